This is an optimization exercise on Yosys and OpenROAD, whose aim is small area and few clock cycles per item, not a production implementation.
At most, simulation tests tie the RTL to the original design; equivalence was not proved.
The runs stand in the order in which they began. Some may have run side by side, so a run need not build on the results above it, and the first need not be the original design.
Not every run is shown, and edits may drop behaviour that the tests do not exercise.
For runs 6, 8, 10 and 11, only the layout was checked, not whether the RTL still works.

[design/flow/design.v]
package cplx_pkg;
  localparam int CPLX_WIDTH      = 16;
  localparam int CPLX_NREQ       = 4;
  localparam int CPLX_FIFO_DEPTH = 4;
  localparam int CPLX_ID_W       = $clog2(CPLX_NREQ);
  localparam int CPLX_RW         = 2*CPLX_WIDTH + 1;
  typedef enum logic {
    CPLX_ADD = 1'b0,
    CPLX_MUL = 1'b1
  } cplx_op_e;
  typedef struct packed {
    logic signed [CPLX_WIDTH-1:0] re;
    logic signed [CPLX_WIDTH-1:0] im;
  } cplx_opnd_t;
  typedef struct packed {
    logic [CPLX_ID_W-1:0]      id;
    cplx_op_e                  op;
    logic signed [CPLX_RW-1:0] re;
    logic signed [CPLX_RW-1:0] im;
  } cplx_res_t;
endpackage
module cplx_alu_core
#(
  parameter int WIDTH = cplx_pkg::CPLX_WIDTH,
  parameter int IDW   = cplx_pkg::CPLX_ID_W
) (
  input  logic                    clk,
  input  logic                    rst_n,
  input  logic                    in_valid,
  input  logic [IDW-1:0]          in_id,
  input  cplx_pkg::cplx_op_e                in_op,
  input  logic signed [WIDTH-1:0] in_a_re,
  input  logic signed [WIDTH-1:0] in_a_im,
  input  logic signed [WIDTH-1:0] in_b_re,
  input  logic signed [WIDTH-1:0] in_b_im,
  output logic                    out_valid,
  output logic [IDW-1:0]          out_id,
  output cplx_pkg::cplx_op_e                out_op,
  output logic signed [2*WIDTH:0] out_re,
  output logic signed [2*WIDTH:0] out_im
);
  localparam int RW = 2*WIDTH + 1;
  logic                    s1_valid_q, s1_valid_d;
  logic [IDW-1:0]          s1_id_q, s1_id_d;
  cplx_pkg::cplx_op_e                s1_op_q, s1_op_d;
  logic signed [WIDTH-1:0] s1_a_re_q, s1_a_re_d, s1_a_im_q, s1_a_im_d;
  logic signed [WIDTH-1:0] s1_b_re_q, s1_b_re_d, s1_b_im_q, s1_b_im_d;
  logic                    s2_valid_q, s2_valid_d;
  logic [IDW-1:0]          s2_id_q, s2_id_d;
  cplx_pkg::cplx_op_e                s2_op_q, s2_op_d;
  logic signed [RW-1:0]    s2_re_q, s2_re_d, s2_im_q, s2_im_d;
  logic signed [RW-1:0]    ar, ai, br, bi;
  always_comb begin
    s1_valid_d = in_valid;
    s1_id_d    = s1_id_q;
    s1_op_d    = s1_op_q;
    s1_a_re_d  = s1_a_re_q;
    s1_a_im_d  = s1_a_im_q;
    s1_b_re_d  = s1_b_re_q;
    s1_b_im_d  = s1_b_im_q;
    if (in_valid) begin
      s1_id_d   = in_id;
      s1_op_d   = in_op;
      s1_a_re_d = in_a_re;
      s1_a_im_d = in_a_im;
      s1_b_re_d = in_b_re;
      s1_b_im_d = in_b_im;
    end
    ar = {{(RW-WIDTH){s1_a_re_q[WIDTH-1]}}, s1_a_re_q};
    ai = {{(RW-WIDTH){s1_a_im_q[WIDTH-1]}}, s1_a_im_q};
    br = {{(RW-WIDTH){s1_b_re_q[WIDTH-1]}}, s1_b_re_q};
    bi = {{(RW-WIDTH){s1_b_im_q[WIDTH-1]}}, s1_b_im_q};
    s2_valid_d = s1_valid_q;
    s2_id_d    = s2_id_q;
    s2_op_d    = s2_op_q;
    s2_re_d    = s2_re_q;
    s2_im_d    = s2_im_q;
    if (s1_valid_q) begin
      s2_id_d = s1_id_q;
      s2_op_d = s1_op_q;
      if (s1_op_q == cplx_pkg::CPLX_MUL) begin
        s2_re_d = ar * br - ai * bi;
        s2_im_d = ar * bi + ai * br;
      end else begin
        s2_re_d = ar + br;
        s2_im_d = ai + bi;
      end
    end
  end
  always_ff @(posedge clk or negedge rst_n) begin
    if (!rst_n) begin
      s1_valid_q <= 1'b0;
      s1_id_q    <= '0;
      s1_op_q    <= cplx_pkg::CPLX_ADD;
      s1_a_re_q  <= '0;
      s1_a_im_q  <= '0;
      s1_b_re_q  <= '0;
      s1_b_im_q  <= '0;
      s2_valid_q <= 1'b0;
      s2_id_q    <= '0;
      s2_op_q    <= cplx_pkg::CPLX_ADD;
      s2_re_q    <= '0;
      s2_im_q    <= '0;
    end else begin
      s1_valid_q <= s1_valid_d;
      s1_id_q    <= s1_id_d;
      s1_op_q    <= s1_op_d;
      s1_a_re_q  <= s1_a_re_d;
      s1_a_im_q  <= s1_a_im_d;
      s1_b_re_q  <= s1_b_re_d;
      s1_b_im_q  <= s1_b_im_d;
      s2_valid_q <= s2_valid_d;
      s2_id_q    <= s2_id_d;
      s2_op_q    <= s2_op_d;
      s2_re_q    <= s2_re_d;
      s2_im_q    <= s2_im_d;
    end
  end
  assign out_valid = s2_valid_q;
  assign out_id    = s2_id_q;
  assign out_op    = s2_op_q;
  assign out_re    = s2_re_q;
  assign out_im    = s2_im_q;
endmodule
module cplx_alu_sched
#(
  parameter int WIDTH      = cplx_pkg::CPLX_WIDTH,
  parameter int NREQ       = cplx_pkg::CPLX_NREQ,
  parameter int FIFO_DEPTH = cplx_pkg::CPLX_FIFO_DEPTH
) (
  input  logic                              clk,
  input  logic                              rst_n,
  input  logic [NREQ-1:0]                   req_valid,
  output logic [NREQ-1:0]                   req_ready,
  input  logic [NREQ-1:0]                   req_op,
  input  logic [NREQ-1:0][WIDTH-1:0]        req_a_re,
  input  logic [NREQ-1:0][WIDTH-1:0]        req_a_im,
  input  logic [NREQ-1:0][WIDTH-1:0]        req_b_re,
  input  logic [NREQ-1:0][WIDTH-1:0]        req_b_im,
  output logic                              rsp_valid,
  input  logic                              rsp_ready,
  output logic [$clog2(NREQ)-1:0]           rsp_id,
  output logic                              rsp_op,
  output logic signed [2*WIDTH:0]           rsp_re,
  output logic signed [2*WIDTH:0]           rsp_im,
  output logic                              busy
);
  localparam int IDW = $clog2(NREQ);
  localparam int RW  = 2*WIDTH + 1;
  localparam int AW  = $clog2(FIFO_DEPTH);
  localparam int CW  = $clog2(FIFO_DEPTH + 1);
  localparam logic [CW-1:0] DEPTH_C = CW'(FIFO_DEPTH);
  localparam int EW  = IDW + 1 + 2*RW;
  logic [IDW-1:0] ptr_q, ptr_d;
  logic [CW-1:0]  cnt_q, cnt_d;
  logic [CW-1:0]  fill_q, fill_d;
  logic [AW-1:0]  wr_ptr_q, wr_ptr_d, rd_ptr_q, rd_ptr_d;
  logic [EW-1:0]  mem_q [FIFO_DEPTH];
  logic [EW-1:0]  head;
  logic           issue_ok, gnt_found, issue, push, pop;
  logic [IDW-1:0] gnt_idx, cand_idx;
  logic                 core_valid;
  logic [IDW-1:0]       core_id;
  cplx_pkg::cplx_op_e             core_op;
  logic signed [RW-1:0] core_re, core_im;
  assign issue_ok = (cnt_q < DEPTH_C);
  always_comb begin
    gnt_found = 1'b0;
    gnt_idx   = '0;
    for (int i = 1; i <= NREQ; i++) begin
      cand_idx = IDW'((int'(ptr_q) + i) % NREQ);
      if (!gnt_found && req_valid[cand_idx]) begin
        gnt_found = 1'b1;
        gnt_idx   = cand_idx;
      end
    end
    issue     = gnt_found && issue_ok && rst_n;
    req_ready = '0;
    if (issue) req_ready[gnt_idx] = 1'b1;
    ptr_d = ptr_q;
    if (issue) ptr_d = gnt_idx;
  end
  cplx_alu_core #(
    .WIDTH (WIDTH),
    .IDW   (IDW)
  ) u_core (
    .clk       (clk),
    .rst_n     (rst_n),
    .in_valid  (issue),
    .in_id     (gnt_idx),
    .in_op     (req_op[gnt_idx]),
    .in_a_re   (req_a_re[gnt_idx]),
    .in_a_im   (req_a_im[gnt_idx]),
    .in_b_re   (req_b_re[gnt_idx]),
    .in_b_im   (req_b_im[gnt_idx]),
    .out_valid (core_valid),
    .out_id    (core_id),
    .out_op    (core_op),
    .out_re    (core_re),
    .out_im    (core_im)
  );
  always_comb begin
    push     = core_valid;
    pop      = rsp_valid & rsp_ready;
    wr_ptr_d = wr_ptr_q;
    rd_ptr_d = rd_ptr_q;
    if (push) wr_ptr_d = wr_ptr_q + AW'(1);
    if (pop) rd_ptr_d = rd_ptr_q + AW'(1);
    fill_d = fill_q + CW'(push) - CW'(pop);
    cnt_d  = cnt_q + CW'(issue) - CW'(pop);
  end
  always_ff @(posedge clk or negedge rst_n) begin
    if (!rst_n) begin
      ptr_q    <= IDW'(NREQ - 1);
      cnt_q    <= '0;
      fill_q   <= '0;
      wr_ptr_q <= '0;
      rd_ptr_q <= '0;
    end else begin
      ptr_q    <= ptr_d;
      cnt_q    <= cnt_d;
      fill_q   <= fill_d;
      wr_ptr_q <= wr_ptr_d;
      rd_ptr_q <= rd_ptr_d;
    end
  end
  always_ff @(posedge clk or negedge rst_n) begin
    if (!rst_n) begin
      for (int i = 0; i < FIFO_DEPTH; i++) mem_q[i] <= '0;
    end else if (push) begin
      mem_q[wr_ptr_q] <= {core_id, core_op, core_re, core_im};
    end
  end
  assign head      = mem_q[rd_ptr_q];
  assign rsp_valid = (fill_q != '0);
  assign rsp_id    = head[EW-1 -: IDW];
  assign rsp_op    = head[2*RW];
  assign rsp_re    = head[2*RW-1 -: RW];
  assign rsp_im    = head[RW-1:0];
  assign busy      = (cnt_q != '0);
endmodule
[design/flow/run.sh]
#!/bin/bash
# synth_recipe.tcl (not shown) runs the flow's synth.tcl, then flattens the netlist and writes it again
# the make line also repeats each setting of config.mk as NAME=value (left out here)
make -C /OpenROAD-flow-scripts/flow DESIGN_CONFIG=/design/flow/config.mk WORK_HOME=/design/flow/orfs CLKGATE_MAP_FILE= SYNTH_SCRIPT=/design/flow/synth_recipe.tcl finish
[design/flow/config.mk]
export PLATFORM = sky130hd
export DESIGN_NAME = cplx_alu_sched
export DESIGN_NICKNAME = cplx_alu_sched
export VERILOG_FILES = /design/flow/design.v
export SDC_FILE = /design/flow/constraint.sdc
export NUM_CORES = 4
export LEC_CHECK = 0
export CAP_MARGIN = 20
export CORE_MARGIN = 2
export CORE_UTILIZATION = 40
export SLEW_MARGIN = 20
[design/flow/constraint.sdc]
create_clock -name core_clock -period 10.0 [get_ports {clk}]
set_input_delay 2.0000 -clock core_clock [delete_from_list [all_inputs] [get_ports {clk}]]
set_output_delay 2.0000 -clock core_clock [all_outputs]
set_load 0.01 [all_outputs]
==> results of run 1 <==
==> final timing paths <==
check | slack, ps | endpoint
setup / recovery | 670 | u_core.s2_re_q[31]$_DFFE_PN0P_
hold / removal | 480 | mem_q[0][14]$_DFFE_PN0P_
max in group asynchronous | 6060 | mem_q[3][58]$_DFFE_PN0P_
setup reg to reg | 670 | u_core.s2_re_q[31]$_DFFE_PN0P_
min in group asynchronous | 1240 | u_core.s1_a_im_q[6]$_DFFE_PN0P_
hold reg to reg | 480 | mem_q[0][14]$_DFFE_PN0P_
==> metal layers <==
layer	GRT usage	part of all wire	wire, um
met5	0	0.00013	24
met4	0.0727	0.032	6130
met3	0.0607	0.084	16200
met2	0.383	0.45	87100
met1	0.327	0.43	82400
==> placed cells by master, fill, tap and decap left out, types with 37 or more instances in the layout <==
| cell type | netlist | routed |
|---|---|---|
| xnor2_1 | 139 | 139 |
| mux2_2 | 249 | 249 |
| a21o_1 | 76 | 75 |
| clkbuf_16 | 0 | 49 |
| nand2_1 | 967 | 963 |
| o21ai_0 | 253 | 253 |
| mux2i_1 | 77 | 77 |
| a21oi_1 | 197 | 196 |
| buf_4 | 1 | 138 |
| clkdlybuf4s50_1 | 0 | 340 |
| fa_1 | 1054 | 1054 |
| nor2b_1 | 37 | 37 |
| ha_1 | 438 | 434 |
| inv_1 | 1302 | 1302 |
| nor2_1 | 222 | 222 |
| and2_1 | 477 | 477 |
| nor3_1 | 45 | 44 |
| nand2b_1 | 46 | 46 |
| nand3_1 | 95 | 95 |
| xor2_1 | 61 | 61 |
| a222oi_1 | 69 | 69 |
| dfrtp_1 | 424 | 417 |
==> cell type report <==
cell class,count,area (um^2)
Sequential cell,426,10700
Inverter,1302,4890
Multi-Input combinational cell,4816,46700
Clock buffer,72,1440
Tap cell,2072,2590
Clock inverter,20,240
Timing Repair Buffer,481,4480
Antenna cell,3,7.51
Fill cell,15300,87000
==> through the flow <==
step | hold slack [ps] | cells | instance area (um^2) | utilization | setup WS [ps]
after global routing | 511 | 9189 | 71000 | 0.449 | 452
after CTS | 484 | 9189 | 71000 | 0.449 | 1010
after global placement | 460 | 9097 | 69300 | 0.439 | 1160
after floorplan | 352 | 6893 | 63500 | - | 2340
final | 478 | 9192 | 71000 | 0.449 | 667
after detailed placement | 470 | 9097 | 69300 | 0.439 | 1130
==> registers in the layout, indices dropped and copies added, names as in the netlist <==
signal             count
fill_q                 3
mem_q                276
u_core.s1_b_im_q      16
u_core.s2_id_q         2
u_core.s1_a_im_q      16
rd_ptr_q               2
u_core.s1_id_q         2
cnt_q                  3
u_core.s1_a_re_q      16
u_core.s2_op_q         1
u_core.s2_im_q        33
u_core.s1_op_q         1
ptr_q                  2
wr_ptr_q               2
u_core.s2_re_q        33
u_core.s2_valid_q      1
u_core.s1_b_re_q      16
u_core.s1_valid_q      1
==> critical path, delay by kind of cell (launching register included) <==
kind / cells / cell delay, ps
and+or+nand+nor: 2 / 200
AOI/OAI and AO/OA: 9 / 2150
xor gates and xnor gates: 1 / 840
buffers and inverters: 3 / 460
muxes: 1 / 350
DFF: 1 / 950
adders and majority gates: 9 / 4230
==> logic make-up (layout without fill, tap and decap cells) <==
group           count (synthesis)  count (layout)  synth area share
simple gates                 1958            1958             0.144
buf+inv                      1651            1875            0.0978
fa+ha+maj                    1492            1492             0.419
compound gates                840             840            0.0874
flops                         426             426             0.168
mux                           326             326            0.0563
xor+xnor                      200             200            0.0276
other cells                     0               3                 0
==> run notes, run 1 <==
post-route ant nets 0; Synth Flop Type dfrtp_1; critical path arrival 9900 ps; Worst-path clk slew 60 ps; Max Transition Viols Final 0; area fraction of the dominant cell type after synthesis 0.332; crit-path max cell delay 950 ps; Worst Path Required 10560 ps; worst min path class reg2reg; Initial Utilization 0.402; WS Path Type reg2reg; slowest stage cell on the critical path dfrtp_1; Finish-stage setup viols 0; post-route DRC violation count 0; number of synthesis warnings 3; number of flops mapped to enable cells by yosys 0; core box area 158000 um^2; syn_area_per_cell 9.21 um^2; Crit path top cell by count fa_1; Vias 48200; maxcap violations 0; HPWL after DPL 153000 um; drt wl/cell 20.9 um; Mapped Area 63500 um^2; CTS Sinks 426; net count after synthesis 8652; post-layout min period 9330 ps; largest net degree at the start of global routing 87; critical-path maximum fanout 13; cell count after synthesis 6893; vias in the first global route 51200; DRT Pass-1 Iters 7; worst-case clock buffer depth 3; worst-margin pin slew 1210 ps; root buf cell clkbuf_16; total gr overflow 0; Synth area leaders fa_1, dfrtp_1, ha_1; Std-Cell Rows 146; most frequent cell after synthesis inv_1; hold path depth 2; WL final 192000 um; Post-CTS Resized 0; first-pass GRT wire length 300000 um; crit path from u_core.s1_a_im_q[10]$_DFFE_PN0P_; Post-synth top cells inv_1, fa_1, nand2_1; antenna violations before repair 13; synthesis-to-finish area growth 11.9%; status complete, no violations; Boundary Pins 342; Starting DRT DRC Count 3659; CTS tree done; Critical Path Source Type flop; Global Route Usage Sum 0.242; PortBufs 341; CTS H-tree lvls 2; share of layout cells above drive strength 1 0.0748; worst hold start mem_q[0][14]$_DFFE_PN0P_; die span in x 402 um; ys async rst share 1.00; die area 162000 um^2; RSZ-0062 raised after global routing no; GPL Wtd Cong 0.954; register area share after synthesis 0.168; NumNets Final 8835; headroom to the max-slew limit 0.189; Setup Fix Bufs, Post-CTS 0; R2R Path Start u_core.s1_a_im_q[10]$_DFFE_PN0P_; post-synthesis cell type count 85; Worst Skew 86.1 ps; reg2reg path depth 25; setup tns final 0 ps; chip height 402 um; Num CTS Buffers 49; crit end category flop; #FFs+latches synth 426; DR vias/cell 5.24; Hold Violations, Final 0; clock latency on the worst-skew pair 680 ps; period utilisation layout 0.933; # hold bufs at CTS 0; Max Freq 0.107 GHz; area leader, netlist fa_1
Testbench counts, summed over its fixed seeds: cycles 3,681, items 3,200.
Power of run 1 is left out: the tool's default activity adds up to more than one toggle a clock period on the data nets, which glitch-free logic cannot reach.
==> run 2, diff against run 1 <==
==> design/flow/design.v (replaced) <==
package cplx_pkg;
  localparam int CPLX_WIDTH      = 16;
  localparam int CPLX_NREQ       = 4;
  localparam int CPLX_FIFO_DEPTH = 4;
  localparam int CPLX_ID_W       = $clog2(CPLX_NREQ);
  localparam int CPLX_RW         = 2*CPLX_WIDTH + 1;
  typedef enum logic {
    CPLX_ADD = 1'b0,
    CPLX_MUL = 1'b1
  } cplx_op_e;
  typedef struct packed {
    logic signed [CPLX_WIDTH-1:0] re;
    logic signed [CPLX_WIDTH-1:0] im;
  } cplx_opnd_t;
  typedef struct packed {
    logic [CPLX_ID_W-1:0]      id;
    cplx_op_e                  op;
    logic signed [CPLX_RW-1:0] re;
    logic signed [CPLX_RW-1:0] im;
  } cplx_res_t;
endpackage
module cplx_alu_core
#(
  parameter int WIDTH = cplx_pkg::CPLX_WIDTH
) (
  input  logic             im_sel,
  input  logic [WIDTH-1:0] a_re,
  input  logic [WIDTH-1:0] a_im,
  input  logic [WIDTH-1:0] b_re,
  input  logic [WIDTH-1:0] b_im,
  output logic [2*WIDTH:0] res
);
  logic [15:0] x1, x2, y1, y2;
  logic sub;
  logic [32:0] row_a, row_b;
  logic p0_one0, p0_two0, p0_neg0, p0_pp0_0, p0_pp0_1, p0_pp0_2, p0_pp0_3, p0_pp0_4;
  logic p0_pp0_5, p0_pp0_6, p0_pp0_7, p0_pp0_8, p0_pp0_9, p0_pp0_10, p0_pp0_11, p0_pp0_12;
  logic p0_pp0_13, p0_pp0_14, p0_pp0_15, p0_pp0_16, p0_ns0, p0_one1, p0_two1, p0_neg1;
  logic p0_pp1_0, p0_pp1_1, p0_pp1_2, p0_pp1_3, p0_pp1_4, p0_pp1_5, p0_pp1_6, p0_pp1_7;
  logic p0_pp1_8, p0_pp1_9, p0_pp1_10, p0_pp1_11, p0_pp1_12, p0_pp1_13, p0_pp1_14, p0_pp1_15;
  logic p0_pp1_16, p0_ns1, p0_one2, p0_two2, p0_neg2, p0_pp2_0, p0_pp2_1, p0_pp2_2;
  logic p0_pp2_3, p0_pp2_4, p0_pp2_5, p0_pp2_6, p0_pp2_7, p0_pp2_8, p0_pp2_9, p0_pp2_10;
  logic p0_pp2_11, p0_pp2_12, p0_pp2_13, p0_pp2_14, p0_pp2_15, p0_pp2_16, p0_ns2, p0_one3;
  logic p0_two3, p0_neg3, p0_pp3_0, p0_pp3_1, p0_pp3_2, p0_pp3_3, p0_pp3_4, p0_pp3_5;
  logic p0_pp3_6, p0_pp3_7, p0_pp3_8, p0_pp3_9, p0_pp3_10, p0_pp3_11, p0_pp3_12, p0_pp3_13;
  logic p0_pp3_14, p0_pp3_15, p0_pp3_16, p0_ns3, p0_one4, p0_two4, p0_neg4, p0_pp4_0;
  logic p0_pp4_1, p0_pp4_2, p0_pp4_3, p0_pp4_4, p0_pp4_5, p0_pp4_6, p0_pp4_7, p0_pp4_8;
  logic p0_pp4_9, p0_pp4_10, p0_pp4_11, p0_pp4_12, p0_pp4_13, p0_pp4_14, p0_pp4_15, p0_pp4_16;
  logic p0_ns4, p0_one5, p0_two5, p0_neg5, p0_pp5_0, p0_pp5_1, p0_pp5_2, p0_pp5_3;
  logic p0_pp5_4, p0_pp5_5, p0_pp5_6, p0_pp5_7, p0_pp5_8, p0_pp5_9, p0_pp5_10, p0_pp5_11;
  logic p0_pp5_12, p0_pp5_13, p0_pp5_14, p0_pp5_15, p0_pp5_16, p0_ns5, p0_one6, p0_two6;
  logic p0_neg6, p0_pp6_0, p0_pp6_1, p0_pp6_2, p0_pp6_3, p0_pp6_4, p0_pp6_5, p0_pp6_6;
  logic p0_pp6_7, p0_pp6_8, p0_pp6_9, p0_pp6_10, p0_pp6_11, p0_pp6_12, p0_pp6_13, p0_pp6_14;
  logic p0_pp6_15, p0_pp6_16, p0_ns6, p0_one7, p0_two7, p0_neg7, p0_pp7_0, p0_pp7_1;
  logic p0_pp7_2, p0_pp7_3, p0_pp7_4, p0_pp7_5, p0_pp7_6, p0_pp7_7, p0_pp7_8, p0_pp7_9;
  logic p0_pp7_10, p0_pp7_11, p0_pp7_12, p0_pp7_13, p0_pp7_14, p0_pp7_15, p0_pp7_16, p0_ns7;
  logic p1_one0, p1_two0, p1_neg0, p1_pp0_0, p1_pp0_1, p1_pp0_2, p1_pp0_3, p1_pp0_4;
  logic p1_pp0_5, p1_pp0_6, p1_pp0_7, p1_pp0_8, p1_pp0_9, p1_pp0_10, p1_pp0_11, p1_pp0_12;
  logic p1_pp0_13, p1_pp0_14, p1_pp0_15, p1_pp0_16, p1_ns0, p1_one1, p1_two1, p1_neg1;
  logic p1_pp1_0, p1_pp1_1, p1_pp1_2, p1_pp1_3, p1_pp1_4, p1_pp1_5, p1_pp1_6, p1_pp1_7;
  logic p1_pp1_8, p1_pp1_9, p1_pp1_10, p1_pp1_11, p1_pp1_12, p1_pp1_13, p1_pp1_14, p1_pp1_15;
  logic p1_pp1_16, p1_ns1, p1_one2, p1_two2, p1_neg2, p1_pp2_0, p1_pp2_1, p1_pp2_2;
  logic p1_pp2_3, p1_pp2_4, p1_pp2_5, p1_pp2_6, p1_pp2_7, p1_pp2_8, p1_pp2_9, p1_pp2_10;
  logic p1_pp2_11, p1_pp2_12, p1_pp2_13, p1_pp2_14, p1_pp2_15, p1_pp2_16, p1_ns2, p1_one3;
  logic p1_two3, p1_neg3, p1_pp3_0, p1_pp3_1, p1_pp3_2, p1_pp3_3, p1_pp3_4, p1_pp3_5;
  logic p1_pp3_6, p1_pp3_7, p1_pp3_8, p1_pp3_9, p1_pp3_10, p1_pp3_11, p1_pp3_12, p1_pp3_13;
  logic p1_pp3_14, p1_pp3_15, p1_pp3_16, p1_ns3, p1_one4, p1_two4, p1_neg4, p1_pp4_0;
  logic p1_pp4_1, p1_pp4_2, p1_pp4_3, p1_pp4_4, p1_pp4_5, p1_pp4_6, p1_pp4_7, p1_pp4_8;
  logic p1_pp4_9, p1_pp4_10, p1_pp4_11, p1_pp4_12, p1_pp4_13, p1_pp4_14, p1_pp4_15, p1_pp4_16;
  logic p1_ns4, p1_one5, p1_two5, p1_neg5, p1_pp5_0, p1_pp5_1, p1_pp5_2, p1_pp5_3;
  logic p1_pp5_4, p1_pp5_5, p1_pp5_6, p1_pp5_7, p1_pp5_8, p1_pp5_9, p1_pp5_10, p1_pp5_11;
  logic p1_pp5_12, p1_pp5_13, p1_pp5_14, p1_pp5_15, p1_pp5_16, p1_ns5, p1_one6, p1_two6;
  logic p1_neg6, p1_pp6_0, p1_pp6_1, p1_pp6_2, p1_pp6_3, p1_pp6_4, p1_pp6_5, p1_pp6_6;
  logic p1_pp6_7, p1_pp6_8, p1_pp6_9, p1_pp6_10, p1_pp6_11, p1_pp6_12, p1_pp6_13, p1_pp6_14;
  logic p1_pp6_15, p1_pp6_16, p1_ns6, p1_one7, p1_two7, p1_neg7, p1_pp7_0, p1_pp7_1;
  logic p1_pp7_2, p1_pp7_3, p1_pp7_4, p1_pp7_5, p1_pp7_6, p1_pp7_7, p1_pp7_8, p1_pp7_9;
  logic p1_pp7_10, p1_pp7_11, p1_pp7_12, p1_pp7_13, p1_pp7_14, p1_pp7_15, p1_pp7_16, p1_ns7;
  logic s1, c2, s3, c4, s5, c6, s7, c8;
  logic s9, c10, s11, c12, s13, c14, s15, c16;
  logic s17, c18, s19, c20, s21, c22, s23, c24;
  logic s25, c26, s27, c28, s29, c30, s31, c32;
  logic s33, c34, s35, c36, s37, c38, s39, c40;
  logic s41, c42, s43, c44, s45, c46, s47, c48;
  logic s49, c50, s51, c52, s53, c54, s55, c56;
  logic s57, c58, s59, c60, s61, c62, s63, c64;
  logic s65, c66, s67, c68, s69, c70, s71, c72;
  logic s73, c74, s75, c76, s77, c78, s79, c80;
  logic s81, c82, s83, c84, s85, c86, s87, c88;
  logic s89, c90, s91, c92, s93, c94, s95, c96;
  logic s97, c98, s99, c100, s101, c102, s103, c104;
  logic s105, c106, s107, c108, s109, c110, s111, c112;
  logic s113, c114, s115, c116, s117, c118, s119, c120;
  logic s121, c122, s123, c124, s125, c126, s127, c128;
  logic s129, c130, s131, c132, s133, c134, s135, c136;
  logic s137, c138, s139, c140, s141, c142, s143, c144;
  logic s145, c146, s147, c148, s149, c150, s151, c152;
  logic s153, c154, s155, c156, s157, c158, s159, c160;
  logic s161, c162, s163, c164, s165, c166, s167, c168;
  logic s169, c170, s171, c172, s173, c174, s175, c176;
  logic s177, c178, s179, c180, s181, c182, s183, c184;
  logic s185, c186, s187, c188, s189, c190, s191, c192;
  logic s193, c194, s195, c196, s197, c198, s199, c200;
  logic s201, c202, s203, c204, s205, c206, s207, c208;
  logic s209, c210, s211, c212, s213, c214, s215, c216;
  logic s217, c218, s219, c220, s221, c222, s223, c224;
  logic s225, c226, s227, c228, s229, c230, s231, c232;
  logic s233, c234, s235, c236, s237, c238, s239, c240;
  logic s241, c242, s243, c244, s245, c246, s247, c248;
  logic s249, c250, s251, c252, s253, c254, s255, c256;
  logic s257, c258, s259, c260, s261, c262, s263, c264;
  logic s265, c266, s267, c268, s269, c270, s271, c272;
  logic s273, c274, s275, c276, s277, c278, s279, c280;
  logic s281, c282, s283, c284, s285, c286, s287, c288;
  logic s289, c290, s291, c292, s293, c294, s295, c296;
  logic s297, c298, s299, c300, s301, c302, s303, c304;
  logic s305, c306, s307, c308, s309, c310, s311, c312;
  logic s313, c314, s315, c316, s317, c318, s319, c320;
  logic s321, c322, s323, c324, s325, c326, s327, c328;
  logic s329, c330, s331, c332, s333, c334, s335, c336;
  logic s337, c338, s339, c340, s341, c342, s343, c344;
  logic s345, c346, s347, c348, s349, c350, s351, c352;
  logic s353, c354, s355, c356, s357, c358, s359, c360;
  logic s361, c362, s363, c364, s365, c366, s367, c368;
  logic s369, c370, s371, c372, s373, c374, s375, c376;
  logic s377, c378, s379, c380, s381, c382, s383, c384;
  logic s385, c386, s387, c388, s389, c390, s391, c392;
  logic s393, c394, s395, c396, s397, c398, s399, c400;
  logic s401, c402, s403, c404, s405, c406, s407, c408;
  logic s409, c410, s411, c412, s413, c414, s415, c416;
  logic s417, c418, s419, c420, s421, c422, s423, c424;
  logic s425, c426, s427, c428, s429, c430, s431, c432;
  logic s433, c434, s435, c436, s437, c438, s439, c440;
  logic s441, c442, s443, c444, s445, c446, s447, c448;
  logic s449, c450, s451, c452, s453, c454, s455, c456;
  logic s457, c458, s459, c460, s461, c462, s463, c464;
  logic s465, c466, s467, c468, s469, c470, s471, c472;
  logic s473, c474, s475, c476, s477, c478, s479, c480;
  logic s481, c482, s483, c484, s485, c486, s487, c488;
  logic s489, c490, s491, c492, s493, c494, s495, c496;
  logic s497, c498, s499, c500, s501, c502, s503, c504;
  logic s505, c506, s507, c508, s509, c510, s511, c512;
  assign x1  = a_re;
  assign x2  = a_im;
  assign y1  = im_sel ? b_im : b_re;
  assign y2  = im_sel ? b_re : b_im;
  assign sub = ~im_sel;
  assign p0_one0 = y1[0] ^ 1'b0;
  assign p0_two0 = (y1[1] & ~y1[0] & ~1'b0) | (~y1[1] & y1[0] & 1'b0);
  assign p0_neg0 = y1[1];
  assign p0_pp0_0 = ((p0_one0 & x1[0]) | (p0_two0 & 1'b0)) ^ p0_neg0;
  assign p0_pp0_1 = ((p0_one0 & x1[1]) | (p0_two0 & x1[0])) ^ p0_neg0;
  assign p0_pp0_2 = ((p0_one0 & x1[2]) | (p0_two0 & x1[1])) ^ p0_neg0;
  assign p0_pp0_3 = ((p0_one0 & x1[3]) | (p0_two0 & x1[2])) ^ p0_neg0;
  assign p0_pp0_4 = ((p0_one0 & x1[4]) | (p0_two0 & x1[3])) ^ p0_neg0;
  assign p0_pp0_5 = ((p0_one0 & x1[5]) | (p0_two0 & x1[4])) ^ p0_neg0;
  assign p0_pp0_6 = ((p0_one0 & x1[6]) | (p0_two0 & x1[5])) ^ p0_neg0;
  assign p0_pp0_7 = ((p0_one0 & x1[7]) | (p0_two0 & x1[6])) ^ p0_neg0;
  assign p0_pp0_8 = ((p0_one0 & x1[8]) | (p0_two0 & x1[7])) ^ p0_neg0;
  assign p0_pp0_9 = ((p0_one0 & x1[9]) | (p0_two0 & x1[8])) ^ p0_neg0;
  assign p0_pp0_10 = ((p0_one0 & x1[10]) | (p0_two0 & x1[9])) ^ p0_neg0;
  assign p0_pp0_11 = ((p0_one0 & x1[11]) | (p0_two0 & x1[10])) ^ p0_neg0;
  assign p0_pp0_12 = ((p0_one0 & x1[12]) | (p0_two0 & x1[11])) ^ p0_neg0;
  assign p0_pp0_13 = ((p0_one0 & x1[13]) | (p0_two0 & x1[12])) ^ p0_neg0;
  assign p0_pp0_14 = ((p0_one0 & x1[14]) | (p0_two0 & x1[13])) ^ p0_neg0;
  assign p0_pp0_15 = ((p0_one0 & x1[15]) | (p0_two0 & x1[14])) ^ p0_neg0;
  assign p0_pp0_16 = ((p0_one0 & x1[15]) | (p0_two0 & x1[15])) ^ p0_neg0;
  assign p0_ns0 = ~p0_pp0_16;
  assign p0_one1 = y1[2] ^ y1[1];
  assign p0_two1 = (y1[3] & ~y1[2] & ~y1[1]) | (~y1[3] & y1[2] & y1[1]);
  assign p0_neg1 = y1[3];
  assign p0_pp1_0 = ((p0_one1 & x1[0]) | (p0_two1 & 1'b0)) ^ p0_neg1;
  assign p0_pp1_1 = ((p0_one1 & x1[1]) | (p0_two1 & x1[0])) ^ p0_neg1;
  assign p0_pp1_2 = ((p0_one1 & x1[2]) | (p0_two1 & x1[1])) ^ p0_neg1;
  assign p0_pp1_3 = ((p0_one1 & x1[3]) | (p0_two1 & x1[2])) ^ p0_neg1;
  assign p0_pp1_4 = ((p0_one1 & x1[4]) | (p0_two1 & x1[3])) ^ p0_neg1;
  assign p0_pp1_5 = ((p0_one1 & x1[5]) | (p0_two1 & x1[4])) ^ p0_neg1;
  assign p0_pp1_6 = ((p0_one1 & x1[6]) | (p0_two1 & x1[5])) ^ p0_neg1;
  assign p0_pp1_7 = ((p0_one1 & x1[7]) | (p0_two1 & x1[6])) ^ p0_neg1;
  assign p0_pp1_8 = ((p0_one1 & x1[8]) | (p0_two1 & x1[7])) ^ p0_neg1;
  assign p0_pp1_9 = ((p0_one1 & x1[9]) | (p0_two1 & x1[8])) ^ p0_neg1;
  assign p0_pp1_10 = ((p0_one1 & x1[10]) | (p0_two1 & x1[9])) ^ p0_neg1;
  assign p0_pp1_11 = ((p0_one1 & x1[11]) | (p0_two1 & x1[10])) ^ p0_neg1;
  assign p0_pp1_12 = ((p0_one1 & x1[12]) | (p0_two1 & x1[11])) ^ p0_neg1;
  assign p0_pp1_13 = ((p0_one1 & x1[13]) | (p0_two1 & x1[12])) ^ p0_neg1;
  assign p0_pp1_14 = ((p0_one1 & x1[14]) | (p0_two1 & x1[13])) ^ p0_neg1;
  assign p0_pp1_15 = ((p0_one1 & x1[15]) | (p0_two1 & x1[14])) ^ p0_neg1;
  assign p0_pp1_16 = ((p0_one1 & x1[15]) | (p0_two1 & x1[15])) ^ p0_neg1;
  assign p0_ns1 = ~p0_pp1_16;
  assign p0_one2 = y1[4] ^ y1[3];
  assign p0_two2 = (y1[5] & ~y1[4] & ~y1[3]) | (~y1[5] & y1[4] & y1[3]);
  assign p0_neg2 = y1[5];
  assign p0_pp2_0 = ((p0_one2 & x1[0]) | (p0_two2 & 1'b0)) ^ p0_neg2;
  assign p0_pp2_1 = ((p0_one2 & x1[1]) | (p0_two2 & x1[0])) ^ p0_neg2;
  assign p0_pp2_2 = ((p0_one2 & x1[2]) | (p0_two2 & x1[1])) ^ p0_neg2;
  assign p0_pp2_3 = ((p0_one2 & x1[3]) | (p0_two2 & x1[2])) ^ p0_neg2;
  assign p0_pp2_4 = ((p0_one2 & x1[4]) | (p0_two2 & x1[3])) ^ p0_neg2;
  assign p0_pp2_5 = ((p0_one2 & x1[5]) | (p0_two2 & x1[4])) ^ p0_neg2;
  assign p0_pp2_6 = ((p0_one2 & x1[6]) | (p0_two2 & x1[5])) ^ p0_neg2;
  assign p0_pp2_7 = ((p0_one2 & x1[7]) | (p0_two2 & x1[6])) ^ p0_neg2;
  assign p0_pp2_8 = ((p0_one2 & x1[8]) | (p0_two2 & x1[7])) ^ p0_neg2;
  assign p0_pp2_9 = ((p0_one2 & x1[9]) | (p0_two2 & x1[8])) ^ p0_neg2;
  assign p0_pp2_10 = ((p0_one2 & x1[10]) | (p0_two2 & x1[9])) ^ p0_neg2;
  assign p0_pp2_11 = ((p0_one2 & x1[11]) | (p0_two2 & x1[10])) ^ p0_neg2;
  assign p0_pp2_12 = ((p0_one2 & x1[12]) | (p0_two2 & x1[11])) ^ p0_neg2;
  assign p0_pp2_13 = ((p0_one2 & x1[13]) | (p0_two2 & x1[12])) ^ p0_neg2;
  assign p0_pp2_14 = ((p0_one2 & x1[14]) | (p0_two2 & x1[13])) ^ p0_neg2;
  assign p0_pp2_15 = ((p0_one2 & x1[15]) | (p0_two2 & x1[14])) ^ p0_neg2;
  assign p0_pp2_16 = ((p0_one2 & x1[15]) | (p0_two2 & x1[15])) ^ p0_neg2;
  assign p0_ns2 = ~p0_pp2_16;
  assign p0_one3 = y1[6] ^ y1[5];
  assign p0_two3 = (y1[7] & ~y1[6] & ~y1[5]) | (~y1[7] & y1[6] & y1[5]);
  assign p0_neg3 = y1[7];
  assign p0_pp3_0 = ((p0_one3 & x1[0]) | (p0_two3 & 1'b0)) ^ p0_neg3;
  assign p0_pp3_1 = ((p0_one3 & x1[1]) | (p0_two3 & x1[0])) ^ p0_neg3;
  assign p0_pp3_2 = ((p0_one3 & x1[2]) | (p0_two3 & x1[1])) ^ p0_neg3;
  assign p0_pp3_3 = ((p0_one3 & x1[3]) | (p0_two3 & x1[2])) ^ p0_neg3;
  assign p0_pp3_4 = ((p0_one3 & x1[4]) | (p0_two3 & x1[3])) ^ p0_neg3;
  assign p0_pp3_5 = ((p0_one3 & x1[5]) | (p0_two3 & x1[4])) ^ p0_neg3;
  assign p0_pp3_6 = ((p0_one3 & x1[6]) | (p0_two3 & x1[5])) ^ p0_neg3;
  assign p0_pp3_7 = ((p0_one3 & x1[7]) | (p0_two3 & x1[6])) ^ p0_neg3;
  assign p0_pp3_8 = ((p0_one3 & x1[8]) | (p0_two3 & x1[7])) ^ p0_neg3;
  assign p0_pp3_9 = ((p0_one3 & x1[9]) | (p0_two3 & x1[8])) ^ p0_neg3;
  assign p0_pp3_10 = ((p0_one3 & x1[10]) | (p0_two3 & x1[9])) ^ p0_neg3;
  assign p0_pp3_11 = ((p0_one3 & x1[11]) | (p0_two3 & x1[10])) ^ p0_neg3;
  assign p0_pp3_12 = ((p0_one3 & x1[12]) | (p0_two3 & x1[11])) ^ p0_neg3;
  assign p0_pp3_13 = ((p0_one3 & x1[13]) | (p0_two3 & x1[12])) ^ p0_neg3;
  assign p0_pp3_14 = ((p0_one3 & x1[14]) | (p0_two3 & x1[13])) ^ p0_neg3;
  assign p0_pp3_15 = ((p0_one3 & x1[15]) | (p0_two3 & x1[14])) ^ p0_neg3;
  assign p0_pp3_16 = ((p0_one3 & x1[15]) | (p0_two3 & x1[15])) ^ p0_neg3;
  assign p0_ns3 = ~p0_pp3_16;
  assign p0_one4 = y1[8] ^ y1[7];
  assign p0_two4 = (y1[9] & ~y1[8] & ~y1[7]) | (~y1[9] & y1[8] & y1[7]);
  assign p0_neg4 = y1[9];
  assign p0_pp4_0 = ((p0_one4 & x1[0]) | (p0_two4 & 1'b0)) ^ p0_neg4;
  assign p0_pp4_1 = ((p0_one4 & x1[1]) | (p0_two4 & x1[0])) ^ p0_neg4;
  assign p0_pp4_2 = ((p0_one4 & x1[2]) | (p0_two4 & x1[1])) ^ p0_neg4;
  assign p0_pp4_3 = ((p0_one4 & x1[3]) | (p0_two4 & x1[2])) ^ p0_neg4;
  assign p0_pp4_4 = ((p0_one4 & x1[4]) | (p0_two4 & x1[3])) ^ p0_neg4;
  assign p0_pp4_5 = ((p0_one4 & x1[5]) | (p0_two4 & x1[4])) ^ p0_neg4;
  assign p0_pp4_6 = ((p0_one4 & x1[6]) | (p0_two4 & x1[5])) ^ p0_neg4;
  assign p0_pp4_7 = ((p0_one4 & x1[7]) | (p0_two4 & x1[6])) ^ p0_neg4;
  assign p0_pp4_8 = ((p0_one4 & x1[8]) | (p0_two4 & x1[7])) ^ p0_neg4;
  assign p0_pp4_9 = ((p0_one4 & x1[9]) | (p0_two4 & x1[8])) ^ p0_neg4;
  assign p0_pp4_10 = ((p0_one4 & x1[10]) | (p0_two4 & x1[9])) ^ p0_neg4;
  assign p0_pp4_11 = ((p0_one4 & x1[11]) | (p0_two4 & x1[10])) ^ p0_neg4;
  assign p0_pp4_12 = ((p0_one4 & x1[12]) | (p0_two4 & x1[11])) ^ p0_neg4;
  assign p0_pp4_13 = ((p0_one4 & x1[13]) | (p0_two4 & x1[12])) ^ p0_neg4;
  assign p0_pp4_14 = ((p0_one4 & x1[14]) | (p0_two4 & x1[13])) ^ p0_neg4;
  assign p0_pp4_15 = ((p0_one4 & x1[15]) | (p0_two4 & x1[14])) ^ p0_neg4;
  assign p0_pp4_16 = ((p0_one4 & x1[15]) | (p0_two4 & x1[15])) ^ p0_neg4;
  assign p0_ns4 = ~p0_pp4_16;
  assign p0_one5 = y1[10] ^ y1[9];
  assign p0_two5 = (y1[11] & ~y1[10] & ~y1[9]) | (~y1[11] & y1[10] & y1[9]);
  assign p0_neg5 = y1[11];
  assign p0_pp5_0 = ((p0_one5 & x1[0]) | (p0_two5 & 1'b0)) ^ p0_neg5;
  assign p0_pp5_1 = ((p0_one5 & x1[1]) | (p0_two5 & x1[0])) ^ p0_neg5;
  assign p0_pp5_2 = ((p0_one5 & x1[2]) | (p0_two5 & x1[1])) ^ p0_neg5;
  assign p0_pp5_3 = ((p0_one5 & x1[3]) | (p0_two5 & x1[2])) ^ p0_neg5;
  assign p0_pp5_4 = ((p0_one5 & x1[4]) | (p0_two5 & x1[3])) ^ p0_neg5;
  assign p0_pp5_5 = ((p0_one5 & x1[5]) | (p0_two5 & x1[4])) ^ p0_neg5;
  assign p0_pp5_6 = ((p0_one5 & x1[6]) | (p0_two5 & x1[5])) ^ p0_neg5;
  assign p0_pp5_7 = ((p0_one5 & x1[7]) | (p0_two5 & x1[6])) ^ p0_neg5;
  assign p0_pp5_8 = ((p0_one5 & x1[8]) | (p0_two5 & x1[7])) ^ p0_neg5;
  assign p0_pp5_9 = ((p0_one5 & x1[9]) | (p0_two5 & x1[8])) ^ p0_neg5;
  assign p0_pp5_10 = ((p0_one5 & x1[10]) | (p0_two5 & x1[9])) ^ p0_neg5;
  assign p0_pp5_11 = ((p0_one5 & x1[11]) | (p0_two5 & x1[10])) ^ p0_neg5;
  assign p0_pp5_12 = ((p0_one5 & x1[12]) | (p0_two5 & x1[11])) ^ p0_neg5;
  assign p0_pp5_13 = ((p0_one5 & x1[13]) | (p0_two5 & x1[12])) ^ p0_neg5;
  assign p0_pp5_14 = ((p0_one5 & x1[14]) | (p0_two5 & x1[13])) ^ p0_neg5;
  assign p0_pp5_15 = ((p0_one5 & x1[15]) | (p0_two5 & x1[14])) ^ p0_neg5;
  assign p0_pp5_16 = ((p0_one5 & x1[15]) | (p0_two5 & x1[15])) ^ p0_neg5;
  assign p0_ns5 = ~p0_pp5_16;
  assign p0_one6 = y1[12] ^ y1[11];
  assign p0_two6 = (y1[13] & ~y1[12] & ~y1[11]) | (~y1[13] & y1[12] & y1[11]);
  assign p0_neg6 = y1[13];
  assign p0_pp6_0 = ((p0_one6 & x1[0]) | (p0_two6 & 1'b0)) ^ p0_neg6;
  assign p0_pp6_1 = ((p0_one6 & x1[1]) | (p0_two6 & x1[0])) ^ p0_neg6;
  assign p0_pp6_2 = ((p0_one6 & x1[2]) | (p0_two6 & x1[1])) ^ p0_neg6;
  assign p0_pp6_3 = ((p0_one6 & x1[3]) | (p0_two6 & x1[2])) ^ p0_neg6;
  assign p0_pp6_4 = ((p0_one6 & x1[4]) | (p0_two6 & x1[3])) ^ p0_neg6;
  assign p0_pp6_5 = ((p0_one6 & x1[5]) | (p0_two6 & x1[4])) ^ p0_neg6;
  assign p0_pp6_6 = ((p0_one6 & x1[6]) | (p0_two6 & x1[5])) ^ p0_neg6;
  assign p0_pp6_7 = ((p0_one6 & x1[7]) | (p0_two6 & x1[6])) ^ p0_neg6;
  assign p0_pp6_8 = ((p0_one6 & x1[8]) | (p0_two6 & x1[7])) ^ p0_neg6;
  assign p0_pp6_9 = ((p0_one6 & x1[9]) | (p0_two6 & x1[8])) ^ p0_neg6;
  assign p0_pp6_10 = ((p0_one6 & x1[10]) | (p0_two6 & x1[9])) ^ p0_neg6;
  assign p0_pp6_11 = ((p0_one6 & x1[11]) | (p0_two6 & x1[10])) ^ p0_neg6;
  assign p0_pp6_12 = ((p0_one6 & x1[12]) | (p0_two6 & x1[11])) ^ p0_neg6;
  assign p0_pp6_13 = ((p0_one6 & x1[13]) | (p0_two6 & x1[12])) ^ p0_neg6;
  assign p0_pp6_14 = ((p0_one6 & x1[14]) | (p0_two6 & x1[13])) ^ p0_neg6;
  assign p0_pp6_15 = ((p0_one6 & x1[15]) | (p0_two6 & x1[14])) ^ p0_neg6;
  assign p0_pp6_16 = ((p0_one6 & x1[15]) | (p0_two6 & x1[15])) ^ p0_neg6;
  assign p0_ns6 = ~p0_pp6_16;
  assign p0_one7 = y1[14] ^ y1[13];
  assign p0_two7 = (y1[15] & ~y1[14] & ~y1[13]) | (~y1[15] & y1[14] & y1[13]);
  assign p0_neg7 = y1[15];
  assign p0_pp7_0 = ((p0_one7 & x1[0]) | (p0_two7 & 1'b0)) ^ p0_neg7;
  assign p0_pp7_1 = ((p0_one7 & x1[1]) | (p0_two7 & x1[0])) ^ p0_neg7;
  assign p0_pp7_2 = ((p0_one7 & x1[2]) | (p0_two7 & x1[1])) ^ p0_neg7;
  assign p0_pp7_3 = ((p0_one7 & x1[3]) | (p0_two7 & x1[2])) ^ p0_neg7;
  assign p0_pp7_4 = ((p0_one7 & x1[4]) | (p0_two7 & x1[3])) ^ p0_neg7;
  assign p0_pp7_5 = ((p0_one7 & x1[5]) | (p0_two7 & x1[4])) ^ p0_neg7;
  assign p0_pp7_6 = ((p0_one7 & x1[6]) | (p0_two7 & x1[5])) ^ p0_neg7;
  assign p0_pp7_7 = ((p0_one7 & x1[7]) | (p0_two7 & x1[6])) ^ p0_neg7;
  assign p0_pp7_8 = ((p0_one7 & x1[8]) | (p0_two7 & x1[7])) ^ p0_neg7;
  assign p0_pp7_9 = ((p0_one7 & x1[9]) | (p0_two7 & x1[8])) ^ p0_neg7;
  assign p0_pp7_10 = ((p0_one7 & x1[10]) | (p0_two7 & x1[9])) ^ p0_neg7;
  assign p0_pp7_11 = ((p0_one7 & x1[11]) | (p0_two7 & x1[10])) ^ p0_neg7;
  assign p0_pp7_12 = ((p0_one7 & x1[12]) | (p0_two7 & x1[11])) ^ p0_neg7;
  assign p0_pp7_13 = ((p0_one7 & x1[13]) | (p0_two7 & x1[12])) ^ p0_neg7;
  assign p0_pp7_14 = ((p0_one7 & x1[14]) | (p0_two7 & x1[13])) ^ p0_neg7;
  assign p0_pp7_15 = ((p0_one7 & x1[15]) | (p0_two7 & x1[14])) ^ p0_neg7;
  assign p0_pp7_16 = ((p0_one7 & x1[15]) | (p0_two7 & x1[15])) ^ p0_neg7;
  assign p0_ns7 = ~p0_pp7_16;
  assign p1_one0 = y2[0] ^ 1'b0;
  assign p1_two0 = (y2[1] & ~y2[0] & ~1'b0) | (~y2[1] & y2[0] & 1'b0);
  assign p1_neg0 = y2[1] ^ sub;
  assign p1_pp0_0 = ((p1_one0 & x2[0]) | (p1_two0 & 1'b0)) ^ p1_neg0;
  assign p1_pp0_1 = ((p1_one0 & x2[1]) | (p1_two0 & x2[0])) ^ p1_neg0;
  assign p1_pp0_2 = ((p1_one0 & x2[2]) | (p1_two0 & x2[1])) ^ p1_neg0;
  assign p1_pp0_3 = ((p1_one0 & x2[3]) | (p1_two0 & x2[2])) ^ p1_neg0;
  assign p1_pp0_4 = ((p1_one0 & x2[4]) | (p1_two0 & x2[3])) ^ p1_neg0;
  assign p1_pp0_5 = ((p1_one0 & x2[5]) | (p1_two0 & x2[4])) ^ p1_neg0;
  assign p1_pp0_6 = ((p1_one0 & x2[6]) | (p1_two0 & x2[5])) ^ p1_neg0;
  assign p1_pp0_7 = ((p1_one0 & x2[7]) | (p1_two0 & x2[6])) ^ p1_neg0;
  assign p1_pp0_8 = ((p1_one0 & x2[8]) | (p1_two0 & x2[7])) ^ p1_neg0;
  assign p1_pp0_9 = ((p1_one0 & x2[9]) | (p1_two0 & x2[8])) ^ p1_neg0;
  assign p1_pp0_10 = ((p1_one0 & x2[10]) | (p1_two0 & x2[9])) ^ p1_neg0;
  assign p1_pp0_11 = ((p1_one0 & x2[11]) | (p1_two0 & x2[10])) ^ p1_neg0;
  assign p1_pp0_12 = ((p1_one0 & x2[12]) | (p1_two0 & x2[11])) ^ p1_neg0;
  assign p1_pp0_13 = ((p1_one0 & x2[13]) | (p1_two0 & x2[12])) ^ p1_neg0;
  assign p1_pp0_14 = ((p1_one0 & x2[14]) | (p1_two0 & x2[13])) ^ p1_neg0;
  assign p1_pp0_15 = ((p1_one0 & x2[15]) | (p1_two0 & x2[14])) ^ p1_neg0;
  assign p1_pp0_16 = ((p1_one0 & x2[15]) | (p1_two0 & x2[15])) ^ p1_neg0;
  assign p1_ns0 = ~p1_pp0_16;
  assign p1_one1 = y2[2] ^ y2[1];
  assign p1_two1 = (y2[3] & ~y2[2] & ~y2[1]) | (~y2[3] & y2[2] & y2[1]);
  assign p1_neg1 = y2[3] ^ sub;
  assign p1_pp1_0 = ((p1_one1 & x2[0]) | (p1_two1 & 1'b0)) ^ p1_neg1;
  assign p1_pp1_1 = ((p1_one1 & x2[1]) | (p1_two1 & x2[0])) ^ p1_neg1;
  assign p1_pp1_2 = ((p1_one1 & x2[2]) | (p1_two1 & x2[1])) ^ p1_neg1;
  assign p1_pp1_3 = ((p1_one1 & x2[3]) | (p1_two1 & x2[2])) ^ p1_neg1;
  assign p1_pp1_4 = ((p1_one1 & x2[4]) | (p1_two1 & x2[3])) ^ p1_neg1;
  assign p1_pp1_5 = ((p1_one1 & x2[5]) | (p1_two1 & x2[4])) ^ p1_neg1;
  assign p1_pp1_6 = ((p1_one1 & x2[6]) | (p1_two1 & x2[5])) ^ p1_neg1;
  assign p1_pp1_7 = ((p1_one1 & x2[7]) | (p1_two1 & x2[6])) ^ p1_neg1;
  assign p1_pp1_8 = ((p1_one1 & x2[8]) | (p1_two1 & x2[7])) ^ p1_neg1;
  assign p1_pp1_9 = ((p1_one1 & x2[9]) | (p1_two1 & x2[8])) ^ p1_neg1;
  assign p1_pp1_10 = ((p1_one1 & x2[10]) | (p1_two1 & x2[9])) ^ p1_neg1;
  assign p1_pp1_11 = ((p1_one1 & x2[11]) | (p1_two1 & x2[10])) ^ p1_neg1;
  assign p1_pp1_12 = ((p1_one1 & x2[12]) | (p1_two1 & x2[11])) ^ p1_neg1;
  assign p1_pp1_13 = ((p1_one1 & x2[13]) | (p1_two1 & x2[12])) ^ p1_neg1;
  assign p1_pp1_14 = ((p1_one1 & x2[14]) | (p1_two1 & x2[13])) ^ p1_neg1;
  assign p1_pp1_15 = ((p1_one1 & x2[15]) | (p1_two1 & x2[14])) ^ p1_neg1;
  assign p1_pp1_16 = ((p1_one1 & x2[15]) | (p1_two1 & x2[15])) ^ p1_neg1;
  assign p1_ns1 = ~p1_pp1_16;
  assign p1_one2 = y2[4] ^ y2[3];
  assign p1_two2 = (y2[5] & ~y2[4] & ~y2[3]) | (~y2[5] & y2[4] & y2[3]);
  assign p1_neg2 = y2[5] ^ sub;
  assign p1_pp2_0 = ((p1_one2 & x2[0]) | (p1_two2 & 1'b0)) ^ p1_neg2;
  assign p1_pp2_1 = ((p1_one2 & x2[1]) | (p1_two2 & x2[0])) ^ p1_neg2;
  assign p1_pp2_2 = ((p1_one2 & x2[2]) | (p1_two2 & x2[1])) ^ p1_neg2;
  assign p1_pp2_3 = ((p1_one2 & x2[3]) | (p1_two2 & x2[2])) ^ p1_neg2;
  assign p1_pp2_4 = ((p1_one2 & x2[4]) | (p1_two2 & x2[3])) ^ p1_neg2;
  assign p1_pp2_5 = ((p1_one2 & x2[5]) | (p1_two2 & x2[4])) ^ p1_neg2;
  assign p1_pp2_6 = ((p1_one2 & x2[6]) | (p1_two2 & x2[5])) ^ p1_neg2;
  assign p1_pp2_7 = ((p1_one2 & x2[7]) | (p1_two2 & x2[6])) ^ p1_neg2;
  assign p1_pp2_8 = ((p1_one2 & x2[8]) | (p1_two2 & x2[7])) ^ p1_neg2;
  assign p1_pp2_9 = ((p1_one2 & x2[9]) | (p1_two2 & x2[8])) ^ p1_neg2;
  assign p1_pp2_10 = ((p1_one2 & x2[10]) | (p1_two2 & x2[9])) ^ p1_neg2;
  assign p1_pp2_11 = ((p1_one2 & x2[11]) | (p1_two2 & x2[10])) ^ p1_neg2;
  assign p1_pp2_12 = ((p1_one2 & x2[12]) | (p1_two2 & x2[11])) ^ p1_neg2;
  assign p1_pp2_13 = ((p1_one2 & x2[13]) | (p1_two2 & x2[12])) ^ p1_neg2;
  assign p1_pp2_14 = ((p1_one2 & x2[14]) | (p1_two2 & x2[13])) ^ p1_neg2;
  assign p1_pp2_15 = ((p1_one2 & x2[15]) | (p1_two2 & x2[14])) ^ p1_neg2;
  assign p1_pp2_16 = ((p1_one2 & x2[15]) | (p1_two2 & x2[15])) ^ p1_neg2;
  assign p1_ns2 = ~p1_pp2_16;
  assign p1_one3 = y2[6] ^ y2[5];
  assign p1_two3 = (y2[7] & ~y2[6] & ~y2[5]) | (~y2[7] & y2[6] & y2[5]);
  assign p1_neg3 = y2[7] ^ sub;
  assign p1_pp3_0 = ((p1_one3 & x2[0]) | (p1_two3 & 1'b0)) ^ p1_neg3;
  assign p1_pp3_1 = ((p1_one3 & x2[1]) | (p1_two3 & x2[0])) ^ p1_neg3;
  assign p1_pp3_2 = ((p1_one3 & x2[2]) | (p1_two3 & x2[1])) ^ p1_neg3;
  assign p1_pp3_3 = ((p1_one3 & x2[3]) | (p1_two3 & x2[2])) ^ p1_neg3;
  assign p1_pp3_4 = ((p1_one3 & x2[4]) | (p1_two3 & x2[3])) ^ p1_neg3;
  assign p1_pp3_5 = ((p1_one3 & x2[5]) | (p1_two3 & x2[4])) ^ p1_neg3;
  assign p1_pp3_6 = ((p1_one3 & x2[6]) | (p1_two3 & x2[5])) ^ p1_neg3;
  assign p1_pp3_7 = ((p1_one3 & x2[7]) | (p1_two3 & x2[6])) ^ p1_neg3;
  assign p1_pp3_8 = ((p1_one3 & x2[8]) | (p1_two3 & x2[7])) ^ p1_neg3;
  assign p1_pp3_9 = ((p1_one3 & x2[9]) | (p1_two3 & x2[8])) ^ p1_neg3;
  assign p1_pp3_10 = ((p1_one3 & x2[10]) | (p1_two3 & x2[9])) ^ p1_neg3;
  assign p1_pp3_11 = ((p1_one3 & x2[11]) | (p1_two3 & x2[10])) ^ p1_neg3;
  assign p1_pp3_12 = ((p1_one3 & x2[12]) | (p1_two3 & x2[11])) ^ p1_neg3;
  assign p1_pp3_13 = ((p1_one3 & x2[13]) | (p1_two3 & x2[12])) ^ p1_neg3;
  assign p1_pp3_14 = ((p1_one3 & x2[14]) | (p1_two3 & x2[13])) ^ p1_neg3;
  assign p1_pp3_15 = ((p1_one3 & x2[15]) | (p1_two3 & x2[14])) ^ p1_neg3;
  assign p1_pp3_16 = ((p1_one3 & x2[15]) | (p1_two3 & x2[15])) ^ p1_neg3;
  assign p1_ns3 = ~p1_pp3_16;
  assign p1_one4 = y2[8] ^ y2[7];
  assign p1_two4 = (y2[9] & ~y2[8] & ~y2[7]) | (~y2[9] & y2[8] & y2[7]);
  assign p1_neg4 = y2[9] ^ sub;
  assign p1_pp4_0 = ((p1_one4 & x2[0]) | (p1_two4 & 1'b0)) ^ p1_neg4;
  assign p1_pp4_1 = ((p1_one4 & x2[1]) | (p1_two4 & x2[0])) ^ p1_neg4;
  assign p1_pp4_2 = ((p1_one4 & x2[2]) | (p1_two4 & x2[1])) ^ p1_neg4;
  assign p1_pp4_3 = ((p1_one4 & x2[3]) | (p1_two4 & x2[2])) ^ p1_neg4;
  assign p1_pp4_4 = ((p1_one4 & x2[4]) | (p1_two4 & x2[3])) ^ p1_neg4;
  assign p1_pp4_5 = ((p1_one4 & x2[5]) | (p1_two4 & x2[4])) ^ p1_neg4;
  assign p1_pp4_6 = ((p1_one4 & x2[6]) | (p1_two4 & x2[5])) ^ p1_neg4;
  assign p1_pp4_7 = ((p1_one4 & x2[7]) | (p1_two4 & x2[6])) ^ p1_neg4;
  assign p1_pp4_8 = ((p1_one4 & x2[8]) | (p1_two4 & x2[7])) ^ p1_neg4;
  assign p1_pp4_9 = ((p1_one4 & x2[9]) | (p1_two4 & x2[8])) ^ p1_neg4;
  assign p1_pp4_10 = ((p1_one4 & x2[10]) | (p1_two4 & x2[9])) ^ p1_neg4;
  assign p1_pp4_11 = ((p1_one4 & x2[11]) | (p1_two4 & x2[10])) ^ p1_neg4;
  assign p1_pp4_12 = ((p1_one4 & x2[12]) | (p1_two4 & x2[11])) ^ p1_neg4;
  assign p1_pp4_13 = ((p1_one4 & x2[13]) | (p1_two4 & x2[12])) ^ p1_neg4;
  assign p1_pp4_14 = ((p1_one4 & x2[14]) | (p1_two4 & x2[13])) ^ p1_neg4;
  assign p1_pp4_15 = ((p1_one4 & x2[15]) | (p1_two4 & x2[14])) ^ p1_neg4;
  assign p1_pp4_16 = ((p1_one4 & x2[15]) | (p1_two4 & x2[15])) ^ p1_neg4;
  assign p1_ns4 = ~p1_pp4_16;
  assign p1_one5 = y2[10] ^ y2[9];
  assign p1_two5 = (y2[11] & ~y2[10] & ~y2[9]) | (~y2[11] & y2[10] & y2[9]);
  assign p1_neg5 = y2[11] ^ sub;
  assign p1_pp5_0 = ((p1_one5 & x2[0]) | (p1_two5 & 1'b0)) ^ p1_neg5;
  assign p1_pp5_1 = ((p1_one5 & x2[1]) | (p1_two5 & x2[0])) ^ p1_neg5;
  assign p1_pp5_2 = ((p1_one5 & x2[2]) | (p1_two5 & x2[1])) ^ p1_neg5;
  assign p1_pp5_3 = ((p1_one5 & x2[3]) | (p1_two5 & x2[2])) ^ p1_neg5;
  assign p1_pp5_4 = ((p1_one5 & x2[4]) | (p1_two5 & x2[3])) ^ p1_neg5;
  assign p1_pp5_5 = ((p1_one5 & x2[5]) | (p1_two5 & x2[4])) ^ p1_neg5;
  assign p1_pp5_6 = ((p1_one5 & x2[6]) | (p1_two5 & x2[5])) ^ p1_neg5;
  assign p1_pp5_7 = ((p1_one5 & x2[7]) | (p1_two5 & x2[6])) ^ p1_neg5;
  assign p1_pp5_8 = ((p1_one5 & x2[8]) | (p1_two5 & x2[7])) ^ p1_neg5;
  assign p1_pp5_9 = ((p1_one5 & x2[9]) | (p1_two5 & x2[8])) ^ p1_neg5;
  assign p1_pp5_10 = ((p1_one5 & x2[10]) | (p1_two5 & x2[9])) ^ p1_neg5;
  assign p1_pp5_11 = ((p1_one5 & x2[11]) | (p1_two5 & x2[10])) ^ p1_neg5;
  assign p1_pp5_12 = ((p1_one5 & x2[12]) | (p1_two5 & x2[11])) ^ p1_neg5;
  assign p1_pp5_13 = ((p1_one5 & x2[13]) | (p1_two5 & x2[12])) ^ p1_neg5;
  assign p1_pp5_14 = ((p1_one5 & x2[14]) | (p1_two5 & x2[13])) ^ p1_neg5;
  assign p1_pp5_15 = ((p1_one5 & x2[15]) | (p1_two5 & x2[14])) ^ p1_neg5;
  assign p1_pp5_16 = ((p1_one5 & x2[15]) | (p1_two5 & x2[15])) ^ p1_neg5;
  assign p1_ns5 = ~p1_pp5_16;
  assign p1_one6 = y2[12] ^ y2[11];
  assign p1_two6 = (y2[13] & ~y2[12] & ~y2[11]) | (~y2[13] & y2[12] & y2[11]);
  assign p1_neg6 = y2[13] ^ sub;
  assign p1_pp6_0 = ((p1_one6 & x2[0]) | (p1_two6 & 1'b0)) ^ p1_neg6;
  assign p1_pp6_1 = ((p1_one6 & x2[1]) | (p1_two6 & x2[0])) ^ p1_neg6;
  assign p1_pp6_2 = ((p1_one6 & x2[2]) | (p1_two6 & x2[1])) ^ p1_neg6;
  assign p1_pp6_3 = ((p1_one6 & x2[3]) | (p1_two6 & x2[2])) ^ p1_neg6;
  assign p1_pp6_4 = ((p1_one6 & x2[4]) | (p1_two6 & x2[3])) ^ p1_neg6;
  assign p1_pp6_5 = ((p1_one6 & x2[5]) | (p1_two6 & x2[4])) ^ p1_neg6;
  assign p1_pp6_6 = ((p1_one6 & x2[6]) | (p1_two6 & x2[5])) ^ p1_neg6;
  assign p1_pp6_7 = ((p1_one6 & x2[7]) | (p1_two6 & x2[6])) ^ p1_neg6;
  assign p1_pp6_8 = ((p1_one6 & x2[8]) | (p1_two6 & x2[7])) ^ p1_neg6;
  assign p1_pp6_9 = ((p1_one6 & x2[9]) | (p1_two6 & x2[8])) ^ p1_neg6;
  assign p1_pp6_10 = ((p1_one6 & x2[10]) | (p1_two6 & x2[9])) ^ p1_neg6;
  assign p1_pp6_11 = ((p1_one6 & x2[11]) | (p1_two6 & x2[10])) ^ p1_neg6;
  assign p1_pp6_12 = ((p1_one6 & x2[12]) | (p1_two6 & x2[11])) ^ p1_neg6;
  assign p1_pp6_13 = ((p1_one6 & x2[13]) | (p1_two6 & x2[12])) ^ p1_neg6;
  assign p1_pp6_14 = ((p1_one6 & x2[14]) | (p1_two6 & x2[13])) ^ p1_neg6;
  assign p1_pp6_15 = ((p1_one6 & x2[15]) | (p1_two6 & x2[14])) ^ p1_neg6;
  assign p1_pp6_16 = ((p1_one6 & x2[15]) | (p1_two6 & x2[15])) ^ p1_neg6;
  assign p1_ns6 = ~p1_pp6_16;
  assign p1_one7 = y2[14] ^ y2[13];
  assign p1_two7 = (y2[15] & ~y2[14] & ~y2[13]) | (~y2[15] & y2[14] & y2[13]);
  assign p1_neg7 = y2[15] ^ sub;
  assign p1_pp7_0 = ((p1_one7 & x2[0]) | (p1_two7 & 1'b0)) ^ p1_neg7;
  assign p1_pp7_1 = ((p1_one7 & x2[1]) | (p1_two7 & x2[0])) ^ p1_neg7;
  assign p1_pp7_2 = ((p1_one7 & x2[2]) | (p1_two7 & x2[1])) ^ p1_neg7;
  assign p1_pp7_3 = ((p1_one7 & x2[3]) | (p1_two7 & x2[2])) ^ p1_neg7;
  assign p1_pp7_4 = ((p1_one7 & x2[4]) | (p1_two7 & x2[3])) ^ p1_neg7;
  assign p1_pp7_5 = ((p1_one7 & x2[5]) | (p1_two7 & x2[4])) ^ p1_neg7;
  assign p1_pp7_6 = ((p1_one7 & x2[6]) | (p1_two7 & x2[5])) ^ p1_neg7;
  assign p1_pp7_7 = ((p1_one7 & x2[7]) | (p1_two7 & x2[6])) ^ p1_neg7;
  assign p1_pp7_8 = ((p1_one7 & x2[8]) | (p1_two7 & x2[7])) ^ p1_neg7;
  assign p1_pp7_9 = ((p1_one7 & x2[9]) | (p1_two7 & x2[8])) ^ p1_neg7;
  assign p1_pp7_10 = ((p1_one7 & x2[10]) | (p1_two7 & x2[9])) ^ p1_neg7;
  assign p1_pp7_11 = ((p1_one7 & x2[11]) | (p1_two7 & x2[10])) ^ p1_neg7;
  assign p1_pp7_12 = ((p1_one7 & x2[12]) | (p1_two7 & x2[11])) ^ p1_neg7;
  assign p1_pp7_13 = ((p1_one7 & x2[13]) | (p1_two7 & x2[12])) ^ p1_neg7;
  assign p1_pp7_14 = ((p1_one7 & x2[14]) | (p1_two7 & x2[13])) ^ p1_neg7;
  assign p1_pp7_15 = ((p1_one7 & x2[15]) | (p1_two7 & x2[14])) ^ p1_neg7;
  assign p1_pp7_16 = ((p1_one7 & x2[15]) | (p1_two7 & x2[15])) ^ p1_neg7;
  assign p1_ns7 = ~p1_pp7_16;
  assign s1 = p0_pp0_10 ^ p0_pp1_8;
  assign c2 = p0_pp0_10 & p0_pp1_8;
  assign s3 = p0_pp0_12 ^ p0_pp1_10 ^ p0_pp2_8;
  assign c4 = (p0_pp0_12 & p0_pp1_10) | (p0_pp0_12 & p0_pp2_8) | (p0_pp1_10 & p0_pp2_8);
  assign s5 = p0_pp3_6 ^ p0_pp4_4;
  assign c6 = p0_pp3_6 & p0_pp4_4;
  assign s7 = p0_pp0_13 ^ p0_pp1_11 ^ p0_pp2_9;
  assign c8 = (p0_pp0_13 & p0_pp1_11) | (p0_pp0_13 & p0_pp2_9) | (p0_pp1_11 & p0_pp2_9);
  assign s9 = p0_pp3_7 ^ p0_pp4_5;
  assign c10 = p0_pp3_7 & p0_pp4_5;
  assign s11 = p0_pp0_14 ^ p0_pp1_12 ^ p0_pp2_10;
  assign c12 = (p0_pp0_14 & p0_pp1_12) | (p0_pp0_14 & p0_pp2_10) | (p0_pp1_12 & p0_pp2_10);
  assign s13 = p0_pp3_8 ^ p0_pp4_6 ^ p0_pp5_4;
  assign c14 = (p0_pp3_8 & p0_pp4_6) | (p0_pp3_8 & p0_pp5_4) | (p0_pp4_6 & p0_pp5_4);
  assign s15 = p0_pp6_2 ^ p0_pp7_0 ^ p0_neg7;
  assign c16 = (p0_pp6_2 & p0_pp7_0) | (p0_pp6_2 & p0_neg7) | (p0_pp7_0 & p0_neg7);
  assign s17 = p1_pp0_14 ^ p1_pp1_12;
  assign c18 = p1_pp0_14 & p1_pp1_12;
  assign s19 = p0_pp0_15 ^ p0_pp1_13 ^ p0_pp2_11;
  assign c20 = (p0_pp0_15 & p0_pp1_13) | (p0_pp0_15 & p0_pp2_11) | (p0_pp1_13 & p0_pp2_11);
  assign s21 = p0_pp3_9 ^ p0_pp4_7 ^ p0_pp5_5;
  assign c22 = (p0_pp3_9 & p0_pp4_7) | (p0_pp3_9 & p0_pp5_5) | (p0_pp4_7 & p0_pp5_5);
  assign s23 = p0_pp6_3 ^ p0_pp7_1 ^ p1_pp0_15;
  assign c24 = (p0_pp6_3 & p0_pp7_1) | (p0_pp6_3 & p1_pp0_15) | (p0_pp7_1 & p1_pp0_15);
  assign s25 = p1_pp1_13 ^ p1_pp2_11;
  assign c26 = p1_pp1_13 & p1_pp2_11;
  assign s27 = p0_ns0 ^ p0_pp1_14 ^ p0_pp2_12;
  assign c28 = (p0_ns0 & p0_pp1_14) | (p0_ns0 & p0_pp2_12) | (p0_pp1_14 & p0_pp2_12);
  assign s29 = p0_pp3_10 ^ p0_pp4_8 ^ p0_pp5_6;
  assign c30 = (p0_pp3_10 & p0_pp4_8) | (p0_pp3_10 & p0_pp5_6) | (p0_pp4_8 & p0_pp5_6);
  assign s31 = p0_pp6_4 ^ p0_pp7_2 ^ p1_ns0;
  assign c32 = (p0_pp6_4 & p0_pp7_2) | (p0_pp6_4 & p1_ns0) | (p0_pp7_2 & p1_ns0);
  assign s33 = p1_pp1_14 ^ p1_pp2_12;
  assign c34 = p1_pp1_14 & p1_pp2_12;
  assign s35 = 1'b1 ^ p0_pp1_15 ^ p0_pp2_13;
  assign c36 = (1'b1 & p0_pp1_15) | (1'b1 & p0_pp2_13) | (p0_pp1_15 & p0_pp2_13);
  assign s37 = p0_pp3_11 ^ p0_pp4_9 ^ p0_pp5_7;
  assign c38 = (p0_pp3_11 & p0_pp4_9) | (p0_pp3_11 & p0_pp5_7) | (p0_pp4_9 & p0_pp5_7);
  assign s39 = p0_pp6_5 ^ p0_pp7_3 ^ p1_pp1_15;
  assign c40 = (p0_pp6_5 & p0_pp7_3) | (p0_pp6_5 & p1_pp1_15) | (p0_pp7_3 & p1_pp1_15);
  assign s41 = 1'b1 ^ p0_ns1 ^ p0_pp2_14;
  assign c42 = (1'b1 & p0_ns1) | (1'b1 & p0_pp2_14) | (p0_ns1 & p0_pp2_14);
  assign s43 = p0_pp3_12 ^ p0_pp4_10 ^ p0_pp5_8;
  assign c44 = (p0_pp3_12 & p0_pp4_10) | (p0_pp3_12 & p0_pp5_8) | (p0_pp4_10 & p0_pp5_8);
  assign s45 = p0_pp6_6 ^ p0_pp7_4;
  assign c46 = p0_pp6_6 & p0_pp7_4;
  assign s47 = p0_pp2_15 ^ p0_pp3_13 ^ p0_pp4_11;
  assign c48 = (p0_pp2_15 & p0_pp3_13) | (p0_pp2_15 & p0_pp4_11) | (p0_pp3_13 & p0_pp4_11);
  assign s49 = 1'b1 ^ p0_ns2;
  assign c50 = 1'b1 & p0_ns2;
  assign s51 = p0_pp0_6 ^ p0_pp1_4;
  assign c52 = p0_pp0_6 & p0_pp1_4;
  assign s53 = p0_pp0_8 ^ p0_pp1_6 ^ p0_pp2_4;
  assign c54 = (p0_pp0_8 & p0_pp1_6) | (p0_pp0_8 & p0_pp2_4) | (p0_pp1_6 & p0_pp2_4);
  assign s55 = p0_pp3_2 ^ p0_pp4_0;
  assign c56 = p0_pp3_2 & p0_pp4_0;
  assign s57 = p0_pp0_9 ^ p0_pp1_7 ^ p0_pp2_5;
  assign c58 = (p0_pp0_9 & p0_pp1_7) | (p0_pp0_9 & p0_pp2_5) | (p0_pp1_7 & p0_pp2_5);
  assign s59 = p0_pp3_3 ^ p0_pp4_1;
  assign c60 = p0_pp3_3 & p0_pp4_1;
  assign s61 = p0_pp2_6 ^ p0_pp3_4 ^ p0_pp4_2;
  assign c62 = (p0_pp2_6 & p0_pp3_4) | (p0_pp2_6 & p0_pp4_2) | (p0_pp3_4 & p0_pp4_2);
  assign s63 = p0_pp5_0 ^ p0_neg5 ^ p1_pp0_10;
  assign c64 = (p0_pp5_0 & p0_neg5) | (p0_pp5_0 & p1_pp0_10) | (p0_neg5 & p1_pp0_10);
  assign s65 = p1_pp1_8 ^ p1_pp2_6 ^ p1_pp3_4;
  assign c66 = (p1_pp1_8 & p1_pp2_6) | (p1_pp1_8 & p1_pp3_4) | (p1_pp2_6 & p1_pp3_4);
  assign s67 = p0_pp0_11 ^ p0_pp1_9 ^ p0_pp2_7;
  assign c68 = (p0_pp0_11 & p0_pp1_9) | (p0_pp0_11 & p0_pp2_7) | (p0_pp1_9 & p0_pp2_7);
  assign s69 = p0_pp3_5 ^ p0_pp4_3 ^ p0_pp5_1;
  assign c70 = (p0_pp3_5 & p0_pp4_3) | (p0_pp3_5 & p0_pp5_1) | (p0_pp4_3 & p0_pp5_1);
  assign s71 = p1_pp0_11 ^ p1_pp1_9 ^ p1_pp2_7;
  assign c72 = (p1_pp0_11 & p1_pp1_9) | (p1_pp0_11 & p1_pp2_7) | (p1_pp1_9 & p1_pp2_7);
  assign s73 = p1_pp3_5 ^ p1_pp4_3;
  assign c74 = p1_pp3_5 & p1_pp4_3;
  assign s75 = p0_pp5_2 ^ p0_pp6_0 ^ p0_neg6;
  assign c76 = (p0_pp5_2 & p0_pp6_0) | (p0_pp5_2 & p0_neg6) | (p0_pp6_0 & p0_neg6);
  assign s77 = p1_pp0_12 ^ p1_pp1_10 ^ p1_pp2_8;
  assign c78 = (p1_pp0_12 & p1_pp1_10) | (p1_pp0_12 & p1_pp2_8) | (p1_pp1_10 & p1_pp2_8);
  assign s79 = p1_pp3_6 ^ p1_pp4_4 ^ p1_pp5_2;
  assign c80 = (p1_pp3_6 & p1_pp4_4) | (p1_pp3_6 & p1_pp5_2) | (p1_pp4_4 & p1_pp5_2);
  assign s81 = p1_pp6_0 ^ p1_neg6 ^ s3;
  assign c82 = (p1_pp6_0 & p1_neg6) | (p1_pp6_0 & s3) | (p1_neg6 & s3);
  assign s83 = p0_pp5_3 ^ p0_pp6_1 ^ p1_pp0_13;
  assign c84 = (p0_pp5_3 & p0_pp6_1) | (p0_pp5_3 & p1_pp0_13) | (p0_pp6_1 & p1_pp0_13);
  assign s85 = p1_pp1_11 ^ p1_pp2_9 ^ p1_pp3_7;
  assign c86 = (p1_pp1_11 & p1_pp2_9) | (p1_pp1_11 & p1_pp3_7) | (p1_pp2_9 & p1_pp3_7);
  assign s87 = p1_pp4_5 ^ p1_pp5_3 ^ p1_pp6_1;
  assign c88 = (p1_pp4_5 & p1_pp5_3) | (p1_pp4_5 & p1_pp6_1) | (p1_pp5_3 & p1_pp6_1);
  assign s89 = c4 ^ c6 ^ s7;
  assign c90 = (c4 & c6) | (c4 & s7) | (c6 & s7);
  assign s91 = p1_pp2_10 ^ p1_pp3_8 ^ p1_pp4_6;
  assign c92 = (p1_pp2_10 & p1_pp3_8) | (p1_pp2_10 & p1_pp4_6) | (p1_pp3_8 & p1_pp4_6);
  assign s93 = p1_pp5_4 ^ p1_pp6_2 ^ p1_pp7_0;
  assign c94 = (p1_pp5_4 & p1_pp6_2) | (p1_pp5_4 & p1_pp7_0) | (p1_pp6_2 & p1_pp7_0);
  assign s95 = p1_neg7 ^ c8 ^ c10;
  assign c96 = (p1_neg7 & c8) | (p1_neg7 & c10) | (c8 & c10);
  assign s97 = s11 ^ s13 ^ s15;
  assign c98 = (s11 & s13) | (s11 & s15) | (s13 & s15);
  assign s99 = p1_pp3_9 ^ p1_pp4_7 ^ p1_pp5_5;
  assign c100 = (p1_pp3_9 & p1_pp4_7) | (p1_pp3_9 & p1_pp5_5) | (p1_pp4_7 & p1_pp5_5);
  assign s101 = p1_pp6_3 ^ p1_pp7_1 ^ c12;
  assign c102 = (p1_pp6_3 & p1_pp7_1) | (p1_pp6_3 & c12) | (p1_pp7_1 & c12);
  assign s103 = c14 ^ c16 ^ c18;
  assign c104 = (c14 & c16) | (c14 & c18) | (c16 & c18);
  assign s105 = s19 ^ s21 ^ s23;
  assign c106 = (s19 & s21) | (s19 & s23) | (s21 & s23);
  assign s107 = p1_pp3_10 ^ p1_pp4_8 ^ p1_pp5_6;
  assign c108 = (p1_pp3_10 & p1_pp4_8) | (p1_pp3_10 & p1_pp5_6) | (p1_pp4_8 & p1_pp5_6);
  assign s109 = p1_pp6_4 ^ p1_pp7_2 ^ c20;
  assign c110 = (p1_pp6_4 & p1_pp7_2) | (p1_pp6_4 & c20) | (p1_pp7_2 & c20);
  assign s111 = c22 ^ c24 ^ c26;
  assign c112 = (c22 & c24) | (c22 & c26) | (c24 & c26);
  assign s113 = s27 ^ s29 ^ s31;
  assign c114 = (s27 & s29) | (s27 & s31) | (s29 & s31);
  assign s115 = p1_pp2_13 ^ p1_pp3_11 ^ p1_pp4_9;
  assign c116 = (p1_pp2_13 & p1_pp3_11) | (p1_pp2_13 & p1_pp4_9) | (p1_pp3_11 & p1_pp4_9);
  assign s117 = p1_pp5_7 ^ p1_pp6_5 ^ p1_pp7_3;
  assign c118 = (p1_pp5_7 & p1_pp6_5) | (p1_pp5_7 & p1_pp7_3) | (p1_pp6_5 & p1_pp7_3);
  assign s119 = c28 ^ c30 ^ c32;
  assign c120 = (c28 & c30) | (c28 & c32) | (c30 & c32);
  assign s121 = c34 ^ s35 ^ s37;
  assign c122 = (c34 & s35) | (c34 & s37) | (s35 & s37);
  assign s123 = p1_ns1 ^ p1_pp2_14 ^ p1_pp3_12;
  assign c124 = (p1_ns1 & p1_pp2_14) | (p1_ns1 & p1_pp3_12) | (p1_pp2_14 & p1_pp3_12);
  assign s125 = p1_pp4_10 ^ p1_pp5_8 ^ p1_pp6_6;
  assign c126 = (p1_pp4_10 & p1_pp5_8) | (p1_pp4_10 & p1_pp6_6) | (p1_pp5_8 & p1_pp6_6);
  assign s127 = p1_pp7_4 ^ c36 ^ c38;
  assign c128 = (p1_pp7_4 & c36) | (p1_pp7_4 & c38) | (c36 & c38);
  assign s129 = c40 ^ s41 ^ s43;
  assign c130 = (c40 & s41) | (c40 & s43) | (s41 & s43);
  assign s131 = p0_pp5_9 ^ p0_pp6_7 ^ p0_pp7_5;
  assign c132 = (p0_pp5_9 & p0_pp6_7) | (p0_pp5_9 & p0_pp7_5) | (p0_pp6_7 & p0_pp7_5);
  assign s133 = p1_pp2_15 ^ p1_pp3_13 ^ p1_pp4_11;
  assign c134 = (p1_pp2_15 & p1_pp3_13) | (p1_pp2_15 & p1_pp4_11) | (p1_pp3_13 & p1_pp4_11);
  assign s135 = p1_pp5_9 ^ p1_pp6_7 ^ p1_pp7_5;
  assign c136 = (p1_pp5_9 & p1_pp6_7) | (p1_pp5_9 & p1_pp7_5) | (p1_pp6_7 & p1_pp7_5);
  assign s137 = c42 ^ c44 ^ c46;
  assign c138 = (c42 & c44) | (c42 & c46) | (c44 & c46);
  assign s139 = p0_pp3_14 ^ p0_pp4_12 ^ p0_pp5_10;
  assign c140 = (p0_pp3_14 & p0_pp4_12) | (p0_pp3_14 & p0_pp5_10) | (p0_pp4_12 & p0_pp5_10);
  assign s141 = p0_pp6_8 ^ p0_pp7_6 ^ p1_ns2;
  assign c142 = (p0_pp6_8 & p0_pp7_6) | (p0_pp6_8 & p1_ns2) | (p0_pp7_6 & p1_ns2);
  assign s143 = p1_pp3_14 ^ p1_pp4_12 ^ p1_pp5_10;
  assign c144 = (p1_pp3_14 & p1_pp4_12) | (p1_pp3_14 & p1_pp5_10) | (p1_pp4_12 & p1_pp5_10);
  assign s145 = p1_pp6_8 ^ p1_pp7_6 ^ c48;
  assign c146 = (p1_pp6_8 & p1_pp7_6) | (p1_pp6_8 & c48) | (p1_pp7_6 & c48);
  assign s147 = p0_pp3_15 ^ p0_pp4_13 ^ p0_pp5_11;
  assign c148 = (p0_pp3_15 & p0_pp4_13) | (p0_pp3_15 & p0_pp5_11) | (p0_pp4_13 & p0_pp5_11);
  assign s149 = p0_pp6_9 ^ p0_pp7_7 ^ p1_pp3_15;
  assign c150 = (p0_pp6_9 & p0_pp7_7) | (p0_pp6_9 & p1_pp3_15) | (p0_pp7_7 & p1_pp3_15);
  assign s151 = p1_pp4_13 ^ p1_pp5_11 ^ p1_pp6_9;
  assign c152 = (p1_pp4_13 & p1_pp5_11) | (p1_pp4_13 & p1_pp6_9) | (p1_pp5_11 & p1_pp6_9);
  assign s153 = 1'b1 ^ p0_ns3 ^ p0_pp4_14;
  assign c154 = (1'b1 & p0_ns3) | (1'b1 & p0_pp4_14) | (p0_ns3 & p0_pp4_14);
  assign s155 = p0_pp5_12 ^ p0_pp6_10 ^ p0_pp7_8;
  assign c156 = (p0_pp5_12 & p0_pp6_10) | (p0_pp5_12 & p0_pp7_8) | (p0_pp6_10 & p0_pp7_8);
  assign s157 = p1_ns3 ^ p1_pp4_14;
  assign c158 = p1_ns3 & p1_pp4_14;
  assign s159 = p0_pp4_15 ^ p0_pp5_13 ^ p0_pp6_11;
  assign c160 = (p0_pp4_15 & p0_pp5_13) | (p0_pp4_15 & p0_pp6_11) | (p0_pp5_13 & p0_pp6_11);
  assign s161 = 1'b1 ^ p0_ns4;
  assign c162 = 1'b1 & p0_ns4;
  assign s163 = p0_pp0_4 ^ p0_pp1_2 ^ p0_pp2_0;
  assign c164 = (p0_pp0_4 & p0_pp1_2) | (p0_pp0_4 & p0_pp2_0) | (p0_pp1_2 & p0_pp2_0);
  assign s165 = p0_pp0_5 ^ p0_pp1_3;
  assign c166 = p0_pp0_5 & p0_pp1_3;
  assign s167 = p0_pp2_2 ^ p0_pp3_0 ^ p0_neg3;
  assign c168 = (p0_pp2_2 & p0_pp3_0) | (p0_pp2_2 & p0_neg3) | (p0_pp3_0 & p0_neg3);
  assign s169 = p1_pp0_6 ^ p1_pp1_4 ^ p1_pp2_2;
  assign c170 = (p1_pp0_6 & p1_pp1_4) | (p1_pp0_6 & p1_pp2_2) | (p1_pp1_4 & p1_pp2_2);
  assign s171 = p0_pp0_7 ^ p0_pp1_5 ^ p0_pp2_3;
  assign c172 = (p0_pp0_7 & p0_pp1_5) | (p0_pp0_7 & p0_pp2_3) | (p0_pp1_5 & p0_pp2_3);
  assign s173 = p0_pp3_1 ^ p1_pp0_7 ^ p1_pp1_5;
  assign c174 = (p0_pp3_1 & p1_pp0_7) | (p0_pp3_1 & p1_pp1_5) | (p1_pp0_7 & p1_pp1_5);
  assign s175 = p1_pp2_3 ^ p1_pp3_1;
  assign c176 = p1_pp2_3 & p1_pp3_1;
  assign s177 = p0_neg4 ^ p1_pp0_8 ^ p1_pp1_6;
  assign c178 = (p0_neg4 & p1_pp0_8) | (p0_neg4 & p1_pp1_6) | (p1_pp0_8 & p1_pp1_6);
  assign s179 = p1_pp2_4 ^ p1_pp3_2 ^ p1_pp4_0;
  assign c180 = (p1_pp2_4 & p1_pp3_2) | (p1_pp2_4 & p1_pp4_0) | (p1_pp3_2 & p1_pp4_0);
  assign s181 = p1_neg4 ^ s53 ^ s55;
  assign c182 = (p1_neg4 & s53) | (p1_neg4 & s55) | (s53 & s55);
  assign s183 = p1_pp0_9 ^ p1_pp1_7 ^ p1_pp2_5;
  assign c184 = (p1_pp0_9 & p1_pp1_7) | (p1_pp0_9 & p1_pp2_5) | (p1_pp1_7 & p1_pp2_5);
  assign s185 = p1_pp3_3 ^ p1_pp4_1 ^ c54;
  assign c186 = (p1_pp3_3 & p1_pp4_1) | (p1_pp3_3 & c54) | (p1_pp4_1 & c54);
  assign s187 = c56 ^ s57 ^ s59;
  assign c188 = (c56 & s57) | (c56 & s59) | (s57 & s59);
  assign s189 = p1_pp4_2 ^ p1_pp5_0 ^ p1_neg5;
  assign c190 = (p1_pp4_2 & p1_pp5_0) | (p1_pp4_2 & p1_neg5) | (p1_pp5_0 & p1_neg5);
  assign s191 = s1 ^ c58 ^ c60;
  assign c192 = (s1 & c58) | (s1 & c60) | (c58 & c60);
  assign s193 = s61 ^ s63 ^ s65;
  assign c194 = (s61 & s63) | (s61 & s65) | (s63 & s65);
  assign s195 = p1_pp5_1 ^ c2 ^ c62;
  assign c196 = (p1_pp5_1 & c2) | (p1_pp5_1 & c62) | (c2 & c62);
  assign s197 = c64 ^ c66 ^ s67;
  assign c198 = (c64 & c66) | (c64 & s67) | (c66 & s67);
  assign s199 = s69 ^ s71 ^ s73;
  assign c200 = (s69 & s71) | (s69 & s73) | (s71 & s73);
  assign s201 = s5 ^ c68 ^ c70;
  assign c202 = (s5 & c68) | (s5 & c70) | (c68 & c70);
  assign s203 = c72 ^ c74 ^ s75;
  assign c204 = (c72 & c74) | (c72 & s75) | (c74 & s75);
  assign s205 = s77 ^ s79 ^ s81;
  assign c206 = (s77 & s79) | (s77 & s81) | (s79 & s81);
  assign s207 = s9 ^ c76 ^ c78;
  assign c208 = (s9 & c76) | (s9 & c78) | (c76 & c78);
  assign s209 = c80 ^ c82 ^ s83;
  assign c210 = (c80 & c82) | (c80 & s83) | (c82 & s83);
  assign s211 = s85 ^ s87 ^ s89;
  assign c212 = (s85 & s87) | (s85 & s89) | (s87 & s89);
  assign s213 = s17 ^ c84 ^ c86;
  assign c214 = (s17 & c84) | (s17 & c86) | (c84 & c86);
  assign s215 = c88 ^ c90 ^ s91;
  assign c216 = (c88 & c90) | (c88 & s91) | (c90 & s91);
  assign s217 = s93 ^ s95 ^ s97;
  assign c218 = (s93 & s95) | (s93 & s97) | (s95 & s97);
  assign s219 = s25 ^ c92 ^ c94;
  assign c220 = (s25 & c92) | (s25 & c94) | (c92 & c94);
  assign s221 = c96 ^ c98 ^ s99;
  assign c222 = (c96 & c98) | (c96 & s99) | (c98 & s99);
  assign s223 = s101 ^ s103 ^ s105;
  assign c224 = (s101 & s103) | (s101 & s105) | (s103 & s105);
  assign s225 = s33 ^ c100 ^ c102;
  assign c226 = (s33 & c100) | (s33 & c102) | (c100 & c102);
  assign s227 = c104 ^ c106 ^ s107;
  assign c228 = (c104 & c106) | (c104 & s107) | (c106 & s107);
  assign s229 = s109 ^ s111 ^ s113;
  assign c230 = (s109 & s111) | (s109 & s113) | (s111 & s113);
  assign s231 = s39 ^ c108 ^ c110;
  assign c232 = (s39 & c108) | (s39 & c110) | (c108 & c110);
  assign s233 = c112 ^ c114 ^ s115;
  assign c234 = (c112 & c114) | (c112 & s115) | (c114 & s115);
  assign s235 = s117 ^ s119 ^ s121;
  assign c236 = (s117 & s119) | (s117 & s121) | (s119 & s121);
  assign s237 = s45 ^ c116 ^ c118;
  assign c238 = (s45 & c116) | (s45 & c118) | (c116 & c118);
  assign s239 = c120 ^ c122 ^ s123;
  assign c240 = (c120 & c122) | (c120 & s123) | (c122 & s123);
  assign s241 = s125 ^ s127 ^ s129;
  assign c242 = (s125 & s127) | (s125 & s129) | (s127 & s129);
  assign s243 = s47 ^ c124 ^ c126;
  assign c244 = (s47 & c124) | (s47 & c126) | (c124 & c126);
  assign s245 = c128 ^ c130 ^ s131;
  assign c246 = (c128 & c130) | (c128 & s131) | (c130 & s131);
  assign s247 = s133 ^ s135 ^ s137;
  assign c248 = (s133 & s135) | (s133 & s137) | (s135 & s137);
  assign s249 = s49 ^ c132 ^ c134;
  assign c250 = (s49 & c132) | (s49 & c134) | (c132 & c134);
  assign s251 = c136 ^ c138 ^ s139;
  assign c252 = (c136 & c138) | (c136 & s139) | (c138 & s139);
  assign s253 = s141 ^ s143 ^ s145;
  assign c254 = (s141 & s143) | (s141 & s145) | (s143 & s145);
  assign s255 = p1_pp7_7 ^ c50 ^ c140;
  assign c256 = (p1_pp7_7 & c50) | (p1_pp7_7 & c140) | (c50 & c140);
  assign s257 = c142 ^ c144 ^ c146;
  assign c258 = (c142 & c144) | (c142 & c146) | (c144 & c146);
  assign s259 = s147 ^ s149 ^ s151;
  assign c260 = (s147 & s149) | (s147 & s151) | (s149 & s151);
  assign s261 = p1_pp5_12 ^ p1_pp6_10 ^ p1_pp7_8;
  assign c262 = (p1_pp5_12 & p1_pp6_10) | (p1_pp5_12 & p1_pp7_8) | (p1_pp6_10 & p1_pp7_8);
  assign s263 = c148 ^ c150 ^ c152;
  assign c264 = (c148 & c150) | (c148 & c152) | (c150 & c152);
  assign s265 = s153 ^ s155 ^ s157;
  assign c266 = (s153 & s155) | (s153 & s157) | (s155 & s157);
  assign s267 = p0_pp7_9 ^ p1_pp4_15 ^ p1_pp5_13;
  assign c268 = (p0_pp7_9 & p1_pp4_15) | (p0_pp7_9 & p1_pp5_13) | (p1_pp4_15 & p1_pp5_13);
  assign s269 = p1_pp6_11 ^ p1_pp7_9 ^ c154;
  assign c270 = (p1_pp6_11 & p1_pp7_9) | (p1_pp6_11 & c154) | (p1_pp7_9 & c154);
  assign s271 = c156 ^ c158 ^ s159;
  assign c272 = (c156 & c158) | (c156 & s159) | (c158 & s159);
  assign s273 = p0_pp5_14 ^ p0_pp6_12 ^ p0_pp7_10;
  assign c274 = (p0_pp5_14 & p0_pp6_12) | (p0_pp5_14 & p0_pp7_10) | (p0_pp6_12 & p0_pp7_10);
  assign s275 = p1_ns4 ^ p1_pp5_14 ^ p1_pp6_12;
  assign c276 = (p1_ns4 & p1_pp5_14) | (p1_ns4 & p1_pp6_12) | (p1_pp5_14 & p1_pp6_12);
  assign s277 = p1_pp7_10 ^ c160 ^ s161;
  assign c278 = (p1_pp7_10 & c160) | (p1_pp7_10 & s161) | (c160 & s161);
  assign s279 = p0_pp5_15 ^ p0_pp6_13 ^ p0_pp7_11;
  assign c280 = (p0_pp5_15 & p0_pp6_13) | (p0_pp5_15 & p0_pp7_11) | (p0_pp6_13 & p0_pp7_11);
  assign s281 = p1_pp5_15 ^ p1_pp6_13 ^ p1_pp7_11;
  assign c282 = (p1_pp5_15 & p1_pp6_13) | (p1_pp5_15 & p1_pp7_11) | (p1_pp6_13 & p1_pp7_11);
  assign s283 = 1'b1 ^ p0_ns5 ^ p0_pp6_14;
  assign c284 = (1'b1 & p0_ns5) | (1'b1 & p0_pp6_14) | (p0_ns5 & p0_pp6_14);
  assign s285 = p0_pp7_12 ^ p1_ns5;
  assign c286 = p0_pp7_12 & p1_ns5;
  assign s287 = p0_pp0_2 ^ p0_pp1_0 ^ p0_neg1;
  assign c288 = (p0_pp0_2 & p0_pp1_0) | (p0_pp0_2 & p0_neg1) | (p0_pp1_0 & p0_neg1);
  assign s289 = p0_pp0_3 ^ p0_pp1_1;
  assign c290 = p0_pp0_3 & p0_pp1_1;
  assign s291 = p0_neg2 ^ p1_pp0_4 ^ p1_pp1_2;
  assign c292 = (p0_neg2 & p1_pp0_4) | (p0_neg2 & p1_pp1_2) | (p1_pp0_4 & p1_pp1_2);
  assign s293 = p1_pp2_0 ^ p1_neg2;
  assign c294 = p1_pp2_0 & p1_neg2;
  assign s295 = p0_pp2_1 ^ p1_pp0_5 ^ p1_pp1_3;
  assign c296 = (p0_pp2_1 & p1_pp0_5) | (p0_pp2_1 & p1_pp1_3) | (p1_pp0_5 & p1_pp1_3);
  assign s297 = p1_pp2_1 ^ c164 ^ s165;
  assign c298 = (p1_pp2_1 & c164) | (p1_pp2_1 & s165) | (c164 & s165);
  assign s299 = p1_pp3_0 ^ p1_neg3 ^ s51;
  assign c300 = (p1_pp3_0 & p1_neg3) | (p1_pp3_0 & s51) | (p1_neg3 & s51);
  assign s301 = c166 ^ s167 ^ s169;
  assign c302 = (c166 & s167) | (c166 & s169) | (s167 & s169);
  assign s303 = c52 ^ c168 ^ c170;
  assign c304 = (c52 & c168) | (c52 & c170) | (c168 & c170);
  assign s305 = s171 ^ s173 ^ s175;
  assign c306 = (s171 & s173) | (s171 & s175) | (s173 & s175);
  assign s307 = c172 ^ c174 ^ c176;
  assign c308 = (c172 & c174) | (c172 & c176) | (c174 & c176);
  assign s309 = s177 ^ s179 ^ s181;
  assign c310 = (s177 & s179) | (s177 & s181) | (s179 & s181);
  assign s311 = c178 ^ c180 ^ c182;
  assign c312 = (c178 & c180) | (c178 & c182) | (c180 & c182);
  assign s313 = s183 ^ s185 ^ s187;
  assign c314 = (s183 & s185) | (s183 & s187) | (s185 & s187);
  assign s315 = c184 ^ c186 ^ c188;
  assign c316 = (c184 & c186) | (c184 & c188) | (c186 & c188);
  assign s317 = s189 ^ s191 ^ s193;
  assign c318 = (s189 & s191) | (s189 & s193) | (s191 & s193);
  assign s319 = c190 ^ c192 ^ c194;
  assign c320 = (c190 & c192) | (c190 & c194) | (c192 & c194);
  assign s321 = s195 ^ s197 ^ s199;
  assign c322 = (s195 & s197) | (s195 & s199) | (s197 & s199);
  assign s323 = c196 ^ c198 ^ c200;
  assign c324 = (c196 & c198) | (c196 & c200) | (c198 & c200);
  assign s325 = s201 ^ s203 ^ s205;
  assign c326 = (s201 & s203) | (s201 & s205) | (s203 & s205);
  assign s327 = c202 ^ c204 ^ c206;
  assign c328 = (c202 & c204) | (c202 & c206) | (c204 & c206);
  assign s329 = s207 ^ s209 ^ s211;
  assign c330 = (s207 & s209) | (s207 & s211) | (s209 & s211);
  assign s331 = c208 ^ c210 ^ c212;
  assign c332 = (c208 & c210) | (c208 & c212) | (c210 & c212);
  assign s333 = s213 ^ s215 ^ s217;
  assign c334 = (s213 & s215) | (s213 & s217) | (s215 & s217);
  assign s335 = c214 ^ c216 ^ c218;
  assign c336 = (c214 & c216) | (c214 & c218) | (c216 & c218);
  assign s337 = s219 ^ s221 ^ s223;
  assign c338 = (s219 & s221) | (s219 & s223) | (s221 & s223);
  assign s339 = c220 ^ c222 ^ c224;
  assign c340 = (c220 & c222) | (c220 & c224) | (c222 & c224);
  assign s341 = s225 ^ s227 ^ s229;
  assign c342 = (s225 & s227) | (s225 & s229) | (s227 & s229);
  assign s343 = c226 ^ c228 ^ c230;
  assign c344 = (c226 & c228) | (c226 & c230) | (c228 & c230);
  assign s345 = s231 ^ s233 ^ s235;
  assign c346 = (s231 & s233) | (s231 & s235) | (s233 & s235);
  assign s347 = c232 ^ c234 ^ c236;
  assign c348 = (c232 & c234) | (c232 & c236) | (c234 & c236);
  assign s349 = s237 ^ s239 ^ s241;
  assign c350 = (s237 & s239) | (s237 & s241) | (s239 & s241);
  assign s351 = c238 ^ c240 ^ c242;
  assign c352 = (c238 & c240) | (c238 & c242) | (c240 & c242);
  assign s353 = s243 ^ s245 ^ s247;
  assign c354 = (s243 & s245) | (s243 & s247) | (s245 & s247);
  assign s355 = c244 ^ c246 ^ c248;
  assign c356 = (c244 & c246) | (c244 & c248) | (c246 & c248);
  assign s357 = s249 ^ s251 ^ s253;
  assign c358 = (s249 & s251) | (s249 & s253) | (s251 & s253);
  assign s359 = c250 ^ c252 ^ c254;
  assign c360 = (c250 & c252) | (c250 & c254) | (c252 & c254);
  assign s361 = s255 ^ s257 ^ s259;
  assign c362 = (s255 & s257) | (s255 & s259) | (s257 & s259);
  assign s363 = c256 ^ c258 ^ c260;
  assign c364 = (c256 & c258) | (c256 & c260) | (c258 & c260);
  assign s365 = s261 ^ s263 ^ s265;
  assign c366 = (s261 & s263) | (s261 & s265) | (s263 & s265);
  assign s367 = c262 ^ c264 ^ c266;
  assign c368 = (c262 & c264) | (c262 & c266) | (c264 & c266);
  assign s369 = s267 ^ s269 ^ s271;
  assign c370 = (s267 & s269) | (s267 & s271) | (s269 & s271);
  assign s371 = c268 ^ c270 ^ c272;
  assign c372 = (c268 & c270) | (c268 & c272) | (c270 & c272);
  assign s373 = s273 ^ s275 ^ s277;
  assign c374 = (s273 & s275) | (s273 & s277) | (s275 & s277);
  assign s375 = c162 ^ c274 ^ c276;
  assign c376 = (c162 & c274) | (c162 & c276) | (c274 & c276);
  assign s377 = c278 ^ s279 ^ s281;
  assign c378 = (c278 & s279) | (c278 & s281) | (s279 & s281);
  assign s379 = p1_pp6_14 ^ p1_pp7_12 ^ c280;
  assign c380 = (p1_pp6_14 & p1_pp7_12) | (p1_pp6_14 & c280) | (p1_pp7_12 & c280);
  assign s381 = c282 ^ s283 ^ s285;
  assign c382 = (c282 & s283) | (c282 & s285) | (s283 & s285);
  assign s383 = p0_pp6_15 ^ p0_pp7_13 ^ p1_pp6_15;
  assign c384 = (p0_pp6_15 & p0_pp7_13) | (p0_pp6_15 & p1_pp6_15) | (p0_pp7_13 & p1_pp6_15);
  assign s385 = p1_pp7_13 ^ c284 ^ c286;
  assign c386 = (p1_pp7_13 & c284) | (p1_pp7_13 & c286) | (c284 & c286);
  assign s387 = 1'b1 ^ p0_ns6 ^ p0_pp7_14;
  assign c388 = (1'b1 & p0_ns6) | (1'b1 & p0_pp7_14) | (p0_ns6 & p0_pp7_14);
  assign s389 = p1_ns6 ^ p1_pp7_14;
  assign c390 = p1_ns6 & p1_pp7_14;
  assign s391 = p0_pp0_0 ^ p0_neg0;
  assign c392 = p0_pp0_0 & p0_neg0;
  assign s393 = p1_pp0_2 ^ p1_pp1_0;
  assign c394 = p1_pp0_2 & p1_pp1_0;
  assign s395 = p1_pp0_3 ^ p1_pp1_1 ^ c288;
  assign c396 = (p1_pp0_3 & p1_pp1_1) | (p1_pp0_3 & c288) | (p1_pp1_1 & c288);
  assign s397 = s163 ^ c290 ^ s291;
  assign c398 = (s163 & c290) | (s163 & s291) | (c290 & s291);
  assign s399 = c292 ^ c294 ^ s295;
  assign c400 = (c292 & c294) | (c292 & s295) | (c294 & s295);
  assign s401 = c296 ^ c298 ^ s299;
  assign c402 = (c296 & c298) | (c296 & s299) | (c298 & s299);
  assign s403 = c300 ^ c302 ^ s303;
  assign c404 = (c300 & c302) | (c300 & s303) | (c302 & s303);
  assign s405 = c304 ^ c306 ^ s307;
  assign c406 = (c304 & c306) | (c304 & s307) | (c306 & s307);
  assign s407 = c308 ^ c310 ^ s311;
  assign c408 = (c308 & c310) | (c308 & s311) | (c310 & s311);
  assign s409 = c312 ^ c314 ^ s315;
  assign c410 = (c312 & c314) | (c312 & s315) | (c314 & s315);
  assign s411 = c316 ^ c318 ^ s319;
  assign c412 = (c316 & c318) | (c316 & s319) | (c318 & s319);
  assign s413 = c320 ^ c322 ^ s323;
  assign c414 = (c320 & c322) | (c320 & s323) | (c322 & s323);
  assign s415 = c324 ^ c326 ^ s327;
  assign c416 = (c324 & c326) | (c324 & s327) | (c326 & s327);
  assign s417 = c328 ^ c330 ^ s331;
  assign c418 = (c328 & c330) | (c328 & s331) | (c330 & s331);
  assign s419 = c332 ^ c334 ^ s335;
  assign c420 = (c332 & c334) | (c332 & s335) | (c334 & s335);
  assign s421 = c336 ^ c338 ^ s339;
  assign c422 = (c336 & c338) | (c336 & s339) | (c338 & s339);
  assign s423 = c340 ^ c342 ^ s343;
  assign c424 = (c340 & c342) | (c340 & s343) | (c342 & s343);
  assign s425 = c344 ^ c346 ^ s347;
  assign c426 = (c344 & c346) | (c344 & s347) | (c346 & s347);
  assign s427 = c348 ^ c350 ^ s351;
  assign c428 = (c348 & c350) | (c348 & s351) | (c350 & s351);
  assign s429 = c352 ^ c354 ^ s355;
  assign c430 = (c352 & c354) | (c352 & s355) | (c354 & s355);
  assign s431 = c356 ^ c358 ^ s359;
  assign c432 = (c356 & c358) | (c356 & s359) | (c358 & s359);
  assign s433 = c360 ^ c362 ^ s363;
  assign c434 = (c360 & c362) | (c360 & s363) | (c362 & s363);
  assign s435 = c364 ^ c366 ^ s367;
  assign c436 = (c364 & c366) | (c364 & s367) | (c366 & s367);
  assign s437 = c368 ^ c370 ^ s371;
  assign c438 = (c368 & c370) | (c368 & s371) | (c370 & s371);
  assign s439 = c372 ^ c374 ^ s375;
  assign c440 = (c372 & c374) | (c372 & s375) | (c374 & s375);
  assign s441 = c376 ^ c378 ^ s379;
  assign c442 = (c376 & c378) | (c376 & s379) | (c378 & s379);
  assign s443 = c380 ^ c382 ^ s383;
  assign c444 = (c380 & c382) | (c380 & s383) | (c382 & s383);
  assign s445 = c384 ^ c386 ^ s387;
  assign c446 = (c384 & c386) | (c384 & s387) | (c386 & s387);
  assign s447 = p0_pp7_15 ^ p1_pp7_15 ^ c388;
  assign c448 = (p0_pp7_15 & p1_pp7_15) | (p0_pp7_15 & c388) | (p1_pp7_15 & c388);
  assign s449 = 1'b1 ^ p0_ns7;
  assign c450 = 1'b1 & p0_ns7;
  assign s451 = p1_pp0_0 ^ p1_neg0;
  assign c452 = p1_pp0_0 & p1_neg0;
  assign s453 = p0_pp0_1 ^ p1_pp0_1 ^ c392;
  assign c454 = (p0_pp0_1 & p1_pp0_1) | (p0_pp0_1 & c392) | (p1_pp0_1 & c392);
  assign s455 = p1_neg1 ^ s287 ^ s393;
  assign c456 = (p1_neg1 & s287) | (p1_neg1 & s393) | (s287 & s393);
  assign s457 = s289 ^ c394 ^ s395;
  assign c458 = (s289 & c394) | (s289 & s395) | (c394 & s395);
  assign s459 = s293 ^ c396 ^ s397;
  assign c460 = (s293 & c396) | (s293 & s397) | (c396 & s397);
  assign s461 = s297 ^ c398 ^ s399;
  assign c462 = (s297 & c398) | (s297 & s399) | (c398 & s399);
  assign s463 = s301 ^ c400 ^ s401;
  assign c464 = (s301 & c400) | (s301 & s401) | (c400 & s401);
  assign s465 = s305 ^ c402 ^ s403;
  assign c466 = (s305 & c402) | (s305 & s403) | (c402 & s403);
  assign s467 = s309 ^ c404 ^ s405;
  assign c468 = (s309 & c404) | (s309 & s405) | (c404 & s405);
  assign s469 = s313 ^ c406 ^ s407;
  assign c470 = (s313 & c406) | (s313 & s407) | (c406 & s407);
  assign s471 = s317 ^ c408 ^ s409;
  assign c472 = (s317 & c408) | (s317 & s409) | (c408 & s409);
  assign s473 = s321 ^ c410 ^ s411;
  assign c474 = (s321 & c410) | (s321 & s411) | (c410 & s411);
  assign s475 = s325 ^ c412 ^ s413;
  assign c476 = (s325 & c412) | (s325 & s413) | (c412 & s413);
  assign s477 = s329 ^ c414 ^ s415;
  assign c478 = (s329 & c414) | (s329 & s415) | (c414 & s415);
  assign s479 = s333 ^ c416 ^ s417;
  assign c480 = (s333 & c416) | (s333 & s417) | (c416 & s417);
  assign s481 = s337 ^ c418 ^ s419;
  assign c482 = (s337 & c418) | (s337 & s419) | (c418 & s419);
  assign s483 = s341 ^ c420 ^ s421;
  assign c484 = (s341 & c420) | (s341 & s421) | (c420 & s421);
  assign s485 = s345 ^ c422 ^ s423;
  assign c486 = (s345 & c422) | (s345 & s423) | (c422 & s423);
  assign s487 = s349 ^ c424 ^ s425;
  assign c488 = (s349 & c424) | (s349 & s425) | (c424 & s425);
  assign s489 = s353 ^ c426 ^ s427;
  assign c490 = (s353 & c426) | (s353 & s427) | (c426 & s427);
  assign s491 = s357 ^ c428 ^ s429;
  assign c492 = (s357 & c428) | (s357 & s429) | (c428 & s429);
  assign s493 = s361 ^ c430 ^ s431;
  assign c494 = (s361 & c430) | (s361 & s431) | (c430 & s431);
  assign s495 = s365 ^ c432 ^ s433;
  assign c496 = (s365 & c432) | (s365 & s433) | (c432 & s433);
  assign s497 = s369 ^ c434 ^ s435;
  assign c498 = (s369 & c434) | (s369 & s435) | (c434 & s435);
  assign s499 = s373 ^ c436 ^ s437;
  assign c500 = (s373 & c436) | (s373 & s437) | (c436 & s437);
  assign s501 = s377 ^ c438 ^ s439;
  assign c502 = (s377 & c438) | (s377 & s439) | (c438 & s439);
  assign s503 = s381 ^ c440 ^ s441;
  assign c504 = (s381 & c440) | (s381 & s441) | (c440 & s441);
  assign s505 = s385 ^ c442 ^ s443;
  assign c506 = (s385 & c442) | (s385 & s443) | (c442 & s443);
  assign s507 = s389 ^ c444 ^ s445;
  assign c508 = (s389 & c444) | (s389 & s445) | (c444 & s445);
  assign s509 = c390 ^ c446 ^ s447;
  assign c510 = (c390 & c446) | (c390 & s447) | (c446 & s447);
  assign s511 = p1_ns7 ^ c448 ^ s449;
  assign c512 = (p1_ns7 & c448) | (p1_ns7 & s449) | (c448 & s449);
  assign row_a = {1'b1, c450, c510, c508, c506, c504, c502, c500, c498, c496, c494, c492, c490, c488, c486, c484, c482, c480, c478, c476, c474, c472, c470, c468, c466, c464, c462, c460, c458, c456, c454, c452, s391};
  assign row_b = {1'b0, c512, s511, s509, s507, s505, s503, s501, s499, s497, s495, s493, s491, s489, s487, s485, s483, s481, s479, s477, s475, s473, s471, s469, s467, s465, s463, s461, s459, s457, s455, s453, s451};
  assign res   = row_a + row_b;
endmodule
module cplx_alu_sched
#(
  parameter int WIDTH      = cplx_pkg::CPLX_WIDTH,
  parameter int NREQ       = cplx_pkg::CPLX_NREQ,
  parameter int FIFO_DEPTH = cplx_pkg::CPLX_FIFO_DEPTH
) (
  input  logic                              clk,
  input  logic                              rst_n,
  input  logic [NREQ-1:0]                   req_valid,
  output logic [NREQ-1:0]                   req_ready,
  input  logic [NREQ-1:0]                   req_op,
  input  logic [NREQ-1:0][WIDTH-1:0]        req_a_re,
  input  logic [NREQ-1:0][WIDTH-1:0]        req_a_im,
  input  logic [NREQ-1:0][WIDTH-1:0]        req_b_re,
  input  logic [NREQ-1:0][WIDTH-1:0]        req_b_im,
  output logic                              rsp_valid,
  input  logic                              rsp_ready,
  output logic [$clog2(NREQ)-1:0]           rsp_id,
  output logic                              rsp_op,
  output logic signed [2*WIDTH:0]           rsp_re,
  output logic signed [2*WIDTH:0]           rsp_im,
  output logic                              busy
);
  localparam int IDW = $clog2(NREQ);
  localparam int RW  = 2*WIDTH + 1;
  logic                 pre_v_q, out_v_q;
  logic [IDW-1:0]       pre_id_q, out_id_q;
  logic signed [RW-1:0] pre_re_q;
  logic                 out_op_q;
  logic signed [RW-1:0] out_re_q, out_im_q;
  logic [IDW-1:0]       add_ptr_q, mul_ptr_q;
  logic                 nm_v_q;
  logic [IDW-1:0]       nm_id_q;
  logic [NREQ-1:0]      add_req, mul_req, mul_left;
  logic                 add_found, mul_found;
  logic [IDW-1:0]       add_pick, mul_pick, mul_base, cand;
  logic                 can_load, load_mul, load_add, do_pre;
  logic [IDW-1:0]       mac_id;
  logic signed [RW-1:0] mac_res;
  logic signed [RW-1:0] add_re, add_im;
  always_comb begin
    add_req = req_valid & ~req_op;
    mul_req = req_valid & req_op;
    add_found = 1'b0;
    add_pick  = '0;
    for (int i = 1; i <= NREQ; i++) begin
      cand = add_ptr_q + IDW'(i);
      if (!add_found && add_req[cand]) begin
        add_found = 1'b1;
        add_pick  = cand;
      end
    end
    can_load = rst_n && (!out_v_q || rsp_ready);
    load_mul = can_load && pre_v_q;
    load_add = can_load && !pre_v_q && add_found;
    do_pre   = rst_n && !pre_v_q && nm_v_q;
    mac_id   = pre_v_q ? pre_id_q : nm_id_q;
    req_ready = '0;
    if (load_mul) req_ready[pre_id_q] = 1'b1;
    if (load_add) req_ready[add_pick] = 1'b1;
    mul_left  = mul_req & ~req_ready;
    mul_base  = do_pre ? nm_id_q : mul_ptr_q;
    mul_found = 1'b0;
    mul_pick  = '0;
    for (int i = 1; i <= NREQ; i++) begin
      cand = mul_base + IDW'(i);
      if (!mul_found && mul_left[cand]) begin
        mul_found = 1'b1;
        mul_pick  = cand;
      end
    end
  end
  cplx_alu_core #(
    .WIDTH (WIDTH)
  ) u_core (
    .im_sel (pre_v_q),
    .a_re   (req_a_re[mac_id]),
    .a_im   (req_a_im[mac_id]),
    .b_re   (req_b_re[mac_id]),
    .b_im   (req_b_im[mac_id]),
    .res    (mac_res)
  );
  logic signed [WIDTH-1:0] add_a_re, add_a_im, add_b_re, add_b_im;
  assign add_a_re = req_a_re[add_pick];
  assign add_a_im = req_a_im[add_pick];
  assign add_b_re = req_b_re[add_pick];
  assign add_b_im = req_b_im[add_pick];
  assign add_re   = RW'(add_a_re) + RW'(add_b_re);
  assign add_im   = RW'(add_a_im) + RW'(add_b_im);
  always_ff @(posedge clk or negedge rst_n) begin
    if (!rst_n) begin
      pre_v_q   <= 1'b0;
      pre_id_q  <= '0;
      out_v_q   <= 1'b0;
      add_ptr_q <= IDW'(NREQ - 1);
      mul_ptr_q <= IDW'(NREQ - 1);
      nm_v_q    <= 1'b0;
      nm_id_q   <= '0;
    end else begin
      if (can_load) out_v_q <= load_mul || load_add;
      if (load_add) add_ptr_q <= add_pick;
      if (load_mul) pre_v_q <= 1'b0;
      if (do_pre) begin
        pre_v_q   <= 1'b1;
        pre_id_q  <= nm_id_q;
        mul_ptr_q <= nm_id_q;
      end
      nm_v_q  <= mul_found;
      nm_id_q <= mul_pick;
    end
  end
  always_ff @(posedge clk) begin
    if (do_pre) pre_re_q <= mac_res;
    if (load_mul) begin
      out_id_q <= pre_id_q;
      out_op_q <= 1'b1;
      out_re_q <= pre_re_q;
      out_im_q <= mac_res;
    end else if (load_add) begin
      out_id_q <= add_pick;
      out_op_q <= 1'b0;
      out_re_q <= add_re;
      out_im_q <= add_im;
    end
  end
  assign rsp_valid = out_v_q;
  assign rsp_id    = out_id_q;
  assign rsp_op    = out_op_q;
  assign rsp_re    = out_re_q;
  assign rsp_im    = out_im_q;
  assign busy      = out_v_q;
endmodule
==> run 2 against run 1 <==
- setup slack got worse by 250 ps
- hold slack got worse by 23 ps
- global-route usage up 11 points
- highest routed layer unchanged
- critical path depth grew 3
- wire length down 40%
- count of clock-buffer cells in the layout fell by 51
- still clean on timing, DRC and antenna
- die area fell by 61%
- via count is 45% lower
- cell area decreased by 58%
- synthesized cell count decreased by 54%
- sequential share of layout area shrank 4.0 points
- maximum frequency fell by 2.6%
- critical endpoint is now out_im_q[31]$_DFFE_PP_
==> run notes, run 2 <==
status complete, no violations; slowest stage cell on the critical path mux2i_1; Hold Violations, Final 0 (unchanged); RSZ-0062 raised after global routing no; Worst Skew 7.52 ps (-78.6 ps); number of flops mapped to enable cells by yosys 101 (+101); Setup Fix Bufs, Post-CTS 0 (unchanged); Synth Flop Type edfxtp_1; Crit path top cell by count fa_1; ys async rst share 0.0973 (-0.903); NumNets Final 4005 (-55%); antenna violations before repair 16 (+3); CTS tree done; clock latency on the worst-skew pair 420 ps (-260 ps); area fraction of the dominant cell type after synthesis 0.180 (-0.153); synthesis-to-finish area growth 21.6%; CTS H-tree lvls 4 (+2); #FFs+latches synth 113 (-73%); Std-Cell Rows 91 (-38%); Mapped Area 24800 um^2 (-61%); Boundary Pins 342 (unchanged); worst min path class reg2reg; Worst-path clk slew 50 ps (about the same); Initial Utilization 0.403 (+0.000982); vias in the first global route 25600 (-50%); DRT Pass-1 Iters 6 (-1); GPL Wtd Cong 1.03 (+8.0%); share of layout cells above drive strength 1 0.0971 (+0.0224); # hold bufs at CTS 0 (unchanged); WL final 114000 um (-40%); post-synthesis cell type count 77 (-9.4%); Max Freq 0.104 GHz (-2.6%); Critical Path Source Type input pin; first-pass GRT wire length 167000 um (-44%); Post-synth top cells nand2_1, inv_1, a21oi_1; Finish-stage setup viols 0 (unchanged); worst-margin pin slew 1210 ps (+2.26 ps); post-route DRC violation count 0 (unchanged); reg2reg path depth 29 (+16%); die span in x 253 um (-37%); Layout Utilization 0.490 (+0.0403); root buf cell clkbuf_16; hold path depth 2 (unchanged); Vias 26700 (-45%); headroom to the max-slew limit 0.192 (+0.00336); WS Path Type in2reg; number of synthesis warnings 1 (-2); post-route ant nets 0 (unchanged); worst-case clock buffer depth 2 (-1); largest registers out_im_q (33), out_re_q (33), pre_re_q (33); Global Route Usage Sum 0.352 (+0.110); net count after synthesis 3733 (-57%); DR vias/cell 6.29 (+20%); cell count after synthesis 3154 (-54%); Num CTS Buffers 17 (-65%); core box area 61500 um^2 (-61%); total gr overflow 0 (unchanged); commonest cells after routing, fill and taps aside nand2_1, clkdlybuf4s50_1, inv_1; chip height 253 um (-37%); setup tns final 0 ps (unchanged); critical-path maximum fanout 11 (-2); Worst Path Required 10170 ps (-390 ps); CTS Sinks 113 (-73%); largest net degree at the start of global routing 79 (-9.2%); register area share after synthesis 0.135 (-0.0334); most frequent cell after synthesis nand2_1; area leader, netlist fa_1; Starting DRT DRC Count 3832 (+4.7%); Synth area leaders fa_1, edfxtp_1, nand2_1; crit end category flop; crit-path max cell delay 720 ps (-230 ps); critical path arrival 9750 ps (-150 ps); Max Transition Viols Final 0 (unchanged); drt wl/cell 27.0 um (+29%); die area 63900 um^2 (-61%); PortBufs 341 (unchanged); maxcap violations 0 (unchanged); most common cell after layout, fill and taps aside nand2_1; post-layout min period 9580 ps (+246 ps); HPWL after DPL 92900 um (-39%); period utilisation layout 0.958 (+0.0246); syn_area_per_cell 7.85 um^2 (-15%); Post-CTS Resized 0 (unchanged)
==> run 2: layout make-up <==
cell class / count / area [um^2]
clock inverter: 11 / 139
inverter: 263 / 987
multi-input combinational: 2500 / 19300
clock buffer: 21 / 450
timing repair buffer: 531 / 4910
tap: 790 / 988
antenna: 11 / 27.5
sequential: 113 / 3330
fill: 5938 / 31400
==> run 2: final timing paths <==
path,from,end,slack [ps]
setup / recovery,req_b_im[26],out_im_q[31]$_DFFE_PP_,420
hold / removal,out_op_q$_SDFFE_PP1P_,out_op_q$_SDFFE_PP1P_,450
setup reg to reg,pre_v_q$_DFFE_PN0P_,out_im_q[31]$_DFFE_PP_,680
hold reg to reg,out_op_q$_SDFFE_PP1P_,out_op_q$_SDFFE_PP1P_,450
max in group asynchronous,rst_n,pre_v_q$_DFFE_PN0P_,7570
min in group asynchronous,rst_n,out_v_q$_DFFE_PN0P_,1980
==> run 2: logic make-up after synthesis <==
family | synth area share
AOI/OAI and AO/OA | 0.268
xor gates and xnor gates | 0.0738
adders and majority gates | 0.225
buffers and inverters | 0.0928
DFF | 0.135
muxes | 0.0587
and+or+nand+nor | 0.147
==> run 2: worst max-delay path, delay by kind of cell <==
| kind | cells | cell delay, ps |
|---|---|---|
| xor+xnor | 1 | 150 |
| compound gates | 10 | 1820 |
| fa+ha+maj | 7 | 3280 |
| simple gates | 2 | 320 |
| buf+inv | 6 | 1140 |
| mux | 2 | 1020 |
==> run 2: per-stage QoR <==
stage	setup WS, ps	area, um^2	std cells	hold slack (ps)
6_report	422	30100	4240	455
3_3_place_gp	151	29400	4195	436
4_1_cts	555	30000	4228	452
2_1_floorplan	1270	24800	3154	467
5_1_grt	168	30100	4239	477
3_5_place_dp	132	29500	4196	440
==> run 2: layer usage <==
metal  wire (um)  share of wire  vias to the layer above  GRT usage
met5          23        0.00020                        -          0
met4        5480          0.048                        4      0.139
met3       12300           0.11                      307     0.0750
met2       50000           0.44                     1740      0.549
met1       46600           0.41                    12900      0.476
li1            -              -                    11700          -
Testbench counts for the RTL of run 2, summed over its fixed seeds: cycles 3,896, items 3,200.
Power of run 2 is left out for the same reason.
==> run 3, diff against run 2 <==
==> design/flow/flow/run.sh (new file) <==
#!/bin/bash
# The standard layout, with the port buffers that global placement inserts made
# sky130_fd_sc_hd__buf_1 instead of the tool's default pick; every port still gets one.
set -euo pipefail
export BUFFER_PORTS_ARGS="-buffer_cell sky130_fd_sc_hd__buf_1"
bash standard.sh finish > standard.log 2>&1
==> design/flow/standard.sh (new file) <==
#!/bin/bash
# synth_recipe.tcl (not shown) runs the flow's synth.tcl, then flattens the netlist and writes it again
# the make line also repeats each setting of config.mk as NAME=value (left out here)
make -C /OpenROAD-flow-scripts/flow DESIGN_CONFIG=/design/flow/config.mk WORK_HOME=/design/flow/orfs CLKGATE_MAP_FILE= SYNTH_SCRIPT=/design/flow/synth_recipe.tcl "${@:-finish}"
removed: design/flow/run.sh
==> run 3 against run 2 <==
- non-clock buffer count shrank 36
- sequential share of layout area grew 0.95 points
- setup slack gained 400 ps
- wire length shrank 5.8%
- die area is the same
- hold slack gained 13 ps
- area after synthesis is the same
- register-to-register slack gained 140 ps
- synthesized cell count is the same
- critical path type unchanged
==> run notes, run 3 <==
headroom to the max-slew limit 0.208 (+0.0156); vias in the first global route 24100 (-5.9%); ys async rst share 0.0973 (unchanged); post-synthesis cell type count 77 (unchanged); die span in x 253 um (unchanged); worst-case clock buffer depth 2 (unchanged); Post-CTS Resized 0 (unchanged); Synth Flop Type edfxtp_1; Mapped Area 24800 um^2 (unchanged); met2 usage 0.506 (-0.0429); WL final 108000 um (-5.8%); register area share after synthesis 0.135 (unchanged); post-route DRC violation count 0 (unchanged); maxcap violations 0 (unchanged); cell count after synthesis 3154 (unchanged); RSZ-0062 raised after global routing no; critical path arrival 9350 ps (-400 ps); root buf cell clkbuf_16; largest registers out_im_q (33), out_re_q (33), pre_re_q (33); # hold bufs at CTS 0 (unchanged); crit path from req_b_re[9]; CTS H-tree lvls 4 (unchanged); gr busiest metal met2; die area 63900 um^2 (unchanged); worst hold start out_op_q$_SDFFE_PP1P_; Worst Path Required 10170 ps (about the same); syn_area_per_cell 7.85 um^2 (unchanged); area leader, netlist fa_1; Post-synth top cells nand2_1, inv_1, a21oi_1; total gr overflow 0 (unchanged); core box area 61500 um^2 (unchanged); #FFs+latches synth 113 (unchanged); Setup Fix Bufs, Post-CTS 0 (unchanged); Global Route Usage Sum 0.333 (-0.0196); synthesis-to-finish area growth 12.0%; number of synthesis warnings 1 (unchanged); chip height 253 um (unchanged); Num CTS Buffers 17 (unchanged); Initial Utilization 0.403 (unchanged); Max Transition Viols Final 0 (unchanged); reg-to-reg setup timing slack 820 ps (+140 ps); Boundary Pins 342 (unchanged); DR vias/cell 6.24 (-0.74%); PortBufs 341 (unchanged); Max Freq 0.109 GHz (+4.3%); post-layout min period 9180 ps (-398 ps); most common cell after layout, fill and taps aside nand2_1; M1 GR Usage 0.463 (-0.0136); area fraction of the dominant cell type after synthesis 0.180 (unchanged); Critical Path Source Type input pin; DRT Pass-1 Iters 6 (unchanged); antenna violations before repair 12 (-4); Worst-path clk slew 50 ps (about the same); Worst Skew 15.4 ps (+7.86 ps); drt wl/cell 25.7 um (-5.0%); post-route ant nets 0 (unchanged); clock latency on the worst-skew pair 420 ps (about the same); crit end category flop; Starting DRT DRC Count 4007 (+4.6%); M3 GR Usage 0.0739 (-0.00103); Vias 26300 (-1.6%); share of layout cells above drive strength 1 0.0899 (-0.00720); Std-Cell Rows 91 (unchanged); GPL Wtd Cong 1.02 (-0.68%); HPWL after DPL 86300 um (-7.1%); largest net degree at the start of global routing 92 (+16%); first-pass GRT wire length 159000 um (-5.3%); R2R Path Start pre_id_q[1]$_DFFE_PN0P_; most frequent cell after synthesis nand2_1; Hold Violations, Final 0 (unchanged); setup tns final 0 ps (unchanged); CTS Sinks 113 (unchanged); FILL cells 6281 (+5.8%); worst min path class reg2reg; commonest cells after routing, fill and taps aside nand2_1, buf_1, inv_1; WS Path Type in2reg; NumNets Final 3969 (-0.90%); status complete, no violations; CTS tree done; number of flops mapped to enable cells by yosys 101 (unchanged); net count after synthesis 3733 (unchanged); Synth area leaders fa_1, edfxtp_1, nand2_1; period utilisation layout 0.918 (-0.0398); worst-margin pin slew 1180 ps (-29.0 ps); critical-path maximum fanout 25 (+14); Finish-stage setup viols 0 (unchanged)
==> run 3: cell counts after synthesis <==
No cell type changed its count.
==> run 3: layer usage <==
metal	wire (um)	up-vias
met5	38	-
met4	4920	6
met3	12600	299
met2	46100	1681
met1	44100	12600
li1	-	11600
==> run 3: path summary, 6_finish.rpt <==
kind                                     endpoint  cells after the start
setup reg to reg           out_im_q[31]$_DFFE_PP_                     26
hold / removal              out_op_q$_SDFFE_PP1P_                      2
setup / recovery           out_im_q[31]$_DFFE_PP_                     27
hold reg to reg             out_op_q$_SDFFE_PP1P_                      2
max in group asynchronous     pre_v_q$_DFFE_PN0P_                      1
min in group asynchronous    nm_id_q[0]$_DFF_PN0_                      1
==> run 3: metrics by stage <==
stage | hold slack [ps] | cells | util | worst slack, ps | instance area [um^2]
5_1_grt | 486 | 4197 | 0.451 | 484 | 27700
2_1_floorplan | 467 | 3154 | - | 1270 | 24800
6_report | 468 | 4204 | 0.451 | 819 | 27700
3_5_place_dp | 461 | 4161 | 0.440 | 510 | 27100
4_1_cts | 470 | 4193 | 0.450 | 953 | 27700
3_3_place_gp | 433 | 4161 | 0.440 | 559 | 27100
==> run 3: kinds of logic after synthesis <==
family / share of synthesized area
xor+xnor: 0.0738
flops: 0.135
simple gates: 0.147
compound gates: 0.268
buf+inv: 0.0928
mux: 0.0587
fa+ha+maj: 0.225
==> run 3: cell type report <==
| type | count | area (um^2) | area share |
|---|---|---|---|
| multi-input combinational | 2500 | 19300 | 0.696 |
| sequential | 113 | 3330 | 0.120 |
| timing repair buffer | 495 | 2490 | 0.0897 |
| tap | 790 | 988 | 0.0356 |
| inverter | 263 | 987 | 0.0356 |
| clock buffer | 22 | 474 | 0.0171 |
| clock inverter | 10 | 134 | 0.00483 |
| antenna | 11 | 27.5 | 0.000993 |
==> run 3: worst max-delay path: stages <==
cell and delay (ps):
buf_1 180, mux4_2 550, nand2_1 90, nand2_1 210, buf_4 310, nor2_1 430
a21oi_1 100, a21oi_1 180, a221oi_1 80, fa_1 640, inv_1 90, fa_1 420
fa_1 510, inv_1 50, fa_1 420, fa_1 530, fa_1 430, ha_1 380
a21oi_1 170, o21a_1 170, o21ai_0 90, a31oi_1 210, nand3_1 190, a21o_1 230
a221o_1 330, xor2_1 160, a21bo_2 210
Power of run 3 is left out for the same reason.
==> run 4, diff against run 3 <==
--- a/design/flow/design.v
+++ b/design/flow/design.v
@@ -139,10 +139,10 @@
   logic s489, c490, s491, c492, s493, c494, s495, c496;
   logic s497, c498, s499, c500, s501, c502, s503, c504;
   logic s505, c506, s507, c508, s509, c510, s511, c512;
-  assign x1  = a_re;
-  assign x2  = a_im;
-  assign y1  = im_sel ? b_im : b_re;
-  assign y2  = im_sel ? b_re : b_im;
+  assign y1  = a_re;
+  assign y2  = a_im;
+  assign x1  = im_sel ? b_im : b_re;
+  assign x2  = im_sel ? b_re : b_im;
   assign sub = ~im_sel;
   assign p0_one0 = y1[0] ^ 1'b0;
   assign p0_two0 = (y1[1] & ~y1[0] & ~1'b0) | (~y1[1] & y1[0] & 1'b0);
@@ -994,7 +994,225 @@
   assign c512 = (p1_ns7 & c448) | (p1_ns7 & s449) | (c448 & s449);
   assign row_a = {1'b1, c450, c510, c508, c506, c504, c502, c500, c498, c496, c494, c492, c490, c488, c486, c484, c482, c480, c478, c476, c474, c472, c470, c468, c466, c464, c462, c460, c458, c456, c454, c452, s391};
   assign row_b = {1'b0, c512, s511, s509, s507, s505, s503, s501, s499, s497, s495, s493, s491, s489, s487, s485, s483, s481, s479, s477, s475, s473, s471, s469, s467, s465, s463, s461, s459, s457, s455, s453, s451};
-  assign res   = row_a + row_b;
+  logic [32:0] cg, cp;
+  assign cg = row_a & row_b;
+  assign cp = row_a ^ row_b;
+  logic pg_0_1, pp_0_1, pg_0_3, pp_0_3, pg_0_5, pp_0_5, pg_0_7, pp_0_7;
+  logic pg_0_9, pp_0_9, pg_0_11, pp_0_11, pg_0_13, pp_0_13, pg_0_15, pp_0_15;
+  logic pg_0_17, pp_0_17, pg_0_19, pp_0_19, pg_0_21, pp_0_21, pg_0_23, pp_0_23;
+  logic pg_0_25, pp_0_25, pg_0_27, pp_0_27, pg_0_29, pp_0_29, pg_0_31, pp_0_31;
+  logic pg_1_2, pp_1_2, pg_1_3, pp_1_3, pg_1_6, pp_1_6, pg_1_7, pp_1_7;
+  logic pg_1_10, pp_1_10, pg_1_11, pp_1_11, pg_1_14, pp_1_14, pg_1_15, pp_1_15;
+  logic pg_1_18, pp_1_18, pg_1_19, pp_1_19, pg_1_22, pp_1_22, pg_1_23, pp_1_23;
+  logic pg_1_26, pp_1_26, pg_1_27, pp_1_27, pg_1_30, pp_1_30, pg_1_31, pp_1_31;
+  logic pg_2_4, pp_2_4, pg_2_5, pp_2_5, pg_2_6, pp_2_6, pg_2_7, pp_2_7;
+  logic pg_2_12, pp_2_12, pg_2_13, pp_2_13, pg_2_14, pp_2_14, pg_2_15, pp_2_15;
+  logic pg_2_20, pp_2_20, pg_2_21, pp_2_21, pg_2_22, pp_2_22, pg_2_23, pp_2_23;
+  logic pg_2_28, pp_2_28, pg_2_29, pp_2_29, pg_2_30, pp_2_30, pg_2_31, pp_2_31;
+  logic pg_3_8, pp_3_8, pg_3_9, pp_3_9, pg_3_10, pp_3_10, pg_3_11, pp_3_11;
+  logic pg_3_12, pp_3_12, pg_3_13, pp_3_13, pg_3_14, pp_3_14, pg_3_15, pp_3_15;
+  logic pg_3_24, pp_3_24, pg_3_25, pp_3_25, pg_3_26, pp_3_26, pg_3_27, pp_3_27;
+  logic pg_3_28, pp_3_28, pg_3_29, pp_3_29, pg_3_30, pp_3_30, pg_3_31, pp_3_31;
+  logic pg_4_16, pp_4_16, pg_4_17, pp_4_17, pg_4_18, pp_4_18, pg_4_19, pp_4_19;
+  logic pg_4_20, pp_4_20, pg_4_21, pp_4_21, pg_4_22, pp_4_22, pg_4_23, pp_4_23;
+  logic pg_4_24, pp_4_24, pg_4_25, pp_4_25, pg_4_26, pp_4_26, pg_4_27, pp_4_27;
+  logic pg_4_28, pp_4_28, pg_4_29, pp_4_29, pg_4_30, pp_4_30, pg_4_31, pp_4_31;
+  logic pg_5_32, pp_5_32;
+  assign pg_0_1 = cg[1] | (cp[1] & cg[0]);
+  assign pp_0_1 = cp[1] & cp[0];
+  assign pg_0_3 = cg[3] | (cp[3] & cg[2]);
+  assign pp_0_3 = cp[3] & cp[2];
+  assign pg_0_5 = cg[5] | (cp[5] & cg[4]);
+  assign pp_0_5 = cp[5] & cp[4];
+  assign pg_0_7 = cg[7] | (cp[7] & cg[6]);
+  assign pp_0_7 = cp[7] & cp[6];
+  assign pg_0_9 = cg[9] | (cp[9] & cg[8]);
+  assign pp_0_9 = cp[9] & cp[8];
+  assign pg_0_11 = cg[11] | (cp[11] & cg[10]);
+  assign pp_0_11 = cp[11] & cp[10];
+  assign pg_0_13 = cg[13] | (cp[13] & cg[12]);
+  assign pp_0_13 = cp[13] & cp[12];
+  assign pg_0_15 = cg[15] | (cp[15] & cg[14]);
+  assign pp_0_15 = cp[15] & cp[14];
+  assign pg_0_17 = cg[17] | (cp[17] & cg[16]);
+  assign pp_0_17 = cp[17] & cp[16];
+  assign pg_0_19 = cg[19] | (cp[19] & cg[18]);
+  assign pp_0_19 = cp[19] & cp[18];
+  assign pg_0_21 = cg[21] | (cp[21] & cg[20]);
+  assign pp_0_21 = cp[21] & cp[20];
+  assign pg_0_23 = cg[23] | (cp[23] & cg[22]);
+  assign pp_0_23 = cp[23] & cp[22];
+  assign pg_0_25 = cg[25] | (cp[25] & cg[24]);
+  assign pp_0_25 = cp[25] & cp[24];
+  assign pg_0_27 = cg[27] | (cp[27] & cg[26]);
+  assign pp_0_27 = cp[27] & cp[26];
+  assign pg_0_29 = cg[29] | (cp[29] & cg[28]);
+  assign pp_0_29 = cp[29] & cp[28];
+  assign pg_0_31 = cg[31] | (cp[31] & cg[30]);
+  assign pp_0_31 = cp[31] & cp[30];
+  assign pg_1_2 = cg[2] | (cp[2] & pg_0_1);
+  assign pp_1_2 = cp[2] & pp_0_1;
+  assign pg_1_3 = pg_0_3 | (pp_0_3 & pg_0_1);
+  assign pp_1_3 = pp_0_3 & pp_0_1;
+  assign pg_1_6 = cg[6] | (cp[6] & pg_0_5);
+  assign pp_1_6 = cp[6] & pp_0_5;
+  assign pg_1_7 = pg_0_7 | (pp_0_7 & pg_0_5);
+  assign pp_1_7 = pp_0_7 & pp_0_5;
+  assign pg_1_10 = cg[10] | (cp[10] & pg_0_9);
+  assign pp_1_10 = cp[10] & pp_0_9;
+  assign pg_1_11 = pg_0_11 | (pp_0_11 & pg_0_9);
+  assign pp_1_11 = pp_0_11 & pp_0_9;
+  assign pg_1_14 = cg[14] | (cp[14] & pg_0_13);
+  assign pp_1_14 = cp[14] & pp_0_13;
+  assign pg_1_15 = pg_0_15 | (pp_0_15 & pg_0_13);
+  assign pp_1_15 = pp_0_15 & pp_0_13;
+  assign pg_1_18 = cg[18] | (cp[18] & pg_0_17);
+  assign pp_1_18 = cp[18] & pp_0_17;
+  assign pg_1_19 = pg_0_19 | (pp_0_19 & pg_0_17);
+  assign pp_1_19 = pp_0_19 & pp_0_17;
+  assign pg_1_22 = cg[22] | (cp[22] & pg_0_21);
+  assign pp_1_22 = cp[22] & pp_0_21;
+  assign pg_1_23 = pg_0_23 | (pp_0_23 & pg_0_21);
+  assign pp_1_23 = pp_0_23 & pp_0_21;
+  assign pg_1_26 = cg[26] | (cp[26] & pg_0_25);
+  assign pp_1_26 = cp[26] & pp_0_25;
+  assign pg_1_27 = pg_0_27 | (pp_0_27 & pg_0_25);
+  assign pp_1_27 = pp_0_27 & pp_0_25;
+  assign pg_1_30 = cg[30] | (cp[30] & pg_0_29);
+  assign pp_1_30 = cp[30] & pp_0_29;
+  assign pg_1_31 = pg_0_31 | (pp_0_31 & pg_0_29);
+  assign pp_1_31 = pp_0_31 & pp_0_29;
+  assign pg_2_4 = cg[4] | (cp[4] & pg_1_3);
+  assign pp_2_4 = cp[4] & pp_1_3;
+  assign pg_2_5 = pg_0_5 | (pp_0_5 & pg_1_3);
+  assign pp_2_5 = pp_0_5 & pp_1_3;
+  assign pg_2_6 = pg_1_6 | (pp_1_6 & pg_1_3);
+  assign pp_2_6 = pp_1_6 & pp_1_3;
+  assign pg_2_7 = pg_1_7 | (pp_1_7 & pg_1_3);
+  assign pp_2_7 = pp_1_7 & pp_1_3;
+  assign pg_2_12 = cg[12] | (cp[12] & pg_1_11);
+  assign pp_2_12 = cp[12] & pp_1_11;
+  assign pg_2_13 = pg_0_13 | (pp_0_13 & pg_1_11);
+  assign pp_2_13 = pp_0_13 & pp_1_11;
+  assign pg_2_14 = pg_1_14 | (pp_1_14 & pg_1_11);
+  assign pp_2_14 = pp_1_14 & pp_1_11;
+  assign pg_2_15 = pg_1_15 | (pp_1_15 & pg_1_11);
+  assign pp_2_15 = pp_1_15 & pp_1_11;
+  assign pg_2_20 = cg[20] | (cp[20] & pg_1_19);
+  assign pp_2_20 = cp[20] & pp_1_19;
+  assign pg_2_21 = pg_0_21 | (pp_0_21 & pg_1_19);
+  assign pp_2_21 = pp_0_21 & pp_1_19;
+  assign pg_2_22 = pg_1_22 | (pp_1_22 & pg_1_19);
+  assign pp_2_22 = pp_1_22 & pp_1_19;
+  assign pg_2_23 = pg_1_23 | (pp_1_23 & pg_1_19);
+  assign pp_2_23 = pp_1_23 & pp_1_19;
+  assign pg_2_28 = cg[28] | (cp[28] & pg_1_27);
+  assign pp_2_28 = cp[28] & pp_1_27;
+  assign pg_2_29 = pg_0_29 | (pp_0_29 & pg_1_27);
+  assign pp_2_29 = pp_0_29 & pp_1_27;
+  assign pg_2_30 = pg_1_30 | (pp_1_30 & pg_1_27);
+  assign pp_2_30 = pp_1_30 & pp_1_27;
+  assign pg_2_31 = pg_1_31 | (pp_1_31 & pg_1_27);
+  assign pp_2_31 = pp_1_31 & pp_1_27;
+  assign pg_3_8 = cg[8] | (cp[8] & pg_2_7);
+  assign pp_3_8 = cp[8] & pp_2_7;
+  assign pg_3_9 = pg_0_9 | (pp_0_9 & pg_2_7);
+  assign pp_3_9 = pp_0_9 & pp_2_7;
+  assign pg_3_10 = pg_1_10 | (pp_1_10 & pg_2_7);
+  assign pp_3_10 = pp_1_10 & pp_2_7;
+  assign pg_3_11 = pg_1_11 | (pp_1_11 & pg_2_7);
+  assign pp_3_11 = pp_1_11 & pp_2_7;
+  assign pg_3_12 = pg_2_12 | (pp_2_12 & pg_2_7);
+  assign pp_3_12 = pp_2_12 & pp_2_7;
+  assign pg_3_13 = pg_2_13 | (pp_2_13 & pg_2_7);
+  assign pp_3_13 = pp_2_13 & pp_2_7;
+  assign pg_3_14 = pg_2_14 | (pp_2_14 & pg_2_7);
+  assign pp_3_14 = pp_2_14 & pp_2_7;
+  assign pg_3_15 = pg_2_15 | (pp_2_15 & pg_2_7);
+  assign pp_3_15 = pp_2_15 & pp_2_7;
+  assign pg_3_24 = cg[24] | (cp[24] & pg_2_23);
+  assign pp_3_24 = cp[24] & pp_2_23;
+  assign pg_3_25 = pg_0_25 | (pp_0_25 & pg_2_23);
+  assign pp_3_25 = pp_0_25 & pp_2_23;
+  assign pg_3_26 = pg_1_26 | (pp_1_26 & pg_2_23);
+  assign pp_3_26 = pp_1_26 & pp_2_23;
+  assign pg_3_27 = pg_1_27 | (pp_1_27 & pg_2_23);
+  assign pp_3_27 = pp_1_27 & pp_2_23;
+  assign pg_3_28 = pg_2_28 | (pp_2_28 & pg_2_23);
+  assign pp_3_28 = pp_2_28 & pp_2_23;
+  assign pg_3_29 = pg_2_29 | (pp_2_29 & pg_2_23);
+  assign pp_3_29 = pp_2_29 & pp_2_23;
+  assign pg_3_30 = pg_2_30 | (pp_2_30 & pg_2_23);
+  assign pp_3_30 = pp_2_30 & pp_2_23;
+  assign pg_3_31 = pg_2_31 | (pp_2_31 & pg_2_23);
+  assign pp_3_31 = pp_2_31 & pp_2_23;
+  assign pg_4_16 = cg[16] | (cp[16] & pg_3_15);
+  assign pp_4_16 = cp[16] & pp_3_15;
+  assign pg_4_17 = pg_0_17 | (pp_0_17 & pg_3_15);
+  assign pp_4_17 = pp_0_17 & pp_3_15;
+  assign pg_4_18 = pg_1_18 | (pp_1_18 & pg_3_15);
+  assign pp_4_18 = pp_1_18 & pp_3_15;
+  assign pg_4_19 = pg_1_19 | (pp_1_19 & pg_3_15);
+  assign pp_4_19 = pp_1_19 & pp_3_15;
+  assign pg_4_20 = pg_2_20 | (pp_2_20 & pg_3_15);
+  assign pp_4_20 = pp_2_20 & pp_3_15;
+  assign pg_4_21 = pg_2_21 | (pp_2_21 & pg_3_15);
+  assign pp_4_21 = pp_2_21 & pp_3_15;
+  assign pg_4_22 = pg_2_22 | (pp_2_22 & pg_3_15);
+  assign pp_4_22 = pp_2_22 & pp_3_15;
+  assign pg_4_23 = pg_2_23 | (pp_2_23 & pg_3_15);
+  assign pp_4_23 = pp_2_23 & pp_3_15;
+  assign pg_4_24 = pg_3_24 | (pp_3_24 & pg_3_15);
+  assign pp_4_24 = pp_3_24 & pp_3_15;
+  assign pg_4_25 = pg_3_25 | (pp_3_25 & pg_3_15);
+  assign pp_4_25 = pp_3_25 & pp_3_15;
+  assign pg_4_26 = pg_3_26 | (pp_3_26 & pg_3_15);
+  assign pp_4_26 = pp_3_26 & pp_3_15;
+  assign pg_4_27 = pg_3_27 | (pp_3_27 & pg_3_15);
+  assign pp_4_27 = pp_3_27 & pp_3_15;
+  assign pg_4_28 = pg_3_28 | (pp_3_28 & pg_3_15);
+  assign pp_4_28 = pp_3_28 & pp_3_15;
+  assign pg_4_29 = pg_3_29 | (pp_3_29 & pg_3_15);
+  assign pp_4_29 = pp_3_29 & pp_3_15;
+  assign pg_4_30 = pg_3_30 | (pp_3_30 & pg_3_15);
+  assign pp_4_30 = pp_3_30 & pp_3_15;
+  assign pg_4_31 = pg_3_31 | (pp_3_31 & pg_3_15);
+  assign pp_4_31 = pp_3_31 & pp_3_15;
+  assign pg_5_32 = cg[32] | (cp[32] & pg_4_31);
+  assign pp_5_32 = cp[32] & pp_4_31;
+  assign res[0] = cp[0];
+  assign res[1] = cp[1] ^ cg[0];
+  assign res[2] = cp[2] ^ pg_0_1;
+  assign res[3] = cp[3] ^ pg_1_2;
+  assign res[4] = cp[4] ^ pg_1_3;
+  assign res[5] = cp[5] ^ pg_2_4;
+  assign res[6] = cp[6] ^ pg_2_5;
+  assign res[7] = cp[7] ^ pg_2_6;
+  assign res[8] = cp[8] ^ pg_2_7;
+  assign res[9] = cp[9] ^ pg_3_8;
+  assign res[10] = cp[10] ^ pg_3_9;
+  assign res[11] = cp[11] ^ pg_3_10;
+  assign res[12] = cp[12] ^ pg_3_11;
+  assign res[13] = cp[13] ^ pg_3_12;
+  assign res[14] = cp[14] ^ pg_3_13;
+  assign res[15] = cp[15] ^ pg_3_14;
+  assign res[16] = cp[16] ^ pg_3_15;
+  assign res[17] = cp[17] ^ pg_4_16;
+  assign res[18] = cp[18] ^ pg_4_17;
+  assign res[19] = cp[19] ^ pg_4_18;
+  assign res[20] = cp[20] ^ pg_4_19;
+  assign res[21] = cp[21] ^ pg_4_20;
+  assign res[22] = cp[22] ^ pg_4_21;
+  assign res[23] = cp[23] ^ pg_4_22;
+  assign res[24] = cp[24] ^ pg_4_23;
+  assign res[25] = cp[25] ^ pg_4_24;
+  assign res[26] = cp[26] ^ pg_4_25;
+  assign res[27] = cp[27] ^ pg_4_26;
+  assign res[28] = cp[28] ^ pg_4_27;
+  assign res[29] = cp[29] ^ pg_4_28;
+  assign res[30] = cp[30] ^ pg_4_29;
+  assign res[31] = cp[31] ^ pg_4_30;
+  assign res[32] = cp[32] ^ pg_4_31;
 endmodule
 module cplx_alu_sched
 #(
@@ -1027,9 +1245,10 @@
   logic                 out_op_q;
   logic signed [RW-1:0] out_re_q, out_im_q;
   logic [IDW-1:0]       add_ptr_q, mul_ptr_q;
-  logic                 nm_v_q;
   logic [IDW-1:0]       nm_id_q;
-  logic [NREQ-1:0]      add_req, mul_req, mul_left;
+  logic [NREQ-1:0]      add_req, mul_req, mul_left, taken;
+  logic                 taken_found;
+  logic [IDW-1:0]       taken_pick;
   logic                 add_found, mul_found;
   logic [IDW-1:0]       add_pick, mul_pick, mul_base, cand;
   logic                 can_load, load_mul, load_add, do_pre;
@@ -1051,22 +1270,30 @@
     can_load = rst_n && (!out_v_q || rsp_ready);
     load_mul = can_load && pre_v_q;
     load_add = can_load && !pre_v_q && add_found;
-    do_pre   = rst_n && !pre_v_q && nm_v_q;
+    do_pre   = rst_n && !pre_v_q && mul_req[nm_id_q];
     mac_id   = pre_v_q ? pre_id_q : nm_id_q;
     req_ready = '0;
     if (load_mul) req_ready[pre_id_q] = 1'b1;
     if (load_add) req_ready[add_pick] = 1'b1;
     mul_left  = mul_req & ~req_ready;
+    taken     = req_ready;
     mul_base  = do_pre ? nm_id_q : mul_ptr_q;
     mul_found = 1'b0;
     mul_pick  = '0;
+    taken_found = 1'b0;
+    taken_pick  = '0;
     for (int i = 1; i <= NREQ; i++) begin
       cand = mul_base + IDW'(i);
       if (!mul_found && mul_left[cand]) begin
         mul_found = 1'b1;
         mul_pick  = cand;
       end
+      if (!taken_found && taken[cand]) begin
+        taken_found = 1'b1;
+        taken_pick  = cand;
+      end
     end
+    if (!mul_found && taken_found) mul_pick = taken_pick;
   end
   cplx_alu_core #(
     .WIDTH (WIDTH)
@@ -1092,7 +1319,6 @@
       out_v_q   <= 1'b0;
       add_ptr_q <= IDW'(NREQ - 1);
       mul_ptr_q <= IDW'(NREQ - 1);
-      nm_v_q    <= 1'b0;
       nm_id_q   <= '0;
     end else begin
       if (can_load) out_v_q <= load_mul || load_add;
@@ -1103,8 +1329,7 @@
         pre_id_q  <= nm_id_q;
         mul_ptr_q <= nm_id_q;
       end
-      nm_v_q  <= mul_found;
-      nm_id_q <= mul_pick;
+      if (mul_found || taken_found) nm_id_q <= mul_pick;
     end
   end
   always_ff @(posedge clk) begin
==> run 4 against run 3 <==
- wire length is 15% lower
- cell area is 10% lower
- non-clock buffer count is 53 lower
- setup slack better by 330 ps
- hold slack better by 3.9 ps
- first-iteration DRC count is 36% lower
- via count is 20% lower
- maximum frequency is 3.7% higher
- count of clock-buffer cells in the layout is 12 lower
- critical path type unchanged
==> run notes, run 4 <==
worst min path class reg2reg; Worst Skew 27.7 ps (+12.3 ps); critical-path maximum fanout 24 (-4.0%); number of flops mapped to enable cells by yosys 101 (unchanged); largest net degree at the start of global routing 73 (-21%); most frequent cell after synthesis inv_1; worst hold start out_op_q$_SDFFE_PP1P_; first-pass GRT wire length 135000 um (-15%); Multi-input gate area 17300 um^2 (-10%); R2R Path Start pre_v_q$_DFFE_PN0P_; Worst Path Required 10130 ps (-40 ps); Critical Path Source Type input pin; share of layout cells above drive strength 1 0.100 (+0.0103); maxcap violations 0 (unchanged); post-route DRC violation count 0 (unchanged); HPWL after DPL 73900 um (-14%); RSZ-0062 raised after global routing no; CTS Sinks 112 (-0.88%); chip height 240 um (-5.1%); post-synthesis cell type count 82 (+6.5%); crit path from req_a_re[13]; net count after synthesis 2998 (-20%); area fraction of the dominant cell type after synthesis 0.203 (+0.0238); Global Route Usage Sum 0.317 (-0.0155); Synth area leaders fa_1, edfxtp_1, xnor2_1; GPL Wtd Cong 0.997 (-2.5%); area leader, netlist fa_1; vias in the first global route 20700 (-14%); NumNets Final 3270 (-18%); Synth Flop Type edfxtp_1; Worst-path clk slew 80 ps (+30 ps); reg-to-reg setup timing slack 1430 ps (+610 ps); # hold bufs at CTS 0 (unchanged); Post-synth top cells inv_1, fa_1, o22ai_1; antenna violations before repair 5 (-7); headroom to the max-slew limit 0.266 (+0.0581); status complete, no violations; FF+latch area 3310 um^2 (-0.68%); Max Transition Viols Final 0 (unchanged); DR vias/cell 6.13 (-1.8%); Layout Utilization 0.451 (about the same); FILL cells 5466 (-13%); syn_area_per_cell 9.21 um^2 (+17%); setup tns final 0 ps (unchanged); Starting DRT DRC Count 2564 (-36%); Mapped Area 22300 um^2 (-10%); post-route worst setup slack 1150 ps (+330 ps); Finish-stage setup viols 0 (unchanged); ys async rst share 0.0893 (-0.00806); Hold Violations, Final 0 (unchanged); period utilisation layout 0.885 (-0.0330); Initial Utilization 0.404 (+0.00135); CTS H-tree lvls 3 (-1); largest registers out_im_q (33), out_re_q (33), pre_re_q (33); post-layout min period 8850 ps (-330 ps); Place WS 829 ps (+319 ps); Max Freq 0.113 GHz (+3.7%); crit end category flop; Setup Fix Bufs, Post-CTS 0 (unchanged); die area 57500 um^2 (-9.9%); commonest cells after routing, fill and taps aside buf_1, inv_1, fa_1; worst-case clock buffer depth 2 (unchanged); total gr overflow 0 (unchanged); Num CTS Buffers 9 (-8); WS Path Type in2reg; Post-CTS Resized 0 (unchanged); root buf cell clkbuf_16; core box area 55100 um^2 (-10%); Boundary Pins 342 (unchanged); clock latency on the worst-skew pair 390 ps (-30 ps); worst-margin pin slew 1100 ps (-86.7 ps); critical path arrival 8980 ps (-370 ps); synthesis-to-finish area growth 11.6%; post-route ant nets 0 (unchanged); PortBufs 341 (unchanged); number of synthesis warnings 1 (unchanged); DRT Pass-1 Iters 6 (unchanged); register area share after synthesis 0.149 (+0.0140); #FFs+latches synth 112 (-0.88%); Std-Cell Rows 86 (-5.5%); drt wl/cell 26.7 um (+4.0%); die span in x 240 um (-5.1%); most common cell after layout, fill and taps aside buf_1; cell count after synthesis 2416 (-23%); Vias 21100 (-20%); CTS tree done; WL final 91800 um (-15%)
-- run 4: cell count changes in the layout (fill, tap and decap cells not counted), sizes merged, moves of 32 or more --
| cell | delta |
|---|---|
| and3 | +60 |
| o21ai | -158 |
| nand2 | -255 |
| nand3 | -45 |
| xor2 | +51 |
| o22ai | +32 |
| xnor2 | +63 |
| and2 | -67 |
| o221ai | -34 |
| a21oi | -126 |
| buf | -53 |
| nor2 | -56 |
-- run 4: layout make-up --
class | count | area share
multi-input combinational | 1890 | 0.698
antenna | 2 | 0.000202
clock buffer | 10 | 0.00922
tap | 748 | 0.0377
inverter | 233 | 0.0352
sequential | 112 | 0.133
clock inverter | 6 | 0.00307
timing repair buffer | 442 | 0.0836
-- run 4: worst paths after layout --
| kind | cells after the start | endpoint |
|---|---|---|
| min in group asynchronous | 2 | out_v_q$_DFFE_PN0P_ |
| max reg2reg | 24 | out_im_q[30]$_DFFE_PP_ |
| min reg2reg | 2 | out_op_q$_SDFFE_PP1P_ |
| min | 2 | out_op_q$_SDFFE_PP1P_ |
| max in group asynchronous | 2 | mul_ptr_q[0]$_DFF_PN1_ |
| max | 24 | out_im_q[30]$_DFFE_PP_ |
-- run 4: critical path, cell delays in order --
cell	delay, ps
buf_1	80
mux4_2	820
nor3b_1	270
a21oi_1	480
o22ai_1	200
xor2_1	220
fa_1	480
fa_1	560
inv_1	50
fa_1	470
inv_1	50
fa_1	380
fa_1	430
fa_1	500
ha_1	410
a21o_1	180
a21o_1	180
a21oi_1	150
o21ai_0	160
nand2_1	90
o31ai_1	130
a311oi_1	350
xnor2_1	120
a21bo_1	190
-- run 4: cell families after synthesis --
kind of cell               after synthesis  synth area share
muxes                                  159             0.112
buffers and inverters                  414            0.0768
xor gates and xnor gates               320             0.129
AOI/OAI and AO/OA                      619             0.180
adders and majority gates              315             0.253
and+or+nand+nor                        477            0.0996
DFF                                    112             0.149
-- run 4: per-layer routing --
metal  vias up  global-route usage  wire, um
met5         -                   0        44
met4         6               0.106      3650
met3       220              0.0983     11200
met2      1375               0.484     39700
met1     10400               0.427     37200
li1       9131                   -         -
-- run 4: stage by stage --
step / area, um^2 / hold WS [ps] / instances
finish: 24800 / 472 / 3443
CTS: 24800 / 475 / 3441
global placement: 24500 / 457 / 3425
detailed placement: 24500 / 464 / 3425
floorplan: 22300 / 456 / 2416
global route: 24800 / 492 / 3442
Testbench counts for the RTL of run 4, summed over its fixed seeds: cycles 3,828, items 3,200.
Power of run 4 is left out for the same reason.
==> run 5, diff against run 4 <==
--- a/design/flow/config.mk
+++ b/design/flow/config.mk
@@ -5,6 +5,7 @@
 export SDC_FILE = /design/flow/constraint.sdc
 export NUM_CORES = 4
 export LEC_CHECK = 0
+export ABC_AREA = 1
 export CAP_MARGIN = 20
 export CORE_MARGIN = 2
 export CORE_UTILIZATION = 40
==> run 5 against run 4 <==
- hold slack worse by 12 ps
- highest routed layer unchanged
- setup slack worse by 420 ps
- maximum frequency is 4.6% lower
==> run notes, run 5 <==
status complete, no violations; Hold WS 460 ps (-11.5 ps); synthesis-to-finish area growth 9.67%; Worst Skew 14.1 ps (-13.6 ps); register area share after synthesis 0.148 (-0.000930); Crit path top cell by count nand2_1; Critical Path Source Type input pin; DRT Pass-1 Iters 8 (+2); commonest cells after routing, fill and taps aside nand2_1, inv_1, buf_1; RSZ-0062 raised after global routing no; Multi-input gate area 16500 um^2 (-4.6%); headroom to the max-slew limit 0.197 (-0.0687); number of synthesis warnings 1 (unchanged); WS Path Type in2reg; Global Route Usage Sum 0.320 (+0.00258); post-route ant nets 0 (unchanged); slowest stage cell on the critical path o21ai_1; critical-path maximum fanout 15 (-38%); Hold Violations, Final 0 (unchanged); Post-Place Cell Area 24200 um^2 (-1.3%); worst-case clock buffer depth 2 (unchanged); CTS H-tree lvls 3 (unchanged); Initial Utilization 0.406 (+0.00175); Std-Cell Rows 86 (unchanged); crit end category flop; most frequent cell after synthesis nand2_1; setup tns final 0 ps (unchanged); HPWL after DPL 76100 um (+3.1%); worst min path class reg2reg; post-route cell area 24600 um^2 (-1.1%); root buf cell clkbuf_16; share of layout cells above drive strength 1 0.0719 (-0.0283); reg-to-reg setup timing slack 1050 ps (-380 ps); drt wl/cell 24.2 um (-9.2%); Synth Flop Type edfxtp_1; Num CTS Buffers 9 (unchanged); FILL cells 5592 (+2.3%); Vias 22500 (+6.7%); NumNets Final 3677 (+12%); PortBufs 341 (unchanged); Mapped Area 22400 um^2 (+0.63%); maxcap violations 0 (unchanged); worst-margin pin slew 1200 ps (+108 ps); placed cells 3831 (+12%); first-pass GRT wire length 138000 um (+2.3%); area leader, netlist fa_1; Finish-stage setup viols 0 (unchanged); crit-path leading delay family adder cells; #FFs+latches synth 112 (unchanged); antenna violations before repair 8 (+3); chip height 241 um (+0.31%); Max Transition Viols Final 0 (unchanged); WL final 93300 um (+1.6%); CTS Sinks 112 (unchanged); Worst-path clk slew 80 ps (about the same); Post-CTS Resized 0 (unchanged); largest net degree at the start of global routing 123 (+68%); Setup Fix Bufs, Post-CTS 0 (unchanged); core box area 55200 um^2 (+0.20%); Post-Layout Cell Count 3855 (+12%); Max Freq 0.108 GHz (-4.6%); cell count after synthesis 2855 (+18%); largest registers out_im_q (33), out_re_q (33), pre_re_q (33); number of flops mapped to enable cells by yosys 101 (unchanged); # hold bufs at CTS 0 (unchanged); period utilisation layout 0.927 (+0.0423); Boundary Pins 342 (unchanged); total gr overflow 0 (unchanged); GPL Wtd Cong 0.987 (-1.1%); clock latency on the worst-skew pair 380 ps (about the same); area fraction of the dominant cell type after synthesis 0.202 (-0.00127); ys async rst share 0.0893 (unchanged); vias in the first global route 21400 (+3.4%); die area 57900 um^2 (+0.62%); Worst Path Required 10120 ps (about the same); CTS tree done; Post-synth top cells nand2_1, inv_1, xor2_1; DR vias/cell 5.85 (-4.7%); Synth area leaders fa_1, edfxtp_1, xor2_1; crit-path max cell delay 550 ps (-270 ps); most common cell after layout, fill and taps aside nand2_1; post-route DRC violation count 0 (unchanged); post-layout min period 9270 ps (+423 ps); post-synthesis cell type count 63 (-23%); syn_area_per_cell 7.84 um^2 (-15%); Starting DRT DRC Count 2867 (+12%); critical path arrival 9390 ps (+410 ps); die span in x 241 um (+0.31%); FF+latch area 3310 um^2 (about the same); Worst Path Buf+Inv 8 (+5); net count after synthesis 3437 (+15%)
## run 5: kinds of logic after synthesis
logic type | share of synthesized area
AND/OR/NAND/NOR | 0.148
AO/OA/AOI/OAI | 0.210
buffers and inverters | 0.115
adder cells (fa/ha/maj) | 0.252
XOR/XNOR | 0.124
flip-flops | 0.148
multiplexers | 0.00318
## run 5: cell type report
class,count,area share
tap,748,0.0381
clock inverter,7,0.00423
antenna,7,0.000713
inverter,448,0.0687
sequential,112,0.135
multi-input combinational,2127,0.673
timing repair buffer,397,0.0713
clock buffer,9,0.00917
## run 5: final timing paths
kind                                           to                   from  cells past startpoint
hold reg to reg             out_op_q$_SDFFE_PP1P_  out_op_q$_SDFFE_PP1P_                      2
max in group asynchronous     pre_v_q$_DFFE_PN0P_                  rst_n                      1
hold / removal              out_op_q$_SDFFE_PP1P_  out_op_q$_SDFFE_PP1P_                      2
setup / recovery           out_im_q[29]$_DFFE_PP_           req_a_re[25]                     34
setup reg to reg           out_im_q[29]$_DFFE_PP_    pre_v_q$_DFFE_PN0P_                     37
min in group asynchronous     out_v_q$_DFFE_PN0P_                  rst_n                      1
## run 5: per-stage QoR
| stage | util | worst slack (ps) |
|---|---|---|
| floorplan | - | 1770 |
| CTS | 0.444 | 887 |
| global route | 0.445 | 261 |
| detailed placement | 0.438 | 508 |
| finish | 0.445 | 727 |
| global placement | 0.438 | 564 |
## run 5: worst register-to-register path, delay by kind of cell (launching register included)
| family | cells | cell delay [ps] |
|---|---|---|
| simple gates | 12 | 1460 |
| fa+ha+maj | 7 | 3220 |
| flops | 1 | 480 |
| xor+xnor | 2 | 280 |
| buf+inv | 9 | 1410 |
| compound gates | 7 | 1830 |
## run 5: per-layer routing
metal / vias up / global-route usage / wire length [um]
met2: 1329 / 0.479 / 39600
met3: 190 / 0.0582 / 9170
met4: 2 / 0.131 / 4250
met1: 11000 / 0.453 / 40200
li1: 10000 / - / -
met5: - / 0 / 16
Power of run 5 is left out for the same reason.
==> run 6, diff against run 5 <==
--- a/design/flow/design.v
+++ b/design/flow/design.v
@@ -482,516 +482,284 @@
   assign p1_ns7 = ~p1_pp7_16;
   assign s1 = p0_pp0_10 ^ p0_pp1_8;
   assign c2 = p0_pp0_10 & p0_pp1_8;
-  assign s3 = p0_pp0_12 ^ p0_pp1_10 ^ p0_pp2_8;
-  assign c4 = (p0_pp0_12 & p0_pp1_10) | (p0_pp0_12 & p0_pp2_8) | (p0_pp1_10 & p0_pp2_8);
+  assign {c4, s3} = {1'b0, p0_pp0_12} + {1'b0, p0_pp1_10} + {1'b0, p0_pp2_8};
   assign s5 = p0_pp3_6 ^ p0_pp4_4;
   assign c6 = p0_pp3_6 & p0_pp4_4;
-  assign s7 = p0_pp0_13 ^ p0_pp1_11 ^ p0_pp2_9;
-  assign c8 = (p0_pp0_13 & p0_pp1_11) | (p0_pp0_13 & p0_pp2_9) | (p0_pp1_11 & p0_pp2_9);
+  assign {c8, s7} = {1'b0, p0_pp0_13} + {1'b0, p0_pp1_11} + {1'b0, p0_pp2_9};
   assign s9 = p0_pp3_7 ^ p0_pp4_5;
   assign c10 = p0_pp3_7 & p0_pp4_5;
-  assign s11 = p0_pp0_14 ^ p0_pp1_12 ^ p0_pp2_10;
-  assign c12 = (p0_pp0_14 & p0_pp1_12) | (p0_pp0_14 & p0_pp2_10) | (p0_pp1_12 & p0_pp2_10);
-  assign s13 = p0_pp3_8 ^ p0_pp4_6 ^ p0_pp5_4;
-  assign c14 = (p0_pp3_8 & p0_pp4_6) | (p0_pp3_8 & p0_pp5_4) | (p0_pp4_6 & p0_pp5_4);
-  assign s15 = p0_pp6_2 ^ p0_pp7_0 ^ p0_neg7;
-  assign c16 = (p0_pp6_2 & p0_pp7_0) | (p0_pp6_2 & p0_neg7) | (p0_pp7_0 & p0_neg7);
+  assign {c12, s11} = {1'b0, p0_pp0_14} + {1'b0, p0_pp1_12} + {1'b0, p0_pp2_10};
+  assign {c14, s13} = {1'b0, p0_pp3_8} + {1'b0, p0_pp4_6} + {1'b0, p0_pp5_4};
+  assign {c16, s15} = {1'b0, p0_pp6_2} + {1'b0, p0_pp7_0} + {1'b0, p0_neg7};
   assign s17 = p1_pp0_14 ^ p1_pp1_12;
   assign c18 = p1_pp0_14 & p1_pp1_12;
-  assign s19 = p0_pp0_15 ^ p0_pp1_13 ^ p0_pp2_11;
-  assign c20 = (p0_pp0_15 & p0_pp1_13) | (p0_pp0_15 & p0_pp2_11) | (p0_pp1_13 & p0_pp2_11);
-  assign s21 = p0_pp3_9 ^ p0_pp4_7 ^ p0_pp5_5;
-  assign c22 = (p0_pp3_9 & p0_pp4_7) | (p0_pp3_9 & p0_pp5_5) | (p0_pp4_7 & p0_pp5_5);
-  assign s23 = p0_pp6_3 ^ p0_pp7_1 ^ p1_pp0_15;
-  assign c24 = (p0_pp6_3 & p0_pp7_1) | (p0_pp6_3 & p1_pp0_15) | (p0_pp7_1 & p1_pp0_15);
+  assign {c20, s19} = {1'b0, p0_pp0_15} + {1'b0, p0_pp1_13} + {1'b0, p0_pp2_11};
+  assign {c22, s21} = {1'b0, p0_pp3_9} + {1'b0, p0_pp4_7} + {1'b0, p0_pp5_5};
+  assign {c24, s23} = {1'b0, p0_pp6_3} + {1'b0, p0_pp7_1} + {1'b0, p1_pp0_15};
   assign s25 = p1_pp1_13 ^ p1_pp2_11;
   assign c26 = p1_pp1_13 & p1_pp2_11;
-  assign s27 = p0_ns0 ^ p0_pp1_14 ^ p0_pp2_12;
-  assign c28 = (p0_ns0 & p0_pp1_14) | (p0_ns0 & p0_pp2_12) | (p0_pp1_14 & p0_pp2_12);
-  assign s29 = p0_pp3_10 ^ p0_pp4_8 ^ p0_pp5_6;
-  assign c30 = (p0_pp3_10 & p0_pp4_8) | (p0_pp3_10 & p0_pp5_6) | (p0_pp4_8 & p0_pp5_6);
-  assign s31 = p0_pp6_4 ^ p0_pp7_2 ^ p1_ns0;
-  assign c32 = (p0_pp6_4 & p0_pp7_2) | (p0_pp6_4 & p1_ns0) | (p0_pp7_2 & p1_ns0);
+  assign {c28, s27} = {1'b0, p0_ns0} + {1'b0, p0_pp1_14} + {1'b0, p0_pp2_12};
+  assign {c30, s29} = {1'b0, p0_pp3_10} + {1'b0, p0_pp4_8} + {1'b0, p0_pp5_6};
+  assign {c32, s31} = {1'b0, p0_pp6_4} + {1'b0, p0_pp7_2} + {1'b0, p1_ns0};
   assign s33 = p1_pp1_14 ^ p1_pp2_12;
   assign c34 = p1_pp1_14 & p1_pp2_12;
-  assign s35 = 1'b1 ^ p0_pp1_15 ^ p0_pp2_13;
-  assign c36 = (1'b1 & p0_pp1_15) | (1'b1 & p0_pp2_13) | (p0_pp1_15 & p0_pp2_13);
-  assign s37 = p0_pp3_11 ^ p0_pp4_9 ^ p0_pp5_7;
-  assign c38 = (p0_pp3_11 & p0_pp4_9) | (p0_pp3_11 & p0_pp5_7) | (p0_pp4_9 & p0_pp5_7);
-  assign s39 = p0_pp6_5 ^ p0_pp7_3 ^ p1_pp1_15;
-  assign c40 = (p0_pp6_5 & p0_pp7_3) | (p0_pp6_5 & p1_pp1_15) | (p0_pp7_3 & p1_pp1_15);
-  assign s41 = 1'b1 ^ p0_ns1 ^ p0_pp2_14;
-  assign c42 = (1'b1 & p0_ns1) | (1'b1 & p0_pp2_14) | (p0_ns1 & p0_pp2_14);
-  assign s43 = p0_pp3_12 ^ p0_pp4_10 ^ p0_pp5_8;
-  assign c44 = (p0_pp3_12 & p0_pp4_10) | (p0_pp3_12 & p0_pp5_8) | (p0_pp4_10 & p0_pp5_8);
+  assign {c36, s35} = {1'b0, 1'b1} + {1'b0, p0_pp1_15} + {1'b0, p0_pp2_13};
+  assign {c38, s37} = {1'b0, p0_pp3_11} + {1'b0, p0_pp4_9} + {1'b0, p0_pp5_7};
+  assign {c40, s39} = {1'b0, p0_pp6_5} + {1'b0, p0_pp7_3} + {1'b0, p1_pp1_15};
+  assign {c42, s41} = {1'b0, 1'b1} + {1'b0, p0_ns1} + {1'b0, p0_pp2_14};
+  assign {c44, s43} = {1'b0, p0_pp3_12} + {1'b0, p0_pp4_10} + {1'b0, p0_pp5_8};
   assign s45 = p0_pp6_6 ^ p0_pp7_4;
   assign c46 = p0_pp6_6 & p0_pp7_4;
-  assign s47 = p0_pp2_15 ^ p0_pp3_13 ^ p0_pp4_11;
-  assign c48 = (p0_pp2_15 & p0_pp3_13) | (p0_pp2_15 & p0_pp4_11) | (p0_pp3_13 & p0_pp4_11);
+  assign {c48, s47} = {1'b0, p0_pp2_15} + {1'b0, p0_pp3_13} + {1'b0, p0_pp4_11};
   assign s49 = 1'b1 ^ p0_ns2;
   assign c50 = 1'b1 & p0_ns2;
   assign s51 = p0_pp0_6 ^ p0_pp1_4;
   assign c52 = p0_pp0_6 & p0_pp1_4;
-  assign s53 = p0_pp0_8 ^ p0_pp1_6 ^ p0_pp2_4;
-  assign c54 = (p0_pp0_8 & p0_pp1_6) | (p0_pp0_8 & p0_pp2_4) | (p0_pp1_6 & p0_pp2_4);
+  assign {c54, s53} = {1'b0, p0_pp0_8} + {1'b0, p0_pp1_6} + {1'b0, p0_pp2_4};
   assign s55 = p0_pp3_2 ^ p0_pp4_0;
   assign c56 = p0_pp3_2 & p0_pp4_0;
-  assign s57 = p0_pp0_9 ^ p0_pp1_7 ^ p0_pp2_5;
-  assign c58 = (p0_pp0_9 & p0_pp1_7) | (p0_pp0_9 & p0_pp2_5) | (p0_pp1_7 & p0_pp2_5);
+  assign {c58, s57} = {1'b0, p0_pp0_9} + {1'b0, p0_pp1_7} + {1'b0, p0_pp2_5};
   assign s59 = p0_pp3_3 ^ p0_pp4_1;
   assign c60 = p0_pp3_3 & p0_pp4_1;
-  assign s61 = p0_pp2_6 ^ p0_pp3_4 ^ p0_pp4_2;
-  assign c62 = (p0_pp2_6 & p0_pp3_4) | (p0_pp2_6 & p0_pp4_2) | (p0_pp3_4 & p0_pp4_2);
-  assign s63 = p0_pp5_0 ^ p0_neg5 ^ p1_pp0_10;
-  assign c64 = (p0_pp5_0 & p0_neg5) | (p0_pp5_0 & p1_pp0_10) | (p0_neg5 & p1_pp0_10);
-  assign s65 = p1_pp1_8 ^ p1_pp2_6 ^ p1_pp3_4;
-  assign c66 = (p1_pp1_8 & p1_pp2_6) | (p1_pp1_8 & p1_pp3_4) | (p1_pp2_6 & p1_pp3_4);
-  assign s67 = p0_pp0_11 ^ p0_pp1_9 ^ p0_pp2_7;
-  assign c68 = (p0_pp0_11 & p0_pp1_9) | (p0_pp0_11 & p0_pp2_7) | (p0_pp1_9 & p0_pp2_7);
-  assign s69 = p0_pp3_5 ^ p0_pp4_3 ^ p0_pp5_1;
-  assign c70 = (p0_pp3_5 & p0_pp4_3) | (p0_pp3_5 & p0_pp5_1) | (p0_pp4_3 & p0_pp5_1);
-  assign s71 = p1_pp0_11 ^ p1_pp1_9 ^ p1_pp2_7;
-  assign c72 = (p1_pp0_11 & p1_pp1_9) | (p1_pp0_11 & p1_pp2_7) | (p1_pp1_9 & p1_pp2_7);
+  assign {c62, s61} = {1'b0, p0_pp2_6} + {1'b0, p0_pp3_4} + {1'b0, p0_pp4_2};
+  assign {c64, s63} = {1'b0, p0_pp5_0} + {1'b0, p0_neg5} + {1'b0, p1_pp0_10};
+  assign {c66, s65} = {1'b0, p1_pp1_8} + {1'b0, p1_pp2_6} + {1'b0, p1_pp3_4};
+  assign {c68, s67} = {1'b0, p0_pp0_11} + {1'b0, p0_pp1_9} + {1'b0, p0_pp2_7};
+  assign {c70, s69} = {1'b0, p0_pp3_5} + {1'b0, p0_pp4_3} + {1'b0, p0_pp5_1};
+  assign {c72, s71} = {1'b0, p1_pp0_11} + {1'b0, p1_pp1_9} + {1'b0, p1_pp2_7};
   assign s73 = p1_pp3_5 ^ p1_pp4_3;
   assign c74 = p1_pp3_5 & p1_pp4_3;
-  assign s75 = p0_pp5_2 ^ p0_pp6_0 ^ p0_neg6;
-  assign c76 = (p0_pp5_2 & p0_pp6_0) | (p0_pp5_2 & p0_neg6) | (p0_pp6_0 & p0_neg6);
-  assign s77 = p1_pp0_12 ^ p1_pp1_10 ^ p1_pp2_8;
-  assign c78 = (p1_pp0_12 & p1_pp1_10) | (p1_pp0_12 & p1_pp2_8) | (p1_pp1_10 & p1_pp2_8);
-  assign s79 = p1_pp3_6 ^ p1_pp4_4 ^ p1_pp5_2;
-  assign c80 = (p1_pp3_6 & p1_pp4_4) | (p1_pp3_6 & p1_pp5_2) | (p1_pp4_4 & p1_pp5_2);
-  assign s81 = p1_pp6_0 ^ p1_neg6 ^ s3;
-  assign c82 = (p1_pp6_0 & p1_neg6) | (p1_pp6_0 & s3) | (p1_neg6 & s3);
-  assign s83 = p0_pp5_3 ^ p0_pp6_1 ^ p1_pp0_13;
-  assign c84 = (p0_pp5_3 & p0_pp6_1) | (p0_pp5_3 & p1_pp0_13) | (p0_pp6_1 & p1_pp0_13);
-  assign s85 = p1_pp1_11 ^ p1_pp2_9 ^ p1_pp3_7;
-  assign c86 = (p1_pp1_11 & p1_pp2_9) | (p1_pp1_11 & p1_pp3_7) | (p1_pp2_9 & p1_pp3_7);
-  assign s87 = p1_pp4_5 ^ p1_pp5_3 ^ p1_pp6_1;
-  assign c88 = (p1_pp4_5 & p1_pp5_3) | (p1_pp4_5 & p1_pp6_1) | (p1_pp5_3 & p1_pp6_1);
-  assign s89 = c4 ^ c6 ^ s7;
-  assign c90 = (c4 & c6) | (c4 & s7) | (c6 & s7);
-  assign s91 = p1_pp2_10 ^ p1_pp3_8 ^ p1_pp4_6;
-  assign c92 = (p1_pp2_10 & p1_pp3_8) | (p1_pp2_10 & p1_pp4_6) | (p1_pp3_8 & p1_pp4_6);
-  assign s93 = p1_pp5_4 ^ p1_pp6_2 ^ p1_pp7_0;
-  assign c94 = (p1_pp5_4 & p1_pp6_2) | (p1_pp5_4 & p1_pp7_0) | (p1_pp6_2 & p1_pp7_0);
-  assign s95 = p1_neg7 ^ c8 ^ c10;
-  assign c96 = (p1_neg7 & c8) | (p1_neg7 & c10) | (c8 & c10);
-  assign s97 = s11 ^ s13 ^ s15;
-  assign c98 = (s11 & s13) | (s11 & s15) | (s13 & s15);
-  assign s99 = p1_pp3_9 ^ p1_pp4_7 ^ p1_pp5_5;
-  assign c100 = (p1_pp3_9 & p1_pp4_7) | (p1_pp3_9 & p1_pp5_5) | (p1_pp4_7 & p1_pp5_5);
-  assign s101 = p1_pp6_3 ^ p1_pp7_1 ^ c12;
-  assign c102 = (p1_pp6_3 & p1_pp7_1) | (p1_pp6_3 & c12) | (p1_pp7_1 & c12);
-  assign s103 = c14 ^ c16 ^ c18;
-  assign c104 = (c14 & c16) | (c14 & c18) | (c16 & c18);
-  assign s105 = s19 ^ s21 ^ s23;
-  assign c106 = (s19 & s21) | (s19 & s23) | (s21 & s23);
-  assign s107 = p1_pp3_10 ^ p1_pp4_8 ^ p1_pp5_6;
-  assign c108 = (p1_pp3_10 & p1_pp4_8) | (p1_pp3_10 & p1_pp5_6) | (p1_pp4_8 & p1_pp5_6);
-  assign s109 = p1_pp6_4 ^ p1_pp7_2 ^ c20;
-  assign c110 = (p1_pp6_4 & p1_pp7_2) | (p1_pp6_4 & c20) | (p1_pp7_2 & c20);
-  assign s111 = c22 ^ c24 ^ c26;
-  assign c112 = (c22 & c24) | (c22 & c26) | (c24 & c26);
-  assign s113 = s27 ^ s29 ^ s31;
-  assign c114 = (s27 & s29) | (s27 & s31) | (s29 & s31);
-  assign s115 = p1_pp2_13 ^ p1_pp3_11 ^ p1_pp4_9;
-  assign c116 = (p1_pp2_13 & p1_pp3_11) | (p1_pp2_13 & p1_pp4_9) | (p1_pp3_11 & p1_pp4_9);
-  assign s117 = p1_pp5_7 ^ p1_pp6_5 ^ p1_pp7_3;
-  assign c118 = (p1_pp5_7 & p1_pp6_5) | (p1_pp5_7 & p1_pp7_3) | (p1_pp6_5 & p1_pp7_3);
-  assign s119 = c28 ^ c30 ^ c32;
-  assign c120 = (c28 & c30) | (c28 & c32) | (c30 & c32);
-  assign s121 = c34 ^ s35 ^ s37;
-  assign c122 = (c34 & s35) | (c34 & s37) | (s35 & s37);
-  assign s123 = p1_ns1 ^ p1_pp2_14 ^ p1_pp3_12;
-  assign c124 = (p1_ns1 & p1_pp2_14) | (p1_ns1 & p1_pp3_12) | (p1_pp2_14 & p1_pp3_12);
-  assign s125 = p1_pp4_10 ^ p1_pp5_8 ^ p1_pp6_6;
-  assign c126 = (p1_pp4_10 & p1_pp5_8) | (p1_pp4_10 & p1_pp6_6) | (p1_pp5_8 & p1_pp6_6);
-  assign s127 = p1_pp7_4 ^ c36 ^ c38;
-  assign c128 = (p1_pp7_4 & c36) | (p1_pp7_4 & c38) | (c36 & c38);
-  assign s129 = c40 ^ s41 ^ s43;
-  assign c130 = (c40 & s41) | (c40 & s43) | (s41 & s43);
-  assign s131 = p0_pp5_9 ^ p0_pp6_7 ^ p0_pp7_5;
-  assign c132 = (p0_pp5_9 & p0_pp6_7) | (p0_pp5_9 & p0_pp7_5) | (p0_pp6_7 & p0_pp7_5);
-  assign s133 = p1_pp2_15 ^ p1_pp3_13 ^ p1_pp4_11;
-  assign c134 = (p1_pp2_15 & p1_pp3_13) | (p1_pp2_15 & p1_pp4_11) | (p1_pp3_13 & p1_pp4_11);
-  assign s135 = p1_pp5_9 ^ p1_pp6_7 ^ p1_pp7_5;
-  assign c136 = (p1_pp5_9 & p1_pp6_7) | (p1_pp5_9 & p1_pp7_5) | (p1_pp6_7 & p1_pp7_5);
-  assign s137 = c42 ^ c44 ^ c46;
-  assign c138 = (c42 & c44) | (c42 & c46) | (c44 & c46);
-  assign s139 = p0_pp3_14 ^ p0_pp4_12 ^ p0_pp5_10;
-  assign c140 = (p0_pp3_14 & p0_pp4_12) | (p0_pp3_14 & p0_pp5_10) | (p0_pp4_12 & p0_pp5_10);
-  assign s141 = p0_pp6_8 ^ p0_pp7_6 ^ p1_ns2;
-  assign c142 = (p0_pp6_8 & p0_pp7_6) | (p0_pp6_8 & p1_ns2) | (p0_pp7_6 & p1_ns2);
-  assign s143 = p1_pp3_14 ^ p1_pp4_12 ^ p1_pp5_10;
-  assign c144 = (p1_pp3_14 & p1_pp4_12) | (p1_pp3_14 & p1_pp5_10) | (p1_pp4_12 & p1_pp5_10);
-  assign s145 = p1_pp6_8 ^ p1_pp7_6 ^ c48;
-  assign c146 = (p1_pp6_8 & p1_pp7_6) | (p1_pp6_8 & c48) | (p1_pp7_6 & c48);
-  assign s147 = p0_pp3_15 ^ p0_pp4_13 ^ p0_pp5_11;
-  assign c148 = (p0_pp3_15 & p0_pp4_13) | (p0_pp3_15 & p0_pp5_11) | (p0_pp4_13 & p0_pp5_11);
-  assign s149 = p0_pp6_9 ^ p0_pp7_7 ^ p1_pp3_15;
-  assign c150 = (p0_pp6_9 & p0_pp7_7) | (p0_pp6_9 & p1_pp3_15) | (p0_pp7_7 & p1_pp3_15);
-  assign s151 = p1_pp4_13 ^ p1_pp5_11 ^ p1_pp6_9;
-  assign c152 = (p1_pp4_13 & p1_pp5_11) | (p1_pp4_13 & p1_pp6_9) | (p1_pp5_11 & p1_pp6_9);
-  assign s153 = 1'b1 ^ p0_ns3 ^ p0_pp4_14;
-  assign c154 = (1'b1 & p0_ns3) | (1'b1 & p0_pp4_14) | (p0_ns3 & p0_pp4_14);
-  assign s155 = p0_pp5_12 ^ p0_pp6_10 ^ p0_pp7_8;
-  assign c156 = (p0_pp5_12 & p0_pp6_10) | (p0_pp5_12 & p0_pp7_8) | (p0_pp6_10 & p0_pp7_8);
+  assign {c76, s75} = {1'b0, p0_pp5_2} + {1'b0, p0_pp6_0} + {1'b0, p0_neg6};
+  assign {c78, s77} = {1'b0, p1_pp0_12} + {1'b0, p1_pp1_10} + {1'b0, p1_pp2_8};
+  assign {c80, s79} = {1'b0, p1_pp3_6} + {1'b0, p1_pp4_4} + {1'b0, p1_pp5_2};
+  assign {c82, s81} = {1'b0, p1_pp6_0} + {1'b0, p1_neg6} + {1'b0, s3};
+  assign {c84, s83} = {1'b0, p0_pp5_3} + {1'b0, p0_pp6_1} + {1'b0, p1_pp0_13};
+  assign {c86, s85} = {1'b0, p1_pp1_11} + {1'b0, p1_pp2_9} + {1'b0, p1_pp3_7};
+  assign {c88, s87} = {1'b0, p1_pp4_5} + {1'b0, p1_pp5_3} + {1'b0, p1_pp6_1};
+  assign {c90, s89} = {1'b0, c4} + {1'b0, c6} + {1'b0, s7};
+  assign {c92, s91} = {1'b0, p1_pp2_10} + {1'b0, p1_pp3_8} + {1'b0, p1_pp4_6};
+  assign {c94, s93} = {1'b0, p1_pp5_4} + {1'b0, p1_pp6_2} + {1'b0, p1_pp7_0};
+  assign {c96, s95} = {1'b0, p1_neg7} + {1'b0, c8} + {1'b0, c10};
+  assign {c98, s97} = {1'b0, s11} + {1'b0, s13} + {1'b0, s15};
+  assign {c100, s99} = {1'b0, p1_pp3_9} + {1'b0, p1_pp4_7} + {1'b0, p1_pp5_5};
+  assign {c102, s101} = {1'b0, p1_pp6_3} + {1'b0, p1_pp7_1} + {1'b0, c12};
+  assign {c104, s103} = {1'b0, c14} + {1'b0, c16} + {1'b0, c18};
+  assign {c106, s105} = {1'b0, s19} + {1'b0, s21} + {1'b0, s23};
+  assign {c108, s107} = {1'b0, p1_pp3_10} + {1'b0, p1_pp4_8} + {1'b0, p1_pp5_6};
+  assign {c110, s109} = {1'b0, p1_pp6_4} + {1'b0, p1_pp7_2} + {1'b0, c20};
+  assign {c112, s111} = {1'b0, c22} + {1'b0, c24} + {1'b0, c26};
+  assign {c114, s113} = {1'b0, s27} + {1'b0, s29} + {1'b0, s31};
+  assign {c116, s115} = {1'b0, p1_pp2_13} + {1'b0, p1_pp3_11} + {1'b0, p1_pp4_9};
+  assign {c118, s117} = {1'b0, p1_pp5_7} + {1'b0, p1_pp6_5} + {1'b0, p1_pp7_3};
+  assign {c120, s119} = {1'b0, c28} + {1'b0, c30} + {1'b0, c32};
+  assign {c122, s121} = {1'b0, c34} + {1'b0, s35} + {1'b0, s37};
+  assign {c124, s123} = {1'b0, p1_ns1} + {1'b0, p1_pp2_14} + {1'b0, p1_pp3_12};
+  assign {c126, s125} = {1'b0, p1_pp4_10} + {1'b0, p1_pp5_8} + {1'b0, p1_pp6_6};
+  assign {c128, s127} = {1'b0, p1_pp7_4} + {1'b0, c36} + {1'b0, c38};
+  assign {c130, s129} = {1'b0, c40} + {1'b0, s41} + {1'b0, s43};
+  assign {c132, s131} = {1'b0, p0_pp5_9} + {1'b0, p0_pp6_7} + {1'b0, p0_pp7_5};
+  assign {c134, s133} = {1'b0, p1_pp2_15} + {1'b0, p1_pp3_13} + {1'b0, p1_pp4_11};
+  assign {c136, s135} = {1'b0, p1_pp5_9} + {1'b0, p1_pp6_7} + {1'b0, p1_pp7_5};
+  assign {c138, s137} = {1'b0, c42} + {1'b0, c44} + {1'b0, c46};
+  assign {c140, s139} = {1'b0, p0_pp3_14} + {1'b0, p0_pp4_12} + {1'b0, p0_pp5_10};
+  assign {c142, s141} = {1'b0, p0_pp6_8} + {1'b0, p0_pp7_6} + {1'b0, p1_ns2};
+  assign {c144, s143} = {1'b0, p1_pp3_14} + {1'b0, p1_pp4_12} + {1'b0, p1_pp5_10};
+  assign {c146, s145} = {1'b0, p1_pp6_8} + {1'b0, p1_pp7_6} + {1'b0, c48};
+  assign {c148, s147} = {1'b0, p0_pp3_15} + {1'b0, p0_pp4_13} + {1'b0, p0_pp5_11};
+  assign {c150, s149} = {1'b0, p0_pp6_9} + {1'b0, p0_pp7_7} + {1'b0, p1_pp3_15};
+  assign {c152, s151} = {1'b0, p1_pp4_13} + {1'b0, p1_pp5_11} + {1'b0, p1_pp6_9};
+  assign {c154, s153} = {1'b0, 1'b1} + {1'b0, p0_ns3} + {1'b0, p0_pp4_14};
+  assign {c156, s155} = {1'b0, p0_pp5_12} + {1'b0, p0_pp6_10} + {1'b0, p0_pp7_8};
   assign s157 = p1_ns3 ^ p1_pp4_14;
   assign c158 = p1_ns3 & p1_pp4_14;
-  assign s159 = p0_pp4_15 ^ p0_pp5_13 ^ p0_pp6_11;
-  assign c160 = (p0_pp4_15 & p0_pp5_13) | (p0_pp4_15 & p0_pp6_11) | (p0_pp5_13 & p0_pp6_11);
+  assign {c160, s159} = {1'b0, p0_pp4_15} + {1'b0, p0_pp5_13} + {1'b0, p0_pp6_11};
   assign s161 = 1'b1 ^ p0_ns4;
   assign c162 = 1'b1 & p0_ns4;
-  assign s163 = p0_pp0_4 ^ p0_pp1_2 ^ p0_pp2_0;
-  assign c164 = (p0_pp0_4 & p0_pp1_2) | (p0_pp0_4 & p0_pp2_0) | (p0_pp1_2 & p0_pp2_0);
+  assign {c164, s163} = {1'b0, p0_pp0_4} + {1'b0, p0_pp1_2} + {1'b0, p0_pp2_0};
   assign s165 = p0_pp0_5 ^ p0_pp1_3;
   assign c166 = p0_pp0_5 & p0_pp1_3;
-  assign s167 = p0_pp2_2 ^ p0_pp3_0 ^ p0_neg3;
-  assign c168 = (p0_pp2_2 & p0_pp3_0) | (p0_pp2_2 & p0_neg3) | (p0_pp3_0 & p0_neg3);
-  assign s169 = p1_pp0_6 ^ p1_pp1_4 ^ p1_pp2_2;
-  assign c170 = (p1_pp0_6 & p1_pp1_4) | (p1_pp0_6 & p1_pp2_2) | (p1_pp1_4 & p1_pp2_2);
-  assign s171 = p0_pp0_7 ^ p0_pp1_5 ^ p0_pp2_3;
-  assign c172 = (p0_pp0_7 & p0_pp1_5) | (p0_pp0_7 & p0_pp2_3) | (p0_pp1_5 & p0_pp2_3);
-  assign s173 = p0_pp3_1 ^ p1_pp0_7 ^ p1_pp1_5;
-  assign c174 = (p0_pp3_1 & p1_pp0_7) | (p0_pp3_1 & p1_pp1_5) | (p1_pp0_7 & p1_pp1_5);
+  assign {c168, s167} = {1'b0, p0_pp2_2} + {1'b0, p0_pp3_0} + {1'b0, p0_neg3};
+  assign {c170, s169} = {1'b0, p1_pp0_6} + {1'b0, p1_pp1_4} + {1'b0, p1_pp2_2};
+  assign {c172, s171} = {1'b0, p0_pp0_7} + {1'b0, p0_pp1_5} + {1'b0, p0_pp2_3};
+  assign {c174, s173} = {1'b0, p0_pp3_1} + {1'b0, p1_pp0_7} + {1'b0, p1_pp1_5};
   assign s175 = p1_pp2_3 ^ p1_pp3_1;
   assign c176 = p1_pp2_3 & p1_pp3_1;
-  assign s177 = p0_neg4 ^ p1_pp0_8 ^ p1_pp1_6;
-  assign c178 = (p0_neg4 & p1_pp0_8) | (p0_neg4 & p1_pp1_6) | (p1_pp0_8 & p1_pp1_6);
-  assign s179 = p1_pp2_4 ^ p1_pp3_2 ^ p1_pp4_0;
-  assign c180 = (p1_pp2_4 & p1_pp3_2) | (p1_pp2_4 & p1_pp4_0) | (p1_pp3_2 & p1_pp4_0);
-  assign s181 = p1_neg4 ^ s53 ^ s55;
-  assign c182 = (p1_neg4 & s53) | (p1_neg4 & s55) | (s53 & s55);
-  assign s183 = p1_pp0_9 ^ p1_pp1_7 ^ p1_pp2_5;
-  assign c184 = (p1_pp0_9 & p1_pp1_7) | (p1_pp0_9 & p1_pp2_5) | (p1_pp1_7 & p1_pp2_5);
-  assign s185 = p1_pp3_3 ^ p1_pp4_1 ^ c54;
-  assign c186 = (p1_pp3_3 & p1_pp4_1) | (p1_pp3_3 & c54) | (p1_pp4_1 & c54);
-  assign s187 = c56 ^ s57 ^ s59;
-  assign c188 = (c56 & s57) | (c56 & s59) | (s57 & s59);
-  assign s189 = p1_pp4_2 ^ p1_pp5_0 ^ p1_neg5;
-  assign c190 = (p1_pp4_2 & p1_pp5_0) | (p1_pp4_2 & p1_neg5) | (p1_pp5_0 & p1_neg5);
-  assign s191 = s1 ^ c58 ^ c60;
-  assign c192 = (s1 & c58) | (s1 & c60) | (c58 & c60);
-  assign s193 = s61 ^ s63 ^ s65;
-  assign c194 = (s61 & s63) | (s61 & s65) | (s63 & s65);
-  assign s195 = p1_pp5_1 ^ c2 ^ c62;
-  assign c196 = (p1_pp5_1 & c2) | (p1_pp5_1 & c62) | (c2 & c62);
-  assign s197 = c64 ^ c66 ^ s67;
-  assign c198 = (c64 & c66) | (c64 & s67) | (c66 & s67);
-  assign s199 = s69 ^ s71 ^ s73;
-  assign c200 = (s69 & s71) | (s69 & s73) | (s71 & s73);
-  assign s201 = s5 ^ c68 ^ c70;
-  assign c202 = (s5 & c68) | (s5 & c70) | (c68 & c70);
-  assign s203 = c72 ^ c74 ^ s75;
-  assign c204 = (c72 & c74) | (c72 & s75) | (c74 & s75);
-  assign s205 = s77 ^ s79 ^ s81;
-  assign c206 = (s77 & s79) | (s77 & s81) | (s79 & s81);
-  assign s207 = s9 ^ c76 ^ c78;
-  assign c208 = (s9 & c76) | (s9 & c78) | (c76 & c78);
-  assign s209 = c80 ^ c82 ^ s83;
-  assign c210 = (c80 & c82) | (c80 & s83) | (c82 & s83);
-  assign s211 = s85 ^ s87 ^ s89;
-  assign c212 = (s85 & s87) | (s85 & s89) | (s87 & s89);
-  assign s213 = s17 ^ c84 ^ c86;
-  assign c214 = (s17 & c84) | (s17 & c86) | (c84 & c86);
-  assign s215 = c88 ^ c90 ^ s91;
-  assign c216 = (c88 & c90) | (c88 & s91) | (c90 & s91);
-  assign s217 = s93 ^ s95 ^ s97;
-  assign c218 = (s93 & s95) | (s93 & s97) | (s95 & s97);
-  assign s219 = s25 ^ c92 ^ c94;
-  assign c220 = (s25 & c92) | (s25 & c94) | (c92 & c94);
-  assign s221 = c96 ^ c98 ^ s99;
-  assign c222 = (c96 & c98) | (c96 & s99) | (c98 & s99);
-  assign s223 = s101 ^ s103 ^ s105;
-  assign c224 = (s101 & s103) | (s101 & s105) | (s103 & s105);
-  assign s225 = s33 ^ c100 ^ c102;
-  assign c226 = (s33 & c100) | (s33 & c102) | (c100 & c102);
-  assign s227 = c104 ^ c106 ^ s107;
-  assign c228 = (c104 & c106) | (c104 & s107) | (c106 & s107);
-  assign s229 = s109 ^ s111 ^ s113;
-  assign c230 = (s109 & s111) | (s109 & s113) | (s111 & s113);
-  assign s231 = s39 ^ c108 ^ c110;
-  assign c232 = (s39 & c108) | (s39 & c110) | (c108 & c110);
-  assign s233 = c112 ^ c114 ^ s115;
-  assign c234 = (c112 & c114) | (c112 & s115) | (c114 & s115);
-  assign s235 = s117 ^ s119 ^ s121;
-  assign c236 = (s117 & s119) | (s117 & s121) | (s119 & s121);
-  assign s237 = s45 ^ c116 ^ c118;
-  assign c238 = (s45 & c116) | (s45 & c118) | (c116 & c118);
-  assign s239 = c120 ^ c122 ^ s123;
-  assign c240 = (c120 & c122) | (c120 & s123) | (c122 & s123);
-  assign s241 = s125 ^ s127 ^ s129;
-  assign c242 = (s125 & s127) | (s125 & s129) | (s127 & s129);
-  assign s243 = s47 ^ c124 ^ c126;
-  assign c244 = (s47 & c124) | (s47 & c126) | (c124 & c126);
-  assign s245 = c128 ^ c130 ^ s131;
-  assign c246 = (c128 & c130) | (c128 & s131) | (c130 & s131);
-  assign s247 = s133 ^ s135 ^ s137;
-  assign c248 = (s133 & s135) | (s133 & s137) | (s135 & s137);
-  assign s249 = s49 ^ c132 ^ c134;
-  assign c250 = (s49 & c132) | (s49 & c134) | (c132 & c134);
-  assign s251 = c136 ^ c138 ^ s139;
-  assign c252 = (c136 & c138) | (c136 & s139) | (c138 & s139);
-  assign s253 = s141 ^ s143 ^ s145;
-  assign c254 = (s141 & s143) | (s141 & s145) | (s143 & s145);
-  assign s255 = p1_pp7_7 ^ c50 ^ c140;
-  assign c256 = (p1_pp7_7 & c50) | (p1_pp7_7 & c140) | (c50 & c140);
-  assign s257 = c142 ^ c144 ^ c146;
-  assign c258 = (c142 & c144) | (c142 & c146) | (c144 & c146);
-  assign s259 = s147 ^ s149 ^ s151;
-  assign c260 = (s147 & s149) | (s147 & s151) | (s149 & s151);
-  assign s261 = p1_pp5_12 ^ p1_pp6_10 ^ p1_pp7_8;
-  assign c262 = (p1_pp5_12 & p1_pp6_10) | (p1_pp5_12 & p1_pp7_8) | (p1_pp6_10 & p1_pp7_8);
-  assign s263 = c148 ^ c150 ^ c152;
-  assign c264 = (c148 & c150) | (c148 & c152) | (c150 & c152);
-  assign s265 = s153 ^ s155 ^ s157;
-  assign c266 = (s153 & s155) | (s153 & s157) | (s155 & s157);
-  assign s267 = p0_pp7_9 ^ p1_pp4_15 ^ p1_pp5_13;
-  assign c268 = (p0_pp7_9 & p1_pp4_15) | (p0_pp7_9 & p1_pp5_13) | (p1_pp4_15 & p1_pp5_13);
-  assign s269 = p1_pp6_11 ^ p1_pp7_9 ^ c154;
-  assign c270 = (p1_pp6_11 & p1_pp7_9) | (p1_pp6_11 & c154) | (p1_pp7_9 & c154);
-  assign s271 = c156 ^ c158 ^ s159;
-  assign c272 = (c156 & c158) | (c156 & s159) | (c158 & s159);
-  assign s273 = p0_pp5_14 ^ p0_pp6_12 ^ p0_pp7_10;
-  assign c274 = (p0_pp5_14 & p0_pp6_12) | (p0_pp5_14 & p0_pp7_10) | (p0_pp6_12 & p0_pp7_10);
-  assign s275 = p1_ns4 ^ p1_pp5_14 ^ p1_pp6_12;
-  assign c276 = (p1_ns4 & p1_pp5_14) | (p1_ns4 & p1_pp6_12) | (p1_pp5_14 & p1_pp6_12);
-  assign s277 = p1_pp7_10 ^ c160 ^ s161;
-  assign c278 = (p1_pp7_10 & c160) | (p1_pp7_10 & s161) | (c160 & s161);
-  assign s279 = p0_pp5_15 ^ p0_pp6_13 ^ p0_pp7_11;
-  assign c280 = (p0_pp5_15 & p0_pp6_13) | (p0_pp5_15 & p0_pp7_11) | (p0_pp6_13 & p0_pp7_11);
-  assign s281 = p1_pp5_15 ^ p1_pp6_13 ^ p1_pp7_11;
-  assign c282 = (p1_pp5_15 & p1_pp6_13) | (p1_pp5_15 & p1_pp7_11) | (p1_pp6_13 & p1_pp7_11);
-  assign s283 = 1'b1 ^ p0_ns5 ^ p0_pp6_14;
-  assign c284 = (1'b1 & p0_ns5) | (1'b1 & p0_pp6_14) | (p0_ns5 & p0_pp6_14);
+  assign {c178, s177} = {1'b0, p0_neg4} + {1'b0, p1_pp0_8} + {1'b0, p1_pp1_6};
+  assign {c180, s179} = {1'b0, p1_pp2_4} + {1'b0, p1_pp3_2} + {1'b0, p1_pp4_0};
+  assign {c182, s181} = {1'b0, p1_neg4} + {1'b0, s53} + {1'b0, s55};
+  assign {c184, s183} = {1'b0, p1_pp0_9} + {1'b0, p1_pp1_7} + {1'b0, p1_pp2_5};
+  assign {c186, s185} = {1'b0, p1_pp3_3} + {1'b0, p1_pp4_1} + {1'b0, c54};
+  assign {c188, s187} = {1'b0, c56} + {1'b0, s57} + {1'b0, s59};
+  assign {c190, s189} = {1'b0, p1_pp4_2} + {1'b0, p1_pp5_0} + {1'b0, p1_neg5};
+  assign {c192, s191} = {1'b0, s1} + {1'b0, c58} + {1'b0, c60};
+  assign {c194, s193} = {1'b0, s61} + {1'b0, s63} + {1'b0, s65};
+  assign {c196, s195} = {1'b0, p1_pp5_1} + {1'b0, c2} + {1'b0, c62};
+  assign {c198, s197} = {1'b0, c64} + {1'b0, c66} + {1'b0, s67};
+  assign {c200, s199} = {1'b0, s69} + {1'b0, s71} + {1'b0, s73};
+  assign {c202, s201} = {1'b0, s5} + {1'b0, c68} + {1'b0, c70};
+  assign {c204, s203} = {1'b0, c72} + {1'b0, c74} + {1'b0, s75};
+  assign {c206, s205} = {1'b0, s77} + {1'b0, s79} + {1'b0, s81};
+  assign {c208, s207} = {1'b0, s9} + {1'b0, c76} + {1'b0, c78};
+  assign {c210, s209} = {1'b0, c80} + {1'b0, c82} + {1'b0, s83};
+  assign {c212, s211} = {1'b0, s85} + {1'b0, s87} + {1'b0, s89};
+  assign {c214, s213} = {1'b0, s17} + {1'b0, c84} + {1'b0, c86};
+  assign {c216, s215} = {1'b0, c88} + {1'b0, c90} + {1'b0, s91};
+  assign {c218, s217} = {1'b0, s93} + {1'b0, s95} + {1'b0, s97};
+  assign {c220, s219} = {1'b0, s25} + {1'b0, c92} + {1'b0, c94};
+  assign {c222, s221} = {1'b0, c96} + {1'b0, c98} + {1'b0, s99};
+  assign {c224, s223} = {1'b0, s101} + {1'b0, s103} + {1'b0, s105};
+  assign {c226, s225} = {1'b0, s33} + {1'b0, c100} + {1'b0, c102};
+  assign {c228, s227} = {1'b0, c104} + {1'b0, c106} + {1'b0, s107};
+  assign {c230, s229} = {1'b0, s109} + {1'b0, s111} + {1'b0, s113};
+  assign {c232, s231} = {1'b0, s39} + {1'b0, c108} + {1'b0, c110};
+  assign {c234, s233} = {1'b0, c112} + {1'b0, c114} + {1'b0, s115};
+  assign {c236, s235} = {1'b0, s117} + {1'b0, s119} + {1'b0, s121};
+  assign {c238, s237} = {1'b0, s45} + {1'b0, c116} + {1'b0, c118};
+  assign {c240, s239} = {1'b0, c120} + {1'b0, c122} + {1'b0, s123};
+  assign {c242, s241} = {1'b0, s125} + {1'b0, s127} + {1'b0, s129};
+  assign {c244, s243} = {1'b0, s47} + {1'b0, c124} + {1'b0, c126};
+  assign {c246, s245} = {1'b0, c128} + {1'b0, c130} + {1'b0, s131};
+  assign {c248, s247} = {1'b0, s133} + {1'b0, s135} + {1'b0, s137};
+  assign {c250, s249} = {1'b0, s49} + {1'b0, c132} + {1'b0, c134};
+  assign {c252, s251} = {1'b0, c136} + {1'b0, c138} + {1'b0, s139};
+  assign {c254, s253} = {1'b0, s141} + {1'b0, s143} + {1'b0, s145};
+  assign {c256, s255} = {1'b0, p1_pp7_7} + {1'b0, c50} + {1'b0, c140};
+  assign {c258, s257} = {1'b0, c142} + {1'b0, c144} + {1'b0, c146};
+  assign {c260, s259} = {1'b0, s147} + {1'b0, s149} + {1'b0, s151};
+  assign {c262, s261} = {1'b0, p1_pp5_12} + {1'b0, p1_pp6_10} + {1'b0, p1_pp7_8};
+  assign {c264, s263} = {1'b0, c148} + {1'b0, c150} + {1'b0, c152};
+  assign {c266, s265} = {1'b0, s153} + {1'b0, s155} + {1'b0, s157};
+  assign {c268, s267} = {1'b0, p0_pp7_9} + {1'b0, p1_pp4_15} + {1'b0, p1_pp5_13};
+  assign {c270, s269} = {1'b0, p1_pp6_11} + {1'b0, p1_pp7_9} + {1'b0, c154};
+  assign {c272, s271} = {1'b0, c156} + {1'b0, c158} + {1'b0, s159};
+  assign {c274, s273} = {1'b0, p0_pp5_14} + {1'b0, p0_pp6_12} + {1'b0, p0_pp7_10};
+  assign {c276, s275} = {1'b0, p1_ns4} + {1'b0, p1_pp5_14} + {1'b0, p1_pp6_12};
+  assign {c278, s277} = {1'b0, p1_pp7_10} + {1'b0, c160} + {1'b0, s161};
+  assign {c280, s279} = {1'b0, p0_pp5_15} + {1'b0, p0_pp6_13} + {1'b0, p0_pp7_11};
+  assign {c282, s281} = {1'b0, p1_pp5_15} + {1'b0, p1_pp6_13} + {1'b0, p1_pp7_11};
+  assign {c284, s283} = {1'b0, 1'b1} + {1'b0, p0_ns5} + {1'b0, p0_pp6_14};
   assign s285 = p0_pp7_12 ^ p1_ns5;
   assign c286 = p0_pp7_12 & p1_ns5;
-  assign s287 = p0_pp0_2 ^ p0_pp1_0 ^ p0_neg1;
-  assign c288 = (p0_pp0_2 & p0_pp1_0) | (p0_pp0_2 & p0_neg1) | (p0_pp1_0 & p0_neg1);
+  assign {c288, s287} = {1'b0, p0_pp0_2} + {1'b0, p0_pp1_0} + {1'b0, p0_neg1};
   assign s289 = p0_pp0_3 ^ p0_pp1_1;
   assign c290 = p0_pp0_3 & p0_pp1_1;
-  assign s291 = p0_neg2 ^ p1_pp0_4 ^ p1_pp1_2;
-  assign c292 = (p0_neg2 & p1_pp0_4) | (p0_neg2 & p1_pp1_2) | (p1_pp0_4 & p1_pp1_2);
+  assign {c292, s291} = {1'b0, p0_neg2} + {1'b0, p1_pp0_4} + {1'b0, p1_pp1_2};
   assign s293 = p1_pp2_0 ^ p1_neg2;
   assign c294 = p1_pp2_0 & p1_neg2;
-  assign s295 = p0_pp2_1 ^ p1_pp0_5 ^ p1_pp1_3;
-  assign c296 = (p0_pp2_1 & p1_pp0_5) | (p0_pp2_1 & p1_pp1_3) | (p1_pp0_5 & p1_pp1_3);
-  assign s297 = p1_pp2_1 ^ c164 ^ s165;
-  assign c298 = (p1_pp2_1 & c164) | (p1_pp2_1 & s165) | (c164 & s165);
-  assign s299 = p1_pp3_0 ^ p1_neg3 ^ s51;
-  assign c300 = (p1_pp3_0 & p1_neg3) | (p1_pp3_0 & s51) | (p1_neg3 & s51);
-  assign s301 = c166 ^ s167 ^ s169;
-  assign c302 = (c166 & s167) | (c166 & s169) | (s167 & s169);
-  assign s303 = c52 ^ c168 ^ c170;
-  assign c304 = (c52 & c168) | (c52 & c170) | (c168 & c170);
-  assign s305 = s171 ^ s173 ^ s175;
-  assign c306 = (s171 & s173) | (s171 & s175) | (s173 & s175);
-  assign s307 = c172 ^ c174 ^ c176;
-  assign c308 = (c172 & c174) | (c172 & c176) | (c174 & c176);
-  assign s309 = s177 ^ s179 ^ s181;
-  assign c310 = (s177 & s179) | (s177 & s181) | (s179 & s181);
-  assign s311 = c178 ^ c180 ^ c182;
-  assign c312 = (c178 & c180) | (c178 & c182) | (c180 & c182);
-  assign s313 = s183 ^ s185 ^ s187;
-  assign c314 = (s183 & s185) | (s183 & s187) | (s185 & s187);
-  assign s315 = c184 ^ c186 ^ c188;
-  assign c316 = (c184 & c186) | (c184 & c188) | (c186 & c188);
-  assign s317 = s189 ^ s191 ^ s193;
-  assign c318 = (s189 & s191) | (s189 & s193) | (s191 & s193);
-  assign s319 = c190 ^ c192 ^ c194;
-  assign c320 = (c190 & c192) | (c190 & c194) | (c192 & c194);
-  assign s321 = s195 ^ s197 ^ s199;
-  assign c322 = (s195 & s197) | (s195 & s199) | (s197 & s199);
-  assign s323 = c196 ^ c198 ^ c200;
-  assign c324 = (c196 & c198) | (c196 & c200) | (c198 & c200);
-  assign s325 = s201 ^ s203 ^ s205;
-  assign c326 = (s201 & s203) | (s201 & s205) | (s203 & s205);
-  assign s327 = c202 ^ c204 ^ c206;
-  assign c328 = (c202 & c204) | (c202 & c206) | (c204 & c206);
-  assign s329 = s207 ^ s209 ^ s211;
-  assign c330 = (s207 & s209) | (s207 & s211) | (s209 & s211);
-  assign s331 = c208 ^ c210 ^ c212;
-  assign c332 = (c208 & c210) | (c208 & c212) | (c210 & c212);
-  assign s333 = s213 ^ s215 ^ s217;
-  assign c334 = (s213 & s215) | (s213 & s217) | (s215 & s217);
-  assign s335 = c214 ^ c216 ^ c218;
-  assign c336 = (c214 & c216) | (c214 & c218) | (c216 & c218);
-  assign s337 = s219 ^ s221 ^ s223;
-  assign c338 = (s219 & s221) | (s219 & s223) | (s221 & s223);
-  assign s339 = c220 ^ c222 ^ c224;
-  assign c340 = (c220 & c222) | (c220 & c224) | (c222 & c224);
-  assign s341 = s225 ^ s227 ^ s229;
-  assign c342 = (s225 & s227) | (s225 & s229) | (s227 & s229);
-  assign s343 = c226 ^ c228 ^ c230;
-  assign c344 = (c226 & c228) | (c226 & c230) | (c228 & c230);
-  assign s345 = s231 ^ s233 ^ s235;
-  assign c346 = (s231 & s233) | (s231 & s235) | (s233 & s235);
-  assign s347 = c232 ^ c234 ^ c236;
-  assign c348 = (c232 & c234) | (c232 & c236) | (c234 & c236);
-  assign s349 = s237 ^ s239 ^ s241;
-  assign c350 = (s237 & s239) | (s237 & s241) | (s239 & s241);
-  assign s351 = c238 ^ c240 ^ c242;
-  assign c352 = (c238 & c240) | (c238 & c242) | (c240 & c242);
-  assign s353 = s243 ^ s245 ^ s247;
-  assign c354 = (s243 & s245) | (s243 & s247) | (s245 & s247);
-  assign s355 = c244 ^ c246 ^ c248;
-  assign c356 = (c244 & c246) | (c244 & c248) | (c246 & c248);
-  assign s357 = s249 ^ s251 ^ s253;
-  assign c358 = (s249 & s251) | (s249 & s253) | (s251 & s253);
-  assign s359 = c250 ^ c252 ^ c254;
-  assign c360 = (c250 & c252) | (c250 & c254) | (c252 & c254);
-  assign s361 = s255 ^ s257 ^ s259;
-  assign c362 = (s255 & s257) | (s255 & s259) | (s257 & s259);
-  assign s363 = c256 ^ c258 ^ c260;
-  assign c364 = (c256 & c258) | (c256 & c260) | (c258 & c260);
-  assign s365 = s261 ^ s263 ^ s265;
-  assign c366 = (s261 & s263) | (s261 & s265) | (s263 & s265);
-  assign s367 = c262 ^ c264 ^ c266;
-  assign c368 = (c262 & c264) | (c262 & c266) | (c264 & c266);
-  assign s369 = s267 ^ s269 ^ s271;
-  assign c370 = (s267 & s269) | (s267 & s271) | (s269 & s271);
-  assign s371 = c268 ^ c270 ^ c272;
-  assign c372 = (c268 & c270) | (c268 & c272) | (c270 & c272);
-  assign s373 = s273 ^ s275 ^ s277;
-  assign c374 = (s273 & s275) | (s273 & s277) | (s275 & s277);
-  assign s375 = c162 ^ c274 ^ c276;
-  assign c376 = (c162 & c274) | (c162 & c276) | (c274 & c276);
-  assign s377 = c278 ^ s279 ^ s281;
-  assign c378 = (c278 & s279) | (c278 & s281) | (s279 & s281);
-  assign s379 = p1_pp6_14 ^ p1_pp7_12 ^ c280;
-  assign c380 = (p1_pp6_14 & p1_pp7_12) | (p1_pp6_14 & c280) | (p1_pp7_12 & c280);
-  assign s381 = c282 ^ s283 ^ s285;
-  assign c382 = (c282 & s283) | (c282 & s285) | (s283 & s285);
-  assign s383 = p0_pp6_15 ^ p0_pp7_13 ^ p1_pp6_15;
-  assign c384 = (p0_pp6_15 & p0_pp7_13) | (p0_pp6_15 & p1_pp6_15) | (p0_pp7_13 & p1_pp6_15);
-  assign s385 = p1_pp7_13 ^ c284 ^ c286;
-  assign c386 = (p1_pp7_13 & c284) | (p1_pp7_13 & c286) | (c284 & c286);
-  assign s387 = 1'b1 ^ p0_ns6 ^ p0_pp7_14;
-  assign c388 = (1'b1 & p0_ns6) | (1'b1 & p0_pp7_14) | (p0_ns6 & p0_pp7_14);
+  assign {c296, s295} = {1'b0, p0_pp2_1} + {1'b0, p1_pp0_5} + {1'b0, p1_pp1_3};
+  assign {c298, s297} = {1'b0, p1_pp2_1} + {1'b0, c164} + {1'b0, s165};
+  assign {c300, s299} = {1'b0, p1_pp3_0} + {1'b0, p1_neg3} + {1'b0, s51};
+  assign {c302, s301} = {1'b0, c166} + {1'b0, s167} + {1'b0, s169};
+  assign {c304, s303} = {1'b0, c52} + {1'b0, c168} + {1'b0, c170};
+  assign {c306, s305} = {1'b0, s171} + {1'b0, s173} + {1'b0, s175};
+  assign {c308, s307} = {1'b0, c172} + {1'b0, c174} + {1'b0, c176};
+  assign {c310, s309} = {1'b0, s177} + {1'b0, s179} + {1'b0, s181};
+  assign {c312, s311} = {1'b0, c178} + {1'b0, c180} + {1'b0, c182};
+  assign {c314, s313} = {1'b0, s183} + {1'b0, s185} + {1'b0, s187};
+  assign {c316, s315} = {1'b0, c184} + {1'b0, c186} + {1'b0, c188};
+  assign {c318, s317} = {1'b0, s189} + {1'b0, s191} + {1'b0, s193};
+  assign {c320, s319} = {1'b0, c190} + {1'b0, c192} + {1'b0, c194};
+  assign {c322, s321} = {1'b0, s195} + {1'b0, s197} + {1'b0, s199};
+  assign {c324, s323} = {1'b0, c196} + {1'b0, c198} + {1'b0, c200};
+  assign {c326, s325} = {1'b0, s201} + {1'b0, s203} + {1'b0, s205};
+  assign {c328, s327} = {1'b0, c202} + {1'b0, c204} + {1'b0, c206};
+  assign {c330, s329} = {1'b0, s207} + {1'b0, s209} + {1'b0, s211};
+  assign {c332, s331} = {1'b0, c208} + {1'b0, c210} + {1'b0, c212};
+  assign {c334, s333} = {1'b0, s213} + {1'b0, s215} + {1'b0, s217};
+  assign {c336, s335} = {1'b0, c214} + {1'b0, c216} + {1'b0, c218};
+  assign {c338, s337} = {1'b0, s219} + {1'b0, s221} + {1'b0, s223};
+  assign {c340, s339} = {1'b0, c220} + {1'b0, c222} + {1'b0, c224};
+  assign {c342, s341} = {1'b0, s225} + {1'b0, s227} + {1'b0, s229};
+  assign {c344, s343} = {1'b0, c226} + {1'b0, c228} + {1'b0, c230};
+  assign {c346, s345} = {1'b0, s231} + {1'b0, s233} + {1'b0, s235};
+  assign {c348, s347} = {1'b0, c232} + {1'b0, c234} + {1'b0, c236};
+  assign {c350, s349} = {1'b0, s237} + {1'b0, s239} + {1'b0, s241};
+  assign {c352, s351} = {1'b0, c238} + {1'b0, c240} + {1'b0, c242};
+  assign {c354, s353} = {1'b0, s243} + {1'b0, s245} + {1'b0, s247};
+  assign {c356, s355} = {1'b0, c244} + {1'b0, c246} + {1'b0, c248};
+  assign {c358, s357} = {1'b0, s249} + {1'b0, s251} + {1'b0, s253};
+  assign {c360, s359} = {1'b0, c250} + {1'b0, c252} + {1'b0, c254};
+  assign {c362, s361} = {1'b0, s255} + {1'b0, s257} + {1'b0, s259};
+  assign {c364, s363} = {1'b0, c256} + {1'b0, c258} + {1'b0, c260};
+  assign {c366, s365} = {1'b0, s261} + {1'b0, s263} + {1'b0, s265};
+  assign {c368, s367} = {1'b0, c262} + {1'b0, c264} + {1'b0, c266};
+  assign {c370, s369} = {1'b0, s267} + {1'b0, s269} + {1'b0, s271};
+  assign {c372, s371} = {1'b0, c268} + {1'b0, c270} + {1'b0, c272};
+  assign {c374, s373} = {1'b0, s273} + {1'b0, s275} + {1'b0, s277};
+  assign {c376, s375} = {1'b0, c162} + {1'b0, c274} + {1'b0, c276};
+  assign {c378, s377} = {1'b0, c278} + {1'b0, s279} + {1'b0, s281};
+  assign {c380, s379} = {1'b0, p1_pp6_14} + {1'b0, p1_pp7_12} + {1'b0, c280};
+  assign {c382, s381} = {1'b0, c282} + {1'b0, s283} + {1'b0, s285};
+  assign {c384, s383} = {1'b0, p0_pp6_15} + {1'b0, p0_pp7_13} + {1'b0, p1_pp6_15};
+  assign {c386, s385} = {1'b0, p1_pp7_13} + {1'b0, c284} + {1'b0, c286};
+  assign {c388, s387} = {1'b0, 1'b1} + {1'b0, p0_ns6} + {1'b0, p0_pp7_14};
   assign s389 = p1_ns6 ^ p1_pp7_14;
   assign c390 = p1_ns6 & p1_pp7_14;
   assign s391 = p0_pp0_0 ^ p0_neg0;
   assign c392 = p0_pp0_0 & p0_neg0;
   assign s393 = p1_pp0_2 ^ p1_pp1_0;
   assign c394 = p1_pp0_2 & p1_pp1_0;
-  assign s395 = p1_pp0_3 ^ p1_pp1_1 ^ c288;
-  assign c396 = (p1_pp0_3 & p1_pp1_1) | (p1_pp0_3 & c288) | (p1_pp1_1 & c288);
-  assign s397 = s163 ^ c290 ^ s291;
-  assign c398 = (s163 & c290) | (s163 & s291) | (c290 & s291);
-  assign s399 = c292 ^ c294 ^ s295;
-  assign c400 = (c292 & c294) | (c292 & s295) | (c294 & s295);
-  assign s401 = c296 ^ c298 ^ s299;
-  assign c402 = (c296 & c298) | (c296 & s299) | (c298 & s299);
-  assign s403 = c300 ^ c302 ^ s303;
-  assign c404 = (c300 & c302) | (c300 & s303) | (c302 & s303);
-  assign s405 = c304 ^ c306 ^ s307;
-  assign c406 = (c304 & c306) | (c304 & s307) | (c306 & s307);
-  assign s407 = c308 ^ c310 ^ s311;
-  assign c408 = (c308 & c310) | (c308 & s311) | (c310 & s311);
-  assign s409 = c312 ^ c314 ^ s315;
-  assign c410 = (c312 & c314) | (c312 & s315) | (c314 & s315);
-  assign s411 = c316 ^ c318 ^ s319;
-  assign c412 = (c316 & c318) | (c316 & s319) | (c318 & s319);
-  assign s413 = c320 ^ c322 ^ s323;
-  assign c414 = (c320 & c322) | (c320 & s323) | (c322 & s323);
-  assign s415 = c324 ^ c326 ^ s327;
-  assign c416 = (c324 & c326) | (c324 & s327) | (c326 & s327);
-  assign s417 = c328 ^ c330 ^ s331;
-  assign c418 = (c328 & c330) | (c328 & s331) | (c330 & s331);
-  assign s419 = c332 ^ c334 ^ s335;
-  assign c420 = (c332 & c334) | (c332 & s335) | (c334 & s335);
-  assign s421 = c336 ^ c338 ^ s339;
-  assign c422 = (c336 & c338) | (c336 & s339) | (c338 & s339);
-  assign s423 = c340 ^ c342 ^ s343;
-  assign c424 = (c340 & c342) | (c340 & s343) | (c342 & s343);
-  assign s425 = c344 ^ c346 ^ s347;
-  assign c426 = (c344 & c346) | (c344 & s347) | (c346 & s347);
-  assign s427 = c348 ^ c350 ^ s351;
-  assign c428 = (c348 & c350) | (c348 & s351) | (c350 & s351);
-  assign s429 = c352 ^ c354 ^ s355;
-  assign c430 = (c352 & c354) | (c352 & s355) | (c354 & s355);
-  assign s431 = c356 ^ c358 ^ s359;
-  assign c432 = (c356 & c358) | (c356 & s359) | (c358 & s359);
-  assign s433 = c360 ^ c362 ^ s363;
-  assign c434 = (c360 & c362) | (c360 & s363) | (c362 & s363);
-  assign s435 = c364 ^ c366 ^ s367;
-  assign c436 = (c364 & c366) | (c364 & s367) | (c366 & s367);
-  assign s437 = c368 ^ c370 ^ s371;
-  assign c438 = (c368 & c370) | (c368 & s371) | (c370 & s371);
-  assign s439 = c372 ^ c374 ^ s375;
-  assign c440 = (c372 & c374) | (c372 & s375) | (c374 & s375);
-  assign s441 = c376 ^ c378 ^ s379;
-  assign c442 = (c376 & c378) | (c376 & s379) | (c378 & s379);
-  assign s443 = c380 ^ c382 ^ s383;
-  assign c444 = (c380 & c382) | (c380 & s383) | (c382 & s383);
-  assign s445 = c384 ^ c386 ^ s387;
-  assign c446 = (c384 & c386) | (c384 & s387) | (c386 & s387);
-  assign s447 = p0_pp7_15 ^ p1_pp7_15 ^ c388;
-  assign c448 = (p0_pp7_15 & p1_pp7_15) | (p0_pp7_15 & c388) | (p1_pp7_15 & c388);
+  assign {c396, s395} = {1'b0, p1_pp0_3} + {1'b0, p1_pp1_1} + {1'b0, c288};
+  assign {c398, s397} = {1'b0, s163} + {1'b0, c290} + {1'b0, s291};
+  assign {c400, s399} = {1'b0, c292} + {1'b0, c294} + {1'b0, s295};
+  assign {c402, s401} = {1'b0, c296} + {1'b0, c298} + {1'b0, s299};
+  assign {c404, s403} = {1'b0, c300} + {1'b0, c302} + {1'b0, s303};
+  assign {c406, s405} = {1'b0, c304} + {1'b0, c306} + {1'b0, s307};
+  assign {c408, s407} = {1'b0, c308} + {1'b0, c310} + {1'b0, s311};
+  assign {c410, s409} = {1'b0, c312} + {1'b0, c314} + {1'b0, s315};
+  assign {c412, s411} = {1'b0, c316} + {1'b0, c318} + {1'b0, s319};
+  assign {c414, s413} = {1'b0, c320} + {1'b0, c322} + {1'b0, s323};
+  assign {c416, s415} = {1'b0, c324} + {1'b0, c326} + {1'b0, s327};
+  assign {c418, s417} = {1'b0, c328} + {1'b0, c330} + {1'b0, s331};
+  assign {c420, s419} = {1'b0, c332} + {1'b0, c334} + {1'b0, s335};
+  assign {c422, s421} = {1'b0, c336} + {1'b0, c338} + {1'b0, s339};
+  assign {c424, s423} = {1'b0, c340} + {1'b0, c342} + {1'b0, s343};
+  assign {c426, s425} = {1'b0, c344} + {1'b0, c346} + {1'b0, s347};
+  assign {c428, s427} = {1'b0, c348} + {1'b0, c350} + {1'b0, s351};
+  assign {c430, s429} = {1'b0, c352} + {1'b0, c354} + {1'b0, s355};
+  assign {c432, s431} = {1'b0, c356} + {1'b0, c358} + {1'b0, s359};
+  assign {c434, s433} = {1'b0, c360} + {1'b0, c362} + {1'b0, s363};
+  assign {c436, s435} = {1'b0, c364} + {1'b0, c366} + {1'b0, s367};
+  assign {c438, s437} = {1'b0, c368} + {1'b0, c370} + {1'b0, s371};
+  assign {c440, s439} = {1'b0, c372} + {1'b0, c374} + {1'b0, s375};
+  assign {c442, s441} = {1'b0, c376} + {1'b0, c378} + {1'b0, s379};
+  assign {c444, s443} = {1'b0, c380} + {1'b0, c382} + {1'b0, s383};
+  assign {c446, s445} = {1'b0, c384} + {1'b0, c386} + {1'b0, s387};
+  assign {c448, s447} = {1'b0, p0_pp7_15} + {1'b0, p1_pp7_15} + {1'b0, c388};
   assign s449 = 1'b1 ^ p0_ns7;
   assign c450 = 1'b1 & p0_ns7;
   assign s451 = p1_pp0_0 ^ p1_neg0;
   assign c452 = p1_pp0_0 & p1_neg0;
-  assign s453 = p0_pp0_1 ^ p1_pp0_1 ^ c392;
-  assign c454 = (p0_pp0_1 & p1_pp0_1) | (p0_pp0_1 & c392) | (p1_pp0_1 & c392);
-  assign s455 = p1_neg1 ^ s287 ^ s393;
-  assign c456 = (p1_neg1 & s287) | (p1_neg1 & s393) | (s287 & s393);
-  assign s457 = s289 ^ c394 ^ s395;
-  assign c458 = (s289 & c394) | (s289 & s395) | (c394 & s395);
-  assign s459 = s293 ^ c396 ^ s397;
-  assign c460 = (s293 & c396) | (s293 & s397) | (c396 & s397);
-  assign s461 = s297 ^ c398 ^ s399;
-  assign c462 = (s297 & c398) | (s297 & s399) | (c398 & s399);
-  assign s463 = s301 ^ c400 ^ s401;
-  assign c464 = (s301 & c400) | (s301 & s401) | (c400 & s401);
-  assign s465 = s305 ^ c402 ^ s403;
-  assign c466 = (s305 & c402) | (s305 & s403) | (c402 & s403);
-  assign s467 = s309 ^ c404 ^ s405;
-  assign c468 = (s309 & c404) | (s309 & s405) | (c404 & s405);
-  assign s469 = s313 ^ c406 ^ s407;
-  assign c470 = (s313 & c406) | (s313 & s407) | (c406 & s407);
-  assign s471 = s317 ^ c408 ^ s409;
-  assign c472 = (s317 & c408) | (s317 & s409) | (c408 & s409);
-  assign s473 = s321 ^ c410 ^ s411;
-  assign c474 = (s321 & c410) | (s321 & s411) | (c410 & s411);
-  assign s475 = s325 ^ c412 ^ s413;
-  assign c476 = (s325 & c412) | (s325 & s413) | (c412 & s413);
-  assign s477 = s329 ^ c414 ^ s415;
-  assign c478 = (s329 & c414) | (s329 & s415) | (c414 & s415);
-  assign s479 = s333 ^ c416 ^ s417;
-  assign c480 = (s333 & c416) | (s333 & s417) | (c416 & s417);
-  assign s481 = s337 ^ c418 ^ s419;
-  assign c482 = (s337 & c418) | (s337 & s419) | (c418 & s419);
-  assign s483 = s341 ^ c420 ^ s421;
-  assign c484 = (s341 & c420) | (s341 & s421) | (c420 & s421);
-  assign s485 = s345 ^ c422 ^ s423;
-  assign c486 = (s345 & c422) | (s345 & s423) | (c422 & s423);
-  assign s487 = s349 ^ c424 ^ s425;
-  assign c488 = (s349 & c424) | (s349 & s425) | (c424 & s425);
-  assign s489 = s353 ^ c426 ^ s427;
-  assign c490 = (s353 & c426) | (s353 & s427) | (c426 & s427);
-  assign s491 = s357 ^ c428 ^ s429;
-  assign c492 = (s357 & c428) | (s357 & s429) | (c428 & s429);
-  assign s493 = s361 ^ c430 ^ s431;
-  assign c494 = (s361 & c430) | (s361 & s431) | (c430 & s431);
-  assign s495 = s365 ^ c432 ^ s433;
-  assign c496 = (s365 & c432) | (s365 & s433) | (c432 & s433);
-  assign s497 = s369 ^ c434 ^ s435;
-  assign c498 = (s369 & c434) | (s369 & s435) | (c434 & s435);
-  assign s499 = s373 ^ c436 ^ s437;
-  assign c500 = (s373 & c436) | (s373 & s437) | (c436 & s437);
-  assign s501 = s377 ^ c438 ^ s439;
-  assign c502 = (s377 & c438) | (s377 & s439) | (c438 & s439);
-  assign s503 = s381 ^ c440 ^ s441;
-  assign c504 = (s381 & c440) | (s381 & s441) | (c440 & s441);
-  assign s505 = s385 ^ c442 ^ s443;
-  assign c506 = (s385 & c442) | (s385 & s443) | (c442 & s443);
-  assign s507 = s389 ^ c444 ^ s445;
-  assign c508 = (s389 & c444) | (s389 & s445) | (c444 & s445);
-  assign s509 = c390 ^ c446 ^ s447;
-  assign c510 = (c390 & c446) | (c390 & s447) | (c446 & s447);
-  assign s511 = p1_ns7 ^ c448 ^ s449;
-  assign c512 = (p1_ns7 & c448) | (p1_ns7 & s449) | (c448 & s449);
+  assign {c454, s453} = {1'b0, p0_pp0_1} + {1'b0, p1_pp0_1} + {1'b0, c392};
+  assign {c456, s455} = {1'b0, p1_neg1} + {1'b0, s287} + {1'b0, s393};
+  assign {c458, s457} = {1'b0, s289} + {1'b0, c394} + {1'b0, s395};
+  assign {c460, s459} = {1'b0, s293} + {1'b0, c396} + {1'b0, s397};
+  assign {c462, s461} = {1'b0, s297} + {1'b0, c398} + {1'b0, s399};
+  assign {c464, s463} = {1'b0, s301} + {1'b0, c400} + {1'b0, s401};
+  assign {c466, s465} = {1'b0, s305} + {1'b0, c402} + {1'b0, s403};
+  assign {c468, s467} = {1'b0, s309} + {1'b0, c404} + {1'b0, s405};
+  assign {c470, s469} = {1'b0, s313} + {1'b0, c406} + {1'b0, s407};
+  assign {c472, s471} = {1'b0, s317} + {1'b0, c408} + {1'b0, s409};
+  assign {c474, s473} = {1'b0, s321} + {1'b0, c410} + {1'b0, s411};
+  assign {c476, s475} = {1'b0, s325} + {1'b0, c412} + {1'b0, s413};
+  assign {c478, s477} = {1'b0, s329} + {1'b0, c414} + {1'b0, s415};
+  assign {c480, s479} = {1'b0, s333} + {1'b0, c416} + {1'b0, s417};
+  assign {c482, s481} = {1'b0, s337} + {1'b0, c418} + {1'b0, s419};
+  assign {c484, s483} = {1'b0, s341} + {1'b0, c420} + {1'b0, s421};
+  assign {c486, s485} = {1'b0, s345} + {1'b0, c422} + {1'b0, s423};
+  assign {c488, s487} = {1'b0, s349} + {1'b0, c424} + {1'b0, s425};
+  assign {c490, s489} = {1'b0, s353} + {1'b0, c426} + {1'b0, s427};
+  assign {c492, s491} = {1'b0, s357} + {1'b0, c428} + {1'b0, s429};
+  assign {c494, s493} = {1'b0, s361} + {1'b0, c430} + {1'b0, s431};
+  assign {c496, s495} = {1'b0, s365} + {1'b0, c432} + {1'b0, s433};
+  assign {c498, s497} = {1'b0, s369} + {1'b0, c434} + {1'b0, s435};
+  assign {c500, s499} = {1'b0, s373} + {1'b0, c436} + {1'b0, s437};
+  assign {c502, s501} = {1'b0, s377} + {1'b0, c438} + {1'b0, s439};
+  assign {c504, s503} = {1'b0, s381} + {1'b0, c440} + {1'b0, s441};
+  assign {c506, s505} = {1'b0, s385} + {1'b0, c442} + {1'b0, s443};
+  assign {c508, s507} = {1'b0, s389} + {1'b0, c444} + {1'b0, s445};
+  assign {c510, s509} = {1'b0, c390} + {1'b0, c446} + {1'b0, s447};
+  assign {c512, s511} = {1'b0, p1_ns7} + {1'b0, c448} + {1'b0, s449};
   assign row_a = {1'b1, c450, c510, c508, c506, c504, c502, c500, c498, c496, c494, c492, c490, c488, c486, c484, c482, c480, c478, c476, c474, c472, c470, c468, c466, c464, c462, c460, c458, c456, c454, c452, s391};
   assign row_b = {1'b0, c512, s511, s509, s507, s505, s503, s501, s499, s497, s495, s493, s491, s489, s487, s485, s483, s481, s479, s477, s475, s473, s471, s469, s467, s465, s463, s461, s459, s457, s455, s453, s451};
   logic [32:0] cg, cp;
==> run 6 against run 5 <==
- first-iteration DRC count fell by 9.3%
- still clean
- flip-flop and latch count unchanged
- critical path depth shrank 1
- critical endpoint is now out_im_q[27]$_DFFE_PP_
- global-route usage rose by 0.43 points
- die area fell by 0.82%
- area after synthesis fell by 0.84%
- via count shrank 1.7%
- largest cell class unchanged
==> run notes, run 6 <==
status complete, no violations; maxcap violations 0 (unchanged); crit end category flop; HPWL after DPL 76200 um (+0.13%); Crit path top cell by count fa_1; DR vias/cell 5.81 (-0.64%); post-route ant nets 0 (unchanged); ys async rst share 0.0893 (unchanged); PortBufs 341 (unchanged); worst min path class reg2reg; Synth Flop Type edfxtp_1; post-synthesis simple-gate area fraction 0.153 (+0.00458); net count after synthesis 3389 (-1.4%); post-synthesis compound-gate area fraction 0.205 (-0.00443); headroom to the max-slew limit 0.205 (+0.00808); largest registers out_im_q (33), out_re_q (33), pre_re_q (33); total gr overflow 0 (unchanged); FF+latch area 3310 um^2 (about the same); WS Path Type reg2reg; Num CTS Buffers 9 (unchanged); Synth area leaders fa_1, edfxtp_1, xor2_1; Critical Path Source Type flop; number of synthesis warnings 1 (unchanged); NumNets Final 3632 (-1.2%); Worst Skew 10.6 ps (-3.51 ps); vias in the first global route 21200 (-1.1%); period utilisation layout 0.922 (-0.00530); die area 57400 um^2 (-0.82%); critical path arrival 9310 ps (-80 ps); most frequent cell after synthesis nand2_1; area fraction of the dominant cell type after synthesis 0.203 (+0.000806); critical-path maximum fanout 45 (+30); WL final 93700 um (+0.47%); Max Transition Viols Final 0 (unchanged); hold path depth 2 (unchanged); worst-case clock buffer depth 2 (unchanged); Starting DRT DRC Count 2600 (-9.3%); reg2reg path depth 33 (-11%); syn_area_per_cell 7.91 um^2 (+0.86%); RSZ-0062 raised after global routing no; share of layout cells above drive strength 1 0.0681 (-0.00385); Worst-path clk slew 70 ps (about the same); Mapped Area 22200 um^2 (-0.84%); Max Freq 0.108 GHz (+0.57%); chip height 240 um (-0.41%); Global Route Usage Sum 0.324 (+0.00430); antenna violations before repair 10 (+2); post-route DRC violation count 0 (unchanged); worst-margin pin slew 1180 ps (-20.1 ps); Initial Utilization 0.404 (-0.00183); largest net degree at the start of global routing 93 (-24%); #FFs+latches synth 112 (unchanged); Std-Cell Rows 86 (unchanged); Post-CTS Resized 0 (unchanged); cell count after synthesis 2807 (-1.7%); FILL cells 5667 (+1.3%); Boundary Pins 342 (unchanged); clock latency on the worst-skew pair 370 ps (about the same); Hold Violations, Final 0 (unchanged); most common cell after layout, fill and taps aside nand2_1; post-layout min period 9220 ps (-53.0 ps); Worst Path Required 10090 ps (-30 ps); post-synthesis xor/xnor area fraction 0.128 (+0.00387); first-pass GRT wire length 138000 um (+0.41%); largest family of logic cells by synthesized area adder cells; crit-path max cell delay 590 ps (+40 ps); post-synthesis cell type count 63 (unchanged); drt wl/cell 24.6 um (+1.6%); setup tns final 0 ps (unchanged); Multi-input gate area 16500 um^2 (about the same); die span in x 240 um (-0.41%); area leader, netlist fa_1; core box area 55000 um^2 (-0.39%); slowest stage cell on the critical path clkinv_2; Vias 22200 (-1.7%); GPL Wtd Cong 0.996 (+0.95%); Layout Utilization 0.443 (-0.00201); CTS Sinks 112 (unchanged); synthesis-to-finish area growth 9.67% (about the same); DRT Pass-1 Iters 6 (-2); number of flops mapped to enable cells by yosys 101 (unchanged); CTS H-tree lvls 3 (unchanged); # hold bufs at CTS 0 (unchanged); adder-cell share of the synthesized area 0.254 (+0.00179); Setup Fix Bufs, Post-CTS 0 (unchanged); CTS tree done; register area share after synthesis 0.149 (+0.00125); Finish-stage setup viols 0 (unchanged); root buf cell clkbuf_16; Hold WS 463 ps (+3.11 ps); Post-synth top cells nand2_1, inv_1, xor2_1; commonest cells after routing, fill and taps aside nand2_1, inv_1, buf_1; mux contribution to synthesized area 0.00355 (+0.000365)
==> run 6: cell types whose count changed after synthesis, sizes merged, moves of 11 or more <==
| cell | change |
|---|---|
| o22a | -15 |
| o22ai | +17 |
| o21ai | -29 |
| a21oi | +16 |
| inv | -59 |
| xnor2 | +19 |
| xor2 | -11 |
==> run 6: layout make-up <==
type,instances,share of cell area
sequential,112,0.136
timing repair buffer,406,0.0736
multi-input combinational,2133,0.679
antenna,11,0.00113
inverter,388,0.0599
tap,748,0.0384
clock inverter,3,0.000925
clock buffer,13,0.0111
==> run 6: critical path, delay by kind of cell (launching register included) <==
kind / cells / cell delay, ps
flops: 1 / 360
compound gates: 10 / 2080
buf+inv: 7 / 1970
fa+ha+maj: 7 / 3450
simple gates: 7 / 720
xor+xnor: 2 / 320
==> run 6: kinds of logic (layout without fill, tap and decap cells) <==
logic type / count (synthesis) / in the layout
AO/OA/AOI/OAI: 686 / 686
XOR/XNOR: 318 / 318
adder cells (fa/ha/maj): 315 / 315
buffers and inverters: 562 / 810
flip-flops: 112 / 112
multiplexers: 7 / 7
other: 0 / 11
AND/OR/NAND/NOR: 807 / 807
==> run 6: worst paths after layout <==
kind	to	startpoint	slack [ps]
worst min-delay path	out_op_q$_SDFFE_PP1P_	out_op_q$_SDFFE_PP1P_	460
worst min register to register	out_op_q$_SDFFE_PP1P_	out_op_q$_SDFFE_PP1P_	460
worst max register to register	out_im_q[27]$_DFFE_PP_	pre_v_q$_DFFE_PN0P_	780
min in group asynchronous	out_v_q$_DFFE_PN0P_	rst_n	1660
worst max-delay path	out_im_q[27]$_DFFE_PP_	pre_v_q$_DFFE_PN0P_	780
max in group asynchronous	nm_id_q[1]$_DFFE_PN0P_	rst_n	7890
==> run 6: metal layers <==
| metal | up-vias | global-route usage | share of wire | wire (um) |
|---|---|---|---|---|
| li1 | 9967 | - | - | - |
| met1 | 10800 | 0.444 | 0.42 | 39500 |
| met2 | 1197 | 0.498 | 0.44 | 40800 |
| met3 | 189 | 0.0769 | 0.10 | 9760 |
| met4 | 0 | 0.112 | 0.039 | 3680 |
| met5 | - | 0 | 0 | 0 |
==> run 6: through the flow <==
| step | instances | setup WS [ps] | cell area, um^2 |
|---|---|---|---|
| 3_5_place_dp | 3786 | 567 | 24000 |
| 2_1_floorplan | 2807 | 1580 | 22200 |
| 6_report | 3814 | 780 | 24400 |
| 4_1_cts | 3802 | 886 | 24300 |
| 3_3_place_gp | 3786 | 644 | 24000 |
| 5_1_grt | 3812 | 225 | 24300 |
Power of run 6 is left out for the same reason.
==> run 7, diff against run 6 <==
--- a/design/flow/design.v
+++ b/design/flow/design.v
@@ -1073,13 +1073,36 @@
     .b_im   (req_b_im[mac_id]),
     .res    (mac_res)
   );
+  localparam int LO = (WIDTH + 2) / 2;
+  function automatic logic signed [WIDTH:0] add_sum(input logic [WIDTH-1:0] a,
+                                                   input logic [WIDTH-1:0] b);
+    logic [WIDTH:0] ae, be, s0, s1;
+    logic           c, c0, c1;
+    ae = {a[WIDTH-1], a};
+    be = {b[WIDTH-1], b};
+    c  = 1'b0;
+    for (int i = 0; i < LO; i++) begin
+      s0[i] = ae[i] ^ be[i] ^ c;
+      c     = (ae[i] & be[i]) | (ae[i] & c) | (be[i] & c);
+    end
+    s1 = s0;
+    c0 = 1'b0;
+    c1 = 1'b1;
+    for (int i = LO; i <= WIDTH; i++) begin
+      s0[i] = ae[i] ^ be[i] ^ c0;
+      s1[i] = ae[i] ^ be[i] ^ c1;
+      c0    = (ae[i] & be[i]) | (ae[i] & c0) | (be[i] & c0);
+      c1    = (ae[i] & be[i]) | (ae[i] & c1) | (be[i] & c1);
+    end
+    add_sum = c ? s1 : s0;
+  endfunction
   logic signed [WIDTH-1:0] add_a_re, add_a_im, add_b_re, add_b_im;
   assign add_a_re = req_a_re[add_pick];
   assign add_a_im = req_a_im[add_pick];
   assign add_b_re = req_b_re[add_pick];
   assign add_b_im = req_b_im[add_pick];
-  assign add_re   = RW'(add_a_re) + RW'(add_b_re);
-  assign add_im   = RW'(add_a_im) + RW'(add_b_im);
+  assign add_re   = RW'(add_sum(add_a_re, add_b_re));
+  assign add_im   = RW'(add_sum(add_a_im, add_b_im));
   always_ff @(posedge clk or negedge rst_n) begin
     if (!rst_n) begin
       pre_v_q   <= 1'b0;
==> run 7 against run 6 <==
- utilization rose by 0.26 points
- still clean
- maximum frequency rose by 0.95%
- flip-flop and latch count did not move
- via count fell by 1.4%
- clock skew rose by 4.1 ps
- first-iteration DRC count fell by 4.1%
==> run notes, run 7 <==
status complete, no violations; net count after synthesis 3350 (-1.2%); post-synthesis cell type count 64 (+1.6%); Boundary Pins 342 (unchanged); most common cell after layout, fill and taps aside nand2_1; area leader, netlist fa_1; number of synthesis warnings 1 (unchanged); Setup Fix Bufs, Post-CTS 0 (unchanged); Post-synth top cells nand2_1, inv_1, xor2_1; Post-CTS Resized 0 (unchanged); post-synthesis compound-gate area fraction 0.182 (-0.0229); DR vias/cell 5.86 (+0.88%); most frequent cell after synthesis nand2_1; R2R Path Start nm_id_q[0]$_DFFE_PN0P_; reg2reg path depth 34 (+3.0%); first-pass GRT wire length 139000 um (+0.32%); post-synthesis simple-gate area fraction 0.172 (+0.0189); WS Path Type in2reg; CTS tree done; DRT Pass-1 Iters 8 (+2); clock latency on the worst-skew pair 360 ps (about the same); headroom to the max-slew limit 0.284 (+0.0791); post-route DRC violation count 0 (unchanged); HPWL after DPL 76700 um (+0.60%); post-synthesis xor/xnor area fraction 0.126 (-0.00212); Max Transition Viols Final 0 (unchanged); critical path arrival 9220 ps (-90 ps); crit end category flop; critical-path maximum fanout 17 (-62%); period utilisation layout 0.913 (-0.00872); Mapped Area 21600 um^2 (-2.8%); vias in the first global route 20800 (-1.6%); crit-path max cell delay 560 ps (-30 ps); area fraction of the dominant cell type after synthesis 0.222 (+0.0188); Worst-path clk slew 80 ps (about the same); antenna violations before repair 6 (-4); placed cells 3704 (-2.2%); Synth Flop Type edfxtp_1; worst-case clock buffer depth 2 (unchanged); Vias 21800 (-1.4%); Worst Skew 14.7 ps (+4.11 ps); maxcap violations 0 (unchanged); slowest stage cell on the critical path fa_1; syn_area_per_cell 7.79 um^2 (-1.5%); register area share after synthesis 0.153 (+0.00427); largest net degree at the start of global routing 142 (+53%); commonest cells after routing, fill and taps aside nand2_1, inv_1, buf_1; worst min path class reg2reg; NumNets Final 3600 (-0.88%); # hold bufs at CTS 0 (unchanged); largest registers out_im_q (33), out_re_q (33), pre_re_q (33); adder-cell share of the synthesized area 0.265 (+0.0110); CTS Sinks 112 (unchanged); synthesis-to-finish area growth 10.6%; root buf cell clkbuf_16; PortBufs 341 (unchanged); post-layout min period 9130 ps (-87.2 ps); mux contribution to synthesized area 0.00400 (+0.000450); Critical Path Source Type input pin; core box area 53600 um^2 (-2.5%); Hold Violations, Final 0 (unchanged); setup tns final 0 ps (unchanged); Max Freq 0.109 GHz (+0.95%); RSZ-0062 raised after global routing no; Hold Path Sink out_op_q$_SDFFE_PP1P_; reg-to-reg setup timing slack 1310 ps (+530 ps); worst hold start out_op_q$_SDFFE_PP1P_; Worst Path Required 10090 ps (about the same); WL final 94400 um (+0.70%); Finish-stage setup viols 0 (unchanged); CTS H-tree lvls 3 (unchanged); die span in x 236 um (-1.4%); Std-Cell Rows 85 (-1.2%); FF-to-FF End out_im_q[31]$_DFFE_PP_; largest family of logic cells by synthesized area adder cells; Starting DRT DRC Count 2494 (-4.1%); post-route ant nets 0 (unchanged); number of flops mapped to enable cells by yosys 101 (unchanged); Post-Layout Cell Count 3726 (-2.3%); cell count after synthesis 2770 (-1.3%); worst-margin pin slew 1070 ps (-118 ps); Global Route Usage Sum 0.332 (+0.00799); total gr overflow 0 (unchanged); ys async rst share 0.0893 (unchanged); die area 55800 um^2 (-2.7%); #FFs+latches synth 112 (unchanged); Synth area leaders fa_1, edfxtp_1, xor2_1; Initial Utilization 0.403 (-0.00113); GPL Wtd Cong 0.998 (+0.23%); share of layout cells above drive strength 1 0.0651 (-0.00294); drt wl/cell 25.3 um (+3.1%); Num CTS Buffers 9 (unchanged); chip height 236 um (-1.4%); hold path depth 2 (unchanged)
==> run 7: cell types whose count changed after synthesis, sizes merged, moves of 29 or more <==
cell	delta
buf	-61
clkbuf	+57
inv	-29
nand2	+54
nor2	+31
o221ai	-40
==> run 7: how the worst max path moves through the flow <==
stage	depth (start not counted)	endpoint	start	slack (ps)
floorplan	30	out_im_q[31]$_DFFE_PP_	req_a_re[35]	1370
global placement	31	out_im_q[32]$_DFFE_PP_	req_a_re[35]	620
detailed placement	31	out_im_q[31]$_DFFE_PP_	req_a_re[35]	590
CTS	31	out_im_q[31]$_DFFE_PP_	req_a_re[35]	950
global route	30	out_im_q[31]$_DFFE_PP_	req_a_re[39]	450
finish	30	out_im_q[31]$_DFFE_PP_	req_a_re[39]	870
==> run 7: cells by family after synthesis <==
logic type	count (synthesis)
and+or+nand+nor	866
AOI/OAI and AO/OA	625
buffers and inverters	535
adders and majority gates	313
xor gates and xnor gates	311
DFF	112
muxes	8
==> run 7: per-layer routing <==
metal / vias up / part of all wire / track usage / routed length, um
met4: 2 / 0.041 / 0.109 / 3830
met5: - / 0.00019 / 0 / 18
met3: 199 / 0.088 / 0.0527 / 8330
li1: 9722 / - / - / -
met1: 10700 / 0.42 / 0.459 / 39900
met2: 1175 / 0.45 / 0.531 / 42300
==> run 7: stage by stage <==
stage	utilization	setup slack (ps)	hold slack [ps]	instance area, um^2
after floorplan	-	1370	472	21600
after global placement	0.440	616	493	23600
after detailed placement	0.440	591	494	23600
after CTS	0.445	950	506	23800
after global routing	0.445	453	523	23900
final	0.446	867	508	23900
==> run 7: area by class of cell <==
class	count	area, um^2
fill	5450	29700
tap	696	871
timing repair buffer	409	1840
clock buffer	10	229
sequential	112	3310
antenna	6	15.0
multi-input combinational	2123	16200
inverter	365	1380
clock inverter	5	35.0
==> run 7: worst max-delay path, delay by kind of cell <==
kind | cells | cell delay [ps]
fa+ha+maj | 7 | 3420
compound gates | 8 | 1500
simple gates | 9 | 1440
buf+inv | 5 | 630
xor+xnor | 1 | 230
Testbench counts for the RTL of run 7, summed over its fixed seeds: cycles 3,828, items 3,200.
Power of run 7 is left out for the same reason.
==> run 8, diff against run 7 <==
--- a/design/flow/design.v
+++ b/design/flow/design.v
@@ -1009,9 +1009,10 @@
   localparam int RW  = 2*WIDTH + 1;
   logic                 pre_v_q, out_v_q;
   logic [IDW-1:0]       pre_id_q, out_id_q;
-  logic signed [RW-1:0] pre_re_q;
+  logic signed [2*WIDTH-1:0] pre_re_q;
   logic                 out_op_q;
-  logic signed [RW-1:0] out_re_q, out_im_q;
+  logic signed [2*WIDTH-1:0] out_re_q;
+  logic signed [RW-1:0] out_im_q;
   logic [IDW-1:0]       add_ptr_q, mul_ptr_q;
   logic [IDW-1:0]       nm_id_q;
   logic [NREQ-1:0]      add_req, mul_req, mul_left, taken;
@@ -1124,7 +1125,7 @@
     end
   end
   always_ff @(posedge clk) begin
-    if (do_pre) pre_re_q <= mac_res;
+    if (do_pre) pre_re_q <= mac_res[2*WIDTH-1:0];
     if (load_mul) begin
       out_id_q <= pre_id_q;
       out_op_q <= 1'b1;
@@ -1133,14 +1134,14 @@
     end else if (load_add) begin
       out_id_q <= add_pick;
       out_op_q <= 1'b0;
-      out_re_q <= add_re;
+      out_re_q <= add_re[2*WIDTH-1:0];
       out_im_q <= add_im;
     end
   end
   assign rsp_valid = out_v_q;
   assign rsp_id    = out_id_q;
   assign rsp_op    = out_op_q;
-  assign rsp_re    = out_re_q;
+  assign rsp_re    = RW'(out_re_q);
   assign rsp_im    = out_im_q;
   assign busy      = out_v_q;
 endmodule
==> design/flow/flow/run.sh (replaced) <==
#!/bin/bash
# The standard layout, with two changes to how the layout is made:
#  - the port buffers that global placement inserts are sky130_fd_sc_hd__buf_1 instead of the
#    tool's default pick (every port still gets one);
#  - after global routing's timing repair, gates on paths with positive slack are downsized
#    (ORFS's RECOVER_POWER step, on all such paths).
set -euo pipefail
export BUFFER_PORTS_ARGS="-buffer_cell sky130_fd_sc_hd__buf_1"
export RECOVER_POWER=100
bash standard.sh finish > standard.log 2>&1
--- a/design/flow/config.mk
+++ b/design/flow/config.mk
@@ -8,5 +8,6 @@
 export ABC_AREA = 1
 export CAP_MARGIN = 20
 export CORE_MARGIN = 2
-export CORE_UTILIZATION = 40
+export CORE_UTILIZATION = 60
+export PLACE_DENSITY = 0.75
 export SLEW_MARGIN = 20
==> run 8 against run 7 <==
- the layout now fails its checks (capacitance limit, slew limit)
- hold slack lost 19 ps
- die area shrank 33%
- synthesized cell count grew 0.76%
- clock skew shrank 7.9 ps
- flip-flop and latch count shrank 2
- maximum frequency shrank 2.7%
- via count grew 1.8%
- largest cell class unchanged
- highest routed layer unchanged
==> run notes, run 8 <==
post-synthesis cell type count 58 (-9.4%); post-route ant nets 0 (unchanged); Finish-stage setup viols 0 (unchanged); Blocking Checks capacitance limit, slew limit; most common cell after layout, fill and taps aside nand2_1; worst-case clock buffer depth 2 (unchanged); register area share after synthesis 0.151 (-0.00248); Max Freq 0.107 GHz (-2.7%); antenna violations before repair 1 (-5); critical path arrival 9580 ps (+360 ps); # diodes 0 (-6); commonest cells after routing, fill and taps aside nand2_1, inv_1, buf_1; Post-CTS Resized 0 (unchanged); Max Transition Viols Final 210 (+210); vias in the first global route 21400 (+2.7%); die area 37400 um^2 (-33%); FF+latch area 3250 um^2 (-1.8%); DR vias/cell 6.32 (+7.8%); slowest stage cell on the critical path nand2_1; Critical Path Source Type input pin; CTS Sinks 110 (-1.8%); Synth Flop Type edfxtp_1; Setup Fix Bufs, Post-CTS 0 (unchanged); CTS H-tree lvls 3 (unchanged); Worst Path Required 10190 ps (+100 ps); post-layout min period 9390 ps (+256 ps); Mapped Area 21500 um^2 (-0.20%); Vias 22200 (+1.8%); most frequent cell after synthesis nand2_1; maxcap violations 4 (+4); syn_area_per_cell 7.72 um^2 (-0.95%); largest registers out_im_q (33), out_re_q (32), pre_re_q (32); Hold WS 489 ps (-18.7 ps); Crit path top cell by count fa_1; synthesis-to-finish area growth 9.24%; critical-path maximum fanout 20 (+3); worst-margin pin slew 3480 ps (+2410 ps); status complete, but fails checks; root buf cell clkbuf_16; #FFs+latches synth 110 (-1.8%); FILL cells 3139 (-42%); Std-Cell Rows 69 (-19%); max reg flops 33; cell count after synthesis 2791 (+0.76%); drt wl/cell 23.5 um (-7.0%); area leader, netlist fa_1; RSZ-0062 raised after global routing no; Worst Skew 6.79 ps (-7.91 ps); area fraction of the dominant cell type after synthesis 0.222 (+0.000438); core box area 35500 um^2 (-34%); Multi-input gate area 16100 um^2 (-0.87%); CTS tree done; WL final 82800 um (-12%); # hold bufs at CTS 0 (unchanged); net count after synthesis 3373 (+0.69%); headroom to the max-slew limit -1.32 (-1.60); post-route DRC violation count 0 (unchanged); Hold Violations, Final 0 (unchanged); setup tns final 0 ps (unchanged); HPWL after DPL 67200 um (-12%); Boundary Pins 342 (unchanged); largest register by flop count out_im_q; crit-path max cell delay 700 ps (+140 ps); share of layout cells above drive strength 1 0.0550 (-0.0102); GPL Wtd Cong 1.06 (+5.9%); number of flops mapped to enable cells by yosys 99 (-2.0%); Global Route Usage Sum 0.436 (+0.104); chip height 193 um (-18%); Num CTS Buffers 9 (unchanged); R2R Path Start pre_v_q$_DFFE_PN0P_; number of synthesis warnings 1 (unchanged); DRT Pass-1 Iters 6 (-2); period utilisation layout 0.939 (+0.0256); crit end category flop; largest net degree at the start of global routing 130 (-8.5%); first-pass GRT wire length 126000 um (-9.3%); Post-synth top cells nand2_1, inv_1, xor2_1; Synth area leaders fa_1, edfxtp_1, xor2_1; NumNets Final 3634 (+0.94%); PortBufs 341 (unchanged); WS Path Type in2reg; ys async rst share 0.0909 (+0.00162); worst hold start out_op_q$_SDFFE_PP1P_; clock latency on the worst-skew pair 360 ps (about the same); total gr overflow 0 (unchanged); Starting DRT DRC Count 2759 (+11%); die span in x 193 um (-18%); crit path from req_op[0]; Initial Utilization 0.607 (+0.204); worst min path class reg2reg; Worst-path clk slew 70 ps (about the same)
==> run 8: per-stage QoR <==
stage | instance area (um^2) | utilization | std cells | setup WS (ps)
2_1_floorplan | 21500 | - | 2791 | 1150
3_3_place_gp | 23300 | 0.658 | 3502 | 726
3_5_place_dp | 23300 | 0.658 | 3502 | 598
4_1_cts | 23600 | 0.666 | 3517 | 926
5_1_grt | 23500 | 0.663 | 3517 | 213
6_report | 23500 | 0.663 | 3517 | 610
==> run 8: worst max-delay path, delay by kind of cell <==
family,cells,cell delay (ps)
fa+ha+maj,8,3330
simple gates,13,2720
buf+inv,7,1240
compound gates,1,260
==> run 8: cell families after synthesis <==
group / share of synthesized area
flip-flops: 0.151
multiplexers: 0.00406
adder cells (fa/ha/maj): 0.266
XOR/XNOR: 0.128
AO/OA/AOI/OAI: 0.181
buffers and inverters: 0.102
AND/OR/NAND/NOR: 0.168
==> run 8: layout make-up <==
class,instances,share of cell area
Multi-Input combinational cell,2121,0.682
Sequential cell,110,0.138
Timing Repair Buffer,421,0.0810
Tap cell,461,0.0245
Clock buffer,10,0.00973
Inverter,389,0.0623
Clock inverter,5,0.00197
==> run 8: worst paths after layout <==
check | to | slack (ps) | cells after the start
min | out_op_q$_SDFFE_PP1P_ | 490 | 2
max in group asynchronous | nm_id_q[1]$_DFFE_PN0P_ | 7960 | 1
min in group asynchronous | pre_v_q$_DFFE_PN0P_ | 1630 | 1
max reg2reg | out_im_q[28]$_DFFE_PP_ | 800 | 34
min reg2reg | out_op_q$_SDFFE_PP1P_ | 490 | 2
max | out_im_q[28]$_DFFE_PP_ | 610 | 29
==> run 8: routing by layer <==
layer | up-vias | wire, um | global-route usage
li1 | 9751 | - | -
met1 | 10500 | 31300 | 0.576
met2 | 1700 | 34900 | 0.654
met3 | 290 | 12400 | 0.150
met4 | 2 | 4250 | 0.183
met5 | - | 13 | 0
Power of run 8 is left out for the same reason.
==> run 9, diff against run 8 <==
--- a/design/flow/design.v
+++ b/design/flow/design.v
@@ -1009,10 +1009,9 @@
   localparam int RW  = 2*WIDTH + 1;
   logic                 pre_v_q, out_v_q;
   logic [IDW-1:0]       pre_id_q, out_id_q;
-  logic signed [2*WIDTH-1:0] pre_re_q;
+  logic signed [RW-1:0] pre_re_q;
   logic                 out_op_q;
-  logic signed [2*WIDTH-1:0] out_re_q;
-  logic signed [RW-1:0] out_im_q;
+  logic signed [RW-1:0] out_re_q, out_im_q;
   logic [IDW-1:0]       add_ptr_q, mul_ptr_q;
   logic [IDW-1:0]       nm_id_q;
   logic [NREQ-1:0]      add_req, mul_req, mul_left, taken;
@@ -1125,7 +1124,7 @@
     end
   end
   always_ff @(posedge clk) begin
-    if (do_pre) pre_re_q <= mac_res[2*WIDTH-1:0];
+    if (do_pre) pre_re_q <= mac_res;
     if (load_mul) begin
       out_id_q <= pre_id_q;
       out_op_q <= 1'b1;
@@ -1134,14 +1133,14 @@
     end else if (load_add) begin
       out_id_q <= add_pick;
       out_op_q <= 1'b0;
-      out_re_q <= add_re[2*WIDTH-1:0];
+      out_re_q <= add_re;
       out_im_q <= add_im;
     end
   end
   assign rsp_valid = out_v_q;
   assign rsp_id    = out_id_q;
   assign rsp_op    = out_op_q;
-  assign rsp_re    = RW'(out_re_q);
+  assign rsp_re    = out_re_q;
   assign rsp_im    = out_im_q;
   assign busy      = out_v_q;
 endmodule
==> design/flow/flow/run.sh (replaced) <==
#!/bin/bash
# The standard layout, with the port buffers that global placement inserts made
# sky130_fd_sc_hd__buf_1 instead of the tool's default pick; every port still gets one.
set -euo pipefail
export BUFFER_PORTS_ARGS="-buffer_cell sky130_fd_sc_hd__buf_1"
bash standard.sh finish > standard.log 2>&1
==> run 9 against run 8 <==
- now clean on timing, DRC and antenna
- sequential share of layout area increased by 0.29 points
- area after synthesis rose by 0.20%
- non-clock buffer count is 26 lower
- cell area down 0.25%
- hold slack lost 9.9 ps
- largest cell class unchanged
- clock skew rose by 7.6 ps
- critical path type unchanged
- synthesized cell count down 0.75%
- critical path depth increased by 2
==> run notes, run 9 <==
chip height 194 um (about the same); net count after synthesis 3350 (-0.68%); Worst-path clk slew 80 ps (about the same); Critical Path Source Type input pin; Hold Violations, Final 0 (unchanged); largest net degree at the start of global routing 142 (+9.2%); largest registers out_im_q (33), out_re_q (33), pre_re_q (33); critical path arrival 9480 ps (-100 ps); core box area 35500 um^2 (unchanged); number of flops mapped to enable cells by yosys 101 (+2.0%); Max Transition Viols Final 0 (-100%); Initial Utilization 0.608 (+0.00120); reg-to-reg setup timing slack 960 ps (+160 ps); DR vias/cell 6.43 (+1.7%); most frequent cell after synthesis nand2_1; share of layout cells above drive strength 1 0.0614 (+0.00647); number of synthesis warnings 1 (unchanged); Finish-stage setup viols 0 (unchanged); worst min path class reg2reg; Worst Path Required 10080 ps (-110 ps); reg2reg path depth 34 (unchanged); HPWL after DPL 68200 um (+1.5%); DRT Pass-1 Iters 12 (+6); most common cell after layout, fill and taps aside nand2_1; PortBufs 341 (unchanged); crit-path max cell delay 620 ps (-80 ps); period utilisation layout 0.940 (about the same); critical-path maximum fanout 16 (-20%); Mapped Area 21600 um^2 (+0.20%); crit path from req_a_re[35]; root buf cell clkbuf_16; synthesis-to-finish area growth 8.75%; area leader, netlist fa_1; antenna violations before repair 1 (unchanged); first-pass GRT wire length 128000 um (+1.6%); Starting DRT DRC Count 3062 (+11%); WL final 85300 um (+2.9%); CTS tree done; Worst Skew 14.3 ps (+7.55 ps); worst-case clock buffer depth 2 (unchanged); die span in x 194 um (about the same); ys async rst share 0.0893 (-0.00162); GPL Wtd Cong 1.08 (+1.8%); Setup Fix Bufs, Post-CTS 0 (unchanged); die area 37500 um^2 (+0.20%); Vias 22300 (+0.48%); register area share after synthesis 0.153 (+0.00248); WS Path Type in2reg; total gr overflow 0 (unchanged); Max Freq 0.106 GHz (about the same); drt wl/cell 24.5 um (+4.2%); Crit path top cell by count nand2_1; Boundary Pins 342 (unchanged); FF-to-FF End out_im_q[31]$_DFFE_PP_; post-synthesis cell type count 64 (+10%); status complete, no violations; #FFs+latches synth 112 (+1.8%); Synth Flop Type edfxtp_1; Post-synth top cells nand2_1, inv_1, xor2_1; FF+latch area 3310 um^2 (+1.8%); Std-Cell Rows 69 (unchanged); post-layout min period 9400 ps (+7.61 ps); headroom to the max-slew limit 0.269 (+1.59); Worst setup endpoint out_im_q[31]$_DFFE_PP_; Multi-input gate area 16200 um^2 (+0.88%); cell count after synthesis 2770 (-0.75%); CTS H-tree lvls 3 (unchanged); area fraction of the dominant cell type after synthesis 0.222 (-0.000438); vias in the first global route 21100 (-1.4%); # hold bufs at CTS 0 (unchanged); commonest cells after routing, fill and taps aside nand2_1, inv_1, buf_1; post-route DRC violation count 0 (unchanged); clock latency on the worst-skew pair 360 ps (about the same); crit end category flop; Hold WS 479 ps (-9.87 ps); maxcap violations 0 (-4); Layout Utilization 0.662 (-0.00169); post-route ant nets 0 (unchanged); worst hold start out_op_q$_SDFFE_PP1P_; NumNets Final 3586 (-1.3%); worst-margin pin slew 1090 ps (-2380 ps); FILL cells 3081 (-1.8%); post-route cell area 23500 um^2 (-0.25%); Num CTS Buffers 9 (unchanged); R2R Path Start pre_v_q$_DFFE_PN0P_; RSZ-0062 raised after global routing no; slowest stage cell on the critical path fa_1; Post-CTS Resized 0 (unchanged); Post-Place Cell Area 23200 um^2 (-0.65%); Global Route Usage Sum 0.444 (+0.00810); CTS Sinks 112 (+1.8%); syn_area_per_cell 7.79 um^2 (+0.96%); Synth area leaders fa_1, edfxtp_1, xor2_1; setup tns final 0 ps (unchanged)
==> run 9: cell types whose count changed after synthesis, sizes merged, moves of 10 or more <==
cell / before / now
o221ai: 37 / 22
inv: 382 / 359
o22ai: 263 / 285
or2: 22 / 32
nand2: 596 / 583
a21oi: 72 / 85
a22oi: 16 / 6
==> run 9: worst min-delay path by stage <==
stage	end	slack [ps]	depth (start not counted)
floorplan	out_op_q$_SDFFE_PP1P_	470	2
global placement	out_op_q$_SDFFE_PP1P_	470	2
detailed placement	out_op_q$_SDFFE_PP1P_	470	2
CTS	out_op_q$_SDFFE_PP1P_	480	2
global route	out_op_q$_SDFFE_PP1P_	510	2
finish	out_op_q$_SDFFE_PP1P_	480	2
==> run 9: worst max-delay path: cells and delay by family <==
| kind | cells | cell delay (ps) |
|---|---|---|
| buffers and inverters | 5 | 480 |
| adders and majority gates | 7 | 3470 |
| xor gates and xnor gates | 1 | 230 |
| and+or+nand+nor | 10 | 1530 |
| AOI/OAI and AO/OA | 8 | 1730 |
==> run 9: logic make-up (layout without fill, tap and decap cells) <==
group                      Yosys count  in the layout  synth area share
AOI/OAI and AO/OA                  625            625             0.182
xor gates and xnor gates           311            311             0.126
adders and majority gates          313            313             0.265
buffers and inverters              535            776            0.0979
DFF                                112            112             0.153
muxes                                8              8           0.00400
other                                0              2                 0
and+or+nand+nor                    866            866             0.172
==> run 9: layout make-up <==
cell class,count,area share
clock buffer,10,0.00975
tap,461,0.0246
inverter,365,0.0587
clock inverter,6,0.00219
antenna,2,0.000213
multi-input combinational,2123,0.690
timing repair buffer,395,0.0734
sequential,112,0.141
==> run 9: layer usage <==
metal / up-vias / GRT usage / wire, um
met5: - / 0.0153 / 78
met4: 2 / 0.189 / 4880
met3: 299 / 0.137 / 12200
met2: 1675 / 0.683 / 36800
met1: 10700 / 0.581 / 31300
li1: 9688 / - / -
==> run 9: per-stage QoR <==
stage,setup WS (ps),instances
floorplan,1370,2770
global placement,696,3456
detailed placement,488,3456
CTS,794,3472
global route,334,3472
finish,603,3474
Testbench counts for the RTL of run 9, summed over its fixed seeds: cycles 3,828, items 3,200.
Power of run 9 is left out for the same reason.
==> run 10, diff against run 9 <==
--- a/design/flow/design.v
+++ b/design/flow/design.v
@@ -1009,9 +1009,10 @@
   localparam int RW  = 2*WIDTH + 1;
   logic                 pre_v_q, out_v_q;
   logic [IDW-1:0]       pre_id_q, out_id_q;
-  logic signed [RW-1:0] pre_re_q;
+  logic signed [2*WIDTH-1:0] pre_re_q;
   logic                 out_op_q;
-  logic signed [RW-1:0] out_re_q, out_im_q;
+  logic signed [2*WIDTH-1:0] out_re_q;
+  logic signed [RW-1:0] out_im_q;
   logic [IDW-1:0]       add_ptr_q, mul_ptr_q;
   logic [IDW-1:0]       nm_id_q;
   logic [NREQ-1:0]      add_req, mul_req, mul_left, taken;
@@ -1124,7 +1125,7 @@
     end
   end
   always_ff @(posedge clk) begin
-    if (do_pre) pre_re_q <= mac_res;
+    if (do_pre) pre_re_q <= mac_res[2*WIDTH-1:0];
     if (load_mul) begin
       out_id_q <= pre_id_q;
       out_op_q <= 1'b1;
@@ -1133,14 +1134,14 @@
     end else if (load_add) begin
       out_id_q <= add_pick;
       out_op_q <= 1'b0;
-      out_re_q <= add_re;
+      out_re_q <= add_re[2*WIDTH-1:0];
       out_im_q <= add_im;
     end
   end
   assign rsp_valid = out_v_q;
   assign rsp_id    = out_id_q;
   assign rsp_op    = out_op_q;
-  assign rsp_re    = out_re_q;
+  assign rsp_re    = RW'(out_re_q);
   assign rsp_im    = out_im_q;
   assign busy      = out_v_q;
 endmodule
==> run 10 against run 9 <==
- flip-flop and latch count shrank 2
- global-route usage shrank 0.81 points
- register-to-register slack lost 50 ps
- non-clock buffer count grew 26
- sequential share of layout area shrank 0.34 points
- setup slack gained 200 ps
- critical path depth shrank 2
- cell count grew 1.2%
- wire length shrank 3.0%
- via count shrank 0.58%
- first-iteration DRC count shrank 5.0%
==> run notes, run 10 <==
#FFs+latches synth 110 (-1.8%); Worst Path Buf+Inv 6 (+1); worst min path class reg2reg; area leader, netlist fa_1; post-route ant nets 0 (unchanged); DRT Pass-1 Iters 6 (-6); net count after synthesis 3373 (+0.69%); Hold Path Sink out_op_q$_SDFFE_PP1P_; Worst Skew 7.91 ps (-6.43 ps); core box area 35500 um^2 (unchanged); DR WL met2 35000 um (-4.8%); number of synthesis warnings 1 (unchanged); Std-Cell Rows 69 (unchanged); CTS H-tree lvls 3 (unchanged); Post-synth top cells nand2_1, inv_1, xor2_1; Finish-stage setup viols 0 (unchanged); clock latency on the worst-skew pair 360 ps (about the same); crit-path max cell delay 550 ps (-70 ps); cell count after synthesis 2791 (+0.76%); Max Transition Viols Final 0 (unchanged); Vias 22200 (-0.58%); WS Path Type in2reg; slowest stage cell on the critical path fa_1; crit end category flop; mux contribution to synthesized area 0.00407 (+0.0000660); most frequent cell after synthesis nand2_1; worst-case clock buffer depth 2 (unchanged); Global Route Usage Sum 0.436 (-0.00810); Mapped Area 21500 um^2 (-0.20%); root buf cell clkbuf_16; Starting DRT DRC Count 2908 (-5.0%); FF-to-FF End out_im_q[28]$_DFFE_PP_; largest net degree at the start of global routing 130 (-8.5%); post-layout min period 9190 ps (-203 ps); period utilisation layout 0.919 (-0.0203); area fraction of the dominant cell type after synthesis 0.222 (+0.000438); # diodes 0 (-2); CTS Sinks 110 (-1.8%); Crit path top cell by count fa_1; R2R Path Start pre_v_q$_DFFE_PN0P_; post-synthesis cell type count 58 (-9.4%); headroom to the max-slew limit 0.252 (-0.0171); Num CTS Buffers 9 (unchanged); synthesis-to-finish area growth 9.63%; max reg flops 33; post-synthesis compound-gate area fraction 0.181 (-0.00103); Synth area leaders fa_1, edfxtp_1, xor2_1; largest register by flop count out_im_q; critical-path maximum fanout 18 (+2); post-synthesis xor/xnor area fraction 0.128 (+0.00147); maxcap violations 0 (unchanged); # hold bufs at CTS 0 (unchanged); ys async rst share 0.0909 (+0.00162); worst-margin pin slew 1110 ps (+20.8 ps); post-synthesis simple-gate area fraction 0.168 (-0.00419); Boundary Pins 342 (unchanged); NumNets Final 3634 (+1.3%); largest family of logic cells by synthesized area adder cells; total gr overflow 0 (unchanged); syn_area_per_cell 7.72 um^2 (-0.95%); met3 wire length 12000 um (-1.9%); die span in x 193 um (about the same); RSZ-0062 raised after global routing no; Max Freq 0.109 GHz (+2.2%); FILL cells 3118 (+1.2%); Max Used Layer met5; reg-to-reg setup timing slack 910 ps (-50 ps); vias in the first global route 21400 (+1.4%); reg2reg path depth 34 (unchanged); Setup Fix Bufs, Post-CTS 0 (unchanged); HPWL after DPL 67200 um (-1.5%); crit-path leading delay family adder cells; adder-cell share of the synthesized area 0.266 (+0.00168); WL final 82700 um (-3.0%); Synth Flop Type edfxtp_1; die area 37400 um^2 (-0.20%); PortBufs 341 (unchanged); share of layout cells above drive strength 1 0.0615 (+0.0000769); first-pass GRT wire length 126000 um (-1.5%); GPL Wtd Cong 1.06 (-1.7%); critical path arrival 9280 ps (-200 ps); worst hold start out_op_q$_SDFFE_PP1P_; Initial Utilization 0.607 (-0.00120); chip height 193 um (about the same); commonest cells after routing, fill and taps aside nand2_1, inv_1, buf_1; Post-CTS Resized 0 (unchanged); CTS tree done; DR vias/cell 6.31 (-1.8%); largest registers out_im_q (33), out_re_q (32), pre_re_q (32); post-route DRC violation count 0 (unchanged); status complete, no violations; antenna violations before repair 1 (unchanged); FF+latch area 3250 um^2 (-1.8%); Hold Violations, Final 0 (unchanged); most common cell after layout, fill and taps aside nand2_1; setup tns final 0 ps (unchanged); hold path depth 2 (unchanged); number of flops mapped to enable cells by yosys 99 (-2.0%); DRT met1 WL 31500 um (+0.59%); drt wl/cell 23.5 um (-4.2%); register area share after synthesis 0.151 (-0.00248); Worst Path Required 10080 ps (about the same); Worst-path clk slew 70 ps (about the same); Multi-input gate area 16100 um^2 (-0.42%); Critical Path Source Type input pin
## run 10: final cells by class
cell class / count / area share
clock buffers: 10 / 0.00969
multi-input cells: 2121 / 0.683
clock inverters: 5 / 0.00196
inverters: 389 / 0.0621
repair buffers: 421 / 0.0812
flip-flops and latches: 110 / 0.138
well taps: 461 / 0.0244
## run 10: cell families (layout without fill, tap and decap cells)
group                      count (synthesis)  in the layout
AOI/OAI and AO/OA                        616            616
xor gates and xnor gates                 314            314
adders and majority gates                315            315
buffers and inverters                    560            825
DFF                                      110            110
muxes                                      8              8
and+or+nand+nor                          868            868
## run 10: worst register-to-register path: cells and delay by family, from the launching register on
family,cells,cell delay [ps]
AOI/OAI and AO/OA,7,1120
DFF,1,330
and+or+nand+nor,10,1740
adders and majority gates,7,3380
xor gates and xnor gates,2,360
buffers and inverters,8,1860
## run 10: metrics by stage
stage | std cells | util | cell area [um^2] | setup WS [ps] | hold slack [ps]
floorplan | 2791 | - | 21500 | 1150 | 472
global placement | 3502 | 0.658 | 23300 | 726 | 461
detailed placement | 3502 | 0.658 | 23300 | 598 | 475
CTS | 3517 | 0.666 | 23600 | 926 | 486
global route | 3517 | 0.666 | 23600 | 363 | 513
finish | 3517 | 0.666 | 23600 | 806 | 490
## run 10: worst max path at each step
stage                              startpoint                     end  depth (start not counted)
after floorplan                  req_a_re[51]  out_im_q[22]$_DFFE_PP_                         33
after CTS                        req_a_re[13]  out_im_q[28]$_DFFE_PP_                         29
after detailed placement         req_a_re[13]  out_im_q[28]$_DFFE_PP_                         29
final                            req_a_re[13]  out_im_q[28]$_DFFE_PP_                         29
after global placement           req_a_re[13]  out_im_q[31]$_DFFE_PP_                         29
after global routing      pre_v_q$_DFFE_PN0P_  out_im_q[22]$_DFFE_PP_                         37
## run 10: routing by layer
metal  track usage  up-vias
met1         0.576    10500
met4         0.183        2
li1              -     9753
met3         0.150      300
met5             0        -
met2         0.654     1635
Power of run 10 is left out for the same reason.
==> run 11, diff against run 10 <==
--- a/design/flow/config.mk
+++ b/design/flow/config.mk
@@ -6,8 +6,9 @@
 export NUM_CORES = 4
 export LEC_CHECK = 0
 export ABC_AREA = 1
-export CAP_MARGIN = 20
+export CAP_MARGIN = 5
 export CORE_MARGIN = 2
 export CORE_UTILIZATION = 60
+export CTS_BUF_LIST = sky130_fd_sc_hd__clkbuf_4 sky130_fd_sc_hd__clkbuf_8
 export PLACE_DENSITY = 0.75
-export SLEW_MARGIN = 20
+export SLEW_MARGIN = 5
==> run 11 against run 10 <==
- still clean on timing, DRC and antenna
- non-clock buffer count unchanged
- wire length down 0.28%
- cell count unchanged
- count of clock-buffer cells in the layout unchanged
- critical path depth unchanged
- cell area down 0.43%
- hold slack worse by 1.6 ps
- area after synthesis unchanged
- utilization down 0.29 points
- maximum frequency up 0.77%
==> run notes, run 11 <==
worst-margin pin slew 1160 ps (+50.4 ps); NumNets Final 3634 (unchanged); total gr overflow 0 (unchanged); most common cell after layout, fill and taps aside nand2_1; max reg flops 33 (unchanged); GPL Wtd Cong 1.06 (unchanged); PortBufs 341 (unchanged); Worst-path clk slew 100 ps (+30 ps); largest net degree at the start of global routing 130 (unchanged); Worst Path Required 10110 ps (+30 ps); Num CTS Buffers 9 (unchanged); DR vias/cell 6.29 (-0.37%); post-route ant nets 0 (unchanged); Setup Fix Bufs, Post-CTS 0 (unchanged); chip height 193 um (unchanged); Starting DRT DRC Count 2870 (-1.3%); Mapped Area 21500 um^2 (unchanged); crit-path max cell delay 550 ps (about the same); Initial Utilization 0.607 (unchanged); #FFs+latches synth 110 (unchanged); number of flops mapped to enable cells by yosys 99 (unchanged); HPWL after DPL 67200 um (unchanged); Worst Skew 9.45 ps (+1.54 ps); area fraction of the dominant cell type after synthesis 0.222 (unchanged); commonest cells after routing, fill and taps aside nand2_1, inv_1, buf_1; Global Route Usage Sum 0.435 (-0.00148); post-layout min period 9120 ps (-70.2 ps); Post-CTS Resized 0 (unchanged); CTS H-tree lvls 3 (unchanged); Vias 22100 (-0.37%); root buf cell clkbuf_8; Max Transition Viols Final 0 (unchanged); syn_area_per_cell 7.72 um^2 (unchanged); register area share after synthesis 0.151 (unchanged); WL final 82500 um (-0.28%); die span in x 193 um (unchanged); die area 37400 um^2 (unchanged); Critical Path Source Type input pin; DRT Pass-1 Iters 6 (unchanged); Hold Violations, Final 0 (unchanged); antenna violations before repair 2 (+1); post-route DRC violation count 0 (unchanged); area leader, netlist fa_1; core box area 35500 um^2 (unchanged); headroom to the max-slew limit 0.218 (-0.0338); Synth Flop Type edfxtp_1; clock latency on the worst-skew pair 380 ps (+20 ps); net count after synthesis 3373 (unchanged); # hold bufs at CTS 0 (unchanged); critical-path maximum fanout 18 (unchanged); Boundary Pins 342 (unchanged); ys async rst share 0.0909 (unchanged); worst min path class reg2reg; RSZ-0062 raised after global routing no; critical path arrival 9240 ps (-40 ps); number of synthesis warnings 1 (unchanged); share of layout cells above drive strength 1 0.0615 (unchanged); FILL cells 3126 (+0.26%); first-pass GRT wire length 125000 um (-0.27%); synthesis-to-finish area growth 9.16%; vias in the first global route 21400 (+0.051%); period utilisation layout 0.912 (-0.00702); CTS tree done; WS Path Type in2reg; largest register by flop count out_im_q; post-synthesis cell type count 58 (unchanged); CTS Sinks 110 (unchanged); drt wl/cell 23.5 um (-0.28%); maxcap violations 0 (unchanged); cell count after synthesis 2791 (unchanged); status complete, no violations; Finish-stage setup viols 0 (unchanged); largest registers out_im_q (33), out_re_q (32), pre_re_q (32); setup tns final 0 ps (unchanged); Std-Cell Rows 69 (unchanged); Post-synth top cells nand2_1, inv_1, xor2_1; Synth area leaders fa_1, edfxtp_1, xor2_1; # diodes 0 (unchanged); crit end category flop; Max Freq 0.110 GHz (+0.77%); Crit path top cell by count fa_1; most frequent cell after synthesis nand2_1; slowest stage cell on the critical path fa_1; worst-case clock buffer depth 2 (unchanged)
-- run 11: final timing paths --
kind / slack, ps / end / start / cells after the start
min in group asynchronous: 1590 / pre_id_q[0]$_DFFE_PN0P_ / rst_n / 1
worst max-delay path: 880 / out_im_q[28]$_DFFE_PP_ / req_a_re[13] / 29
worst min register to register: 490 / out_op_q$_SDFFE_PP1P_ / out_op_q$_SDFFE_PP1P_ / 2
worst max register to register: 920 / out_im_q[28]$_DFFE_PP_ / pre_v_q$_DFFE_PN0P_ / 34
worst min-delay path: 490 / out_op_q$_SDFFE_PP1P_ / out_op_q$_SDFFE_PP1P_ / 2
max in group asynchronous: 8020 / nm_id_q[0]$_DFFE_PN0P_ / rst_n / 1
-- run 11: layout make-up --
class / instances / area, um^2 / area share
clock inverters: 5 / 46.3 / 0.00197
clock buffers: 10 / 131 / 0.00559
well taps: 461 / 577 / 0.0245
multi-input cells: 2121 / 16100 / 0.686
inverters: 389 / 1470 / 0.0623
flip-flops and latches: 110 / 3250 / 0.138
repair buffers: 421 / 1920 / 0.0816
-- run 11: critical path, delay by kind of cell --
family / cells / cell delay [ps]
buffers and inverters: 6 / 830
XOR/XNOR: 2 / 410
adder cells (fa/ha/maj): 7 / 3330
AND/OR/NAND/NOR: 8 / 1430
AO/OA/AOI/OAI: 6 / 1220
-- run 11: cell families (layout without fill, tap and decap cells) --
group | Yosys count | after routing | share of synthesized area
mux | 8 | 8 | 0.00406
fa+ha+maj | 315 | 315 | 0.266
flops | 110 | 110 | 0.151
compound gates | 616 | 616 | 0.181
buf+inv | 560 | 825 | 0.102
xor+xnor | 314 | 314 | 0.128
simple gates | 868 | 868 | 0.168
-- run 11: routing by layer --
metal,track usage,vias to the layer above,part of all wire
li1,-,9755,-
met2,0.651,1605,0.42
met3,0.144,289,0.14
met1,0.579,10500,0.38
met5,0,-,0.0011
met4,0.183,6,0.052
-- run 11: stage by stage --
stage	cell area [um^2]	util	hold slack, ps	setup WS, ps	cells
6_report	23500	0.663	489	876	3517
5_1_grt	23500	0.663	511	368	3517
4_1_cts	23500	0.663	490	999	3517
3_5_place_dp	23300	0.658	475	598	3502
3_3_place_gp	23300	0.658	461	726	3502
2_1_floorplan	21500	-	472	1150	2791
Power of run 11 is left out for the same reason.
==> run 12, diff against run 11 <==
--- a/design/flow/design.v
+++ b/design/flow/design.v
@@ -1009,10 +1009,9 @@
   localparam int RW  = 2*WIDTH + 1;
   logic                 pre_v_q, out_v_q;
   logic [IDW-1:0]       pre_id_q, out_id_q;
-  logic signed [2*WIDTH-1:0] pre_re_q;
+  logic signed [RW-1:0] pre_re_q;
   logic                 out_op_q;
-  logic signed [2*WIDTH-1:0] out_re_q;
-  logic signed [RW-1:0] out_im_q;
+  logic signed [RW-1:0] out_re_q, out_im_q;
   logic [IDW-1:0]       add_ptr_q, mul_ptr_q;
   logic [IDW-1:0]       nm_id_q;
   logic [NREQ-1:0]      add_req, mul_req, mul_left, taken;
@@ -1125,7 +1124,7 @@
     end
   end
   always_ff @(posedge clk) begin
-    if (do_pre) pre_re_q <= mac_res[2*WIDTH-1:0];
+    if (do_pre) pre_re_q <= mac_res;
     if (load_mul) begin
       out_id_q <= pre_id_q;
       out_op_q <= 1'b1;
@@ -1134,14 +1133,14 @@
     end else if (load_add) begin
       out_id_q <= add_pick;
       out_op_q <= 1'b0;
-      out_re_q <= add_re[2*WIDTH-1:0];
+      out_re_q <= add_re;
       out_im_q <= add_im;
     end
   end
   assign rsp_valid = out_v_q;
   assign rsp_id    = out_id_q;
   assign rsp_op    = out_op_q;
-  assign rsp_re    = RW'(out_re_q);
+  assign rsp_re    = out_re_q;
   assign rsp_im    = out_im_q;
   assign busy      = out_v_q;
 endmodule
==> run 12 against run 11 <==
- synthesized cell count down 0.75%
- via count increased by 0.77%
- wire length rose by 3.5%
- global-route usage is 0.99 points higher
- count of clock-buffer cells in the layout is the same
- critical path type unchanged
==> run notes, run 12 <==
status complete, no violations; Starting DRT DRC Count 3005 (+4.7%); most frequent cell after synthesis nand2_1; Initial Utilization 0.608 (+0.00120); number of synthesis warnings 1 (unchanged); Mapped Area 21600 um^2 (+0.20%); commonest cells after routing, fill and taps aside nand2_1, inv_1, buf_1; root buf cell clkbuf_8; Multi-input gate area 16200 um^2 (+0.44%); crit-path max cell delay 620 ps (+70 ps); ys async rst share 0.0893 (-0.00162); Finish-stage setup viols 0 (unchanged); Worst-path clk slew 120 ps (+20 ps); Layout Utilization 0.659 (-0.00391); largest registers out_im_q (33), out_re_q (33), pre_re_q (33); Post-Place Cell Area 23200 um^2 (-0.65%); post-route ant nets 0 (unchanged); syn_area_per_cell 7.79 um^2 (+0.96%); NumNets Final 3586 (-1.3%); CTS tree done; antenna violations before repair 1 (-1); synthesis-to-finish area growth 8.31%; Max Freq 0.107 GHz (-2.6%); CTS H-tree lvls 3 (unchanged); # hold bufs at CTS 0 (unchanged); register area share after synthesis 0.153 (+0.00248); Crit path top cell by count nand2_1; drt wl/cell 24.6 um (+4.7%); worst-margin pin slew 1100 ps (-67.9 ps); most common cell after layout, fill and taps aside nand2_1; period utilisation layout 0.937 (+0.0245); clock latency on the worst-skew pair 380 ps (about the same); die span in x 194 um (about the same); Vias 22300 (+0.77%); Critical Path Source Type input pin; Worst Path Required 10120 ps (about the same); post-synthesis cell type count 64 (+10%); #FFs+latches synth 112 (+1.8%); share of layout cells above drive strength 1 0.0618 (+0.000255); Post-CTS Resized 0 (unchanged); Max Transition Viols Final 0 (unchanged); DR vias/cell 6.41 (+2.0%); Synth Flop Type edfxtp_1; vias in the first global route 21100 (-1.3%); CTS Sinks 112 (+1.8%); crit end category flop; post-route cell area 23400 um^2 (-0.59%); FILL cells 3108 (-0.58%); worst-case clock buffer depth 2 (unchanged); chip height 194 um (about the same); Std-Cell Rows 69 (unchanged); Num CTS Buffers 9 (unchanged); area leader, netlist fa_1; GPL Wtd Cong 1.08 (+1.8%); WL final 85400 um (+3.5%); PortBufs 341 (unchanged); worst min path class reg2reg; headroom to the max-slew limit 0.267 (+0.0488); cell count after synthesis 2770 (-0.75%); area fraction of the dominant cell type after synthesis 0.222 (-0.000438); setup tns final 0 ps (unchanged); die area 37500 um^2 (+0.20%); Global Route Usage Sum 0.445 (+0.00994); RSZ-0062 raised after global routing no; Hold Violations, Final 0 (unchanged); HPWL after DPL 68200 um (+1.5%); first-pass GRT wire length 128000 um (+1.9%); FF+latch area 3310 um^2 (+1.8%); maxcap violations 0 (unchanged); largest net degree at the start of global routing 142 (+9.2%); Worst Skew 14.1 ps (+4.63 ps); net count after synthesis 3350 (-0.68%); WS Path Type in2reg; slowest stage cell on the critical path fa_1; Synth area leaders fa_1, edfxtp_1, xor2_1; critical-path maximum fanout 16 (-2); Post-synth top cells nand2_1, inv_1, xor2_1; critical path arrival 9490 ps (+250 ps); number of flops mapped to enable cells by yosys 101 (+2.0%); post-layout min period 9370 ps (+245 ps); Setup Fix Bufs, Post-CTS 0 (unchanged); total gr overflow 0 (unchanged); Boundary Pins 342 (unchanged); core box area 35500 um^2 (unchanged); DRT Pass-1 Iters 7 (+1); post-route DRC violation count 0 (unchanged)
==> run 12: changes by cell type after synthesis, sizes merged, moves of 6 or more <==
cell	before	now
inv	382	359
o22ai	263	285
o221ai	37	22
a21oi	72	85
nand2	596	583
a22oi	16	6
or2	22	32
nand4	4	12
nand3	100	94
o22a	16	10
==> run 12: metrics by stage <==
step           hold WS (ps)  std cells  setup WS [ps]
2_1_floorplan           472       2770           1370
3_3_place_gp            466       3456            696
3_5_place_dp            466       3456            488
4_1_cts                 484       3472            886
5_1_grt                 517       3472            398
6_report                486       3475            631
==> run 12: final cells by class <==
type,count,area share
Sequential cell,112,0.141
Tap cell,461,0.0247
Multi-Input combinational cell,2123,0.693
Timing Repair Buffer,395,0.0737
Clock inverter,6,0.00219
Clock buffer,10,0.00562
Antenna cell,3,0.000321
Inverter,365,0.0590
==> run 12: kinds of logic (layout without fill, tap and decap cells) <==
family,after synthesis,after routing,synth area share
mux,8,8,0.00400
xor+xnor,311,311,0.126
flops,112,112,0.153
fa+ha+maj,313,313,0.265
simple gates,866,866,0.172
buf+inv,535,776,0.0979
compound gates,625,625,0.182
other cells,0,3,0
==> run 12: path summary, 6_finish.rpt <==
path,startpoint,cells past startpoint,slack [ps],to
max,req_a_re[51],31,630,out_im_q[31]$_DFFE_PP_
min,out_op_q$_SDFFE_PP1P_,2,490,out_op_q$_SDFFE_PP1P_
max reg2reg,pre_v_q$_DFFE_PN0P_,34,950,out_im_q[31]$_DFFE_PP_
min reg2reg,out_op_q$_SDFFE_PP1P_,2,490,out_op_q$_SDFFE_PP1P_
max in group asynchronous,rst_n,1,7990,pre_id_q[0]$_DFFE_PN0P_
min in group asynchronous,rst_n,1,1600,out_v_q$_DFFE_PN0P_
==> run 12: worst max-delay path: cells and delay by family <==
family / cells / cell delay [ps]
AO/OA/AOI/OAI: 8 / 1750
XOR/XNOR: 1 / 230
AND/OR/NAND/NOR: 10 / 1530
buffers and inverters: 5 / 470
adder cells (fa/ha/maj): 7 / 3470
==> run 12: layer usage <==
| metal | GRT usage | share of wire |
|---|---|---|
| met1 | 0.581 | 0.37 |
| met2 | 0.686 | 0.43 |
| met3 | 0.139 | 0.14 |
| met4 | 0.184 | 0.056 |
| met5 | 0.0153 | 0.00091 |
Testbench counts for the RTL of run 12, summed over its fixed seeds: cycles 3,828, items 3,200.
Power of run 12 is left out for the same reason.

==> afterwards: timing with drivers on the ports <==
The flow's constraints put no driver on any port. The routed layouts listed below were extracted and timed again, unchanged, in two steps.
Step 1 (the two cells are an assumption about what drives the block):
set clk [get_ports {clk}]
set_driving_cell -lib_cell sky130_fd_sc_hd__clkbuf_16 $clk
set_driving_cell -lib_cell sky130_fd_sc_hd__buf_2 [delete_from_list [all_inputs] $clk]
Step 2 adds t to the input delays and takes it off the output delays; t is the mean of the earliest and latest rising clock arrival at the registers after step 1. Input paths then give back, and output paths get back, about the clock's delay inside the block.
Three values: ideal ports, drivers, drivers and shift; two values: the first two.
run | t, ns | setup WS [ns] | worst setup path at the end | latest minus earliest clock arrival (ns) | pins driven straight from the clock port
run 1 | 0.718 | 0.667 / 0.667 / 0.667 | register to register | 0.086 / 0.087 | 1
run 2 | 0.463 | 0.422 / 0.332 / -0.131 | input to register | 0.008 / 0.007 | 1
run 3 | 0.466 | 0.819 / 0.821 / 0.383 | input to register | 0.016 / 0.016 | 1
run 4 | 0.429 | 1.149 / 1.178 / 0.749 | input to register | 0.027 / 0.028 | 1
run 5 | 0.418 | 0.727 / 0.740 / 0.322 | input to register | 0.015 / 0.014 | 1
run 6 | 0.410 | 0.780 / 0.780 / 0.464 | input to register | 0.014 / 0.015 | 1
run 7 | 0.393 | 0.867 / 0.883 / 0.491 | input to register | 0.015 / 0.015 | 1
run 8 | 0.400 | 0.610 / 0.631 / 0.231 | input to register | 0.007 / 0.007 | 1
run 9 | 0.391 | 0.603 / 0.599 / 0.208 | input to register | 0.014 / 0.014 | 1
run 10 | 0.400 | 0.806 / 0.825 / 0.425 | input to register | 0.008 / 0.008 | 1
run 11 | 0.414 | 0.876 / 0.888 / 0.474 | input to register | 0.010 / 0.010 | 1
run 12 | 0.410 | 0.631 / 0.619 / 0.208 | input to register | 0.014 / 0.015 | 1
Met with ideal ports but missed after step 2: setup timing in run 2. For run 2, which loses most, drivers alone change the setup slack by -0.090 ns; drivers and shift together by -0.553 ns.
